From an optimization exercise on the open Yosys and OpenROAD flow, aimed at small area and a short achievable clock period; shortcuts taken in it are not production practice.
At most, simulation tests tie the RTL to the original design; equivalence was not proved.
The runs stand in the order in which they began. Some may have run side by side, so a run need not build on the results above it, and the first need not be the original design.
The series may have gaps, and a smaller design here may also do less where the tests do not look.
No functional check of the RTL was part of runs 4 to 7.
Power figures rest on the tool's default switching activity, not on a simulated workload.

**flow/run.sh**
```bash
#!/bin/bash
# synth_recipe.tcl (not shown) runs the flow's synth.tcl, then flattens the netlist and writes it again
# the make line also repeats each setting of config.mk as NAME=value (left out here)
make -C /OpenROAD-flow-scripts/flow DESIGN_CONFIG=/design/flow/config.mk WORK_HOME=/design/flow/orfs CLKGATE_MAP_FILE= SYNTH_SCRIPT=/design/flow/synth_recipe.tcl finish
```
**flow/config.mk**
```make
export PLATFORM = sky130hd
export DESIGN_NAME = rv_core
export DESIGN_NICKNAME = rv_core
export VERILOG_FILES = /design/flow/design.v
export SDC_FILE = /design/flow/constraint.sdc
export NUM_CORES = 4
export LEC_CHECK = 0
export CAP_MARGIN = 20
export CORE_MARGIN = 2
export CORE_UTILIZATION = 40
export SLEW_MARGIN = 20
```
**flow/constraint.sdc**
```tcl
create_clock -name core_clock -period 8.0 [get_ports {clk}]
set_input_delay 1.6000 -clock core_clock [delete_from_list [all_inputs] [get_ports {clk}]]
set_output_delay 1.6000 -clock core_clock [all_outputs]
set_load 0.01 [all_outputs]
```
**flow/design.v**
```verilog
package rv_pkg;
    localparam int xlen       = 32;
    localparam int reg_addr_w = 5;
    localparam int n_regs     = 32;
    localparam int funct3_w   = 3;
    localparam logic [xlen-1:0] reset_pc = 32'h0040_0000;
    localparam logic [4:0] op_op_imm = 5'b00100;
    localparam logic [4:0] op_auipc  = 5'b00101;
    localparam logic [4:0] op_op     = 5'b01100;
    localparam logic [4:0] op_lui    = 5'b01101;
    localparam logic [funct3_w-1:0] alu_add  = 3'd0;
    localparam logic [funct3_w-1:0] alu_sll  = 3'd1;
    localparam logic [funct3_w-1:0] alu_slt  = 3'd2;
    localparam logic [funct3_w-1:0] alu_sltu = 3'd3;
    localparam logic [funct3_w-1:0] alu_xor  = 3'd4;
    localparam logic [funct3_w-1:0] alu_sr   = 3'd5;  
    localparam logic [funct3_w-1:0] alu_or   = 3'd6;
    localparam logic [funct3_w-1:0] alu_and  = 3'd7;
endpackage
import rv_pkg::*;
module fetch_unit (
    input  logic            clk,
    input  logic            rst_n,
    output logic [xlen-1:0] icache_addr,
    output logic [xlen-1:0] pc_if,
    output logic            if_valid
);
    logic [xlen-1:0] pc;
    always_ff @(posedge clk) begin
        if (!rst_n) begin
            pc       <= reset_pc;
            if_valid <= 1'b0;
        end else begin
            pc       <= pc + 32'd4;
            if_valid <= 1'b1;
        end
    end
    always_ff @(posedge clk) begin
        pc_if <= pc;
    end
    assign icache_addr = pc;
endmodule
import rv_pkg::*;
module inst_decoder (
    input  logic [xlen-1:0]       icache_data,
    output logic                  supported,
    output logic [reg_addr_w-1:0] rs1_addr_d,
    output logic [reg_addr_w-1:0] rs2_addr_d,
    output logic [reg_addr_w-1:0] rd_d,
    output logic [xlen-1:0]       imm_d,
    output logic                  use_pc,
    output logic                  use_imm,
    output logic [funct3_w-1:0]   funct3_d,
    output logic                  alt_d
);
    logic [31:0]         op_oh;
    logic                is_op;
    logic                is_op_imm;
    logic                is_lui;
    logic                is_auipc;
    logic [funct3_w-1:0] funct3;
    logic [xlen-1:0]     imm_i;
    logic [xlen-1:0]     imm_u;
    always_comb begin
        op_oh = '0;
        op_oh[icache_data[6:2]] = 1'b1;
    end
    assign is_op     = op_oh[op_op];
    assign is_op_imm = op_oh[op_op_imm];
    assign is_lui    = op_oh[op_lui];
    assign is_auipc  = op_oh[op_auipc];
    assign supported = is_op | is_op_imm | is_lui | is_auipc;
    assign funct3 = icache_data[14:12];
    assign imm_i  = {{20{icache_data[31]}}, icache_data[31:20]};
    assign imm_u  = {icache_data[31:12], 12'd0};
    assign rs1_addr_d = (is_op | is_op_imm) ? icache_data[19:15] : '0;
    assign rs2_addr_d = is_op ? icache_data[24:20] : '0;
    assign rd_d       = supported ? icache_data[11:7] : '0;
    assign imm_d = is_op_imm ? imm_i : ((is_lui | is_auipc) ? imm_u : '0);
    assign use_pc  = is_auipc;
    assign use_imm = is_op_imm | is_lui | is_auipc;
    assign funct3_d = (is_op | is_op_imm) ? funct3 : alu_add;
    assign alt_d = icache_data[30] & (is_op | (is_op_imm & (funct3 == alu_sr)));
endmodule
import rv_pkg::*;
module id_stage (
    input  logic                  clk,
    input  logic                  rst_n,
    input  logic                  if_valid,
    input  logic                  supported,
    input  logic [xlen-1:0]       pc_if,
    input  logic [reg_addr_w-1:0] rs1_addr_d,
    input  logic [reg_addr_w-1:0] rs2_addr_d,
    input  logic [reg_addr_w-1:0] rd_d,
    input  logic [xlen-1:0]       imm_d,
    input  logic                  use_pc,
    input  logic                  use_imm,
    input  logic [funct3_w-1:0]   funct3_d,
    input  logic                  alt_d,
    output logic [reg_addr_w-1:0] rs1_addr,
    output logic [reg_addr_w-1:0] rs2_addr,
    input  logic [xlen-1:0]       rs1,
    input  logic [xlen-1:0]       rs2,
    input  logic [xlen-1:0]       ex_result,
    input  logic                  wb_valid,
    input  logic [reg_addr_w-1:0] wb_rd,
    input  logic [xlen-1:0]       wb_data,
    output logic [xlen-1:0]       alu_a,
    output logic [xlen-1:0]       alu_b,
    output logic [funct3_w-1:0]   alu_funct3,
    output logic                  alu_alt,
    output logic [reg_addr_w-1:0] ex_rd,
    output logic                  ex_valid
);
    logic                  sup_q;
    logic [reg_addr_w-1:0] rd_q;
    logic [xlen-1:0]       imm_q;
    logic                  use_pc_q;
    logic                  use_imm_q;
    logic                  id_valid;
    logic [xlen-1:0]       rs1_fwd;
    logic [xlen-1:0]       rs2_fwd;
    always_ff @(posedge clk) begin
        if (!rst_n)
            sup_q <= 1'b0;
        else
            sup_q <= supported;
    end
    always_ff @(posedge clk) begin
        rs1_addr   <= rs1_addr_d;
        rs2_addr   <= rs2_addr_d;
        rd_q       <= rd_d;
        imm_q      <= imm_d;
        use_pc_q   <= use_pc;
        use_imm_q  <= use_imm;
        alu_funct3 <= funct3_d;
        alu_alt    <= alt_d;
    end
    assign id_valid = if_valid & sup_q;  
    always_comb begin
        if (rs1_addr == '0)
            rs1_fwd = '0;
        else if (ex_valid && ex_rd == rs1_addr)
            rs1_fwd = ex_result;
        else if (wb_valid && wb_rd == rs1_addr)
            rs1_fwd = wb_data;
        else
            rs1_fwd = rs1;
    end
    always_comb begin
        if (rs2_addr == '0)
            rs2_fwd = '0;
        else if (ex_valid && ex_rd == rs2_addr)
            rs2_fwd = ex_result;
        else if (wb_valid && wb_rd == rs2_addr)
            rs2_fwd = wb_data;
        else
            rs2_fwd = rs2;
    end
    assign alu_a = use_pc_q ? pc_if : rs1_fwd;
    assign alu_b = use_imm_q ? imm_q : rs2_fwd;
    always_ff @(posedge clk) begin
        if (!rst_n)
            ex_valid <= 1'b0;
        else
            ex_valid <= id_valid;
    end
    always_ff @(posedge clk) begin
        ex_rd <= rd_q;
    end
endmodule
import rv_pkg::*;
module alu (
    input  logic                clk,
    input  logic [xlen-1:0]     a,
    input  logic [xlen-1:0]     b,
    input  logic [funct3_w-1:0] funct3,
    input  logic                alt,
    output logic [xlen-1:0]     result
);
    logic [xlen-1:0] r;
    logic [4:0]      shamt;
    assign shamt = b[4:0];
    always_comb begin
        case (funct3)
            alu_add:  r = alt ? a - b : a + b;
            alu_sll:  r = a << shamt;
            alu_slt:  r = {31'd0, $signed(a) < $signed(b)};
            alu_sltu: r = {31'd0, a < b};
            alu_xor:  r = a ^ b;
            alu_sr:   r = alt ? $unsigned($signed(a) >>> shamt) : a >> shamt;
            alu_or:   r = a | b;
            default:  r = a & b;  
        endcase
    end
    always_ff @(posedge clk) begin
        result <= r;  
    end
endmodule
import rv_pkg::*;
module ma_stage (
    input  logic                  clk,
    input  logic                  rst_n,
    input  logic                  ex_valid,
    input  logic [reg_addr_w-1:0] ex_rd,
    input  logic [xlen-1:0]       ex_result,
    output logic                  wb_valid,
    output logic [reg_addr_w-1:0] wb_rd,
    output logic [xlen-1:0]       wb_data
);
    always_ff @(posedge clk) begin
        if (!rst_n)
            wb_valid <= 1'b0;
        else
            wb_valid <= ex_valid;
    end
    always_ff @(posedge clk) begin
        wb_rd   <= ex_rd;
        wb_data <= ex_result;
    end
endmodule
import rv_pkg::*;
module gpr_file (
    input  logic                  clk,
    input  logic [reg_addr_w-1:0] rs1_addr,
    input  logic [reg_addr_w-1:0] rs2_addr,
    output logic [xlen-1:0]       rs1,
    output logic [xlen-1:0]       rs2,
    input  logic                  wb_valid,
    input  logic [reg_addr_w-1:0] wb_rd,
    input  logic [xlen-1:0]       wb_data
);
    logic [xlen-1:0] regs [1:n_regs-1];  
    always_ff @(posedge clk) begin
        if (wb_valid && wb_rd != '0)
            regs[wb_rd] <= wb_data;
    end
    assign rs1 = (rs1_addr == '0) ? '0 : regs[rs1_addr];
    assign rs2 = (rs2_addr == '0) ? '0 : regs[rs2_addr];
endmodule
module rv_core (
    input  logic                          clk,
    input  logic                          rst_n,
    input  logic [rv_pkg::xlen-1:0]       icache_data,
    output logic [rv_pkg::xlen-1:0]       icache_addr,
    output logic                          wb_valid,
    output logic [rv_pkg::reg_addr_w-1:0] wb_rd,
    output logic [rv_pkg::xlen-1:0]       wb_data
);
    logic [rv_pkg::xlen-1:0]       pc_if;
    logic                          if_valid;
    logic                          supported;
    logic [rv_pkg::reg_addr_w-1:0] rs1_addr_d;
    logic [rv_pkg::reg_addr_w-1:0] rs2_addr_d;
    logic [rv_pkg::reg_addr_w-1:0] rd_d;
    logic [rv_pkg::xlen-1:0]       imm_d;
    logic                          use_pc;
    logic                          use_imm;
    logic [rv_pkg::funct3_w-1:0]   funct3_d;
    logic                          alt_d;
    logic [rv_pkg::reg_addr_w-1:0] rs1_addr;
    logic [rv_pkg::reg_addr_w-1:0] rs2_addr;
    logic [rv_pkg::xlen-1:0]       rs1;
    logic [rv_pkg::xlen-1:0]       rs2;
    logic [rv_pkg::xlen-1:0]       alu_a;
    logic [rv_pkg::xlen-1:0]       alu_b;
    logic [rv_pkg::funct3_w-1:0]   alu_funct3;
    logic                          alu_alt;
    logic [rv_pkg::xlen-1:0]       ex_result;
    logic [rv_pkg::reg_addr_w-1:0] ex_rd;
    logic                          ex_valid;
    fetch_unit u_fetch (
        .clk(clk), .rst_n(rst_n), .icache_addr(icache_addr),
        .pc_if(pc_if), .if_valid(if_valid)
    );
    inst_decoder u_dec (
        .icache_data(icache_data), .supported(supported),
        .rs1_addr_d(rs1_addr_d), .rs2_addr_d(rs2_addr_d), .rd_d(rd_d), .imm_d(imm_d),
        .use_pc(use_pc), .use_imm(use_imm), .funct3_d(funct3_d), .alt_d(alt_d)
    );
    id_stage u_id (
        .clk(clk), .rst_n(rst_n), .if_valid(if_valid), .supported(supported), .pc_if(pc_if),
        .rs1_addr_d(rs1_addr_d), .rs2_addr_d(rs2_addr_d), .rd_d(rd_d), .imm_d(imm_d),
        .use_pc(use_pc), .use_imm(use_imm), .funct3_d(funct3_d), .alt_d(alt_d),
        .rs1_addr(rs1_addr), .rs2_addr(rs2_addr), .rs1(rs1), .rs2(rs2),
        .ex_result(ex_result), .wb_valid(wb_valid), .wb_rd(wb_rd), .wb_data(wb_data),
        .alu_a(alu_a), .alu_b(alu_b), .alu_funct3(alu_funct3), .alu_alt(alu_alt),
        .ex_rd(ex_rd), .ex_valid(ex_valid)
    );
    alu u_alu (
        .clk(clk), .a(alu_a), .b(alu_b), .funct3(alu_funct3), .alt(alu_alt),
        .result(ex_result)
    );
    ma_stage u_ma (
        .clk(clk), .rst_n(rst_n), .ex_valid(ex_valid), .ex_rd(ex_rd), .ex_result(ex_result),
        .wb_valid(wb_valid), .wb_rd(wb_rd), .wb_data(wb_data)
    );
    gpr_file u_gpr (
        .clk(clk), .rs1_addr(rs1_addr), .rs2_addr(rs2_addr), .rs1(rs1), .rs2(rs2),
        .wb_valid(wb_valid), .wb_rd(wb_rd), .wb_data(wb_data)
    );
endmodule
```
==> results of run 1 <==
## power by group through the flow
stage | logic (mW) | clock network [mW] | registers (mW)
finish | 1.11 | 5.59 | 6.84
global route | 1.17 | 5.88 | 6.83
CTS | 1.09 | 5.64 | 6.83
detailed placement | 1.08 | 0 | 6.96
global placement | 1.08 | 0 | 6.96
floorplan | 0.531 | 0 | 7.01
## cell families after synthesis
group	share of synthesized area [%]
compound gates	10.90
simple gates	6.721
buf+inv	3.394
fa+ha+maj	2.162
flops	54.17
xor+xnor	0.9457
mux	21.70
other cells	0.006043
## how the worst max path moves through the flow
stage / from / end / slack, ns / depth (start not counted)
2_1_floorplan: u_id.rs2_addr[0] / u_alu.result[0] / 1.21 / 26
4_1_cts: u_id.rs1_addr[0] / u_alu.result[0] / 0.68 / 19
3_3_place_gp: u_id.rs1_addr[0] / u_alu.result[0] / 0.67 / 19
3_5_place_dp: u_id.rs1_addr[0] / u_alu.result[0] / 0.72 / 19
6_report: u_id.rs1_addr[0] / u_alu.result[0] / 0.51 / 19
5_1_grt: u_id.rs1_addr[0] / u_alu.result[0] / 0.22 / 19
## synthesized netlist by cell type (15+ instances only)
master       n
nand2b_1    19
mux4_2     414
o211ai_1    20
nor2b_1     22
clkbuf_1   199
a22o_1      45
a211oi_1    49
dfxtp_1    191
nand2_1    243
o22a_1      20
buf_2       71
buf_4       23
mux2_2      45
buf_6       15
nor4_1      15
xor2_1      17
nand4_1     29
nor2_1     287
o221ai_1    37
and2_1      70
o21ai_0    164
a221oi_1    22
mux4_1      18
o22ai_1     49
and3_1      30
a221o_1     17
edfxtp_1   992
a31oi_1     35
xnor2_1     50
mux2i_1    309
a22oi_1     35
nand3_1     55
inv_1      106
a2111oi_0   26
o21a_1      22
a21o_1      42
buf_1       40
ha_1       104
a21oi_1    224
nor3_1      60
a21boi_0    22
## area by class of cell
type | instances | share of cell area (%)
clock inverters | 76 | 1.040
diodes | 2 | 0.007111
well taps | 2044 | 3.634
inverters | 113 | 0.6026
repair buffers | 367 | 4.551
clock buffers | 144 | 4.451
flip-flops and latches | 1183 | 47.81
multi-input cells | 2836 | 37.91
## stage by stage
step / utilization, % / instance area [sq um] / cells
after CTS: 45.67 / 70360 / 6763
after global routing: 45.69 / 70380 / 6765
after detailed placement: 43.16 / 66490 / 6543
final: 45.69 / 70380 / 6765
after global placement: 43.16 / 66490 / 6543
after floorplan: - / 62050 / 4485
## sequential cells by signal, summed over array words and instances (netlist names), 30 cells and up
name and count:
u_fetch.pc 30, u_gpr.regs 992, u_alu.result 32, u_id.imm_q 32, u_ma.wb_data 32, u_fetch.pc_if 30
## routing by layer
layer | up-vias | global-route usage (%) | part of all wire [%] | wire length [um]
li1 | 18150 | - | - | -
met4 | 6 | 14.17 | 5.5 | 12630
met3 | 514 | 5.899 | 9.7 | 22330
met2 | 2495 | 44.86 | 46 | 106000
met1 | 22720 | 37.69 | 39 | 88640
met5 | - | 0 | 0.018 | 41
## cell usage in the layout, fill, tap and decap left out, types with 29 or more instances in the layout
master           netlist  final
a211oi_1              49     49
a21o_1                42     41
a21oi_1              224    222
a22o_1                45     45
a22oi_1               35     35
a31oi_1               35     33
and2_1                70     70
and3_1                30     29
buf_4                 23    252
clkbuf_16              0    120
clkdlybuf4s50_1        0     99
dfxtp_1              191    176
edfxtp_1             992    992
ha_1                 104    104
inv_1                106    104
mux2_2                45     45
mux2i_1              309    309
mux4_2               414    414
nand2_1              243    243
nand3_1               55     54
nand4_1               29     29
nor2_1               287    257
nor3_1                60     58
o21ai_0              164    164
o221ai_1              37     37
o22ai_1               49     49
xnor2_1               50     50
==> reports/metrics.cfg, run 1 <==
[pwr]
p_switching_mw=3.244
power_frac_comb_pct=8.2
power_frac_seq_pct=50.5
clkPwrFrac_pct=41.3
vdd_drop_max_uv=190.5
p_leak_nw=23.12
fin_total_pwr_mw=13.54
power_density_mw_per_mm2=192.3
swShare_pct=23.97
internal-power_mw=10.29

[run_status]
run_status=finished clean

[clocking]
cts-buffers-inserted=117
cts_setup_buffers=0
clk_path_buf_depth=3
cts_resized=0
clk_pin_slew_worst_paths_ns=0.06
hold_buffers=0
cts_tree=done
htreeDepth=3
cts_sinks=1183
clock_latency_ns=0.76
cts_root_buf=clkbuf_16

[finish]
regArea_sq_mm=0.03365
fill_cells=13660
multi_input_area_sq_mm=0.02668
area_growth_pct=13.43
fin_nets=4758
layout-drive-gt1-share_pct=21.76

[sta]
whs_ns=0.3272
hold_viol_final=0
finalCriticalPeriod_ns=7.487
fin_tns_setup_ns=0
period_share_pct=93.59
worstMarginPinSlew_ns=1.119
setup_viol=0
setup_ws_ns=0.5126
slew_headroom_pct=23.48
grt_setup_unrepaired=false
fin_skew_ns=0.04291
fmax_ghz=0.1336
drv_slew=0

[critical_path]
critical-path-top-delay-family=simple AND/OR/NAND/NOR gates
r2r-start=u_id.rs1_addr[0]
cp_data_required_time_ns=8.63
crit_fanout=32
end_kind=flop
worstReg2RegEnd=u_alu.result[0]
crit_path_start_kind=flop
critPathSlowestCell=a2111oi_0
path_cells=mux4_2, a22o_1, a2111oi_0, nor4_2, a311oi_1, nand2_1, ha_1, or2_2, or4_1, nand3b_1, or4_1, a2111oi_0, buf_4, o22ai_1, nor2_1, a21oi_1, o21ai_0, a21oi_1, or3_1
r2r_cells=19
rrSetupSlack_ns=0.51
arrival_ns=8.12
critPathBufInv=1
slowest_delay_ns=0.88
critical_path_class=reg2reg

[drt]
route.antenna.remaining_nets=0
wl_mm=229.6
drc_errors=0
wl_per_cell_um=33.95
vias_per_cell=6.487
vias=43890
firstDrtPassIters=6
drtIter0Drc=5950

[yosys]
ys_types=94
synth_cells=4484
yosys.area.top_type=edfxtp_1
seq_area_frac_synth_pct=54.17
synth-seq-cells=1183
netlist.area_leader.share_pct=48.01
postSynthAreaPerCell_sq_um=13.84
synthArstFlopShare_pct=0
synth_ff_type=edfxtp_1
ys_top_cells_by_area=edfxtp_1, mux4_2, dfxtp_1
yosysWarnings=6
mappedNetlistArea_sq_mm=0.06205
synth_edf_count=992

[placed_design]
dp_hpwl_mm=152.3
routabilityCongestion=0.9879
dp_worst_setup_slack_ns=0.7217
portBuffers=99

[global_route]
grt_overflow=0
grt_pass1_vias=42630
antenna_found_initial=8
track_usage_pct=28.56
grt_max_degree=66
grt_pass1_wl_mm=321.9

[floorplan]
core_sq_mm=0.1540
fp.dieW_um=397.9
die_h_um=397.9
rows=144
ios=104
die_area_sq_mm=0.1583
start_util_pct=40.28

[min_path]
worstHoldPathCells=0
hold_path_end=u_id.ex_rd[2]
hp-class=reg2reg
holdCritStartpoint=u_id.rd_q[2]

[job]
maxCapViolCount=0

==> run 2: changes to the inputs <==
==> flow/design.v (replaced) <==
package rv_pkg;
    localparam int xlen       = 32;
    localparam int reg_addr_w = 5;
    localparam int n_regs     = 32;
    localparam int funct3_w   = 3;
    localparam logic [xlen-1:0] reset_pc = 32'h0040_0000;
    localparam logic [4:0] op_op_imm = 5'b00100;
    localparam logic [4:0] op_auipc  = 5'b00101;
    localparam logic [4:0] op_op     = 5'b01100;
    localparam logic [4:0] op_lui    = 5'b01101;
    localparam logic [funct3_w-1:0] alu_add  = 3'd0;
    localparam logic [funct3_w-1:0] alu_sll  = 3'd1;
    localparam logic [funct3_w-1:0] alu_slt  = 3'd2;
    localparam logic [funct3_w-1:0] alu_sltu = 3'd3;
    localparam logic [funct3_w-1:0] alu_xor  = 3'd4;
    localparam logic [funct3_w-1:0] alu_sr   = 3'd5;  
    localparam logic [funct3_w-1:0] alu_or   = 3'd6;
    localparam logic [funct3_w-1:0] alu_and  = 3'd7;
endpackage
import rv_pkg::*;
module fetch_unit (
    input  logic            clk,
    input  logic            rst_n,
    output logic [xlen-1:0] icache_addr,
    output logic [xlen-1:2] pc_dec
);
    logic [xlen-1:2] pc;
    always_ff @(posedge clk) begin
        if (!rst_n)
            pc <= reset_pc[xlen-1:2];
        else
            pc <= pc + 30'd1;
    end
    assign icache_addr = {pc, 2'b00};
    assign pc_dec      = pc - 30'd1;
endmodule
import rv_pkg::*;
module inst_decoder (
    input  logic [xlen-1:2]       ir,
    output logic                  is_op,
    output logic                  is_op_imm,
    output logic                  is_lui,
    output logic                  is_auipc,
    output logic [xlen-1:0]       imm,
    output logic [9:0]            sel,    
    output logic                  sub,
    output logic                  sra
);
    logic [2:0] f3;
    assign is_op     = ir[6:2] == op_op;
    assign is_op_imm = ir[6:2] == op_op_imm;
    assign is_lui    = ir[6:2] == op_lui;
    assign is_auipc  = ir[6:2] == op_auipc;
    assign f3 = ir[14:12];
    assign imm = (is_lui | is_auipc) ? {ir[31:12], 12'd0} : {{20{ir[31]}}, ir[31:20]};
    logic alu_op;
    assign alu_op = is_op | is_op_imm;
    always_comb begin
        sel = '0;
        if (alu_op)
            sel[f3] = 1'b1;
        else
            sel[0] = 1'b1;
    end
    assign sub = alu_op & ((f3 == alu_add & ir[30] & is_op) | f3 == alu_slt | f3 == alu_sltu);
    assign sra = ir[30] & (f3 == alu_sr);
endmodule
import rv_pkg::*;
module alu (
    input  logic [xlen-1:0] a,
    input  logic [xlen-1:0] b,
    input  logic [9:0]      sel,
    input  logic            sub,
    input  logic            sra,
    output logic [xlen-1:0] r
);
    logic [xlen-1:0] bx;
    logic [xlen+1:0] s;
    logic [xlen-1:0] sum;
    logic            cout;
    logic            lt;
    logic            ltu;
    logic [4:0]      sh;
    logic [xlen-1:0] sll;
    logic [xlen-1:0] sr;
    assign bx   = b ^ {xlen{sub}};
    assign s    = {1'b0, a, 1'b1} + {1'b0, bx, sub};
    assign sum  = s[xlen:1];
    assign cout = s[xlen+1];
    assign ltu  = ~cout;
    assign lt   = (a[xlen-1] ^ b[xlen-1]) ? a[xlen-1] : sum[xlen-1];
    assign sh  = b[4:0];
    assign sll = a << sh;
    assign sr  = xlen'($signed({sra & a[xlen-1], a}) >>> sh);
    assign r = ({xlen{sel[0]}} & sum)
             | ({xlen{sel[1]}} & sll)
             | {31'd0, (sel[2] & lt) | (sel[3] & ltu)}
             | ({xlen{sel[4]}} & (a ^ b))
             | ({xlen{sel[5]}} & sr)
             | ({xlen{sel[6]}} & (a | b))
             | ({xlen{sel[7]}} & (a & b));
endmodule
import rv_pkg::*;
module gpr_file (
    input  logic                  clk,
    input  logic [reg_addr_w-1:0] rs1_addr,
    input  logic [reg_addr_w-1:0] rs2_addr,
    output logic [xlen-1:0]       rs1,
    output logic [xlen-1:0]       rs2,
    input  logic [reg_addr_w-1:0] wr_addr,   
    input  logic [xlen-1:0]       wr_data
);
    logic [xlen-1:0] regs [1:n_regs-1];  
    always_ff @(posedge clk) begin
        if (wr_addr != '0)
            regs[wr_addr] <= wr_data;
    end
    assign rs1 = (rs1_addr == '0) ? '0 : regs[rs1_addr];
    assign rs2 = (rs2_addr == '0) ? '0 : regs[rs2_addr];
endmodule
import rv_pkg::*;
module rv_core (
    input  logic                          clk,
    input  logic                          rst_n,
    input  logic [rv_pkg::xlen-1:0]       icache_data,
    output logic [rv_pkg::xlen-1:0]       icache_addr,
    output logic                          wb_valid,
    output logic [rv_pkg::reg_addr_w-1:0] wb_rd,
    output logic [rv_pkg::xlen-1:0]       wb_data
);
    logic [xlen-1:2] pc_dec;
    logic [xlen-1:2] ir;
    logic            d_valid;
    fetch_unit u_fetch (.clk(clk), .rst_n(rst_n), .icache_addr(icache_addr), .pc_dec(pc_dec));
    always_ff @(posedge clk) begin
        ir      <= icache_data[xlen-1:2];
        d_valid <= rst_n;
    end
    logic            is_op, is_op_imm, is_lui, is_auipc;
    logic [xlen-1:0] imm;
    logic [9:0]      sel_d;
    logic            sub_d, sra_d;
    inst_decoder u_dec (
        .ir(ir), .is_op(is_op), .is_op_imm(is_op_imm), .is_lui(is_lui), .is_auipc(is_auipc),
        .imm(imm), .sel(sel_d), .sub(sub_d), .sra(sra_d)
    );
    logic [4:0]      rs1_a, rs2_a, rd_d;
    logic [xlen-1:0] rf1, rf2;
    logic            exec_d;
    assign rs1_a  = ir[19:15];
    assign rs2_a  = ir[24:20];
    assign rd_d   = ir[11:7];
    assign exec_d = d_valid & (is_op | is_op_imm | is_lui | is_auipc);
    logic            e_valid;
    logic [4:0]      e_rd;      
    logic [xlen-1:0] e_a, e_b;
    logic            e_fa, e_fb;
    logic [9:0]      e_sel;
    logic            e_sub, e_sra;
    logic [4:0]      w_rd;      
    logic [xlen-1:0] w_data;
    gpr_file u_gpr (
        .clk(clk), .rs1_addr(rs1_a), .rs2_addr(rs2_a), .rs1(rf1), .rs2(rf2),
        .wr_addr(w_rd), .wr_data(w_data)
    );
    logic use_rs1, use_rs2;
    logic fa_d, fb_d;
    logic [xlen-1:0] a_d, b_d;
    assign use_rs1 = is_op | is_op_imm;
    assign use_rs2 = is_op;
    assign fa_d = use_rs1 & (rs1_a != 5'd0) & (rs1_a == e_rd);
    assign fb_d = use_rs2 & (rs2_a != 5'd0) & (rs2_a == e_rd);
    always_comb begin
        if (is_auipc)
            a_d = {pc_dec, 2'b00};
        else if (!use_rs1 || rs1_a == 5'd0)
            a_d = '0;
        else if (rs1_a == w_rd)
            a_d = w_data;
        else
            a_d = rf1;
    end
    always_comb begin
        if (!use_rs2)
            b_d = imm;
        else if (rs2_a == 5'd0)
            b_d = '0;
        else if (rs2_a == w_rd)
            b_d = w_data;
        else
            b_d = rf2;
    end
    always_ff @(posedge clk) begin
        e_valid <= rst_n & exec_d;
        e_rd    <= (rst_n & exec_d) ? rd_d : 5'd0;
        e_a     <= a_d;
        e_b     <= b_d;
        e_fa    <= fa_d;
        e_fb    <= fb_d;
        e_sel   <= sel_d;
        e_sub   <= sub_d;
        e_sra   <= sra_d;
    end
    logic [xlen-1:0] a, b, r;
    assign a = e_fa ? w_data : e_a;
    assign b = e_fb ? w_data : e_b;
    alu u_alu (.a(a), .b(b), .sel(e_sel), .sub(e_sub), .sra(e_sra), .r(r));
    always_ff @(posedge clk) begin
        wb_valid <= rst_n & e_valid;
        w_rd     <= e_rd;
        w_data   <= r;
    end
    assign wb_rd   = w_rd;
    assign wb_data = w_data;
endmodule
==> run 2 against run 1 <==
Clock skew shrank 0.010 ns. Synthesized cell count shrank 12%. Critical path depth shrank 7. Global-route usage shrank 4.2 points. Routed wire length shrank 18%. Combinational power grew about 50%. Core utilization shrank 0.28 points. Final area shrank 4.5%. Non-clock buffer count shrank 150. Register-to-register slack gained 2.5 ns. Cell count shrank 11%. Critical endpoint is now w_data[29]. Highest routed layer is now met4.
==> reports/metrics.cfg, run 2 <==
[run_status]
run_status=finished clean

[critical_path]
r2r-start=e_fb
rrSetupSlack_ns=3.03  ; +2.52 ns
startpoint=e_fb
arrival_ns=5.60  ; -2.52 ns
cp_data_required_time_ns=8.64  ; about the same
crit_path_start_kind=flop
r2r_cells=12  ; -7
crit_fanout=48  ; +50%
end_kind=flop
critical_path_class=reg2reg

[drt]
wl_mm=187.5  ; -18%
vias=37720  ; -14%
met1_length_mm=74.97  ; -15%
vias_per_cell=6.274  ; -3.3%
firstDrtPassIters=6  ; unchanged
route.met3.wl_mm=15.99  ; -28%
route.antenna.remaining_nets=0  ; unchanged
drtIter0Drc=4428  ; -26%
top_layer=met4
drc_errors=0  ; unchanged
wl_met2_mm=88.86  ; -16%
wl_per_cell_um=31.19  ; -8.1%

[finish]
area_growth_pct=12.49
fin_nets=4113  ; -14%
multi_input_area_sq_mm=0.02522  ; -5.5%
largest_reg_flops=992  ; unchanged
fin_cells=6011  ; -11%
final_util_pct=45.41  ; -0.28 points
mostFrequentLayoutCells=edfxtp_1, mux4_2, mux2i_1, a21oi_1, nor2_1
fill_cells=12790  ; -6.4%
regArea_sq_mm=0.03345  ; -0.58%
final_common_cell=edfxtp_1
top_register=u_gpr.regs
layout-drive-gt1-share_pct=23.41  ; +1.6 points

[yosys]
netlist.area_leader.share_pct=49.85  ; +1.8 points
synthArstFlopShare_pct=0  ; unchanged
synth_edf_count=992  ; unchanged
seq_area_frac_synth_pct=55.91  ; +1.7 points
synth_cells=3941  ; -12%
postSynthAreaPerCell_sq_um=15.16  ; +9.6%
yosysWarnings=4  ; -2
ys_types=68  ; -28%
mappedNetlistArea_sq_mm=0.05976  ; -3.7%
yosys.area.top_type=edfxtp_1
synth-seq-cells=1173  ; -0.85%
synth_ff_type=edfxtp_1
yosys.cell_count.top_type=edfxtp_1
synth.top_cells.by_count=edfxtp_1, mux4_2, mux2i_1
ys_top_cells_by_area=edfxtp_1, mux4_2, dfxtp_1

[sta]
whs_ns=0.4253  ; +0.09814 ns
drv_slew=0  ; unchanged
fmax_ghz=0.2014  ; +51%
grt_setup_unrepaired=false
slew_headroom_pct=19.33  ; -4.1 points
fin_skew_ns=0.03253  ; -0.01039 ns
period_share_pct=62.07  ; -32 points
setup_viol=0  ; unchanged
finalCriticalPeriod_ns=4.966  ; -2.522 ns
hold_viol_final=0  ; unchanged
fin_tns_setup_ns=0  ; unchanged
worstMarginPinSlew_ns=1.206  ; +0.08722 ns

[min_path]
holdCritStartpoint=ir[8]
hp-class=reg2reg
worstHoldPathCells=1  ; +1

[floorplan]
die_h_um=390.5  ; -1.8%
fp.dieW_um=390.5  ; -1.8%
die_area_sq_mm=0.1525  ; -3.7%
core_sq_mm=0.1480  ; -3.9%
ios=104  ; unchanged
start_util_pct=40.37  ; +0.091 points
rows=141  ; -2.1%

[global_route]
grt_pass1_wl_mm=269.3  ; -16%
grt_max_degree=122  ; +85%
antenna_found_initial=7  ; -1
grt_pass1_vias=37580  ; -12%
grt_overflow=0  ; unchanged
track_usage_pct=24.40  ; -4.2 points

[placed_design]
place_inst=5785  ; -12%
portBuffers=99  ; unchanged
dp_hpwl_mm=116.3  ; -24%
routabilityCongestion=0.9310  ; -5.8%

[clocking]
clock_latency_ns=0.75  ; about the same
clk_pin_slew_worst_paths_ns=0.07  ; about the same
clk_path_buf_depth=3  ; unchanged
cts_setup_buffers=0  ; unchanged
cts-buffers-inserted=118  ; +0.85%
cts_sinks=1173  ; -0.85%
cts_tree=done
cts_root_buf=clkbuf_16
htreeDepth=3  ; unchanged
cts_resized=0  ; unchanged
hold_buffers=0  ; unchanged

[pwr]
vdd_drop_max_uv=176.0  ; -7.7%
p_leak_nw=22.55  ; -2.5%
power_density_mw_per_mm2=211.7  ; +10%

[job]
maxCapViolCount=0  ; unchanged

-- run 2: cell count changes after synthesis, sizes merged, moves of 26 or more --
cell,previous run,this run
a2111oi,30,1
a211oi,50,12
a22o,45,0
a22oi,35,9
a31oi,40,14
and2,72,39
buf,153,81
inv,111,83
mux4,432,527
nand2,243,158
nor2,287,200
o21ai,175,134
xnor2,50,99
-- run 2: path summary, 6_finish.rpt --
path,to
worst max-delay path,w_data[29]
worst min-delay path,e_rd[1]
worst max register to register,w_data[29]
worst min register to register,e_rd[1]
-- run 2: layout make-up --
| type | count | area share [%] |
|---|---|---|
| Tap cell | 1930 | 3.592 |
| Timing Repair Buffer | 217 | 2.867 |
| Clock inverter | 73 | 1.096 |
| Clock buffer | 152 | 4.687 |
| Antenna cell | 1 | 0.003723 |
| Multi-Input combinational cell | 2380 | 37.51 |
| Inverter | 85 | 0.4746 |
| Sequential cell | 1173 | 49.77 |
-- run 2: power by group --
part,total (mW),internal [mW],switching (mW)
combinational,1.67,0.619,1.05
sequential,6.94,6.86,0.0820
clock,5.62,3.18,2.45
total,14.2,10.7,3.58
-- run 2: critical path: stages (launching register included) --
cell	delay (ns)
dfxtp_2	0.32
buf_4	0.53
mux2i_4	0.33
buf_4	0.61
inv_2	0.04
buf_4	0.34
mux2i_1	0.27
or4_1	0.64
a311o_1	0.44
and4b_1	0.23
o41a_1	0.49
and4_1	0.22
or3_1	0.29
-- run 2: cell families (layout without fill, tap and decap cells) --
logic type / Yosys count / in the layout / synth area share, %
buffers and inverters: 389 / 527 / 2.477
other: 1 / 3 / 0.006276
multiplexers: 900 / 900 / 26.25
adder cells (fa/ha/maj): 104 / 104 / 2.178
flip-flops: 1173 / 1173 / 55.91
XOR/XNOR: 130 / 130 / 1.905
AND/OR/NAND/NOR: 622 / 622 / 4.858
AO/OA/AOI/OAI: 622 / 622 / 6.416
-- run 2: metal layers --
metal | GRT usage (%) | up-vias
li1 | - | 15900
met1 | 33.37 | 19650
met2 | 39.09 | 1826
met3 | 3.925 | 339
met4 | 9.575 | 0
met5 | 0 | -
-- run 2: metrics by stage --
stage	cell area (sq um)	total power [mW]	setup WS (ns)
3_5_place_dp	63330	8.715	3.079
4_1_cts	67220	14.29	3.054
5_1_grt	67220	14.64	2.896
3_3_place_gp	63320	8.704	3.065
6_report	67220	14.23	3.034
2_1_floorplan	59760	8.059	3.169
==> run 3: changes to the inputs <==
--- a/flow/config.mk
+++ b/flow/config.mk
@@ -9,3 +9,4 @@
 export CORE_MARGIN = 2
 export CORE_UTILIZATION = 40
+export SETUP_SLACK_MARGIN = 5
 export SLEW_MARGIN = 20
==> run 3 against run 2 <==
Clock skew up 0.066 ns. Count of clock-buffer cells in the layout is 1 higher. Still clean on timing, DRC and antenna. Largest cell class unchanged. Area after synthesis unchanged. Routed wire length is 17% higher. Largest power group unchanged. Clock power about the same.
==> reports/metrics.cfg, run 3 <==
[yosys]
postSynthAreaPerCell_sq_um=15.16  ; unchanged
netlist.area_leader.share_pct=49.85  ; unchanged
seq_area_frac_synth_pct=55.91  ; unchanged
synthArstFlopShare_pct=0  ; unchanged
yosys.cell_count.top_type=edfxtp_1
ys_top_cells_by_area=edfxtp_1, mux4_2, dfxtp_1
synth_edf_count=992  ; unchanged
mappedNetlistArea_sq_mm=0.05976  ; unchanged
synth_cells=3941  ; unchanged
yosysWarnings=4  ; unchanged
ys_types=68  ; unchanged
synth_ff_type=edfxtp_1
synth-seq-cells=1173  ; unchanged
synth.top_cells.by_count=edfxtp_1, mux4_2, mux2i_1
yosys.area.top_type=edfxtp_1

[global_route]
grt_overflow=0  ; unchanged
antenna_found_initial=16  ; +9
grt_max_degree=79  ; -35%
grt_pass1_wl_mm=301.6  ; +12%
grt_pass1_vias=39300  ; +4.6%
track_usage_pct=28.07  ; +3.7 points

[clocking]
cts_sinks=1173  ; unchanged
cts-buffers-inserted=121  ; +2.5%
clk_pin_slew_worst_paths_ns=0.06  ; about the same
clock_latency_ns=0.79  ; +0.04 ns
cts_tree=done
clk_path_buf_depth=3  ; unchanged
htreeDepth=3  ; unchanged
hold_buffers=0  ; unchanged
cts_root_buf=clkbuf_16

[critical_path]
arrival_ns=4.21  ; -1.39 ns
crit_fanout=6  ; -88%
startpoint=e_fa
r2r-start=e_fa
rrSetupSlack_ns=4.41  ; +1.37 ns
cp_data_required_time_ns=8.62  ; -0.02 ns
critical_path_class=reg2reg
end_kind=flop
crit_path_start_kind=flop
r2r_cells=12  ; unchanged
worstReg2RegEnd=w_data[29]

[sta]
grt_setup_unrepaired=true
fin_tns_setup_ns=0  ; unchanged
worstMarginPinSlew_ns=1.113  ; -0.09362 ns
fin_skew_ns=0.09879  ; +0.06626 ns
slew_headroom_pct=25.73  ; +6.4 points
fmax_ghz=0.2785  ; +38%
drv_slew=0  ; unchanged
period_share_pct=44.89  ; -17 points
finalCriticalPeriod_ns=3.591  ; -1.375 ns
hold_viol_final=0  ; unchanged
setup_viol=0  ; unchanged

[drt]
vias_per_cell=6.481  ; +3.3%
wl_mm=220.1  ; +17%
firstDrtPassIters=6  ; unchanged
route.antenna.remaining_nets=0  ; unchanged
vias=40690  ; +7.9%
drc_errors=0  ; unchanged
wl_per_cell_um=35.05  ; +12%
drtIter0Drc=5703  ; +29%

[placed_design]
portBuffers=99  ; unchanged
routabilityCongestion=0.9251  ; -0.63%
dp_hpwl_mm=120.1  ; +3.3%
place_inst=5783  ; -0.035%

[min_path]
worstHoldPathCells=0  ; -1
hp-class=reg2reg
hold_path_end=w_rd[2]
holdCritStartpoint=e_rd[2]

[pwr]
p_leak_nw=25.17  ; +12%
fin_total_pwr_mw=15.03  ; +5.6%
vdd_drop_max_uv=219.3  ; +25%
power_density_mw_per_mm2=204.5  ; -3.4%

[floorplan]
core_sq_mm=0.1480  ; unchanged
die_area_sq_mm=0.1525  ; unchanged
fp.dieW_um=390.5  ; unchanged
start_util_pct=40.37  ; unchanged
rows=141  ; unchanged
ios=104  ; unchanged
die_h_um=390.5  ; unchanged

[finish]
fin_cells=6278  ; +4.4%
final_common_cell=edfxtp_1
mostFrequentLayoutCells=edfxtp_1, mux4_2, a21oi_1, buf_4, mux2i_1
largest_reg_flops=992  ; unchanged
fill_cells=12180  ; -4.7%
layout-drive-gt1-share_pct=35.45  ; +12 points
top_register=u_gpr.regs
area_growth_pct=22.99
fin_nets=4377  ; +6.4%

[job]
maxCapViolCount=0  ; unchanged

[run_status]
run_status=finished clean

run 3: what timing repair did:
item	CTS	global route
setup buffers	153	52
pin swaps	19	33
gates cloned	46	12
gates resized for setup	730	163
setup endpoints to repair	396	144
run 3: power breakdown:
part           leakage, nW  switching, mW  internal, mW
Sequential            10.5         0.0982          6.85
Combinational         12.8           1.39          1.08
Clock                 1.92           2.51          3.10
Total                 25.2           4.00          11.0
run 3: area by class of cell:
| type | count | area (sq um) | share of cell area, % |
|---|---|---|---|
| diodes | 4 | 10.01 | 0.01362 |
| clock buffers | 153 | 3241 | 4.409 |
| clock inverters | 75 | 668.1 | 0.9091 |
| inverters | 85 | 321.6 | 0.4375 |
| multi-input cells | 2380 | 26760 | 36.40 |
| flip-flops and latches | 1173 | 33690 | 45.84 |
| well taps | 1930 | 2415 | 3.286 |
| repair buffers | 478 | 6397 | 8.704 |
run 3: layer usage:
metal	global-route usage, %	up-vias	part of all wire (%)
met5	0	-	0.032
met4	10.09	10	4.2
li1	-	16460	-
met3	8.546	439	12
met2	42.72	2521	45
met1	38.06	21260	38
run 3: worst max-delay path: stages, from the launching register on:
cell,delay (ns)
dfxtp_4,0.40
buf_12,0.17
mux2i_4,0.30
inv_2,0.12
ha_4,0.30
and4_4,0.27
nand2_4,0.06
or4_4,0.44
a311o_1,0.36
and4b_1,0.23
o41a_1,0.38
and4_1,0.17
or3_1,0.30
run 3: how the worst max path moves through the flow:
stage                       to  slack, ns  cells past startpoint
floorplan           w_data[29]       4.34                     15
global route        w_data[29]       4.36                     13
detailed placement   w_data[0]       3.21                     12
finish              w_data[29]       4.41                     12
CTS                 w_data[29]       4.32                     12
global placement     w_data[0]       3.27                     12
run 3: stage by stage:
step	instance area, sq um	hold WS [ns]	util, %	setup WS, ns
detailed placement	63440	0.3927	42.86	3.213
CTS	72030	0.3594	48.67	4.320
global placement	63440	0.3867	42.86	3.273
finish	73500	0.3741	49.65	4.409
global route	73490	0.3662	49.65	4.363
floorplan	60050	0.3730	-	4.337
run 3: logic make-up (layout without fill, tap and decap cells):
kind of cell    count (synthesis)  in the layout  synth area share (%)
flops                        1173           1173                 55.91
mux                           900            900                 26.25
compound gates                622            622                 6.416
simple gates                  622            622                 4.858
buf+inv                       389            791                 2.477
xor+xnor                      130            130                 1.905
fa+ha+maj                     104            104                 2.178
other cells                     1              6              0.006276
==> run 4: changes to the inputs <==
--- a/flow/design.v
+++ b/flow/design.v
@@ -116,6 +116,12 @@
             regs[wr_addr] <= wr_data;
     end
-    assign rs1 = (rs1_addr == '0) ? '0 : regs[rs1_addr];
-    assign rs2 = (rs2_addr == '0) ? '0 : regs[rs2_addr];
+    always_comb begin
+        rs1 = '0;
+        rs2 = '0;
+        for (int i = 1; i < n_regs; i++) begin
+            rs1 = rs1 | ({xlen{rs1_addr == reg_addr_w'(i)}} & regs[i]);
+            rs2 = rs2 | ({xlen{rs2_addr == reg_addr_w'(i)}} & regs[i]);
+        end
+    end
 endmodule
 import rv_pkg::*;
==> run 4 against run 3 <==
Cell count increased by 5.2%. Area after synthesis decreased by 8.5%. Critical path depth increased by 3. Clock skew decreased by 0.051 ns. Still clean on timing, DRC and antenna. Sequential power about the same. Worst setup slack improved by 0.17 ns.
==> reports/metrics.cfg, run 4 <==
[run_status]
run_status=finished clean

[global_route]
track_usage_pct=39.74  ; +12 points
grt_pass1_vias=46700  ; +19%
grt_pass1_wl_mm=384.6  ; +28%
grt_max_degree=48  ; -39%
grt_overflow=0  ; unchanged
antenna_found_initial=24  ; +8

[sta]
period_share_pct=42.78  ; -2.1 points
worstMarginPinSlew_ns=1.196  ; +0.08351 ns
setup_viol=0  ; unchanged
finalCriticalPeriod_ns=3.423  ; -0.1685 ns
fmax_ghz=0.2922  ; +4.9%
hold_viol_final=0  ; unchanged
fin_skew_ns=0.04819  ; -0.05060 ns
drv_slew=0  ; unchanged
slew_headroom_pct=20.27  ; -5.5 points
grt_setup_unrepaired=true
fin_tns_setup_ns=0  ; unchanged
setup_ws_ns=4.577  ; +0.1685 ns

[yosys]
synth_cells=4303  ; +9.2%
synth_ff_type=edfxtp_1
yosysWarnings=4  ; unchanged
synthArstFlopShare_pct=0  ; unchanged
mappedNetlistArea_sq_mm=0.05466  ; -8.5%
synth-seq-cells=1173  ; unchanged
yosys.cell_count.top_type=edfxtp_1
seq_area_frac_synth_pct=61.13  ; +5.2 points
postSynthAreaPerCell_sq_um=12.70  ; -16%
synth_edf_count=992  ; unchanged
ys_top_cells_by_area=edfxtp_1, dfxtp_1, a221oi_1
synth.top_cells.by_count=edfxtp_1, a221oi_1, a22o_1
ys_types=79  ; +16%
yosys.area.top_type=edfxtp_1
netlist.area_leader.share_pct=54.50  ; +4.6 points

[finish]
layout-drive-gt1-share_pct=25.28  ; -10 points
mostFrequentLayoutCells=edfxtp_1, buf_4, a221oi_1, a22o_1, a22oi_1
final_common_cell=edfxtp_1
area_growth_pct=26.70
top_register=u_gpr.regs
final_area_sq_mm=0.06925  ; -5.8%
fill_cells=11490  ; -5.7%
largest_reg_flops=992  ; unchanged
fin_nets=4844  ; +11%

[min_path]
hp-class=reg2reg
worstHoldPathCells=0  ; unchanged

[drt]
route.antenna.remaining_nets=0  ; unchanged
drtIter0Drc=11690  ; +100%
vias=50680  ; +25%
wl_per_cell_um=43.84  ; +25%
wl_mm=289.7  ; +32%
met1_length_mm=93.91  ; +12%
firstDrtPassIters=13  ; +7
route.met3.wl_mm=54.76  ; +100%
wl_met2_mm=113.9  ; +14%
top_layer=met5
vias_per_cell=7.671  ; +18%
drc_errors=0  ; unchanged

[critical_path]
end_kind=flop
cp.depth=15  ; +3
arrival_ns=4.07  ; -0.14 ns
critical_path_class=reg2reg
critPathSlowestCell=dfxtp_4
path_cells=buf_16, mux2i_4, inv_1, ha_4, and4_1, o211ai_1, buf_4, buf_6, buf_6, a21oi_4, nor2_2, a21oi_2, a31oi_1, xnor2_1, a221o_1
crit_fanout=7  ; +1
crit_path_start_kind=flop
r2r_cells=15  ; +3
critical-path-top-delay-family=compound AO/OA/AOI/OAI gates
slowest_delay_ns=0.47  ; +0.03 ns
cp_data_required_time_ns=8.65  ; +0.03 ns
cp_common_cell=buf_6
critPathBufInv=5  ; +3

[clocking]
cts_tree=done
clk_pin_slew_worst_paths_ns=0.06  ; about the same
cts_sinks=1173  ; unchanged
cts-buffers-inserted=121  ; unchanged
htreeDepth=3  ; unchanged
clock_latency_ns=0.80  ; about the same
cts_root_buf=clkbuf_16
clk_path_buf_depth=3  ; unchanged

[floorplan]
die_h_um=373.7  ; -4.3%
core_sq_mm=0.1355  ; -8.5%
die_area_sq_mm=0.1396  ; -8.4%
rows=135  ; -4.3%
fp.dieW_um=373.7  ; -4.3%
ios=104  ; unchanged
start_util_pct=40.35  ; about the same

[placed_design]
dp_worst_setup_slack_ns=3.080  ; -0.1322 ns
dpl_cell_area_sq_mm=0.05896  ; -7.1%
dp_hpwl_mm=148.6  ; +24%
portBuffers=99  ; unchanged
routabilityCongestion=0.9487  ; +2.6%

[job]
maxCapViolCount=0  ; unchanged

[pwr]
fin_total_pwr_mw=15.05  ; +0.18%
vdd_drop_max_uv=187.9  ; -14%
power_density_mw_per_mm2=217.4  ; +6.3%
p_leak_nw=23.71  ; -5.8%

==> run 4: cell types whose count changed after synthesis, moves of 57 or more <==
cell,delta
a21oi_1,-115
a22oi_1,+254
nand3_1,+57
nand4_1,+131
mux4_2,-527
mux2i_1,-151
a22o_1,+319
a221oi_1,+289
a222oi_1,+64
clkbuf_1,+58
==> run 4: cells by family (layout without fill, tap and decap cells) <==
| logic type | Yosys count | in the layout | share of synthesized area [%] |
|---|---|---|---|
| flops | 1173 | 1173 | 61.13 |
| compound gates | 1470 | 1470 | 20.63 |
| mux | 171 | 171 | 3.193 |
| other cells | 1 | 22 | 0.006861 |
| xor+xnor | 129 | 129 | 2.067 |
| simple gates | 844 | 844 | 7.662 |
| buf+inv | 410 | 912 | 2.905 |
| fa+ha+maj | 105 | 105 | 2.404 |
==> run 4: where the power goes <==
group          internal [mW]  total [mW]  switching (mW)
Clock                   3.37        5.94            2.57
Combinational          0.802        2.19            1.39
Sequential              6.85        6.92          0.0696
==> run 4: per-stage QoR <==
| stage | utilization (%) | hold WS [ns] | instances |
|---|---|---|---|
| 6_report | 51.12 | 0.4014 | 6607 |
| 5_1_grt | 51.09 | 0.4130 | 6588 |
| 4_1_cts | 50.46 | 0.3931 | 6541 |
| 3_5_place_dp | 43.53 | 0.3990 | 6021 |
| 3_3_place_gp | 43.53 | 0.3911 | 6021 |
| 2_1_floorplan | - | 0.3730 | 4304 |
==> run 4: cell type report <==
cell class                 instances  area [sq um]  share of cell area [%]
antenna                           20         50.05                 0.07227
clock buffer                     144          3156                   4.557
clock inverter                    80         940.9                   1.359
inverter                          78         310.3                  0.4481
multi-input combinational       2721         22230                   32.10
sequential                      1173         33700                   48.66
tap                             1781          2228                   3.218
timing repair buffer             610          6635                   9.581
==> run 4: final timing paths <==
| check | end | slack [ns] | startpoint |
|---|---|---|---|
| worst max register to register | w_data[30] | 4.58 | e_fa |
| worst min-delay path | w_rd[0] | 0.40 | e_rd[0] |
| worst max-delay path | w_data[30] | 4.58 | e_fa |
| worst min register to register | w_rd[0] | 0.40 | e_rd[0] |
==> run 4: routing by layer <==
| layer | global-route usage, % | up-vias |
|---|---|---|
| li1 | - | 18460 |
| met4 | 27.35 | 26 |
| met2 | 54.88 | 5892 |
| met1 | 45.90 | 24560 |
| met5 | 2.401 | - |
| met3 | 22.94 | 1736 |
==> run 4: worst reg2reg max path, stage by stage (launching register included) <==
cell and delay [ns]:
dfxtp_4 0.47, buf_16 0.20, mux2i_4 0.36, inv_1 0.19, ha_4 0.37, and4_1 0.23
o211ai_1 0.11, buf_4 0.20, buf_6 0.12, buf_6 0.11, a21oi_4 0.17, nor2_2 0.06
a21oi_2 0.16, a31oi_1 0.12, xnor2_1 0.15, a221o_1 0.29
==> run 4: what timing repair did <==
item                                    4_1_cts  5_1_grt
setup buffers                               261       45
resized for setup                           756      104
hold buffers                                  0        0
cloned                                       35        1
endpoints found under the setup margin      164      101
pin swaps                                    79       54
==> run 5: changes to the inputs <==
--- a/flow/design.v
+++ b/flow/design.v
@@ -69,11 +69,12 @@
 module alu (
     input  logic [xlen-1:0] a,
-    input  logic [xlen-1:0] b,
+    input  logic [xlen-1:0] bx,
     input  logic [9:0]      sel,
     input  logic            sub,
     input  logic            sra,
+    input  logic [4:0]      shl,    
+    input  logic [4:0]      shr,    
     output logic [xlen-1:0] r
 );
-    logic [xlen-1:0] bx;
     logic [xlen+1:0] s;
     logic [xlen-1:0] sum;
@@ -81,23 +82,20 @@
     logic            lt;
     logic            ltu;
-    logic [4:0]      sh;
     logic [xlen-1:0] sll;
     logic [xlen-1:0] sr;
-    assign bx   = b ^ {xlen{sub}};
     assign s    = {1'b0, a, 1'b1} + {1'b0, bx, sub};
     assign sum  = s[xlen:1];
     assign cout = s[xlen+1];
     assign ltu  = ~cout;
-    assign lt   = (a[xlen-1] ^ b[xlen-1]) ? a[xlen-1] : sum[xlen-1];
-    assign sh  = b[4:0];
-    assign sll = a << sh;
-    assign sr  = xlen'($signed({sra & a[xlen-1], a}) >>> sh);
+    assign lt   = (a[xlen-1] ^ bx[xlen-1]) ? sum[xlen-1] : a[xlen-1];
+    assign sll = a << shl;
+    assign sr  = xlen'($signed({sra & a[xlen-1], a}) >>> shr);
     assign r = ({xlen{sel[0]}} & sum)
              | ({xlen{sel[1]}} & sll)
              | {31'd0, (sel[2] & lt) | (sel[3] & ltu)}
-             | ({xlen{sel[4]}} & (a ^ b))
+             | ({xlen{sel[4]}} & (a ^ bx))
              | ({xlen{sel[5]}} & sr)
-             | ({xlen{sel[6]}} & (a | b))
-             | ({xlen{sel[7]}} & (a & b));
+             | ({xlen{sel[6]}} & (a | bx))
+             | ({xlen{sel[7]}} & (a & bx));
 endmodule
 import rv_pkg::*;
@@ -160,6 +158,6 @@
     logic            e_valid;
     logic [4:0]      e_rd;      
-    logic [xlen-1:0] e_a, e_b;
-    logic            e_fa, e_fb;
+    logic [xlen-1:0] e_a, e_bx;    
+    logic [4:0]      e_shl, e_shr;  
     logic [9:0]      e_sel;
     logic            e_sub, e_sra;
@@ -197,19 +195,19 @@
             b_d = rf2;
     end
+    logic [xlen-1:0] r;
+    logic [xlen-1:0] b_nxt;
+    assign b_nxt = fb_d ? r : b_d;
     always_ff @(posedge clk) begin
         e_valid <= rst_n & exec_d;
         e_rd    <= (rst_n & exec_d) ? rd_d : 5'd0;
-        e_a     <= a_d;
-        e_b     <= b_d;
-        e_fa    <= fa_d;
-        e_fb    <= fb_d;
+        e_a     <= fa_d ? r : a_d;
+        e_bx    <= b_nxt ^ {xlen{sub_d}};
+        e_shl   <= sel_d[1] ? b_nxt[4:0] : 5'd0;
+        e_shr   <= sel_d[5] ? b_nxt[4:0] : 5'd0;
         e_sel   <= sel_d;
         e_sub   <= sub_d;
         e_sra   <= sra_d;
     end
-    logic [xlen-1:0] a, b, r;
-    assign a = e_fa ? w_data : e_a;
-    assign b = e_fb ? w_data : e_b;
-    alu u_alu (.a(a), .b(b), .sel(e_sel), .sub(e_sub), .sra(e_sra), .r(r));
+    alu u_alu (.a(e_a), .bx(e_bx), .sel(e_sel), .sub(e_sub), .sra(e_sra), .shl(e_shl), .shr(e_shr), .r(r));
     always_ff @(posedge clk) begin
         wb_valid <= rst_n & e_valid;
--- a/flow/config.mk
+++ b/flow/config.mk
@@ -9,4 +9,6 @@
 export CORE_MARGIN = 2
 export CORE_UTILIZATION = 40
+export CTS_CLUSTER_SIZE = 30
 export SETUP_SLACK_MARGIN = 5
 export SLEW_MARGIN = 20
+export TNS_END_PERCENT = 10
==> run 5 against run 4 <==
Global-route usage rose by 1.0 points. Non-clock buffer count fell by 39. Register-to-register slack improved by 0.10 ns. Combinational power fell by 14%. First-iteration DRC count rose by 14%. Cell count rose by 7.6%.
==> reports/metrics.cfg, run 5 <==
[run_status]
run_status=finished clean

[clocking]
cts-buffers-inserted=121  ; unchanged
hold_buffers=0  ; unchanged
cts_tree=done
clock_latency_ns=0.81  ; about the same
cts_sinks=1181  ; +0.68%
cts_root_buf=clkbuf_16
htreeDepth=3  ; unchanged
clk_pin_slew_worst_paths_ns=0.06  ; about the same
clk_path_buf_depth=3  ; unchanged

[critical_path]
critical_path_class=reg2reg
crit_path_start_kind=flop
cp_data_required_time_ns=8.70  ; +0.05 ns
arrival_ns=4.02  ; -0.05 ns
crit_fanout=21  ; +14
end_kind=flop

[yosys]
synth_ff_type=edfxtp_1
ys_types=89  ; +13%
synth.top_cells.by_count=edfxtp_1, a22oi_1, nand2_1
ys_top_cells_by_area=edfxtp_1, a22oi_1, dfxtp_1
mappedNetlistArea_sq_mm=0.05718  ; +4.6%
yosys.area.top_type=edfxtp_1
seq_area_frac_synth_pct=58.71  ; -2.4 points
postSynthAreaPerCell_sq_um=11.99  ; -5.6%
synth-seq-cells=1181  ; +0.68%
yosysWarnings=4  ; unchanged
synth_edf_count=992  ; unchanged
netlist.area_leader.share_pct=52.09  ; -2.4 points
yosys.cell_count.top_type=edfxtp_1
synthArstFlopShare_pct=0  ; unchanged
synth_cells=4770  ; +11%

[drt]
wl_met2_mm=121.7  ; +6.9%
wl_mm=315.0  ; +8.7%
vias_per_cell=7.657  ; -0.17%
route.antenna.remaining_nets=0  ; unchanged
wl_per_cell_um=44.29  ; +1.0%
firstDrtPassIters=17  ; +4
route.met3.wl_mm=59.50  ; +8.6%
drtIter0Drc=13310  ; +14%
top_layer=met5
vias=54460  ; +7.5%
drc_errors=0  ; unchanged
met1_length_mm=98.48  ; +4.9%

[global_route]
grt_overflow=0  ; unchanged
track_usage_pct=40.77  ; +1.0 points
grt_pass1_wl_mm=409.0  ; +6.4%
grt_max_degree=48  ; unchanged
antenna_found_initial=16  ; -33%
grt_pass1_vias=48660  ; +4.2%

[floorplan]
ios=104  ; unchanged
die_area_sq_mm=0.1460  ; +4.6%
rows=138  ; +2.2%
start_util_pct=40.34  ; about the same
die_h_um=382.1  ; +2.3%
core_sq_mm=0.1418  ; +4.6%
fp.dieW_um=382.1  ; +2.3%

[sta]
hold_viol_final=0  ; unchanged
period_share_pct=41.51  ; -1.3 points
whs_ns=0.4283  ; +0.02690 ns
fmax_ghz=0.3011  ; +3.1%
fin_skew_ns=0.08791  ; +0.03973 ns
finalCriticalPeriod_ns=3.321  ; -0.1019 ns
grt_setup_unrepaired=true
worstMarginPinSlew_ns=1.202  ; +0.005817 ns
drv_slew=0  ; unchanged
slew_headroom_pct=19.88  ; -0.39 points
fin_tns_setup_ns=0  ; unchanged
setup_viol=0  ; unchanged

[finish]
layout-drive-gt1-share_pct=23.53  ; -1.7 points
area_growth_pct=24.64
final_area_sq_mm=0.07127  ; +2.9%
top_register=u_gpr.regs
fin_cells=7112  ; +7.6%
final_common_cell=edfxtp_1
fill_cells=12130  ; +5.5%
mostFrequentLayoutCells=edfxtp_1, a22oi_1, nand2_1, buf_4, and3_1
fin_nets=5197  ; +7.3%
largest_reg_flops=992  ; unchanged

[placed_design]
routabilityCongestion=1.010  ; +6.5%
dpl_cell_area_sq_mm=0.06123  ; +3.8%
dp_hpwl_mm=173.5  ; +17%
portBuffers=99  ; unchanged
place_inst=6584  ; +9.4%

[pwr]
internal-power_mw=10.98  ; -0.40%
p_switching_mw=3.942  ; -2.2%
swShare_pct=26.41  ; -0.35 points
vdd_drop_max_uv=196.9  ; +4.8%
power_frac_seq_pct=47.1  ; +1.1 points
power_density_mw_per_mm2=209.4  ; -3.7%
p_leak_nw=25.10  ; +5.9%
clkPwrFrac_pct=40.3  ; +0.9 points
power_frac_comb_pct=12.6  ; -2.0 points

[job]
maxCapViolCount=0  ; unchanged

[min_path]
hp-class=reg2reg

## run 5: per-stage QoR
| step | setup slack (ns) | utilization, % | power (mW) |
|---|---|---|---|
| 3_3_place_gp | 3.212 | 43.18 | 8.429 |
| 4_1_cts | 4.772 | 48.59 | 14.53 |
| 5_1_grt | 4.720 | 50.25 | 15.10 |
| 6_report | 4.679 | 50.28 | 14.92 |
| 2_1_floorplan | 5.001 | - | 7.751 |
| 3_5_place_dp | 3.133 | 43.19 | 8.435 |
## run 5: routing by layer
| metal | up-vias | GRT usage, % |
|---|---|---|
| met2 | 6546 | 55.53 |
| met5 | - | 2.480 |
| li1 | 19700 | - |
| met4 | 26 | 31.26 |
| met1 | 26020 | 47.07 |
| met3 | 2173 | 22.61 |
## run 5: cell type report
cell class	count	area, sq um	share of cell area, %
sequential	1181	33890	47.55
tap	1890	2365	3.318
timing repair buffer	571	6441	9.038
clock buffer	141	3154	4.426
clock inverter	85	985.9	1.383
antenna	29	72.57	0.1018
multi-input combinational	3088	23880	33.51
inverter	127	476.7	0.6689
## run 5: cells by family after synthesis
family | after synthesis | share of synthesized area, %
simple gates | 1260 | 11.18
fa+ha+maj | 73 | 1.610
mux | 142 | 3.976
flops | 1181 | 58.71
compound gates | 1489 | 19.18
other cells | 1 | 0.006558
xor+xnor | 117 | 1.792
buf+inv | 507 | 3.547
## run 5: path summary, 6_finish.rpt
check	startpoint	end	slack [ns]	cells past startpoint
min	ir[11]	e_rd[4]	0.43	1
max reg2reg	ir[23]	e_bx[9]	4.68	10
max	ir[23]	e_bx[9]	4.68	10
min reg2reg	ir[11]	e_rd[4]	0.43	1
## run 5: power groups by stage
stage / registers, mW / logic (mW) / clock network [mW]
2_1_floorplan: 7.24 / 0.512 / 0
3_3_place_gp: 7.16 / 1.27 / 0
3_5_place_dp: 7.16 / 1.27 / 0
4_1_cts: 7.01 / 1.55 / 5.97
5_1_grt: 7.03 / 1.87 / 6.19
6_report: 7.03 / 1.88 / 6.01
## run 5: what timing repair did
item,4_1_cts,5_1_grt
setup endpoints to repair,168,146
pin swaps,67,63
setup buffers,126,103
gates cloned,23,20
resized for setup,654,293
## run 5: critical path: stages, from the launching register on
cell	delay [ns]
dfxtp_4	0.46
clkbuf_16	0.23
nand3_2	0.23
nor2_4	0.57
buf_12	0.35
a22oi_1	0.12
and4_1	0.17
a21oi_1	0.33
a211o_1	0.17
a2bb2oi_2	0.39
xnor2_1	0.16
==> run 6: changes to the inputs <==
--- a/flow/design.v
+++ b/flow/design.v
@@ -102,6 +102,6 @@
 module gpr_file (
     input  logic                  clk,
-    input  logic [reg_addr_w-1:0] rs1_addr,
-    input  logic [reg_addr_w-1:0] rs2_addr,
+    input  logic [n_regs-1:1]     rs1_sel,   
+    input  logic [n_regs-1:1]     rs2_sel,
     output logic [xlen-1:0]       rs1,
     output logic [xlen-1:0]       rs2,
@@ -118,6 +118,6 @@
         rs2 = '0;
         for (int i = 1; i < n_regs; i++) begin
-            rs1 = rs1 | ({xlen{rs1_addr == reg_addr_w'(i)}} & regs[i]);
-            rs2 = rs2 | ({xlen{rs2_addr == reg_addr_w'(i)}} & regs[i]);
+            rs1 = rs1 | ({xlen{rs1_sel[i]}} & regs[i]);
+            rs2 = rs2 | ({xlen{rs2_sel[i]}} & regs[i]);
         end
     end
@@ -137,7 +137,20 @@
     logic            d_valid;
     fetch_unit u_fetch (.clk(clk), .rst_n(rst_n), .icache_addr(icache_addr), .pc_dec(pc_dec));
+    logic [n_regs-1:1] rs1_sel_f, rs2_sel_f;
+    logic [n_regs-1:1] rs1_sel, rs2_sel;
+    logic              f_rs1, f_rs2;
+    assign f_rs1 = icache_data[6:2] == op_op || icache_data[6:2] == op_op_imm;
+    assign f_rs2 = icache_data[6:2] == op_op;
+    always_comb begin
+        for (int i = 1; i < n_regs; i++) begin
+            rs1_sel_f[i] = f_rs1 && icache_data[19:15] == reg_addr_w'(i);
+            rs2_sel_f[i] = f_rs2 && icache_data[24:20] == reg_addr_w'(i);
+        end
+    end
     always_ff @(posedge clk) begin
         ir      <= icache_data[xlen-1:2];
         d_valid <= rst_n;
+        rs1_sel <= rs1_sel_f;
+        rs2_sel <= rs2_sel_f;
     end
     logic            is_op, is_op_imm, is_lui, is_auipc;
@@ -162,9 +175,10 @@
     logic [9:0]      e_sel;
     logic            e_sub, e_sra;
-    logic [4:0]      w_rd;      
+    logic [4:0]      w_rd;
     logic [xlen-1:0] w_data;
+    logic [xlen-1:0] r;         
     gpr_file u_gpr (
-        .clk(clk), .rs1_addr(rs1_a), .rs2_addr(rs2_a), .rs1(rf1), .rs2(rf2),
-        .wr_addr(w_rd), .wr_data(w_data)
+        .clk(clk), .rs1_sel(rs1_sel), .rs2_sel(rs2_sel), .rs1(rf1), .rs2(rf2),
+        .wr_addr(e_rd), .wr_data(r)
     );
     logic use_rs1, use_rs2;
@@ -175,25 +189,6 @@
     assign fa_d = use_rs1 & (rs1_a != 5'd0) & (rs1_a == e_rd);
     assign fb_d = use_rs2 & (rs2_a != 5'd0) & (rs2_a == e_rd);
-    always_comb begin
-        if (is_auipc)
-            a_d = {pc_dec, 2'b00};
-        else if (!use_rs1 || rs1_a == 5'd0)
-            a_d = '0;
-        else if (rs1_a == w_rd)
-            a_d = w_data;
-        else
-            a_d = rf1;
-    end
-    always_comb begin
-        if (!use_rs2)
-            b_d = imm;
-        else if (rs2_a == 5'd0)
-            b_d = '0;
-        else if (rs2_a == w_rd)
-            b_d = w_data;
-        else
-            b_d = rf2;
-    end
-    logic [xlen-1:0] r;
+    assign a_d = rf1 | (is_auipc ? {pc_dec, 2'b00} : '0);
+    assign b_d = rf2 | (use_rs2 ? '0 : imm);
     logic [xlen-1:0] b_nxt;
     assign b_nxt = fb_d ? r : b_d;
==> run 6 against run 5 <==
Via count decreased by 9.1%. Sequential power increased by 4.0%. Worst hold slack got worse by 0.00081 ns. Final area decreased by 5.8%. Register-to-register slack worse by 0.05 ns. Worst setup slack got worse by 0.049 ns. Cell count shrank 8.7%. Die area shrank 1.9%.
==> reports/metrics.cfg, run 6 <==
[run_status]
run_status=finished clean

[drt]
drtIter0Drc=11820  ; -11%
vias=49490  ; -9.1%
drc_errors=0  ; unchanged
vias_per_cell=7.624  ; -0.44%
wl_mm=284.4  ; -9.7%
firstDrtPassIters=13  ; -4
wl_per_cell_um=43.81  ; -1.1%
route.antenna.remaining_nets=0  ; unchanged

[finish]
fin_cells=6491  ; -8.7%
largest_reg_flops=992  ; unchanged
top_register=u_gpr.regs
fill_cells=12130  ; +0.016%
mostFrequentLayoutCells=edfxtp_1, a22oi_1, a22o_1, a221oi_1, buf_4
area_growth_pct=19.64
final_common_cell=edfxtp_1
fin_nets=4591  ; -12%
layout-drive-gt1-share_pct=21.20  ; -2.3 points

[yosys]
synthArstFlopShare_pct=0  ; unchanged
synth.top_cells.by_count=edfxtp_1, a22oi_1, clkbuf_1
synth-seq-cells=1243  ; +5.2%
ys_types=89  ; unchanged
synth_ff_type=edfxtp_1
mappedNetlistArea_sq_mm=0.05611  ; -1.9%
ys_top_cells_by_area=edfxtp_1, dfxtp_1, a22oi_1
yosys.cell_count.top_type=edfxtp_1
synth_cells=4285  ; -10%
yosysWarnings=4  ; unchanged
yosys.area.top_type=edfxtp_1
seq_area_frac_synth_pct=62.04  ; +3.3 points
synth_edf_count=992  ; unchanged
postSynthAreaPerCell_sq_um=13.09  ; +9.2%
netlist.area_leader.share_pct=53.09  ; +0.99 points

[placed_design]
portBuffers=99  ; unchanged
place_inst=6097  ; -7.4%
dp_hpwl_mm=157.6  ; -9.2%
routabilityCongestion=0.9798  ; -3.0%

[floorplan]
die_h_um=378.5  ; -0.93%
ios=104  ; unchanged
core_sq_mm=0.1394  ; -1.7%
die_area_sq_mm=0.1433  ; -1.9%
rows=137  ; -0.72%
fp.dieW_um=378.5  ; -0.93%
start_util_pct=40.26  ; -0.074 points

[clocking]
cts_sinks=1243  ; +5.2%
cts-buffers-inserted=134  ; +11%
cts_tree=done
cts_root_buf=clkbuf_16
hold_buffers=0  ; unchanged
htreeDepth=4  ; +1
clk_path_buf_depth=3  ; unchanged
clock_latency_ns=0.79  ; -0.02 ns
clk_pin_slew_worst_paths_ns=0.06  ; about the same

[sta]
drv_slew=0  ; unchanged
fmax_ghz=0.2968  ; -1.4%
hold_viol_final=0  ; unchanged
worstMarginPinSlew_ns=1.267  ; +0.06501 ns
period_share_pct=42.12  ; +0.61 points
fin_tns_setup_ns=0  ; unchanged
finalCriticalPeriod_ns=3.369  ; +0.04875 ns
slew_headroom_pct=14.89  ; -5.0 points
fin_skew_ns=0.03740  ; -0.05051 ns
setup_viol=0  ; unchanged
grt_setup_unrepaired=true

[pwr]
internal-power_mw=11.32  ; +3.1%
p_leak_nw=21.88  ; -13%
power_frac_comb_pct=8.4  ; -4.2 points
clkPwrFrac_pct=42.8  ; +2.5 points
power_density_mw_per_mm2=223.1  ; +6.6%
swShare_pct=24.44  ; -2.0 points
fin_total_pwr_mw=14.98  ; +0.38%
power_frac_seq_pct=48.8  ; +1.7 points
p_switching_mw=3.662  ; -7.1%
vdd_drop_max_uv=206.3  ; +4.8%

[critical_path]
rrSetupSlack_ns=4.63  ; -0.05 ns
critical_path_class=reg2reg
crit_path_start_kind=flop
crit_fanout=18  ; -14%
cp_data_required_time_ns=8.69  ; about the same
r2r-start=rs2_sel[28]
r2r_cells=9  ; -1
end_kind=flop
arrival_ns=4.06  ; +0.04 ns
startpoint=rs2_sel[28]
worstReg2RegEnd=e_bx[28]

[global_route]
grt_overflow=0  ; unchanged
track_usage_pct=38.23  ; -2.5 points
grt_pass1_vias=45230  ; -7.0%
antenna_found_initial=29  ; +13
grt_pass1_wl_mm=374.2  ; -8.5%
grt_max_degree=52  ; +8.3%

[job]
maxCapViolCount=0  ; unchanged

[min_path]
worstHoldPathCells=1  ; unchanged
holdCritStartpoint=e_valid
hp-class=reg2reg
hold_path_end=wb_valid

-- run 6: cell count changes after synthesis, moves of 32 or more --
cell | previous run | this run
nor4_1 | 54 | 14
mux2_2 | 21 | 55
a22o_1 | 34 | 230
a22oi_1 | 773 | 448
dfxtp_1 | 189 | 251
a221oi_1 | 33 | 235
a2111oi_0 | 45 | 13
nor3_1 | 34 | 76
nand2_1 | 388 | 189
and3_1 | 158 | 15
buf_2 | 70 | 13
nand4_1 | 71 | 182
-- run 6: power by group through the flow --
stage / Combinational [mW] / Sequential [mW] / Clock, mW
floorplan: 0.493 / 7.44 / 0
global route: 1.29 / 7.31 / 6.66
finish: 1.26 / 7.31 / 6.41
detailed placement: 0.932 / 7.46 / 0
global placement: 0.925 / 7.47 / 0
CTS: 1.08 / 7.31 / 6.40
-- run 6: how the worst max path moves through the flow --
stage / endpoint / slack (ns) / cells past startpoint
2_1_floorplan: e_a[29] / 4.82 / 7
3_3_place_gp: u_gpr.regs[8][9] / 3.65 / 7
3_5_place_dp: u_gpr.regs[8][9] / 3.63 / 7
4_1_cts: wb_data[25] / 4.74 / 1
5_1_grt: wb_data[25] / 4.73 / 1
6_report: e_bx[28] / 4.63 / 9
-- run 6: what timing repair did --
action | in CTS | in global routing
resized for setup | 248 | 136
hold endpoints to repair | 0 | 0
setup buffers | 57 | 38
setup endpoints to repair | 1231 | 1172
cloned | 21 | 11
pin swaps | 16 | 21
-- run 6: kinds of logic (layout without fill, tap and decap cells) --
kind of cell | after synthesis | after routing | share of synthesized area, %
AO/OA/AOI/OAI | 1389 | 1390 | 19.10
AND/OR/NAND/NOR | 892 | 900 | 8.074
other | 1 | 23 | 0.006683
buffers and inverters | 421 | 720 | 2.961
adder cells (fa/ha/maj) | 73 | 73 | 1.641
multiplexers | 167 | 167 | 4.627
XOR/XNOR | 99 | 99 | 1.545
flip-flops | 1243 | 1243 | 62.04
-- run 6: routing by layer --
metal	global-route usage [%]	share of wire, %	up-vias
met1	44.70	32	23930
li1	-	-	18080
met3	18.83	18	1763
met2	53.92	40	5686
met4	28.03	9.9	29
met5	0.8919	0.21	-
-- run 6: worst max-delay path: stages (launching register included) --
cell      delay, ns
dfxtp_2        0.59
buf_4          0.46
a22o_1         0.27
a221oi_1       0.25
nand3_1        0.15
nor4_1         0.67
nand3_1        0.28
mux2_2         0.30
o211ai_1       0.08
nor3_1         0.17
-- run 6: metrics by stage --
stage / worst slack [ns] / area [sq um] / hold WS, ns / util [%]
after floorplan: 4.823 / 56490 / 0.3290 / -
after global placement: 3.645 / 59950 / 0.4126 / 43.02
after detailed placement: 3.635 / 59980 / 0.4160 / 43.04
after CTS: 4.738 / 65990 / 0.4306 / 47.35
after global routing: 4.735 / 67090 / 0.4472 / 48.14
final: 4.631 / 67130 / 0.4275 / 48.17
-- run 6: final cells by class --
class	count	area, sq um	area share (%)
repair inverters	12	90.09	0.1342
clock buffers	166	3694	5.502
clock inverters	80	792.0	1.180
multi-input cells	2631	21120	31.46
repair buffers	359	3513	5.233
flip-flops and latches	1243	35100	52.28
well taps	1876	2347	3.496
inverters	103	426.7	0.6355
diodes	21	52.55	0.07828
==> run 7: changes to the inputs <==
==> flow/flow/run.sh (new file) <==
#!/bin/bash
# The standard layout (standard.sh, standard synthesis unchanged), with
# two placement/resizing options changed:
#  - ports are buffered with buf_4 instead of the slow delay cell that
#    buffer_ports picks by default;
#  - the resizer may swap a cell for one with a different footprint.
set -uo pipefail
bash standard.sh \
  "BUFFER_PORTS_ARGS=-buffer_cell sky130_fd_sc_hd__buf_4" \
  MATCH_CELL_FOOTPRINT=0 \
  finish > standard.log 2>&1
==> flow/standard.sh (new file) <==
#!/bin/bash
# synth_recipe.tcl (not shown) runs the flow's synth.tcl, then flattens the netlist and writes it again
# the make line also repeats each setting of config.mk as NAME=value (left out here)
make -C /OpenROAD-flow-scripts/flow DESIGN_CONFIG=/design/flow/config.mk WORK_HOME=/design/flow/orfs CLKGATE_MAP_FILE= SYNTH_SCRIPT=/design/flow/synth_recipe.tcl "${@:-finish}"
removed: flow/run.sh
==> run 7 against run 6 <==
Still clean on timing, DRC and antenna. Clock power is 1% higher. Die area stayed put. Flip-flop and latch count stayed put. Worst hold slack worse by 0.0025 ns. Cell count is 0.46% lower. First-iteration DRC count is 8.6% lower. Final area is 1.1% lower. Core utilization is 0.53 points lower. Critical path type unchanged. Largest power group unchanged.
==> reports/metrics.cfg, run 7 <==
[clocking]
cts_sinks=1243  ; unchanged
clk_path_buf_depth=3  ; unchanged
htreeDepth=4  ; unchanged
clock_latency_ns=0.81  ; +0.02 ns
cts_tree=done
hold_buffers=0  ; unchanged
cts-buffers-inserted=134  ; unchanged
cts_root_buf=clkbuf_16
clk_pin_slew_worst_paths_ns=0.06  ; about the same

[global_route]
antenna_found_initial=16  ; -45%
grt_pass1_vias=45200  ; -0.062%
grt_pass1_wl_mm=376.8  ; +0.69%
grt_max_degree=52  ; unchanged
track_usage_pct=38.47  ; +0.24 points
grt_overflow=0  ; unchanged

[finish]
fin_nets=4569  ; -0.48%
largest_reg_flops=992  ; unchanged
top_register=u_gpr.regs
layout-drive-gt1-share_pct=21.71  ; +0.51 points
area_growth_pct=18.33
final_util_pct=47.64  ; -0.53 points
fill_cells=12210  ; +0.67%
regArea_sq_mm=0.03503  ; -0.19%
mostFrequentLayoutCells=edfxtp_1, a22oi_1, buf_4, a221oi_1, a22o_1
multi_input_area_sq_mm=0.02090  ; -1.0%
final_common_cell=edfxtp_1

[drt]
wl_per_cell_um=43.93  ; +0.29%
firstDrtPassIters=12  ; -1
route.antenna.remaining_nets=0  ; unchanged
drtIter0Drc=10800  ; -8.6%
drc_errors=0  ; unchanged
vias_per_cell=7.536  ; -1.2%
vias=48690  ; -1.6%
wl_mm=283.9  ; -0.18%

[yosys]
mappedNetlistArea_sq_mm=0.05611  ; unchanged
seq_area_frac_synth_pct=62.04  ; unchanged
ys_types=89  ; unchanged
yosysWarnings=4  ; unchanged
synth.top_cells.by_count=edfxtp_1, a22oi_1, clkbuf_1
synth-seq-cells=1243  ; unchanged
yosys.area.top_type=edfxtp_1
synth_cells=4285  ; unchanged
yosys.cell_count.top_type=edfxtp_1
postSynthAreaPerCell_sq_um=13.09  ; unchanged
synth_edf_count=992  ; unchanged
netlist.area_leader.share_pct=53.09  ; unchanged
synthArstFlopShare_pct=0  ; unchanged
ys_top_cells_by_area=edfxtp_1, dfxtp_1, a22oi_1
synth_ff_type=edfxtp_1

[placed_design]
dp_hpwl_mm=161.9  ; +2.7%
routabilityCongestion=0.9845  ; +0.48%
portBuffers=99  ; unchanged

[run_status]
run_status=finished clean

[critical_path]
crit_path_start_kind=flop
r2r-start=rs2_sel[29]
critical_path_class=reg2reg
critPathSlowestCell=nor3_1
slowest_delay_ns=0.98  ; +0.31 ns
r2r_cells=7  ; -2
cp_data_required_time_ns=8.64  ; -0.05 ns
end_kind=flop
arrival_ns=4.06  ; about the same
rrSetupSlack_ns=4.59  ; -0.04 ns
crit_fanout=17  ; -1
worstReg2RegEnd=e_bx[25]
path_cells=buf_4, a22o_1, a221oi_1, nand4_1, nor3_1, a32oi_1, xor2_1

[sta]
fmax_ghz=0.2930  ; -1.3%
fin_skew_ns=0.04051  ; +0.003109 ns
hold_viol_final=0  ; unchanged
period_share_pct=42.66  ; +0.54 points
setup_viol=0  ; unchanged
grt_setup_unrepaired=true
drv_slew=0  ; unchanged
slew_headroom_pct=8.969  ; -5.9 points
fin_tns_setup_ns=0  ; unchanged
finalCriticalPeriod_ns=3.412  ; +0.04299 ns
worstMarginPinSlew_ns=1.355  ; +0.08820 ns

[min_path]
holdCritStartpoint=ir[7]
hold_path_end=e_rd[0]
hp-class=reg2reg
worstHoldPathCells=1  ; unchanged

[floorplan]
ios=104  ; unchanged
fp.dieW_um=378.5  ; unchanged
die_area_sq_mm=0.1433  ; unchanged
rows=137  ; unchanged
die_h_um=378.5  ; unchanged
start_util_pct=40.26  ; unchanged
core_sq_mm=0.1394  ; unchanged

[pwr]
power_density_mw_per_mm2=226.0  ; +1.3%
p_leak_nw=21.65  ; -1.0%
vdd_drop_max_uv=232.0  ; +12%

[job]
maxCapViolCount=0  ; unchanged

==> run 7: cell types whose count changed in the layout (fill, tap and decap cells not counted), sizes merged, moves of 17 or more <==
| cell | before | now |
|---|---|---|
| dlygate4sd2 | 46 | 0 |
| buf | 250 | 330 |
| clkdlybuf4s50 | 52 | 0 |
| clkbuf | 170 | 187 |
==> run 7: cell type report <==
type / count / area share (%)
Tap cell: 1876 / 3.535
Inverter: 103 / 0.6407
Multi-Input combinational cell: 2627 / 31.48
Timing Repair Buffer: 342 / 4.617
Clock buffer: 175 / 5.567
Clock inverter: 69 / 1.223
Sequential cell: 1243 / 52.76
Timing Repair inverter: 11 / 0.1206
Antenna cell: 15 / 0.05653
==> run 7: where the power goes <==
group | switching, mW | internal [mW] | total [mW]
sequential | 0.0828 | 7.24 | 7.32
clock | 2.69 | 3.79 | 6.48
combinational | 0.814 | 0.391 | 1.21
==> run 7: metrics by stage <==
stage | hold WS [ns] | power, mW | instance area [sq um] | instances | setup slack (ns)
2_1_floorplan | 0.3290 | 7.928 | 56480 | 4286 | 4.823
3_3_place_gp | 0.4102 | 8.386 | 59820 | 6108 | 3.605
3_5_place_dp | 0.4129 | 8.393 | 59820 | 6108 | 3.599
4_1_cts | 0.4271 | 14.86 | 65690 | 6411 | 4.881
5_1_grt | 0.4445 | 15.28 | 66360 | 6447 | 4.733
6_report | 0.4250 | 15.01 | 66400 | 6461 | 4.588
==> run 7: worst max-delay path, delay by kind of cell (launching register included) <==
kind	cells	cell delay, ns
and+or+nand+nor	2	1.16
DFF	1	0.57
xor gates and xnor gates	1	0.20
buffers and inverters	1	0.45
AOI/OAI and AO/OA	3	0.83
==> run 7: repair_timing <==
item	4_1_cts	5_1_grt
gates cloned	18	10
resized for setup	192	62
setup buffers	41	25
endpoints found under the setup margin	1206	1016
endpoints found under the hold margin	0	0
pin swaps	24	17
==> run 7: how the worst max path moves through the flow <==
stage,start,end,slack (ns),depth (start not counted)
after floorplan,e_shl[1],e_a[29],4.82,7
after detailed placement,e_a[8],u_gpr.regs[9][25],3.60,9
after CTS,u_fetch.pc[4],icache_addr[4],4.88,1
after global placement,e_a[8],u_gpr.regs[13][25],3.60,9
final,rs2_sel[29],e_bx[25],4.59,7
after global routing,e_sel[0],e_bx[23],4.73,10
==> run 7: cells by family (layout without fill, tap and decap cells) <==
family | count (synthesis) | count (layout) | synth area share [%]
AOI/OAI and AO/OA | 1389 | 1389 | 19.10
DFF | 1243 | 1243 | 62.04
and+or+nand+nor | 892 | 897 | 8.074
buffers and inverters | 421 | 700 | 2.961
muxes | 167 | 167 | 4.627
xor gates and xnor gates | 99 | 99 | 1.545
adders and majority gates | 73 | 73 | 1.641
other | 1 | 17 | 0.006683
==> run 7: layer usage <==
| layer | vias up | GRT usage (%) | part of all wire [%] |
|---|---|---|---|
| met3 | 1656 | 18.39 | 17 |
| met4 | 18 | 29.02 | 9.9 |
| li1 | 17970 | - | - |
| met2 | 5245 | 54.63 | 41 |
| met5 | - | 0.4460 | 0.075 |
| met1 | 23800 | 44.75 | 32 |
==> run 8: changes to the inputs <==
--- a/flow/design.v
+++ b/flow/design.v
@@ -140,10 +140,15 @@
     logic [n_regs-1:1] rs1_sel, rs2_sel;
     logic              f_rs1, f_rs2;
+    logic              fw1_f, fw2_f;
+    logic              fw1, fw2;
+    logic [4:0]        e_rd;      
     assign f_rs1 = icache_data[6:2] == op_op || icache_data[6:2] == op_op_imm;
     assign f_rs2 = icache_data[6:2] == op_op;
+    assign fw1_f = f_rs1 && icache_data[19:15] == e_rd && e_rd != 5'd0;
+    assign fw2_f = f_rs2 && icache_data[24:20] == e_rd && e_rd != 5'd0;
     always_comb begin
         for (int i = 1; i < n_regs; i++) begin
-            rs1_sel_f[i] = f_rs1 && icache_data[19:15] == reg_addr_w'(i);
-            rs2_sel_f[i] = f_rs2 && icache_data[24:20] == reg_addr_w'(i);
+            rs1_sel_f[i] = f_rs1 && !fw1_f && icache_data[19:15] == reg_addr_w'(i);
+            rs2_sel_f[i] = f_rs2 && !fw2_f && icache_data[24:20] == reg_addr_w'(i);
         end
     end
@@ -153,4 +158,6 @@
         rs1_sel <= rs1_sel_f;
         rs2_sel <= rs2_sel_f;
+        fw1     <= fw1_f;
+        fw2     <= fw2_f;
     end
     logic            is_op, is_op_imm, is_lui, is_auipc;
@@ -170,5 +177,4 @@
     assign exec_d = d_valid & (is_op | is_op_imm | is_lui | is_auipc);
     logic            e_valid;
-    logic [4:0]      e_rd;      
     logic [xlen-1:0] e_a, e_bx;    
     logic [4:0]      e_shl, e_shr;  
@@ -180,5 +186,5 @@
     gpr_file u_gpr (
         .clk(clk), .rs1_sel(rs1_sel), .rs2_sel(rs2_sel), .rs1(rf1), .rs2(rf2),
-        .wr_addr(e_rd), .wr_data(r)
+        .wr_addr(w_rd), .wr_data(w_data)
     );
     logic use_rs1, use_rs2;
@@ -189,6 +195,6 @@
     assign fa_d = use_rs1 & (rs1_a != 5'd0) & (rs1_a == e_rd);
     assign fb_d = use_rs2 & (rs2_a != 5'd0) & (rs2_a == e_rd);
-    assign a_d = rf1 | (is_auipc ? {pc_dec, 2'b00} : '0);
-    assign b_d = rf2 | (use_rs2 ? '0 : imm);
+    assign a_d = rf1 | (fw1 ? w_data : '0) | (is_auipc ? {pc_dec, 2'b00} : '0);
+    assign b_d = rf2 | (fw2 ? w_data : '0) | (use_rs2 ? '0 : imm);
     logic [xlen-1:0] b_nxt;
     assign b_nxt = fb_d ? r : b_d;
==> run 8 against run 7 <==
Final area down 0.65%. Core utilization decreased by 0.88 points. Critical path depth is 1 higher. Sequential share of layout area is 0.38 points higher. First-iteration DRC count up 0.25%. Register-to-register slack better by 0.16 ns. Clock power about the same. Sequential power about the same.
==> reports/metrics.cfg, run 8 <==
[run_status]
run_status=finished clean

[sta]
fin_tns_setup_ns=0  ; unchanged
setup_viol=0  ; unchanged
hold_viol_final=0  ; unchanged
fmax_ghz=0.3077  ; +5.0%
setup_ws_ns=4.750  ; +0.1626 ns
period_share_pct=40.62  ; -2.0 points
finalCriticalPeriod_ns=3.250  ; -0.1626 ns
slew_headroom_pct=16.17  ; +7.2 points
worstMarginPinSlew_ns=1.257  ; -0.09755 ns
fin_skew_ns=0.05048  ; +0.009969 ns
grt_setup_unrepaired=true
drv_slew=0  ; unchanged

[finish]
regArea_sq_mm=0.03505  ; about the same
final_util_pct=46.76  ; -0.88 points
mostFrequentLayoutCells=edfxtp_1, a22oi_1, buf_4, a221oi_1, a22o_1
largest_reg_flops=992  ; unchanged
layout-drive-gt1-share_pct=19.02  ; -2.7 points
fill_cells=12510  ; +2.5%
final_common_cell=edfxtp_1
fin_nets=4587  ; +0.39%
multi_input_area_sq_mm=0.02080  ; -0.48%
top_register=u_gpr.regs
area_growth_pct=16.58

[clocking]
clk_pin_slew_worst_paths_ns=0.07  ; about the same
cts_tree=done
cts_root_buf=clkbuf_16
clock_latency_ns=0.81  ; about the same
hold_buffers=0  ; unchanged
clk_path_buf_depth=3  ; unchanged
htreeDepth=4  ; unchanged
cts-buffers-inserted=135  ; +0.75%
cts_sinks=1245  ; +0.16%

[drt]
wl_mm=282.2  ; -0.57%
drtIter0Drc=10830  ; +0.25%
vias=49450  ; +1.6%
drc_errors=0  ; unchanged
firstDrtPassIters=11  ; -1
route.antenna.remaining_nets=0  ; unchanged
wl_per_cell_um=43.46  ; -1.1%
vias_per_cell=7.614  ; +1.0%

[yosys]
synth_edf_count=992  ; unchanged
yosysWarnings=4  ; unchanged
synthArstFlopShare_pct=0  ; unchanged
synth-seq-cells=1245  ; +0.16%
mappedNetlistArea_sq_mm=0.05659  ; +0.85%
synth_ff_type=edfxtp_1
netlist.area_leader.share_pct=52.64  ; -0.45 points
synth.top_cells.by_count=edfxtp_1, a22oi_1, clkbuf_1
ys_top_cells_by_area=edfxtp_1, dfxtp_1, a22oi_1
yosys.cell_count.top_type=edfxtp_1
postSynthAreaPerCell_sq_um=13.00  ; -0.70%
seq_area_frac_synth_pct=61.59  ; -0.45 points
synth_cells=4352  ; +1.6%
ys_types=86  ; -3.4%
yosys.area.top_type=edfxtp_1

[critical_path]
end_kind=flop
r2r_cells=8  ; +1
crit_path_start_kind=flop
cp_data_required_time_ns=8.69  ; +0.05 ns
rrSetupSlack_ns=4.75  ; +0.16 ns
r2r-start=rs2_sel[2]
critical_path_class=reg2reg
arrival_ns=3.94  ; -0.12 ns
crit_fanout=18  ; +1
worstReg2RegEnd=e_bx[9]

[pwr]
p_leak_nw=21.71  ; +0.31%
power_density_mw_per_mm2=226.2  ; about the same
vdd_drop_max_uv=234.1  ; +0.90%

[floorplan]
core_sq_mm=0.1411  ; +1.2%
ios=104  ; unchanged
rows=138  ; +0.73%
die_area_sq_mm=0.1445  ; +0.84%
start_util_pct=40.11  ; -0.15 points
fp.dieW_um=380.1  ; +0.42%
die_h_um=380.1  ; +0.42%

[placed_design]
dp_hpwl_mm=158.9  ; -1.8%
portBuffers=99  ; unchanged
dp_worst_setup_slack_ns=3.951  ; +0.3525 ns
routabilityCongestion=0.9955  ; +1.1%

[job]
maxCapViolCount=0  ; unchanged

[global_route]
grt_pass1_vias=45210  ; +0.020%
grt_overflow=0  ; unchanged
track_usage_pct=37.58  ; -0.90 points
grt_max_degree=58  ; +12%
grt_pass1_wl_mm=376.5  ; about the same
antenna_found_initial=23  ; +7

[min_path]
hold_path_end=e_rd[4]
hp-class=reg2reg
holdCritStartpoint=ir[11]
worstHoldPathCells=1  ; unchanged

==> run 8: cell count changes after synthesis, moves of 17 or more <==
cell	change
a222oi_1	-62
a2111oi_0	+27
mux2_2	-20
a221oi_1	-20
nor4_1	+17
o21ai_0	-38
nor3_1	-30
a22o_1	-18
a22oi_1	+162
==> run 8: worst max path at each step <==
stage               startpoint           to  slack [ns]
global placement      e_shl[2]      e_a[23]        4.03
finish              rs2_sel[2]      e_bx[9]        4.75
detailed placement    e_shl[2]      e_a[23]        3.95
floorplan              e_a[15]     e_bx[26]        5.01
CTS                 w_data[26]  wb_data[26]        4.80
global route         w_data[2]   wb_data[2]        4.75
==> run 8: cell families after synthesis <==
group,share of synthesized area (%)
AO/OA/AOI/OAI,19.61
flip-flops,61.59
AND/OR/NAND/NOR,8.095
buffers and inverters,2.943
multiplexers,4.451
XOR/XNOR,1.703
adder cells (fa/ha/maj),1.605
other,0.006627
==> run 8: worst max-delay path: stages, from the launching register on <==
cell and delay [ns]:
dfxtp_2 0.65, buf_4 0.51, a22o_1 0.29, a221oi_1 0.25, nand4_1 0.16, a2111oi_1 0.76, nand2_1 0.15, o21ai_1 0.24
xnor2_1 0.10
==> run 8: layout make-up <==
class,count,share of cell area (%)
inverter,102,0.6069
antenna,13,0.04931
timing repair buffer,319,4.197
clock buffer,180,5.817
tap,1890,3.585
multi-input combinational,2678,31.53
clock inverter,67,1.075
sequential,1245,53.14
==> run 8: power breakdown <==
group          leakage, nW  internal (mW)  total, mW  switching [mW]
registers             11.0           7.25       7.34          0.0907
clock network         2.21           3.78       6.48            2.71
logic                 8.47          0.332       1.10           0.763
total                 21.7           11.4       14.9            3.56
==> run 8: through the flow <==
step	hold WS (ns)	std cells	instance area [sq um]	power (mW)
finish	0.4245	6494	65970	14.92
global route	0.4354	6482	65940	15.20
CTS	0.4284	6471	65690	14.83
detailed placement	0.4158	6194	60200	8.414
global placement	0.4092	6193	60180	8.409
floorplan	0.3290	4353	56600	7.923
==> run 8: per-layer routing <==
layer	up-vias	wire length [um]	track usage (%)
li1	18140	-	-
met1	23820	89840	43.97
met2	5622	113700	52.93
met3	1832	49420	17.96
met4	34	28870	28.81
met5	-	398	0.6283
==> run 8: timing repair <==
action	in CTS	in global routing
setup buffers	27	7
gates resized for setup	205	17
pin swaps	17	4
cloned	3	2
endpoints found under the setup margin	166	166
==> run 9: changes to the inputs <==
--- a/flow/design.v
+++ b/flow/design.v
@@ -70,18 +70,20 @@
     input  logic [xlen-1:0] a,
     input  logic [xlen-1:0] bx,
-    input  logic [9:0]      sel,
+    input  logic [9:0]      sel,    
     input  logic            sub,
     input  logic            sra,
     input  logic [4:0]      shl,    
     input  logic [4:0]      shr,    
+    output logic [xlen-1:0] sum,
+    output logic [xlen-1:0] sll,
+    output logic [xlen-1:0] sr,
+    output logic [xlen-1:0] lg,     
+    output logic            cmp,    
     output logic [xlen-1:0] r
 );
     logic [xlen+1:0] s;
-    logic [xlen-1:0] sum;
     logic            cout;
     logic            lt;
     logic            ltu;
-    logic [xlen-1:0] sll;
-    logic [xlen-1:0] sr;
     assign s    = {1'b0, a, 1'b1} + {1'b0, bx, sub};
     assign sum  = s[xlen:1];
@@ -91,11 +93,13 @@
     assign sll = a << shl;
     assign sr  = xlen'($signed({sra & a[xlen-1], a}) >>> shr);
+    assign lg  = ({xlen{sel[4]}} & (a ^ bx))
+               | ({xlen{sel[6]}} & (a | bx))
+               | ({xlen{sel[7]}} & (a & bx));
+    assign cmp = (sel[2] & lt) | (sel[3] & ltu);
     assign r = ({xlen{sel[0]}} & sum)
              | ({xlen{sel[1]}} & sll)
-             | {31'd0, (sel[2] & lt) | (sel[3] & ltu)}
-             | ({xlen{sel[4]}} & (a ^ bx))
              | ({xlen{sel[5]}} & sr)
-             | ({xlen{sel[6]}} & (a | bx))
-             | ({xlen{sel[7]}} & (a & bx));
+             | lg
+             | {31'd0, cmp};
 endmodule
 import rv_pkg::*;
@@ -197,11 +201,39 @@
     assign a_d = rf1 | (fw1 ? w_data : '0) | (is_auipc ? {pc_dec, 2'b00} : '0);
     assign b_d = rf2 | (fw2 ? w_data : '0) | (use_rs2 ? '0 : imm);
-    logic [xlen-1:0] b_nxt;
-    assign b_nxt = fb_d ? r : b_d;
+    logic [xlen-1:0] sum, sll, sr, lg;
+    logic            cmp;
+    logic            fbp, fbn;
+    logic [xlen-1:0] a_nxt, b_nxt, bx_nxt;
+    assign fbp = fb_d & ~sub_d;
+    assign fbn = fb_d & sub_d;
+    assign a_nxt = ({xlen{fa_d & e_sel[0]}} & sum)
+                 | ({xlen{fa_d & e_sel[1]}} & sll)
+                 | ({xlen{fa_d & e_sel[5]}} & sr)
+                 | ({xlen{fa_d}} & lg)
+                 | {31'd0, fa_d & cmp}
+                 | ({xlen{~fa_d}} & a_d);
+    assign b_nxt = ({xlen{fb_d & e_sel[0]}} & sum)
+                 | ({xlen{fb_d & e_sel[1]}} & sll)
+                 | ({xlen{fb_d & e_sel[5]}} & sr)
+                 | ({xlen{fb_d}} & lg)
+                 | {31'd0, fb_d & cmp}
+                 | ({xlen{~fb_d}} & b_d);
+    assign bx_nxt = ({xlen{fbp & e_sel[0]}} & sum)
+                  | ({xlen{fbp & e_sel[1]}} & sll)
+                  | ({xlen{fbp & e_sel[5]}} & sr)
+                  | ({xlen{fbp}} & lg)
+                  | {31'd0, fbp & cmp}
+                  | ~(({xlen{fbn & e_sel[0]}} & sum)
+                    | ({xlen{fbn & e_sel[1]}} & sll)
+                    | ({xlen{fbn & e_sel[5]}} & sr)
+                    | ({xlen{fbn}} & lg)
+                    | {31'd0, fbn & cmp}
+                    | ({xlen{~fbn}} & {xlen{1'b1}}))
+                  | ({xlen{~fb_d}} & (b_d ^ {xlen{sub_d}}));
     always_ff @(posedge clk) begin
         e_valid <= rst_n & exec_d;
         e_rd    <= (rst_n & exec_d) ? rd_d : 5'd0;
-        e_a     <= fa_d ? r : a_d;
-        e_bx    <= b_nxt ^ {xlen{sub_d}};
+        e_a     <= a_nxt;
+        e_bx    <= bx_nxt;
         e_shl   <= sel_d[1] ? b_nxt[4:0] : 5'd0;
         e_shr   <= sel_d[5] ? b_nxt[4:0] : 5'd0;
@@ -210,5 +242,6 @@
         e_sra   <= sra_d;
     end
-    alu u_alu (.a(e_a), .bx(e_bx), .sel(e_sel), .sub(e_sub), .sra(e_sra), .shl(e_shl), .shr(e_shr), .r(r));
+    alu u_alu (.a(e_a), .bx(e_bx), .sel(e_sel), .sub(e_sub), .sra(e_sra), .shl(e_shl), .shr(e_shr),
+              .sum(sum), .sll(sll), .sr(sr), .lg(lg), .cmp(cmp), .r(r));
     always_ff @(posedge clk) begin
         wb_valid <= rst_n & e_valid;
==> run 9 against run 8 <==
Still clean. Area after synthesis fell by 0.22%. Core utilization rose by 0.48 points. Non-clock buffer count increased by 17. Via count shrank 0.34%. Final area grew 0.16%.
==> reports/metrics.cfg, run 9 <==
[job]
maxCapViolCount=0  ; unchanged

[yosys]
ys_top_cells_by_area=edfxtp_1, a22oi_1, dfxtp_1
synth-seq-cells=1245  ; unchanged
mappedNetlistArea_sq_mm=0.05647  ; -0.22%
synth_cells=4368  ; +0.37%
synth_edf_count=992  ; unchanged
postSynthAreaPerCell_sq_um=12.93  ; -0.58%
yosys.cell_count.top_type=edfxtp_1
synth_ff_type=edfxtp_1
ys_types=95  ; +10%
yosysWarnings=4  ; unchanged
synthArstFlopShare_pct=0  ; unchanged
synth.top_cells.by_count=edfxtp_1, a22oi_1, dfxtp_1
seq_area_frac_synth_pct=61.73  ; +0.13 points
yosys.area.top_type=edfxtp_1
netlist.area_leader.share_pct=52.76  ; +0.11 points

[run_status]
run_status=finished clean

[placed_design]
portBuffers=99  ; unchanged
dp_hpwl_mm=156.4  ; -1.6%
routabilityCongestion=0.9956  ; about the same
dpl_cell_area_sq_mm=0.06003  ; -0.28%

[drt]
route.antenna.remaining_nets=0  ; unchanged
drtIter0Drc=11500  ; +6.2%
vias_per_cell=7.560  ; -0.71%
wl_per_cell_um=43.02  ; -1.0%
drc_errors=0  ; unchanged
firstDrtPassIters=9  ; -2
wl_mm=280.4  ; -0.65%
vias=49280  ; -0.34%

[finish]
final_common_cell=edfxtp_1
final_area_sq_mm=0.06608  ; +0.16%
layout-drive-gt1-share_pct=19.76  ; +0.74 points
fill_cells=12310  ; -1.6%
regArea_sq_mm=0.03508  ; about the same
area_growth_pct=17.02
fin_nets=4623  ; +0.78%
multi_input_area_sq_mm=0.02094  ; +0.67%
top_register=u_gpr.regs
mostFrequentLayoutCells=edfxtp_1, a22oi_1, buf_4, nand4_1, nand2_1
largest_reg_flops=992  ; unchanged

[clocking]
cts-buffers-inserted=131  ; -3.0%
clk_path_buf_depth=3  ; unchanged
clock_latency_ns=0.80  ; about the same
cts_tree=done
cts_root_buf=clkbuf_16
cts_sinks=1245  ; unchanged
clk_pin_slew_worst_paths_ns=0.06  ; about the same
htreeDepth=4  ; unchanged

[floorplan]
core_sq_mm=0.1399  ; -0.85%
start_util_pct=40.37  ; +0.25 points
ios=104  ; unchanged
fp.dieW_um=379.7  ; -0.11%
rows=137  ; -0.72%
die_area_sq_mm=0.1442  ; -0.22%
die_h_um=379.7  ; -0.11%

[critical_path]
arrival_ns=3.93  ; about the same
r2r-start=rs1_sel[29]
end_kind=flop
crit_path_start_kind=flop
critical_path_class=reg2reg
rrSetupSlack_ns=4.74  ; about the same
worstReg2RegEnd=e_a[27]
cp_data_required_time_ns=8.66  ; -0.03 ns
r2r_cells=7  ; -1
crit_fanout=17  ; -1

[sta]
fin_skew_ns=0.03447  ; -0.01601 ns
slew_headroom_pct=9.427  ; -6.7 points
fmax_ghz=0.3066  ; -0.36%
finalCriticalPeriod_ns=3.262  ; +0.01185 ns
hold_viol_final=0  ; unchanged
period_share_pct=40.77  ; +0.15 points
worstMarginPinSlew_ns=1.348  ; +0.09073 ns
fin_tns_setup_ns=0  ; unchanged
drv_slew=0  ; unchanged
grt_setup_unrepaired=true
setup_viol=0  ; unchanged

[pwr]
swShare_pct=24.02  ; +0.15 points
clkPwrFrac_pct=42.7  ; -0.8 points
vdd_drop_max_uv=167.7  ; -28%
power_density_mw_per_mm2=221.5  ; -2.1%
p_leak_nw=21.80  ; +0.40%
internal-power_mw=11.12  ; -2.1%
p_switching_mw=3.516  ; -1.3%
power_frac_comb_pct=7.4  ; about the same
power_frac_seq_pct=50.0  ; +0.8 points

[global_route]
grt_max_degree=43  ; -26%
grt_pass1_vias=44950  ; -0.57%
antenna_found_initial=19  ; -17%
grt_overflow=0  ; unchanged
track_usage_pct=37.21  ; -0.36 points
grt_pass1_wl_mm=373.5  ; -0.80%

[min_path]
worstHoldPathCells=1  ; unchanged
hold_path_end=e_rd[2]
hp-class=reg2reg
holdCritStartpoint=ir[9]

[run 9: cell types whose count changed in the layout (fill, tap and decap cells not counted), sizes merged, moves of 19 or more]
cell | previous run | this run
o21ai | 91 | 115
a21oi | 97 | 116
a22oi | 610 | 707
a22o | 212 | 162
a221oi | 215 | 172
a2111oi | 42 | 23
buf | 313 | 332
[run 9: area by class of cell]
class	count	share of cell area, %
antenna	16	0.06059
clock buffer	174	5.472
clock inverter	68	1.060
inverter	106	0.6192
multi-input combinational	2695	31.69
sequential	1245	53.09
tap	1876	3.552
timing repair buffer	336	4.444
timing repair inverter	2	0.01515
[run 9: kinds of logic after synthesis]
| kind of cell | count (synthesis) | share of synthesized area (%) |
|---|---|---|
| compound gates | 1456 | 19.36 |
| xor+xnor | 117 | 1.815 |
| fa+ha+maj | 72 | 1.609 |
| buf+inv | 429 | 2.998 |
| flops | 1245 | 61.73 |
| mux | 141 | 4.186 |
| other cells | 1 | 0.006641 |
| simple gates | 907 | 8.296 |
[run 9: critical path, cell delays in order (launching register included)]
cell,delay [ns]
dfxtp_2,0.58
buf_4,0.45
a22o_1,0.24
a221oi_1,0.23
nand3_1,0.15
nor4_2,0.97
o211ai_1,0.26
o21a_1,0.19
[run 9: routing by layer]
layer | part of all wire [%] | GRT usage (%)
met5 | 0.061 | 0
met4 | 9.7 | 27.73
met2 | 41 | 52.54
met1 | 32 | 43.48
met3 | 18 | 18.27
[run 9: repair_timing]
| action | CTS | global route |
|---|---|---|
| pin swaps | 8 | 16 |
| hold buffers | 0 | 0 |
| setup endpoints to repair | 162 | 137 |
| resized for setup | 134 | 166 |
| setup buffers | 21 | 37 |
| cloned | 2 | 4 |
[run 9: power by group through the flow]
stage | Sequential, mW | Combinational, mW | Clock [mW]
after floorplan | 7.56 | 0.317 | 0
after global placement | 7.47 | 0.876 | 0
after detailed placement | 7.47 | 0.881 | 0
after CTS | 7.31 | 0.945 | 6.22
after global routing | 7.31 | 1.11 | 6.47
final | 7.31 | 1.08 | 6.24
[run 9: worst max path at each step]
stage                        endpoint  slack (ns)  cells after the start            from
after detailed placement     e_bx[29]        4.15                     10          e_a[6]
after floorplan           rs2_sel[30]        4.89                      7  icache_data[2]
final                         e_a[27]        4.74                      7     rs1_sel[29]
after global placement        e_a[30]        4.15                     10          e_a[7]
after CTS                  wb_data[4]        4.75                      2       w_data[4]
after global routing          e_bx[0]        4.78                     10         e_a[25]
[run 9: per-stage QoR]
| step | setup slack, ns | hold WS [ns] | power [mW] | util (%) | instances |
|---|---|---|---|---|---|
| 2_1_floorplan | 4.887 | 0.3290 | 7.877 | - | 4369 |
| 3_3_place_gp | 4.147 | 0.4130 | 8.342 | 42.89 | 6196 |
| 3_5_place_dp | 4.149 | 0.4130 | 8.349 | 42.91 | 6196 |
| 4_1_cts | 4.747 | 0.4126 | 14.48 | 46.48 | 6461 |
| 5_1_grt | 4.784 | 0.4417 | 14.90 | 47.21 | 6502 |
| 6_report | 4.738 | 0.4211 | 14.64 | 47.24 | 6518 |
==> run 10: changes to the inputs <==
--- a/flow/config.mk
+++ b/flow/config.mk
@@ -9,5 +9,6 @@
 export CORE_MARGIN = 2
 export CORE_UTILIZATION = 40
-export CTS_CLUSTER_SIZE = 30
+export CTS_CLUSTER_DIAMETER = 140
+export CTS_CLUSTER_SIZE = 24
 export SETUP_SLACK_MARGIN = 5
 export SLEW_MARGIN = 20
==> run 10 against run 9 <==
Largest cell class unchanged. Global-route usage down 0.41 points. Core utilization fell by 1.8 points. Worst hold slack better by 0.012 ns. Clock power decreased by 44%. Sequential power about the same. Synthesized cell count did not move. Die area is the same. Routed wire length shrank 0.90%. Highest routed layer unchanged.
==> reports/metrics.cfg, run 10 <==
[floorplan]
core_sq_mm=0.1399  ; unchanged
die_area_sq_mm=0.1442  ; unchanged
fp.dieW_um=379.7  ; unchanged
rows=137  ; unchanged
start_util_pct=40.37  ; unchanged
die_h_um=379.7  ; unchanged
ios=104  ; unchanged

[yosys]
synth_edf_count=992  ; unchanged
yosysWarnings=4  ; unchanged
seq_area_frac_synth_pct=61.73  ; unchanged
ys_top_cells_by_area=edfxtp_1, a22oi_1, dfxtp_1
synthXorXnorAreaFrac_pct=1.815  ; unchanged
synth_cells=4368  ; unchanged
synthAdderAreaFrac_pct=1.609  ; unchanged
mappedNetlistArea_sq_mm=0.05647  ; unchanged
yosys.area_share.simple_pct=8.296  ; unchanged
synthMuxAreaShare_pct=4.186  ; unchanged
yosys.area.top_type=edfxtp_1
synth.top_cells.by_count=edfxtp_1, a22oi_1, dfxtp_1
synth-seq-cells=1245  ; unchanged
postSynthAreaPerCell_sq_um=12.93  ; unchanged
ys_types=95  ; unchanged
netlist.area_leader.share_pct=52.76  ; unchanged
synth_comb_area_leader=compound AO/OA/AOI/OAI gates
synthArstFlopShare_pct=0  ; unchanged
yosys.cell_count.top_type=edfxtp_1
synth_ff_type=edfxtp_1
synth_compound_area_share_pct=19.36  ; unchanged

[global_route]
grt_overflow=0  ; unchanged
grt_max_degree=43  ; unchanged
antenna_found_initial=20  ; +1
track_usage_pct=36.80  ; -0.41 points
grt_pass1_wl_mm=370.3  ; -0.85%
grt_pass1_vias=44130  ; -1.8%

[placed_design]
dp_hpwl_mm=156.4  ; unchanged
portBuffers=99  ; unchanged
dpl_cell_area_sq_mm=0.06003  ; unchanged
routabilityCongestion=0.9956  ; unchanged

[critical_path]
cp_data_required_time_ns=8.66  ; about the same
end_kind=flop
critical_path_class=reg2reg
rrSetupSlack_ns=4.73  ; about the same
path_cells=buf_4, buf_4, a22oi_1, nand4_1, nor4_2, o21ai_0, mux2_2
critPathSlowestCell=nor4_2
arrival_ns=3.93  ; about the same
slowest_delay_ns=0.90  ; -0.07 ns
crit_path_start_kind=flop
crit_fanout=14  ; -3
worstReg2RegEnd=e_a[26]
r2r-start=rs1_sel[24]
r2r_cells=7  ; unchanged
cp_common_cell=buf_4

[drt]
vias=48330  ; -1.9%
vias_per_cell=7.573  ; +0.17%
wl_per_cell_um=43.54  ; +1.2%
route.antenna.remaining_nets=0  ; unchanged
drc_errors=0  ; unchanged
drtIter0Drc=10940  ; -4.9%
wl_mm=277.9  ; -0.90%
firstDrtPassIters=8  ; -1

[sta]
setup_viol=0  ; unchanged
slew_headroom_pct=7.021  ; -2.4 points
period_share_pct=40.90  ; +0.13 points
drv_slew=0  ; unchanged
finalCriticalPeriod_ns=3.272  ; +0.01007 ns
fin_skew_ns=0.05599  ; +0.02152 ns
grt_setup_unrepaired=true
hold_viol_final=0  ; unchanged
fin_tns_setup_ns=0  ; unchanged
fmax_ghz=0.3056  ; -0.31%
worstMarginPinSlew_ns=1.384  ; +0.03581 ns

[finish]
top_register=u_gpr.regs
fill_cells=12580  ; +2.2%
largest_reg_flops=992  ; unchanged
fin_nets=4555  ; -1.5%
final_area_sq_mm=0.06353  ; -3.9%
final_common_cell=edfxtp_1
area_growth_pct=12.51
mostFrequentLayoutCells=edfxtp_1, a22oi_1, buf_4, nand4_1, nand2_1
layout-drive-gt1-share_pct=17.42  ; -2.3 points

[clocking]
htreeDepth=2  ; -2
cts_sinks=1245  ; unchanged
clk_pin_slew_worst_paths_ns=0.10  ; +0.04 ns
hold_buffers=0  ; unchanged
cts_tree=done
cts-buffers-inserted=57  ; -56%
clock_latency_ns=0.77  ; -0.03 ns
clk_path_buf_depth=3  ; unchanged
cts_root_buf=clkbuf_16

[min_path]
hp-class=reg2reg
worstHoldPathCells=1  ; unchanged
holdCritStartpoint=e_valid
hold_path_end=wb_valid

[pwr]
p_leak_nw=20.58  ; -5.6%
power_density_mw_per_mm2=187.7  ; -15%
vdd_drop_max_uv=247.5  ; +48%

[run_status]
run_status=finished clean

[job]
maxCapViolCount=0  ; unchanged

==> run 10: cell counts after synthesis <==
Identical to the previous run, type by type.
==> run 10: worst max-delay path: cells and delay by family (launching register included) <==
kind / cells / cell delay (ns)
muxes: 1 / 0.34
DFF: 1 / 0.58
and+or+nand+nor: 2 / 1.07
buffers and inverters: 2 / 0.69
AOI/OAI and AO/OA: 2 / 0.49
==> run 10: power breakdown <==
part	leakage, nW	internal (mW)	switching (mW)	total, mW
clock	0.788	1.40	2.11	3.51
combinational	8.73	0.354	0.754	1.11
sequential	11.1	7.22	0.0841	7.31
==> run 10: metal layers <==
metal	GRT usage [%]	share of wire, %	routed length [um]	up-vias
met2	52.71	40	112200	5412
met3	17.06	18	49010	1623
li1	-	-	-	17910
met1	43.48	32	88890	23370
met4	26.24	9.9	27590	18
met5	0	0.069	193	-
==> run 10: logic make-up (layout without fill, tap and decap cells) <==
group / Yosys count / after routing
muxes: 141 / 141
adders and majority gates: 72 / 72
other: 1 / 13
xor gates and xnor gates: 117 / 117
DFF: 1245 / 1245
and+or+nand+nor: 907 / 907
AOI/OAI and AO/OA: 1456 / 1456
buffers and inverters: 429 / 555
==> run 10: stage by stage <==
stage | cells | util (%) | hold WS, ns | setup WS (ns) | power [mW]
final | 6382 | 45.42 | 0.4333 | 4.728 | 11.93
after global routing | 6372 | 45.40 | 0.4575 | 4.796 | 12.14
after CTS | 6327 | 44.57 | 0.4358 | 4.430 | 11.71
after detailed placement | 6196 | 42.91 | 0.4130 | 4.149 | 8.349
after global placement | 6196 | 42.89 | 0.4130 | 4.147 | 8.342
after floorplan | 4369 | - | 0.3290 | 4.887 | 7.877
==> run 10: repair_timing <==
| action | CTS | global route |
|---|---|---|
| pin swaps | 11 | 16 |
| gates cloned | 2 | 4 |
| setup endpoints to repair | 160 | 142 |
| resized for setup | 121 | 187 |
| setup buffers | 24 | 40 |
| hold endpoints to repair | 0 | 0 |
==> run 10: worst max-delay path by stage <==
stage	from	slack (ns)	endpoint
floorplan	icache_data[2]	4.89	rs2_sel[30]
global placement	e_a[7]	4.15	e_a[30]
detailed placement	e_a[6]	4.15	e_bx[29]
CTS	u_fetch.pc[2]	4.43	e_a[25]
global route	w_data[15]	4.80	wb_data[15]
finish	rs1_sel[24]	4.73	e_a[26]
==> run 10: area by class of cell <==
| cell class | instances | area, sq um | share of cell area (%) |
|---|---|---|---|
| repair inverters | 1 | 7.507 | 0.01182 |
| repair buffers | 343 | 3018 | 4.750 |
| inverters | 106 | 405.4 | 0.6381 |
| clock inverters | 2 | 13.76 | 0.02166 |
| multi-input cells | 2695 | 20990 | 33.03 |
| well taps | 1876 | 2347 | 3.695 |
| flip-flops and latches | 1245 | 35080 | 55.22 |
| diodes | 11 | 27.53 | 0.04333 |
| clock buffers | 103 | 1642 | 2.584 |
==> run 11: changes to the inputs <==
==> flow/design.v (replaced) <==
package rv_pkg;
    localparam int xlen       = 32;
    localparam int reg_addr_w = 5;
    localparam int n_regs     = 32;
    localparam int funct3_w   = 3;
    localparam logic [xlen-1:0] reset_pc = 32'h0040_0000;
    localparam logic [4:0] op_op_imm = 5'b00100;
    localparam logic [4:0] op_auipc  = 5'b00101;
    localparam logic [4:0] op_op     = 5'b01100;
    localparam logic [4:0] op_lui    = 5'b01101;
    localparam logic [funct3_w-1:0] alu_add  = 3'd0;
    localparam logic [funct3_w-1:0] alu_sll  = 3'd1;
    localparam logic [funct3_w-1:0] alu_slt  = 3'd2;
    localparam logic [funct3_w-1:0] alu_sltu = 3'd3;
    localparam logic [funct3_w-1:0] alu_xor  = 3'd4;
    localparam logic [funct3_w-1:0] alu_sr   = 3'd5;  
    localparam logic [funct3_w-1:0] alu_or   = 3'd6;
    localparam logic [funct3_w-1:0] alu_and  = 3'd7;
endpackage
import rv_pkg::*;
module fetch_unit (
    input  logic            clk,
    input  logic            rst_n,
    output logic [xlen-1:0] icache_addr,
    output logic [xlen-1:2] pc_dec
);
    logic [xlen-1:2] pc;
    always_ff @(posedge clk) begin
        if (!rst_n)
            pc <= reset_pc[xlen-1:2];
        else
            pc <= pc + 30'd1;
    end
    assign icache_addr = {pc, 2'b00};
    assign pc_dec      = pc - 30'd1;
endmodule
import rv_pkg::*;
module inst_decoder (
    input  logic [xlen-1:0] w,
    output logic            supported,
    output logic            use_rs1,
    output logic            use_rs2,
    output logic            imm_u,      
    output logic            is_auipc,
    output logic [7:0]      sel,        
    output logic            sub,
    output logic            sra
);
    logic       is_op, is_op_imm, is_lui;
    logic [2:0] f3;
    assign is_op     = w[6:2] == op_op;
    assign is_op_imm = w[6:2] == op_op_imm;
    assign is_lui    = w[6:2] == op_lui;
    assign is_auipc  = w[6:2] == op_auipc;
    assign supported = is_op | is_op_imm | is_lui | is_auipc;
    assign use_rs1   = is_op | is_op_imm;
    assign use_rs2   = is_op;
    assign imm_u     = is_lui | is_auipc;
    assign f3 = w[14:12];
    always_comb begin
        sel = '0;
        if (use_rs1)
            sel[f3] = 1'b1;
        else
            sel[0] = 1'b1;
    end
    assign sub = use_rs1 & ((f3 == alu_add & w[30] & is_op) | f3 == alu_slt | f3 == alu_sltu);
    assign sra = w[30] & (f3 == alu_sr);
endmodule
import rv_pkg::*;
module alu (
    input  logic [xlen-1:0] a,
    input  logic [xlen-1:0] bx,
    input  logic [7:0]      sel,    
    input  logic            sub,
    input  logic            sra,
    input  logic [4:0]      shl,    
    input  logic [4:0]      shr,    
    output logic [xlen-1:0] sum,
    output logic [xlen-1:0] sll,
    output logic [xlen-1:0] sr,
    output logic [xlen-1:0] lg,     
    output logic            cmp,    
    output logic [xlen-1:0] r
);
    logic [xlen+1:0] s;
    logic            cout;
    logic            lt;
    logic            ltu;
    assign s    = {1'b0, a, 1'b1} + {1'b0, bx, sub};
    assign sum  = s[xlen:1];
    assign cout = s[xlen+1];
    assign ltu  = ~cout;
    assign lt   = (a[xlen-1] ^ bx[xlen-1]) ? sum[xlen-1] : a[xlen-1];
    assign sll = a << shl;
    assign sr  = xlen'($signed({sra & a[xlen-1], a}) >>> shr);
    assign lg  = ({xlen{sel[4]}} & (a ^ bx))
               | ({xlen{sel[6]}} & (a | bx))
               | ({xlen{sel[7]}} & (a & bx));
    assign cmp = (sel[2] & lt) | (sel[3] & ltu);
    assign r = ({xlen{sel[0]}} & sum)
             | ({xlen{sel[1]}} & sll)
             | ({xlen{sel[5]}} & sr)
             | lg
             | {31'd0, cmp};
endmodule
import rv_pkg::*;
module gpr_file (
    input  logic                  clk,
    input  logic [n_regs-1:1]     rs1_sel,   
    input  logic [n_regs-1:1]     rs2_sel,
    output logic [xlen-1:0]       rs1,
    output logic [xlen-1:0]       rs2,
    input  logic [reg_addr_w-1:0] wr_addr,   
    input  logic [xlen-1:0]       wr_data
);
    logic [xlen-1:0] regs [1:n_regs-1];  
    always_ff @(posedge clk) begin
        if (wr_addr != '0)
            regs[wr_addr] <= wr_data;
    end
    always_comb begin
        rs1 = '0;
        rs2 = '0;
        for (int i = 1; i < n_regs; i++) begin
            rs1 = rs1 | ({xlen{rs1_sel[i]}} & regs[i]);
            rs2 = rs2 | ({xlen{rs2_sel[i]}} & regs[i]);
        end
    end
endmodule
import rv_pkg::*;
module rv_core (
    input  logic                          clk,
    input  logic                          rst_n,
    input  logic [rv_pkg::xlen-1:0]       icache_data,
    output logic [rv_pkg::xlen-1:0]       icache_addr,
    output logic                          wb_valid,
    output logic [rv_pkg::reg_addr_w-1:0] wb_rd,
    output logic [rv_pkg::xlen-1:0]       wb_data
);
    logic [xlen-1:2] pc_dec;
    fetch_unit u_fetch (.clk(clk), .rst_n(rst_n), .icache_addr(icache_addr), .pc_dec(pc_dec));
    logic       f_sup, f_rs1, f_rs2, f_imm_u, f_auipc, f_sub, f_sra;
    logic [7:0] f_sel;
    inst_decoder u_dec (
        .w(icache_data), .supported(f_sup), .use_rs1(f_rs1), .use_rs2(f_rs2),
        .imm_u(f_imm_u), .is_auipc(f_auipc), .sel(f_sel), .sub(f_sub), .sra(f_sra)
    );
    logic [4:0] f_rs1_a, f_rs2_a;
    assign f_rs1_a = icache_data[19:15];
    assign f_rs2_a = icache_data[24:20];
    logic [xlen-1:7]   ir;         
    logic              d_exec;     
    logic              d_rs2, d_imm_u, d_auipc, d_sub, d_sra;
    logic [7:0]        d_sel;
    logic [n_regs-1:1] rs1_sel, rs2_sel;    
    logic              fw1, fw2;   
    logic              fe1, fe2;   
    logic              e_valid;
    logic [4:0]        e_rd;       
    logic              fe1_f, fe2_f, fw1_f, fw2_f;
    logic [n_regs-1:1] rs1_sel_f, rs2_sel_f;
    assign fe1_f = f_rs1 && f_rs1_a == ir[11:7] && d_exec && f_rs1_a != 5'd0;
    assign fe2_f = f_rs2 && f_rs2_a == ir[11:7] && d_exec && f_rs2_a != 5'd0;
    assign fw1_f = f_rs1 && f_rs1_a == e_rd && e_rd != 5'd0;
    assign fw2_f = f_rs2 && f_rs2_a == e_rd && e_rd != 5'd0;
    always_comb begin
        for (int i = 1; i < n_regs; i++) begin
            rs1_sel_f[i] = f_rs1 && !fw1_f && f_rs1_a == reg_addr_w'(i);
            rs2_sel_f[i] = f_rs2 && !fw2_f && f_rs2_a == reg_addr_w'(i);
        end
    end
    always_ff @(posedge clk) begin
        ir      <= icache_data[xlen-1:7];
        d_exec  <= rst_n & f_sup;
        d_rs2   <= f_rs2;
        d_imm_u <= f_imm_u;
        d_auipc <= f_auipc;
        d_sel   <= f_sel;
        d_sub   <= f_sub;
        d_sra   <= f_sra;
        rs1_sel <= rs1_sel_f;
        rs2_sel <= rs2_sel_f;
        fw1     <= fw1_f;
        fw2     <= fw2_f;
        fe1     <= fe1_f;
        fe2     <= fe2_f;
    end
    logic [xlen-1:0] e_a, e_bx;     
    logic [4:0]      e_shl, e_shr;  
    logic [7:0]      e_sel;
    logic            e_sub, e_sra;
    logic [4:0]      w_rd;
    logic [xlen-1:0] w_data;
    logic [xlen-1:0] r;             
    logic [xlen-1:0] rf1, rf2;
    logic [xlen-1:0] imm;
    gpr_file u_gpr (
        .clk(clk), .rs1_sel(rs1_sel), .rs2_sel(rs2_sel), .rs1(rf1), .rs2(rf2),
        .wr_addr(w_rd), .wr_data(w_data)
    );
    assign imm = d_imm_u ? {ir[31:12], 12'd0} : {{20{ir[31]}}, ir[31:20]};
    logic [xlen-1:0] a_d, b_d;
    assign a_d = rf1 | (fw1 ? w_data : '0) | (d_auipc ? {pc_dec, 2'b00} : '0);
    assign b_d = rf2 | (fw2 ? w_data : '0) | (d_rs2 ? '0 : imm);
    logic [xlen-1:0] sum, sll, sr, lg;
    logic            cmp;
    logic            fbp, fbn;
    logic [xlen-1:0] a_nxt, b_nxt, bx_nxt;
    assign fbp = fe2 & ~d_sub;
    assign fbn = fe2 & d_sub;
    assign a_nxt = ({xlen{fe1 & e_sel[0]}} & sum)
                 | ({xlen{fe1 & e_sel[1]}} & sll)
                 | ({xlen{fe1 & e_sel[5]}} & sr)
                 | ({xlen{fe1}} & lg)
                 | {31'd0, fe1 & cmp}
                 | ({xlen{~fe1}} & a_d);
    assign b_nxt = ({xlen{fe2 & e_sel[0]}} & sum)
                 | ({xlen{fe2 & e_sel[1]}} & sll)
                 | ({xlen{fe2 & e_sel[5]}} & sr)
                 | ({xlen{fe2}} & lg)
                 | {31'd0, fe2 & cmp}
                 | ({xlen{~fe2}} & b_d);
    assign bx_nxt = ({xlen{fbp & e_sel[0]}} & sum)
                  | ({xlen{fbp & e_sel[1]}} & sll)
                  | ({xlen{fbp & e_sel[5]}} & sr)
                  | ({xlen{fbp}} & lg)
                  | {31'd0, fbp & cmp}
                  | ~(({xlen{fbn & e_sel[0]}} & sum)
                    | ({xlen{fbn & e_sel[1]}} & sll)
                    | ({xlen{fbn & e_sel[5]}} & sr)
                    | ({xlen{fbn}} & lg)
                    | {31'd0, fbn & cmp}
                    | ({xlen{~fbn}} & {xlen{1'b1}}))
                  | ({xlen{~fe2}} & (b_d ^ {xlen{d_sub}}));
    always_ff @(posedge clk) begin
        e_valid <= rst_n & d_exec;
        e_rd    <= (rst_n & d_exec) ? ir[11:7] : 5'd0;
        e_a     <= a_nxt;
        e_bx    <= bx_nxt;
        e_shl   <= d_sel[1] ? b_nxt[4:0] : 5'd0;
        e_shr   <= d_sel[5] ? b_nxt[4:0] : 5'd0;
        e_sel   <= d_sel;
        e_sub   <= d_sub;
        e_sra   <= d_sra;
    end
    alu u_alu (.a(e_a), .bx(e_bx), .sel(e_sel), .sub(e_sub), .sra(e_sra), .shl(e_shl), .shr(e_shr),
              .sum(sum), .sll(sll), .sr(sr), .lg(lg), .cmp(cmp), .r(r));
    always_ff @(posedge clk) begin
        wb_valid <= rst_n & e_valid;
        w_rd     <= e_rd;
        w_data   <= r;
    end
    assign wb_rd   = w_rd;
    assign wb_data = w_data;
endmodule
==> run 11 against run 10 <==
Combinational power grew 5%. Clock power increased by 4%. Critical path depth stayed put. Cell count up 0.22%. Synthesized cell count grew 0.57%. Clock skew grew 0.0057 ns.
==> reports/metrics.cfg, run 11 <==
[run_status]
run_status=finished clean

[finish]
final_common_cell=edfxtp_1
mostFrequentLayoutCells=edfxtp_1, a22oi_1, a221oi_1, a22o_1, buf_4
area_growth_pct=12.44  ; about the same
largest_reg_flops=992  ; unchanged
fin_nets=4554  ; -0.022%
fill_cells=12700  ; +0.97%
final_util_pct=45.35  ; -0.069 points
layout-drive-gt1-share_pct=17.53  ; +0.11 points
top_register=u_gpr.regs

[global_route]
grt_pass1_wl_mm=386.1  ; +4.3%
grt_pass1_vias=45490  ; +3.1%
track_usage_pct=38.41  ; +1.6 points
grt_overflow=0  ; unchanged
grt_max_degree=45  ; +4.7%
antenna_found_initial=28  ; +40%

[yosys]
synthArstFlopShare_pct=0  ; unchanged
synth_edf_count=992  ; unchanged
ys_types=89  ; -6.3%
synth_cells=4393  ; +0.57%
yosys.area.top_type=edfxtp_1
synth-seq-cells=1255  ; +0.80%
mappedNetlistArea_sq_mm=0.05717  ; +1.3%
seq_area_frac_synth_pct=61.31  ; -0.41 points
synth_ff_type=edfxtp_1
yosysWarnings=4  ; unchanged
postSynthAreaPerCell_sq_um=13.01  ; +0.68%
ys_top_cells_by_area=edfxtp_1, dfxtp_1, a22oi_1
netlist.area_leader.share_pct=52.10  ; -0.65 points
yosys.cell_count.top_type=edfxtp_1
synth.top_cells.by_count=edfxtp_1, a22oi_1, a221oi_1

[critical_path]
end_kind=flop
crit_fanout=23  ; +9
arrival_ns=3.93  ; about the same
critical_path_class=reg2reg
crit_path_start_kind=flop
cp_data_required_time_ns=8.63  ; -0.03 ns

[drt]
drtIter0Drc=12250  ; +12%
drc_errors=0  ; unchanged
wl_per_cell_um=45.87  ; +5.3%
vias=50270  ; +4.0%
route.antenna.remaining_nets=0  ; unchanged
wl_mm=293.4  ; +5.6%
firstDrtPassIters=13  ; +5
vias_per_cell=7.859  ; +3.8%

[pwr]
swShare_pct=25.57  ; +0.83 points
internal-power_mw=9.060  ; +0.96%
power_frac_seq_pct=60.5  ; -0.8 points
power_density_mw_per_mm2=189.4  ; +0.88%
power_frac_comb_pct=9.6  ; +0.3 points
vdd_drop_max_uv=174.5  ; -29%
clkPwrFrac_pct=29.9  ; +0.4 points
p_switching_mw=3.113  ; +5.5%
p_leak_nw=20.77  ; +0.93%

[clocking]
cts_sinks=1255  ; +0.80%
clk_pin_slew_worst_paths_ns=0.10  ; about the same
htreeDepth=2  ; unchanged
cts_tree=done
cts-buffers-inserted=59  ; +3.5%
clk_path_buf_depth=3  ; unchanged
clock_latency_ns=0.78  ; about the same
cts_root_buf=clkbuf_16
hold_buffers=0  ; unchanged

[floorplan]
die_area_sq_mm=0.1460  ; +1.2%
fp.dieW_um=382.1  ; +0.62%
ios=104  ; unchanged
start_util_pct=40.33  ; about the same
rows=138  ; +0.73%
die_h_um=382.1  ; +0.62%
core_sq_mm=0.1418  ; +1.3%

[placed_design]
routabilityCongestion=0.9991  ; +0.35%
portBuffers=99  ; unchanged
dp_hpwl_mm=163.7  ; +4.7%

[sta]
finalCriticalPeriod_ns=3.302  ; +0.03067 ns
grt_setup_unrepaired=true
period_share_pct=41.28  ; +0.38 points
fin_skew_ns=0.06170  ; +0.005718 ns
worstMarginPinSlew_ns=1.275  ; -0.1093 ns
fmax_ghz=0.3028  ; -0.93%
fin_tns_setup_ns=0  ; unchanged
slew_headroom_pct=15.02  ; +8.0 points
drv_slew=0  ; unchanged
hold_viol_final=0  ; unchanged
setup_viol=0  ; unchanged

[min_path]
hp-class=reg2reg

[job]
maxCapViolCount=0  ; unchanged

==> run 11: power by group through the flow <==
stage | combinational, mW | sequential, mW | clock [mW]
2_1_floorplan | 0.352 | 7.62 | 0
3_3_place_gp | 0.965 | 7.52 | 0
3_5_place_dp | 0.974 | 7.52 | 0
4_1_cts | 1.09 | 7.36 | 3.59
5_1_grt | 1.20 | 7.37 | 3.79
6_report | 1.17 | 7.36 | 3.64
==> run 11: cell families after synthesis <==
group,count (synthesis),share of synthesized area [%]
AND/OR/NAND/NOR,869,7.627
flip-flops,1255,61.31
buffers and inverters,428,2.930
XOR/XNOR,118,1.808
other,1,0.006559
adder cells (fa/ha/maj),73,1.611
multiplexers,140,4.206
AO/OA/AOI/OAI,1509,20.50
==> run 11: path summary, 6_finish.rpt <==
check	start	endpoint	slack (ns)	cells after the start
setup / recovery	rs1_sel[23]	e_a[1]	4.70	7
hold / removal	d_sel[0]	e_sel[0]	0.33	0
setup reg to reg	rs1_sel[23]	e_a[1]	4.70	7
hold reg to reg	d_sel[0]	e_sel[0]	0.33	0
==> run 11: critical path, cell delays in order, from the launching register on <==
cell	delay, ns
dfxtp_2	0.62
buf_4	0.52
a22o_1	0.33
a221oi_1	0.29
nand4_1	0.15
nor3_1	0.96
a21oi_1	0.08
a21o_1	0.20
==> run 11: cell type report <==
| class | instances | area [sq um] | share of cell area (%) |
|---|---|---|---|
| diodes | 10 | 25.02 | 0.03893 |
| repair inverters | 1 | 7.507 | 0.01168 |
| repair buffers | 326 | 2909 | 4.525 |
| well taps | 1890 | 2365 | 3.678 |
| clock inverters | 6 | 113.9 | 0.1771 |
| flip-flops and latches | 1255 | 35310 | 54.93 |
| multi-input cells | 2711 | 21550 | 33.52 |
| clock buffers | 104 | 1645 | 2.559 |
| inverters | 93 | 360.3 | 0.5605 |
==> run 11: through the flow <==
| stage | worst slack, ns | total power [mW] | hold slack [ns] | instances | area [sq um] |
|---|---|---|---|---|---|
| after global placement | 4.124 | 8.484 | 0.3100 | 6214 | 60620 |
| final | 4.698 | 12.17 | 0.3310 | 6396 | 64290 |
| after global routing | 4.773 | 12.36 | 0.3488 | 6386 | 64260 |
| after floorplan | 4.923 | 7.976 | 0.3096 | 4394 | 57240 |
| after CTS | 4.864 | 12.03 | 0.3282 | 6356 | 63650 |
| after detailed placement | 4.067 | 8.493 | 0.3121 | 6214 | 60640 |
==> run 11: routing by layer <==
| layer | global-route usage [%] | wire length (um) | vias up |
|---|---|---|---|
| met1 | 47.27 | 96500 | 24550 |
| met5 | 2.910 | 1130 | - |
| met3 | 21.23 | 57380 | 1676 |
| met2 | 51.47 | 112700 | 5883 |
| li1 | - | - | 18110 |
| met4 | 23.95 | 25620 | 47 |
==> run 11: what timing repair did <==
action	4_1_cts	5_1_grt
pin swaps	21	18
setup buffers	30	26
gates cloned	2	1
setup endpoints to repair	166	160
gates resized for setup	261	76
==> run 12: changes to the inputs <==
--- a/flow/config.mk
+++ b/flow/config.mk
@@ -13,3 +13,3 @@
 export SETUP_SLACK_MARGIN = 5
 export SLEW_MARGIN = 20
-export TNS_END_PERCENT = 10
+export TNS_END_PERCENT = 100
==> run 12 against run 11 <==
Largest power group unchanged. Critical path type unchanged. Core utilization grew 1.4 points. Clock skew grew 0.036 ns. First-iteration DRC count grew 1.8%. Via count grew 2.0%. Final area grew 3.0%.
==> reports/metrics.cfg, run 12 <==
[finish]
mostFrequentLayoutCells=edfxtp_1, a22oi_1, buf_4, a221oi_1, a22o_1
largest_reg_flops=992  ; unchanged
final_common_cell=edfxtp_1
layout-drive-gt1-share_pct=20.96  ; +3.4 points
fin_nets=4661  ; +2.3%
fill_cells=12550  ; -1.1%
top_register=u_gpr.regs
fin_cells=6514  ; +1.8%
area_growth_pct=15.82

[critical_path]
path_cells=buf_4, a22o_1, a221oi_1, nand4_1, a2111oi_1, nand4_1, o21ai_1, a21boi_0, xnor2_1
critPathBufInv=1  ; unchanged
crit_fanout=32  ; +39%
arrival_ns=3.83  ; -0.10 ns
critical_path_class=reg2reg
r2r_cells=9  ; +2
cp_common_cell=nand4_1
cp.depth=9  ; +2
critPathSlowestCell=nand4_1
rrSetupSlack_ns=4.76  ; +0.06 ns
startpoint=rs2_sel[27]
cp_data_required_time_ns=8.59  ; -0.04 ns
r2r-start=rs2_sel[27]
critical-path-top-delay-family=compound AO/OA/AOI/OAI gates
crit_path_start_kind=flop
slowest_delay_ns=0.58  ; -0.38 ns
end_kind=flop

[run_status]
run_status=finished clean

[min_path]
worstHoldPathCells=0  ; unchanged
holdCritStartpoint=d_sel[7]
hp-class=reg2reg

[clocking]
cts_root_buf=clkbuf_16
htreeDepth=2  ; unchanged
clk_path_buf_depth=3  ; unchanged
cts_sinks=1255  ; unchanged
clk_pin_slew_worst_paths_ns=0.10  ; about the same
cts_tree=done
clock_latency_ns=0.80  ; +0.02 ns
cts-buffers-inserted=59  ; unchanged

[global_route]
antenna_found_initial=25  ; -11%
grt_pass1_wl_mm=396.8  ; +2.8%
use_met1_pct=47.48  ; +0.21 points
met2_usage_pct=53.50  ; +2.0 points
track_usage_pct=39.61  ; +1.2 points
grt_max_degree=45  ; unchanged
grt_overflow=0  ; unchanged
grt_pass1_vias=46660  ; +2.6%
grt.met3_usage_pct=22.15  ; +0.92 points
grt_busiest_layer=met2

[floorplan]
rows=138  ; unchanged
die_h_um=382.1  ; unchanged
die_area_sq_mm=0.1460  ; unchanged
start_util_pct=40.33  ; unchanged
fp.dieW_um=382.1  ; unchanged
core_sq_mm=0.1418  ; unchanged
ios=104  ; unchanged

[sta]
hold_viol_final=0  ; unchanged
fin_tns_setup_ns=0  ; unchanged
finalCriticalPeriod_ns=3.245  ; -0.05777 ns
fin_skew_ns=0.09759  ; +0.03588 ns
drv_slew=0  ; unchanged
grt_setup_unrepaired=true
worstMarginPinSlew_ns=1.177  ; -0.09812 ns
period_share_pct=40.56  ; -0.72 points
fmax_ghz=0.3082  ; +1.8%
slew_headroom_pct=21.56  ; +6.5 points
setup_viol=0  ; unchanged

[drt]
wl_mm=301.8  ; +2.9%
vias=51260  ; +2.0%
firstDrtPassIters=10  ; -3
route.antenna.remaining_nets=0  ; unchanged
vias_per_cell=7.869  ; +0.12%
drc_errors=0  ; unchanged
drtIter0Drc=12460  ; +1.8%
wl_per_cell_um=46.34  ; +1.0%

[placed_design]
portBuffers=99  ; unchanged
routabilityCongestion=0.9810  ; -1.8%
place_inst=6226  ; +0.19%
dp_hpwl_mm=163.2  ; -0.33%

[yosys]
yosysWarnings=4  ; unchanged
mappedNetlistArea_sq_mm=0.05717  ; unchanged
ys_top_cells_by_area=edfxtp_1, dfxtp_1, a22oi_1
synth-seq-cells=1255  ; unchanged
synth_edf_count=992  ; unchanged
ys_types=89  ; unchanged
synthArstFlopShare_pct=0  ; unchanged
postSynthAreaPerCell_sq_um=13.01  ; unchanged
netlist.area_leader.share_pct=52.10  ; unchanged
seq_area_frac_synth_pct=61.31  ; unchanged
synth.top_cells.by_count=edfxtp_1, a22oi_1, a221oi_1
yosys.area.top_type=edfxtp_1
yosys.cell_count.top_type=edfxtp_1
synth_ff_type=edfxtp_1
synth_cells=4393  ; unchanged

[pwr]
p_leak_nw=21.68  ; +4.4%
vdd_drop_max_uv=197.2  ; +13%
power_density_mw_per_mm2=189.5  ; about the same

[job]
maxCapViolCount=0  ; unchanged

## run 12: path summary, 6_finish.rpt
path,to
worst max-delay path,e_bx[12]
worst min-delay path,e_sel[7]
worst max register to register,e_bx[12]
worst min register to register,e_sel[7]
## run 12: layout make-up
class                      instances  area [sq um]  area share (%)
clock inverter                     6         102.6          0.1549
tap                             1890          2365           3.571
timing repair buffer             433          4493           6.785
antenna                           21         52.55         0.07936
clock buffer                     104          1655           2.500
inverter                          93         356.6          0.5385
timing repair inverter             1         5.005        0.007558
sequential                      1255         35440           53.53
multi-input combinational       2711         21740           32.84
## run 12: per-layer routing
metal  routed length (um)  up-vias
li1                     -    18350
met1                98250    24880
met2               116100     6132
met3                58470     1857
met4                28460       36
met5                  511        -
## run 12: cells by family after synthesis
family	after synthesis	share of synthesized area [%]
XOR/XNOR	118	1.808
multiplexers	140	4.206
adder cells (fa/ha/maj)	73	1.611
AO/OA/AOI/OAI	1509	20.50
buffers and inverters	428	2.930
other	1	0.006559
flip-flops	1255	61.31
AND/OR/NAND/NOR	869	7.627
## run 12: through the flow
step | utilization (%) | power, mW | cell area (sq um) | hold WS [ns] | setup slack (ns)
finish | 46.71 | 12.55 | 66220 | 0.3313 | 4.755
global route | 46.67 | 12.73 | 66160 | 0.3383 | 4.801
CTS | 46.09 | 12.35 | 65330 | 0.3340 | 4.927
detailed placement | 42.83 | 8.495 | 60720 | 0.3121 | 4.086
global placement | 42.83 | 8.488 | 60710 | 0.3097 | 3.833
floorplan | - | 7.976 | 57240 | 0.3096 | 4.923
## run 12: where the power goes
group / internal [mW] / switching, mW
registers: 7.28 / 0.0928
logic: 0.582 / 0.935
clock network: 1.44 / 2.21
## run 12: timing repair
action	CTS	global route
gates cloned	31	1
setup buffers	92	33
hold buffers	0	0
endpoints found under the setup margin	155	75
resized for setup	413	110
pin swaps	31	26
==> run 13: changes to the inputs <==
==> flow/design.v: back to that of run 9 <==
--- a/flow/config.mk
+++ b/flow/config.mk
@@ -11,5 +11,6 @@
 export CTS_CLUSTER_DIAMETER = 140
 export CTS_CLUSTER_SIZE = 24
+export PLACE_DENSITY = 0.72
 export SETUP_SLACK_MARGIN = 5
 export SLEW_MARGIN = 20
-export TNS_END_PERCENT = 100
+export TNS_END_PERCENT = 10
==> run 13 against run 12 <==
Global-route usage decreased by 5.2 points. Sequential share of layout area is 2.2 points higher. Worst hold slack improved by 0.11 ns. Critical path type unchanged. Combinational power fell by 33%. Routed wire length is 13% lower. Sequential power decreased by 0.7%. Critical path depth down 1. Fmax down 5.0%. Clock skew down 0.064 ns. Clock power shrank 5%. Total power is 5.8% lower.
==> reports/metrics.cfg, run 13 <==
[yosys]
synth_ff_type=edfxtp_1
synthArstFlopShare_pct=0  ; unchanged
mappedNetlistArea_sq_mm=0.05647  ; -1.2%
ys_top_cells_by_area=edfxtp_1, a22oi_1, dfxtp_1
ys_types=95  ; +6.7%
yosysWarnings=4  ; unchanged
seq_area_frac_synth_pct=61.73  ; +0.41 points
netlist.area_leader.share_pct=52.76  ; +0.65 points
yosys.area.top_type=edfxtp_1
synth_cells=4368  ; -0.57%
postSynthAreaPerCell_sq_um=12.93  ; -0.67%
yosys.cell_count.top_type=edfxtp_1
synth.top_cells.by_count=edfxtp_1, a22oi_1, dfxtp_1
synth_edf_count=992  ; unchanged
synth-seq-cells=1245  ; -0.80%

[global_route]
grt_pass1_vias=44760  ; -4.1%
grt_max_degree=43  ; -4.4%
antenna_found_initial=25  ; unchanged
track_usage_pct=34.40  ; -5.2 points
grt_pass1_wl_mm=350.9  ; -12%
grt_overflow=0  ; unchanged

[sta]
fin_skew_ns=0.03320  ; -0.06439 ns
fmax_ghz=0.2927  ; -5.0%
slew_headroom_pct=5.954  ; -16 points
drv_slew=0  ; unchanged
fin_tns_setup_ns=0  ; unchanged
setup_ws_ns=4.583  ; -0.1719 ns
finalCriticalPeriod_ns=3.417  ; +0.1719 ns
setup_viol=0  ; unchanged
period_share_pct=42.71  ; +2.1 points
worstMarginPinSlew_ns=1.400  ; +0.2233 ns
hold_viol_final=0  ; unchanged
grt_setup_unrepaired=true

[finish]
area_growth_pct=11.55
mostFrequentLayoutCells=edfxtp_1, a22oi_1, buf_4, nand4_1, nand2_1
fin_nets=4526  ; -2.9%
fill_cells=12460  ; -0.77%
largest_reg_flops=992  ; unchanged
final_common_cell=edfxtp_1
layout-drive-gt1-share_pct=16.27  ; -4.7 points
top_register=u_gpr.regs
final_util_pct=45.03  ; -1.7 points

[clocking]
clock_latency_ns=0.76  ; -0.04 ns
cts-buffers-inserted=57  ; -3.4%
htreeDepth=2  ; unchanged
cts_sinks=1245  ; -0.80%
cts_tree=done
clk_path_buf_depth=3  ; unchanged
clk_pin_slew_worst_paths_ns=0.11  ; about the same
cts_root_buf=clkbuf_16

[drt]
drc_errors=0  ; unchanged
firstDrtPassIters=13  ; +3
met1_length_mm=78.84  ; -20%
route.antenna.remaining_nets=0  ; unchanged
route.met3.wl_mm=51.40  ; -12%
drtIter0Drc=12350  ; -0.91%
wl_mm=261.8  ; -13%
wl_met2_mm=102.8  ; -12%
top_layer=met5
wl_per_cell_um=41.18  ; -11%
vias_per_cell=7.678  ; -2.4%
vias=48810  ; -4.8%

[placed_design]
portBuffers=99  ; unchanged
routabilityCongestion=1.013  ; +3.3%
dp_hpwl_mm=145.1  ; -11%
dp_worst_setup_slack_ns=4.105  ; +0.01955 ns

[critical_path]
critical_path_class=reg2reg
cp_data_required_time_ns=8.63  ; +0.04 ns
arrival_ns=4.04  ; +0.21 ns
crit_path_start_kind=flop
end_kind=flop
crit_fanout=32  ; unchanged
r2r_cells=8  ; -1

[pwr]
power_density_mw_per_mm2=187.6  ; -0.99%
vdd_drop_max_uv=171.0  ; -13%
p_leak_nw=20.33  ; -6.2%

[floorplan]
die_area_sq_mm=0.1442  ; -1.2%
fp.dieW_um=379.7  ; -0.61%
die_h_um=379.7  ; -0.61%
rows=137  ; -0.72%
core_sq_mm=0.1399  ; -1.3%
start_util_pct=40.37  ; about the same
ios=104  ; unchanged

[min_path]
worstHoldPathCells=1  ; +1
hp-class=reg2reg

[job]
maxCapViolCount=0  ; unchanged

[run_status]
run_status=finished clean

==> run 13: cell types whose count changed after synthesis, sizes merged, moves of 16 or more <==
| cell | previous run | this run |
|---|---|---|
| a22o | 272 | 162 |
| a222oi | 39 | 5 |
| nand2 | 207 | 184 |
| nor4 | 23 | 42 |
| nand4 | 152 | 195 |
| a221oi | 281 | 172 |
| a21oi | 139 | 116 |
| a2111oi | 39 | 23 |
| a22oi | 427 | 707 |
==> run 13: logic make-up after synthesis <==
group                      after synthesis  synth area share, %
AOI/OAI and AO/OA                     1456                19.36
DFF                                   1245                61.73
and+or+nand+nor                        907                8.296
buffers and inverters                  429                2.998
muxes                                  141                4.186
xor gates and xnor gates               117                1.815
adders and majority gates               72                1.609
other                                    1             0.006641
==> run 13: worst paths after layout <==
path                             startpoint       end  slack [ns]
worst max-delay path            rs2_sel[17]  e_bx[28]        4.58
worst min-delay path                 ir[10]   e_rd[3]        0.44
worst max register to register  rs2_sel[17]  e_bx[28]        4.58
worst min register to register       ir[10]   e_rd[3]        0.44
==> run 13: layout make-up <==
| class | count | area [sq um] | share of cell area [%] |
|---|---|---|---|
| repair inverters | 2 | 12.51 | 0.01986 |
| inverters | 106 | 405.4 | 0.6436 |
| flip-flops and latches | 1245 | 35070 | 55.68 |
| repair buffers | 313 | 2671 | 4.241 |
| clock buffers | 106 | 1663 | 2.640 |
| multi-input cells | 2695 | 20770 | 32.98 |
| well taps | 1876 | 2347 | 3.727 |
| clock inverters | 1 | 8.758 | 0.01391 |
| diodes | 13 | 32.53 | 0.05165 |
==> run 13: stage by stage <==
stage / total power, mW / cell area [sq um] / hold WS (ns) / cells
after floorplan: 7.877 / 56520 / 0.3290 / 4369
after global placement: 8.313 / 59930 / 0.4144 / 6189
after detailed placement: 8.326 / 59940 / 0.4115 / 6189
after CTS: 11.61 / 62120 / 0.4359 / 6313
after global routing: 12.01 / 62960 / 0.4486 / 6347
final: 11.82 / 62990 / 0.4369 / 6357
==> run 13: routing by layer <==
metal / GRT usage [%] / vias to the layer above
met1: 39.35 / 22940
li1: - / 17890
met5: 2.381 / -
met2: 47.91 / 5961
met3: 18.68 / 1990
met4: 25.72 / 36
==> run 13: timing repair <==
action | in CTS | in global routing
setup buffers | 16 | 29
pin swaps | 6 | 11
resized for setup | 106 | 139
setup endpoints to repair | 154 | 136
cloned | 1 | 2
hold buffers | 0 | 0
==> run 13: report_power, final <==
group          switching [mW]  internal [mW]
combinational           0.704          0.318
sequential              0.105           7.22
clock                    2.05           1.41
total                    2.86           8.95
==> run 13: worst max-delay path: stages (launching register included) <==
cell,delay (ns)
dfxtp_2,0.33
buf_4,0.41
a22o_1,0.34
a221oi_1,0.28
nand3_1,0.11
nor4_1,1.11
nand3_1,0.36
o41ai_1,0.18
xnor2_1,0.11
==> run 14: changes to the inputs <==
--- a/flow/config.mk
+++ b/flow/config.mk
@@ -8,5 +8,5 @@
 export CAP_MARGIN = 20
 export CORE_MARGIN = 2
-export CORE_UTILIZATION = 40
+export CORE_UTILIZATION = 55
 export CTS_CLUSTER_DIAMETER = 140
 export CTS_CLUSTER_SIZE = 24
==> run 14 against run 13 <==
Final area is 1.1% lower. Sequential power hardly changed. Fmax is 5.0% higher. Die area is 27% lower. Total power hardly changed. Register-to-register slack better by 0.16 ns. Critical endpoint is now e_bx[4]. Largest power group unchanged.
==> reports/metrics.cfg, run 14 <==
[run_status]
run_status=finished clean

[sta]
worstMarginPinSlew_ns=1.260  ; -0.1398 ns
fin_tns_setup_ns=0  ; unchanged
grt_setup_unrepaired=true
drv_slew=0  ; unchanged
slew_headroom_pct=15.34  ; +9.4 points
fmax_ghz=0.3074  ; +5.0%
hold_viol_final=0  ; unchanged
setup_viol=0  ; unchanged
period_share_pct=40.66  ; -2.0 points
finalCriticalPeriod_ns=3.253  ; -0.1634 ns
fin_skew_ns=0.04723  ; +0.01403 ns

[placed_design]
place_inst=5684  ; -8.2%
dp_hpwl_mm=143.6  ; -1.0%
routabilityCongestion=0.9956  ; -1.7%
dpl_cell_area_sq_mm=0.05932  ; -1.0%
portBuffers=99  ; unchanged

[global_route]
track_usage_pct=48.48  ; +14 points
grt_max_degree=43  ; unchanged
grt_overflow=0  ; unchanged
grt_pass1_vias=45270  ; +1.1%
antenna_found_initial=23  ; -8.0%
grt_pass1_wl_mm=355.6  ; +1.3%

[clocking]
cts-buffers-inserted=57  ; unchanged
clk_pin_slew_worst_paths_ns=0.10  ; about the same
htreeDepth=2  ; unchanged
cts_tree=done
clock_latency_ns=0.74  ; -0.02 ns
cts_root_buf=clkbuf_16
hold_buffers=0  ; unchanged
clk_path_buf_depth=3  ; unchanged
cts_sinks=1245  ; unchanged

[min_path]
holdCritStartpoint=ir[9]
worstHoldPathCells=1  ; unchanged
hold_path_end=e_rd[2]
hp-class=reg2reg

[yosys]
postSynthAreaPerCell_sq_um=12.93  ; unchanged
synth.top_cells.by_count=edfxtp_1, a22oi_1, dfxtp_1
mappedNetlistArea_sq_mm=0.05647  ; unchanged
synth_edf_count=992  ; unchanged
synth-seq-cells=1245  ; unchanged
yosys.area.top_type=edfxtp_1
synth_ff_type=edfxtp_1
yosysWarnings=4  ; unchanged
seq_area_frac_synth_pct=61.73  ; unchanged
ys_top_cells_by_area=edfxtp_1, a22oi_1, dfxtp_1
yosys.cell_count.top_type=edfxtp_1
synthArstFlopShare_pct=0  ; unchanged
netlist.area_leader.share_pct=52.76  ; unchanged
ys_types=95  ; unchanged
synth_cells=4368  ; unchanged

[floorplan]
core_sq_mm=0.1017  ; -27%
rows=117  ; -15%
start_util_pct=55.50  ; +15 points
ios=104  ; unchanged
die_area_sq_mm=0.1052  ; -27%
die_h_um=324.4  ; -15%
fp.dieW_um=324.4  ; -15%

[drt]
drc_errors=0  ; unchanged
wl_per_cell_um=45.37  ; +10%
vias_per_cell=8.474  ; +10%
vias=49560  ; +1.5%
wl_mm=265.3  ; +1.4%
route.antenna.remaining_nets=0  ; unchanged
drtIter0Drc=13400  ; +8.5%
firstDrtPassIters=11  ; -2

[finish]
largest_reg_flops=992  ; unchanged
final_common_cell=edfxtp_1
fin_cells=5848  ; -8.0%
top_register=u_gpr.regs
final_util_pct=61.21  ; +16 points
layout-drive-gt1-share_pct=16.30  ; +0.033 points
fin_nets=4518  ; -0.18%
final_area_sq_mm=0.06227  ; -1.1%
mostFrequentLayoutCells=edfxtp_1, a22oi_1, buf_4, nand4_1, nand2_1
area_growth_pct=10.28

[critical_path]
r2r-start=rs2_sel[14]
rrSetupSlack_ns=4.75  ; +0.16 ns
critical_path_class=reg2reg
end_kind=flop
crit_path_start_kind=flop
slowest_delay_ns=0.62  ; -0.49 ns
path_cells=buf_4, a22oi_1, nand4_1, a2111oi_0, nand4_1, mux2i_2, xnor2_1
worstReg2RegEnd=e_bx[4]
arrival_ns=3.85  ; -0.19 ns
critPathSlowestCell=a2111oi_0
r2r_cells=7  ; -1
crit_fanout=22  ; -31%
cp_common_cell=nand4_1
cp_data_required_time_ns=8.60  ; -0.03 ns

[pwr]
power_density_mw_per_mm2=189.7  ; +1.1%
p_leak_nw=20.25  ; -0.39%
vdd_drop_max_uv=207.4  ; +21%

[job]
maxCapViolCount=0  ; unchanged

-- run 14: cell counts after synthesis --
No cell type changed its count.
-- run 14: cell type report --
class,instances,area [sq um]
repair buffers,306,2512
multi-input cells,2695,20860
clock buffers,105,1659
flip-flops and latches,1245,35060
inverters,106,405.4
diodes,21,52.55
well taps,1368,1712
fillers,7878,39470
repair inverters,1,7.507
clock inverters,1,8.758
-- run 14: cells by family (layout without fill, tap and decap cells) --
family / after synthesis / after routing / synth area share (%)
flops: 1245 / 1245 / 61.73
other cells: 1 / 23 / 0.006641
simple gates: 907 / 907 / 8.296
compound gates: 1456 / 1456 / 19.36
mux: 141 / 141 / 4.186
buf+inv: 429 / 519 / 2.998
xor+xnor: 117 / 117 / 1.815
fa+ha+maj: 72 / 72 / 1.609
-- run 14: worst max-delay path: cells and delay by family, from the launching register on --
kind,cells,cell delay (ns)
xor+xnor,1,0.10
buf+inv,1,0.40
mux,1,0.52
compound gates,2,0.89
simple gates,2,0.66
flops,1,0.51
-- run 14: stage by stage --
step           total power, mW  worst slack [ns]  hold slack (ns)
3_3_place_gp             8.321             4.121           0.4091
5_1_grt                  11.98             4.785           0.4547
2_1_floorplan            7.877             4.887           0.3290
4_1_cts                  11.65             4.871           0.4329
6_report                 11.81             4.747           0.4343
3_5_place_dp             8.335             4.096           0.4107
-- run 14: report_power, final --
group          total [mW]  switching (mW)  internal [mW]
clock network        3.48            2.07           1.41
logic                1.01           0.708          0.299
registers            7.33           0.104           7.22
total                11.8            2.88           8.93
-- run 14: how the worst max path moves through the flow --
stage                     slack, ns           start           to  cells past startpoint
after global routing           4.79          e_a[2]      e_bx[0]                     12
after detailed placement       4.10         e_a[12]     e_bx[19]                     10
after global placement         4.12         e_a[12]      e_a[29]                     10
final                          4.75     rs2_sel[14]      e_bx[4]                      7
after floorplan                4.89  icache_data[2]  rs2_sel[30]                      7
after CTS                      4.87       w_data[0]   wb_data[0]                      2
-- run 14: repair_timing --
action,4_1_cts,5_1_grt
gates cloned,2,1
setup buffers,20,14
endpoints found under the setup margin,150,133
resized for setup,197,50
pin swaps,12,14
-- run 14: routing by layer --
| layer | GRT usage [%] | wire length [um] |
|---|---|---|
| met5 | 3.850 | 826 |
| met2 | 65.86 | 102600 |
| met1 | 56.20 | 79800 |
| met4 | 36.55 | 29560 |
| met3 | 27.53 | 52560 |
==> run 15: changes to the inputs <==
--- a/flow/config.mk
+++ b/flow/config.mk
@@ -8,9 +8,8 @@
 export CAP_MARGIN = 20
 export CORE_MARGIN = 2
-export CORE_UTILIZATION = 55
+export CORE_UTILIZATION = 40
 export CTS_CLUSTER_DIAMETER = 140
 export CTS_CLUSTER_SIZE = 24
-export PLACE_DENSITY = 0.72
 export SETUP_SLACK_MARGIN = 5
 export SLEW_MARGIN = 20
-export TNS_END_PERCENT = 10
+export TNS_END_PERCENT = 30
==> run 15 against run 14 <==
Critical path depth unchanged. Worst setup slack worse by 0.049 ns. Clock skew down 0.0081 ns. Global-route usage down 11 points. Total power up 2.7%. First-iteration DRC count down 19%. Count of clock-buffer cells in the layout down 2. Routed wire length up 8.9%. Sequential power about the same. Non-clock buffer count up 120.
==> reports/metrics.cfg, run 15 <==
[run_status]
run_status=finished clean

[pwr]
p_leak_nw=21.20  ; +4.7%
fin_total_pwr_mw=12.13  ; +2.7%
clkPwrFrac_pct=28.7  ; -0.7 points
p_switching_mw=3.040  ; +5.5%
power_frac_comb_pct=10.9  ; +2.4 points
power_frac_seq_pct=60.4  ; -1.6 points
power_density_mw_per_mm2=187.0  ; -1.4%
internal-power_mw=9.086  ; +1.7%
vdd_drop_max_uv=173.3  ; -16%
swShare_pct=25.07  ; +0.68 points

[clocking]
clock_latency_ns=0.74  ; about the same
htreeDepth=2  ; unchanged
clk_path_buf_depth=3  ; unchanged
clk_pin_slew_worst_paths_ns=0.11  ; about the same
cts-buffers-inserted=57  ; unchanged
cts_root_buf=clkbuf_16
cts_sinks=1245  ; unchanged
hold_buffers=0  ; unchanged
cts_tree=done

[floorplan]
fp.dieW_um=379.7  ; +17%
die_h_um=379.7  ; +17%
ios=104  ; unchanged
die_area_sq_mm=0.1442  ; +37%
core_sq_mm=0.1399  ; +37%
rows=137  ; +17%
start_util_pct=40.37  ; -15 points

[critical_path]
endpoint=e_bx[3]
path_cells=buf_4, a22oi_1, nand4_1, a2111oi_0, nand4_1, mux2i_2, xnor2_1
cp.depth=7  ; unchanged
r2r_cells=7  ; unchanged
r2r-start=fw2
startpoint=fw2
critical_path_class=reg2reg
cp_common_cell=nand4_1
crit_path_start_kind=flop
end_kind=flop
cp_data_required_time_ns=8.67  ; +0.07 ns
arrival_ns=3.97  ; +0.12 ns
rrSetupSlack_ns=4.70  ; -0.05 ns
critPathSlowestCell=dfxtp_2
slowest_delay_ns=0.69  ; +0.07 ns
critical-path-top-delay-family=compound AO/OA/AOI/OAI gates
critPathBufInv=1  ; unchanged
crit_fanout=18  ; -18%
worstReg2RegEnd=e_bx[3]

[sta]
setup_ws_ns=4.698  ; -0.04923 ns
slew_headroom_pct=14.74  ; -0.60 points
hold_viol_final=0  ; unchanged
fin_tns_setup_ns=0  ; unchanged
period_share_pct=41.28  ; +0.62 points
fmax_ghz=0.3028  ; -1.5%
drv_slew=0  ; unchanged
fin_skew_ns=0.03911  ; -0.008114 ns
grt_setup_unrepaired=true
worstMarginPinSlew_ns=1.268  ; +0.008136 ns
finalCriticalPeriod_ns=3.302  ; +0.04923 ns
setup_viol=0  ; unchanged

[yosys]
yosysWarnings=4  ; unchanged
synthArstFlopShare_pct=0  ; unchanged
ys_top_cells_by_area=edfxtp_1, a22oi_1, dfxtp_1
postSynthAreaPerCell_sq_um=12.93  ; unchanged
synthXorXnorAreaFrac_pct=1.815  ; unchanged
synth.top_cells.by_count=edfxtp_1, a22oi_1, dfxtp_1
yosys.area_share.simple_pct=8.296  ; unchanged
synth_compound_area_share_pct=19.36  ; unchanged
yosys.cell_count.top_type=edfxtp_1
synth_cells=4368  ; unchanged
synth_edf_count=992  ; unchanged
synthAdderAreaFrac_pct=1.609  ; unchanged
netlist.area_leader.share_pct=52.76  ; unchanged
mappedNetlistArea_sq_mm=0.05647  ; unchanged
yosys.area.top_type=edfxtp_1
ys_types=95  ; unchanged
synth-seq-cells=1245  ; unchanged
seq_area_frac_synth_pct=61.73  ; unchanged
synth_ff_type=edfxtp_1
synthMuxAreaShare_pct=4.186  ; unchanged
synth_comb_area_leader=compound AO/OA/AOI/OAI gates

[global_route]
use_met1_pct=43.92  ; -12 points
grt_max_degree=43  ; unchanged
grt.met3_usage_pct=17.45  ; -10 points
antenna_found_initial=18  ; -22%
met2_usage_pct=53.53  ; -12 points
grt_overflow=0  ; unchanged
grt_pass1_wl_mm=376.4  ; +5.9%
grt_busiest_layer=met2
track_usage_pct=37.60  ; -11 points
grt_pass1_vias=44870  ; -0.87%

[drt]
vias_per_cell=7.671  ; -9.5%
firstDrtPassIters=9  ; -2
route.antenna.remaining_nets=0  ; unchanged
wl_per_cell_um=44.68  ; -1.5%
vias=49630  ; +0.15%
wl_mm=289.1  ; +8.9%
drc_errors=0  ; unchanged
drtIter0Drc=10870  ; -19%

[finish]
final_common_cell=edfxtp_1
fill_cells=12560  ; +59%
top_register=u_gpr.regs
largest_reg_flops=992  ; unchanged
mostFrequentLayoutCells=edfxtp_1, a22oi_1, buf_4, nand4_1, nand2_1
fin_cells=6470  ; +11%
layout-drive-gt1-share_pct=19.62  ; +3.3 points
fin_nets=4639  ; +2.7%
area_growth_pct=14.84

[placed_design]
dp_hpwl_mm=162.2  ; +13%
place_inst=6208  ; +9.2%
routabilityCongestion=1.008  ; +1.2%
portBuffers=99  ; unchanged
dp_worst_setup_slack_ns=4.098  ; +0.002240 ns

[job]
maxCapViolCount=0  ; unchanged

[min_path]
hp-class=reg2reg

## run 15: cell counts after synthesis
No cell type changed its count.
## run 15: worst reg2reg max path: stages, from the launching register on
cell	delay, ns
dfxtp_2	0.69
buf_4	0.48
a22oi_1	0.26
nand4_1	0.11
a2111oi_0	0.62
nand4_1	0.40
mux2i_2	0.53
xnor2_1	0.17
## run 15: logic make-up after synthesis
logic type / Yosys count
adders and majority gates: 72
other: 1
buffers and inverters: 429
xor gates and xnor gates: 117
muxes: 141
and+or+nand+nor: 907
DFF: 1245
AOI/OAI and AO/OA: 1456
## run 15: repair_timing
item	CTS	global route
pin swaps	15	13
cloned	2	27
gates resized for setup	170	235
endpoints found under the setup margin	151	131
setup buffers	30	83
## run 15: per-layer routing
layer  wire, um  part of all wire, %
met5        416                 0.14
met1      91890                   32
met3      51030                   18
met2     116300                   40
met4      29450                   10
## run 15: how the worst min path moves through the flow
stage	depth (start not counted)	slack (ns)	end	start
2_1_floorplan	0	0.33	w_rd[0]	e_rd[0]
3_3_place_gp	1	0.41	e_rd[0]	ir[7]
3_5_place_dp	1	0.41	e_rd[3]	ir[10]
4_1_cts	1	0.44	e_rd[3]	ir[10]
5_1_grt	1	0.46	e_rd[4]	ir[11]
6_report	1	0.43	e_rd[4]	ir[11]
## run 15: area by class of cell
type / count / area [sq um] / share of cell area [%]
repair buffers: 426 / 4179 / 6.445
flip-flops and latches: 1245 / 35150 / 54.20
repair inverters: 2 / 12.51 / 0.01930
well taps: 1876 / 2347 / 3.620
inverters: 106 / 411.6 / 0.6348
clock buffers: 103 / 1599 / 2.466
clock inverters: 1 / 5.005 / 0.007718
diodes: 16 / 40.04 / 0.06175
multi-input cells: 2695 / 21100 / 32.54
## run 15: metrics by stage
stage / instance area [sq um] / utilization, % / hold slack [ns]
6_report: 64840 / 46.36 / 0.4325
5_1_grt: 64810 / 46.33 / 0.4573
4_1_cts: 62600 / 44.75 / 0.4359
3_5_place_dp: 60120 / 42.98 / 0.4130
3_3_place_gp: 60110 / 42.97 / 0.4123
2_1_floorplan: 56520 / - / 0.3290
## run 15: power by group through the flow
| stage | Sequential [mW] | Clock (mW) | Combinational [mW] |
|---|---|---|---|
| after floorplan | 7.56 | 0 | 0.317 |
| after global placement | 7.46 | 0 | 0.879 |
| after detailed placement | 7.47 | 0 | 0.884 |
| after CTS | 7.30 | 3.44 | 0.959 |
| after global routing | 7.33 | 3.66 | 1.34 |
| final | 7.32 | 3.48 | 1.32 |
==> run 16: changes to the inputs <==
==> flow/flow/run.sh (replaced) <==
#!/bin/bash
# The standard layout (standard.sh, on the standard synthesis script),
# with these options changed:
#  - ports are buffered with buf_4 instead of the slow delay cell that
#    buffer_ports picks by default;
#  - the resizer may swap a cell for one with a different footprint;
#  - slow cells with four transistors in series (and the weak _0 sizes) are
#    added to the platform's don't-use list, for synthesis and resizing alike.
#    This changes only the combinational mapping: the registers are the same.
set -uo pipefail
DONT_USE="sky130_fd_sc_hd__probe_p_8 sky130_fd_sc_hd__probec_p_8 sky130_fd_sc_hd__lpflow_bleeder_1 sky130_fd_sc_hd__lpflow_clkbufkapwr_1 sky130_fd_sc_hd__lpflow_clkbufkapwr_16 sky130_fd_sc_hd__lpflow_clkbufkapwr_2 sky130_fd_sc_hd__lpflow_clkbufkapwr_4 sky130_fd_sc_hd__lpflow_clkbufkapwr_8 sky130_fd_sc_hd__lpflow_clkinvkapwr_1 sky130_fd_sc_hd__lpflow_clkinvkapwr_16 sky130_fd_sc_hd__lpflow_clkinvkapwr_2 sky130_fd_sc_hd__lpflow_clkinvkapwr_4 sky130_fd_sc_hd__lpflow_clkinvkapwr_8 sky130_fd_sc_hd__lpflow_decapkapwr_12 sky130_fd_sc_hd__lpflow_decapkapwr_3 sky130_fd_sc_hd__lpflow_decapkapwr_4 sky130_fd_sc_hd__lpflow_decapkapwr_6 sky130_fd_sc_hd__lpflow_decapkapwr_8 sky130_fd_sc_hd__lpflow_inputiso0n_1 sky130_fd_sc_hd__lpflow_inputiso0p_1 sky130_fd_sc_hd__lpflow_inputiso1n_1 sky130_fd_sc_hd__lpflow_inputiso1p_1 sky130_fd_sc_hd__lpflow_inputisolatch_1 sky130_fd_sc_hd__lpflow_isobufsrc_1 sky130_fd_sc_hd__lpflow_isobufsrc_16 sky130_fd_sc_hd__lpflow_isobufsrc_2 sky130_fd_sc_hd__lpflow_isobufsrc_4 sky130_fd_sc_hd__lpflow_isobufsrc_8 sky130_fd_sc_hd__lpflow_isobufsrckapwr_16 sky130_fd_sc_hd__lpflow_lsbuf_lh_hl_isowell_tap_1 sky130_fd_sc_hd__lpflow_lsbuf_lh_hl_isowell_tap_2 sky130_fd_sc_hd__lpflow_lsbuf_lh_hl_isowell_tap_4 sky130_fd_sc_hd__lpflow_lsbuf_lh_isowell_4 sky130_fd_sc_hd__lpflow_lsbuf_lh_isowell_tap_1 sky130_fd_sc_hd__lpflow_lsbuf_lh_isowell_tap_2 sky130_fd_sc_hd__lpflow_lsbuf_lh_isowell_tap_4 sky130_fd_sc_hd__a2111oi_0 sky130_fd_sc_hd__a21boi_0 sky130_fd_sc_hd__and2_0 sky130_fd_sc_hd__o21ai_0 sky130_fd_sc_hd__o311ai_0 sky130_fd_sc_hd__or2_0 sky130_fd_sc_hd__a2111oi_1 sky130_fd_sc_hd__a2111oi_2 sky130_fd_sc_hd__a2111oi_4 sky130_fd_sc_hd__nor4_1 sky130_fd_sc_hd__nor4_2 sky130_fd_sc_hd__nor4_4 sky130_fd_sc_hd__nor4b_1 sky130_fd_sc_hd__nor4b_2 sky130_fd_sc_hd__nor4b_4 sky130_fd_sc_hd__nor4bb_1 sky130_fd_sc_hd__nor4bb_2 sky130_fd_sc_hd__nor4bb_4 sky130_fd_sc_hd__o41ai_1 sky130_fd_sc_hd__o41ai_2 sky130_fd_sc_hd__o41ai_4 sky130_fd_sc_hd__o2111ai_1 sky130_fd_sc_hd__o2111ai_2 sky130_fd_sc_hd__o2111ai_4"
bash standard.sh \
  "BUFFER_PORTS_ARGS=-buffer_cell sky130_fd_sc_hd__buf_4" \
  MATCH_CELL_FOOTPRINT=0 \
  "DONT_USE_CELLS=$DONT_USE" \
  finish > standard.log 2>&1
--- a/flow/config.mk
+++ b/flow/config.mk
@@ -13,3 +13,3 @@
 export SETUP_SLACK_MARGIN = 5
 export SLEW_MARGIN = 20
-export TNS_END_PERCENT = 30
+export TNS_END_PERCENT = 10
==> run 16 against run 15 <==
Total power is 1.7% lower. Combinational power is about 20% lower. Critical path depth stayed put. Flip-flop and latch count stayed put. Fmax hardly changed. Via count is 2.3% lower. Area after synthesis is 0.18% higher. Worst setup slack better by 0.0011 ns. Final area is 2.7% lower. Register-to-register slack hardly changed. Still clean. Synthesized cell count is 0.48% higher. Highest routed layer unchanged. Clock power is 3% higher.
==> reports/metrics.cfg, run 16 <==
[run_status]
run_status=finished clean

[finish]
fin_cells=6382  ; -1.4%
mostFrequentLayoutCells=edfxtp_1, a22oi_1, a221oi_1, a22o_1, buf_4
layout-drive-gt1-share_pct=16.02  ; -3.6 points
top_register=u_gpr.regs
largest_reg_flops=992  ; unchanged
fin_nets=4541  ; -2.1%
final_common_cell=edfxtp_1
area_growth_pct=11.50

[clocking]
hold_buffers=0  ; unchanged
cts_tree=done
cts_sinks=1245  ; unchanged
htreeDepth=2  ; unchanged
cts_root_buf=clkbuf_16
clk_pin_slew_worst_paths_ns=0.11  ; about the same
clk_path_buf_depth=3  ; unchanged
clock_latency_ns=0.78  ; +0.04 ns
cts-buffers-inserted=58  ; +1.8%

[floorplan]
rows=137  ; unchanged
fp.dieW_um=380.1  ; about the same
ios=104  ; unchanged
core_sq_mm=0.1399  ; unchanged
start_util_pct=40.44  ; +0.073 points
die_h_um=380.1  ; about the same
die_area_sq_mm=0.1444  ; +0.18%

[critical_path]
critical-path-top-delay-family=simple AND/OR/NAND/NOR gates
rrSetupSlack_ns=4.70  ; about the same
crit_path_start_kind=flop
r2r_cells=7  ; unchanged
critPathBufInv=1  ; unchanged
r2r-start=rs2_sel[20]
worstReg2RegEnd=e_bx[17]
critical_path_class=reg2reg
slowest_delay_ns=0.68  ; about the same
crit_fanout=21  ; +3
end_kind=flop
cp.depth=7  ; unchanged
critPathSlowestCell=nor3_2
arrival_ns=3.88  ; -0.09 ns
cp_data_required_time_ns=8.58  ; -0.09 ns
path_cells=buf_4, a221oi_1, nand4_1, nor3_2, and3_1, a21oi_1, xor2_1

[yosys]
synth-seq-cells=1245  ; unchanged
yosysWarnings=4  ; unchanged
synthArstFlopShare_pct=0  ; unchanged
ys_types=83  ; -13%
yosys.cell_count.top_type=edfxtp_1
mappedNetlistArea_sq_mm=0.05657  ; +0.18%
netlist.area_leader.share_pct=52.66  ; -0.096 points
synth.top_cells.by_count=edfxtp_1, a22oi_1, a221oi_1
seq_area_frac_synth_pct=61.61  ; -0.11 points
synth_ff_type=edfxtp_1
ys_top_cells_by_area=edfxtp_1, dfxtp_1, a22oi_1
synth_cells=4389  ; +0.48%
synth_edf_count=992  ; unchanged
postSynthAreaPerCell_sq_um=12.89  ; -0.30%
yosys.area.top_type=edfxtp_1

[global_route]
antenna_found_initial=11  ; -7
grt_max_degree=49  ; +14%
track_usage_pct=37.13  ; -0.47 points
grt_pass1_vias=44050  ; -1.8%
grt_overflow=0  ; unchanged
grt_pass1_wl_mm=373.5  ; -0.77%

[pwr]
fin_total_pwr_mw=11.92  ; -1.7%
vdd_drop_max_uv=197.6  ; +14%
p_leak_nw=20.42  ; -3.7%
power_density_mw_per_mm2=189.1  ; +1.1%

[sta]
fmax_ghz=0.3029  ; about the same
grt_setup_unrepaired=true
finalCriticalPeriod_ns=3.301  ; -0.001130 ns
hold_viol_final=0  ; unchanged
worstMarginPinSlew_ns=1.241  ; -0.02683 ns
fin_tns_setup_ns=0  ; unchanged
drv_slew=0  ; unchanged
setup_ws_ns=4.699  ; +0.001130 ns
setup_viol=0  ; unchanged
slew_headroom_pct=17.24  ; +2.5 points
period_share_pct=41.27  ; about the same
fin_skew_ns=0.08420  ; +0.04509 ns

[placed_design]
dp_hpwl_mm=159.8  ; -1.5%
dp_worst_setup_slack_ns=4.072  ; -0.02638 ns
routabilityCongestion=1.014  ; +0.58%
place_inst=6208  ; unchanged
portBuffers=99  ; unchanged

[min_path]
holdCritStartpoint=ir[7]
hold_path_end=e_rd[0]
worstHoldPathCells=1  ; unchanged
hp-class=reg2reg

[job]
maxCapViolCount=0  ; unchanged

[drt]
wl_per_cell_um=43.93  ; -1.7%
drc_errors=0  ; unchanged
vias_per_cell=7.596  ; -0.98%
firstDrtPassIters=11  ; +2
vias=48480  ; -2.3%
drtIter0Drc=10200  ; -6.1%
route.antenna.remaining_nets=0  ; unchanged
wl_mm=280.4  ; -3.0%

run 16: cell count changes after synthesis, moves of 13 or more:
cell       previous run  this run
a22o_1              162       278
a221oi_1            171       292
nor4_1               41         0
nor3_1               48        79
a211oi_1             10        40
a21oi_1             116       129
nor2_1              176       197
a2111oi_0            21         0
mux2i_1              46        62
nand4_1             195       176
a22oi_1             707       480
buf_1                62        48
o21ai_0             110         0
o21ai_1               4       116
run 16: worst max-delay path by stage:
stage                     slack [ns]     endpoint           start
after global routing            4.78      e_a[21]     rs1_sel[31]
after global placement          4.07   w_data[14]          e_a[5]
after CTS                       4.66     e_bx[13]     rs2_sel[31]
final                           4.70     e_bx[17]     rs2_sel[20]
after floorplan                 4.94  rs1_sel[30]  icache_data[6]
after detailed placement        4.07   w_data[14]          e_a[5]
run 16: power breakdown:
part / switching [mW] / total (mW) / internal, mW
registers: 0.0887 / 7.31 / 7.22
clock network: 2.17 / 3.57 / 1.40
logic: 0.733 / 1.05 / 0.313
total: 2.99 / 11.9 / 8.93
run 16: cell type report:
| type | count | area, sq um |
|---|---|---|
| fillers | 12770 | 76800 |
| flip-flops and latches | 1245 | 35070 |
| multi-input cells | 2715 | 20920 |
| repair buffers | 305 | 2564 |
| well taps | 1876 | 2347 |
| clock buffers | 102 | 1617 |
| inverters | 109 | 412.9 |
| clock inverters | 5 | 83.83 |
| diodes | 24 | 60.06 |
| repair inverters | 1 | 5.005 |
run 16: logic make-up after synthesis:
logic type	after synthesis	synth area share (%)
compound gates	1468	19.79
buf+inv	430	3.039
simple gates	909	8.197
other cells	1	0.006629
flops	1245	61.61
mux	148	3.944
xor+xnor	116	1.809
fa+ha+maj	72	1.606
run 16: metrics by stage:
| stage | util (%) | hold WS, ns | area (sq um) |
|---|---|---|---|
| floorplan | - | 0.3290 | 56590 |
| global placement | 42.87 | 0.4104 | 59960 |
| detailed placement | 42.87 | 0.4154 | 59970 |
| CTS | 44.36 | 0.4374 | 62050 |
| global route | 45.05 | 0.4678 | 63010 |
| finish | 45.09 | 0.4347 | 63070 |
run 16: timing repair:
item / 4_1_cts / 5_1_grt
pin swaps: 9 / 19
gates cloned: 0 / 4
setup buffers: 12 / 25
gates resized for setup: 88 / 157
setup endpoints to repair: 144 / 136
run 16: layer usage:
layer / share of wire [%] / vias up / wire, um / global-route usage (%)
li1: - / 17940 / - / -
met2: 41 / 5380 / 114100 / 52.71
met1: 33 / 23600 / 92660 / 45.20
met4: 9.3 / 10 / 26010 / 25.13
met5: 0.060 / - / 168 / 0.8598
met3: 17 / 1547 / 47430 / 16.51
==> run 17: changes to the inputs <==
--- a/flow/config.mk
+++ b/flow/config.mk
@@ -13,3 +13,3 @@
 export SETUP_SLACK_MARGIN = 5
 export SLEW_MARGIN = 20
-export TNS_END_PERCENT = 10
+export TNS_END_PERCENT = 30
==> run 17 against run 16 <==
Total power up 3.2%. Core utilization up 1.0 points. Sequential share of layout area shrank 1.1 points. Fmax down 3.1%. Worst hold slack got worse by 0.0029 ns. Register-to-register slack worse by 0.11 ns. Cell count rose by 1.5%. Clock power barely moved. Critical path depth grew 1. Global-route usage about the same. Non-clock buffer count increased by 105. Critical endpoint is now e_bx[22]. Highest routed layer unchanged.
==> reports/metrics.cfg, run 17 <==
[run_status]
run_status=finished clean

[yosys]
postSynthAreaPerCell_sq_um=12.89  ; unchanged
ys_types=83  ; unchanged
synth_edf_count=992  ; unchanged
ys_top_cells_by_area=edfxtp_1, dfxtp_1, a22oi_1
synth_cells=4389  ; unchanged
yosysWarnings=4  ; unchanged
mappedNetlistArea_sq_mm=0.05657  ; unchanged
seq_area_frac_synth_pct=61.61  ; unchanged
synth.top_cells.by_count=edfxtp_1, a22oi_1, a221oi_1
yosys.area.top_type=edfxtp_1
synth_ff_type=edfxtp_1
synth-seq-cells=1245  ; unchanged
synthArstFlopShare_pct=0  ; unchanged
yosys.cell_count.top_type=edfxtp_1
netlist.area_leader.share_pct=52.66  ; unchanged

[critical_path]
r2r_cells=8  ; +1
rrSetupSlack_ns=4.59  ; -0.11 ns
cp_data_required_time_ns=8.59  ; about the same
critPathSlowestCell=dfxtp_2
r2r-start=rs2_sel[12]
path_cells=buf_4, a22o_1, a221oi_1, nand4_1, nor3_1, and3_1, a31oi_1, xor2_1
crit_fanout=20  ; -4.8%
arrival_ns=4.00  ; +0.12 ns
worstReg2RegEnd=e_bx[22]
slowest_delay_ns=0.67  ; about the same
critical_path_class=reg2reg
end_kind=flop
crit_path_start_kind=flop

[clocking]
cts-buffers-inserted=58  ; unchanged
cts_root_buf=clkbuf_16
cts_tree=done
htreeDepth=2  ; unchanged
hold_buffers=0  ; unchanged
clk_path_buf_depth=3  ; unchanged
clk_pin_slew_worst_paths_ns=0.11  ; about the same
clock_latency_ns=0.79  ; about the same
cts_sinks=1245  ; unchanged

[placed_design]
dpl_cell_area_sq_mm=0.06002  ; about the same
portBuffers=99  ; unchanged
dp_hpwl_mm=160.9  ; +0.67%
routabilityCongestion=0.9876  ; -2.6%
dp_worst_setup_slack_ns=4.284  ; +0.2123 ns

[global_route]
grt_max_degree=49  ; unchanged
grt_overflow=0  ; unchanged
grt_pass1_wl_mm=373.1  ; about the same
track_usage_pct=37.10  ; about the same
grt_pass1_vias=44560  ; +1.2%
antenna_found_initial=21  ; +10

[min_path]
hold_path_end=e_rd[1]
worstHoldPathCells=1  ; unchanged
hp-class=reg2reg
holdCritStartpoint=ir[8]

[finish]
top_register=u_gpr.regs
area_growth_pct=14.07
largest_reg_flops=992  ; unchanged
layout-drive-gt1-share_pct=18.57  ; +2.5 points
mostFrequentLayoutCells=edfxtp_1, a22oi_1, buf_4, a221oi_1, a22o_1
final_area_sq_mm=0.06453  ; +2.3%
fin_nets=4646  ; +2.3%
final_common_cell=edfxtp_1

[sta]
fmax_ghz=0.2935  ; -3.1%
grt_setup_unrepaired=true
setup_viol=0  ; unchanged
worstMarginPinSlew_ns=1.390  ; +0.1490 ns
fin_skew_ns=0.08335  ; -0.0008506 ns
hold_viol_final=0  ; unchanged
finalCriticalPeriod_ns=3.407  ; +0.1055 ns
slew_headroom_pct=7.304  ; -9.9 points
drv_slew=0  ; unchanged
fin_tns_setup_ns=0  ; unchanged
setup_ws_ns=4.593  ; -0.1055 ns
period_share_pct=42.58  ; +1.3 points

[floorplan]
ios=104  ; unchanged
die_h_um=380.1  ; unchanged
start_util_pct=40.44  ; unchanged
die_area_sq_mm=0.1444  ; unchanged
rows=137  ; unchanged
fp.dieW_um=380.1  ; unchanged
core_sq_mm=0.1399  ; unchanged

[drt]
wl_mm=287.1  ; +2.4%
wl_per_cell_um=44.31  ; +0.87%
firstDrtPassIters=15  ; +4
vias_per_cell=7.685  ; +1.2%
route.antenna.remaining_nets=0  ; unchanged
vias=49800  ; +2.7%
drtIter0Drc=11370  ; +11%
drc_errors=0  ; unchanged

[job]
maxCapViolCount=0  ; unchanged

[pwr]
p_leak_nw=21.21  ; +3.9%
vdd_drop_max_uv=216.8  ; +9.7%
power_density_mw_per_mm2=190.7  ; +0.85%

[run 17: power breakdown]
part,switching (mW),total [mW],leakage (nW),internal [mW]
combinational,0.851,1.39,9.33,0.535
clock,2.18,3.58,0.813,1.40
sequential,0.104,7.34,11.1,7.23
total,3.13,12.3,21.2,9.17
[run 17: layer usage]
layer  vias up  GRT usage (%)  wire length, um
met3      1868          17.41            52590
met4        44          27.07            28820
met5         -          1.124              719
met1     23870          44.49            91670
met2      5897          51.84           113300
li1      18120              -                -
[run 17: layout make-up]
class,instances,area (sq um)
timing repair buffer,410,4074
fill,12580,75350
multi-input combinational,2715,20790
tap,1876,2347
timing repair inverter,1,5.005
sequential,1245,35130
antenna,15,37.54
inverter,109,412.9
clock buffer,103,1620
clock inverter,6,106.4
[run 17: metrics by stage]
step	utilization [%]	hold slack [ns]	std cells	power, mW
2_1_floorplan	-	0.3290	4390	7.888
3_3_place_gp	42.90	0.4154	6214	8.365
3_5_place_dp	42.91	0.4209	6214	8.372
4_1_cts	44.65	0.4388	6347	11.80
5_1_grt	46.11	0.4511	6466	12.49
6_report	46.13	0.4317	6480	12.30
[run 17: worst max-delay path, delay by kind of cell (launching register included)]
family,cells,cell delay [ns]
simple gates,3,1.25
flops,1,0.67
compound gates,3,0.63
buf+inv,1,0.49
xor+xnor,1,0.16
[run 17: what timing repair did]
item | 4_1_cts | 5_1_grt
pin swaps | 11 | 9
endpoints found under the setup margin | 143 | 121
gates resized for setup | 141 | 184
setup buffers | 22 | 88
cloned | 2 | 29
[run 17: how the worst max path moves through the flow]
stage	start	endpoint	slack [ns]	cells past startpoint
CTS	w_data[19]	wb_data[19]	4.72	2
detailed placement	e_a[5]	e_bx[0]	4.28	10
floorplan	icache_data[6]	rs1_sel[30]	4.94	6
global route	w_data[31]	wb_data[31]	4.76	2
global placement	e_a[5]	e_bx[0]	4.33	10
finish	rs2_sel[12]	e_bx[22]	4.59	8
[run 17: kinds of logic (layout without fill, tap and decap cells)]
kind of cell,after synthesis,in the layout,share of synthesized area (%)
multiplexers,148,148,3.944
adder cells (fa/ha/maj),72,72,1.606
XOR/XNOR,116,116,1.809
buffers and inverters,430,629,3.039
AO/OA/AOI/OAI,1468,1468,19.79
other,1,17,0.006629
flip-flops,1245,1245,61.61
AND/OR/NAND/NOR,909,909,8.197
==> run 18: changes to the inputs <==
==> flow/design.v: back to that of run 11 <==
--- a/flow/config.mk
+++ b/flow/config.mk
@@ -13,3 +13,3 @@
 export SETUP_SLACK_MARGIN = 5
 export SLEW_MARGIN = 20
-export TNS_END_PERCENT = 30
+export TNS_END_PERCENT = 10
==> run 18 against run 17 <==
Still clean on timing, DRC and antenna. Core utilization shrank 1.1 points. Synthesized cell count grew 1.7%. Combinational power shrank 19%. Total power shrank 2.1%. Worst setup slack gained 0.059 ns. Flip-flop and latch count grew 10. Die area grew 1.3%. Sequential power is essentially flat. Global-route usage grew 0.51 points. Critical path type unchanged. Critical endpoint is now e_bx[25].
==> reports/metrics.cfg, run 18 <==
[pwr]
power_density_mw_per_mm2=188.5  ; -1.1%
vdd_drop_max_uv=199.8  ; -7.8%
p_leak_nw=20.62  ; -2.8%

[yosys]
synth-seq-cells=1255  ; +0.80%
yosys.cell_count.top_type=edfxtp_1
synth_ff_type=edfxtp_1
postSynthAreaPerCell_sq_um=12.85  ; -0.30%
yosysWarnings=4  ; unchanged
yosys.area.top_type=edfxtp_1
synth_edf_count=992  ; unchanged
mappedNetlistArea_sq_mm=0.05734  ; +1.4%
netlist.area_leader.share_pct=51.95  ; -0.71 points
ys_top_cells_by_area=edfxtp_1, dfxtp_1, a22oi_1
synthArstFlopShare_pct=0  ; unchanged
synth_cells=4462  ; +1.7%
ys_types=83  ; unchanged
seq_area_frac_synth_pct=61.14  ; -0.48 points
synth.top_cells.by_count=edfxtp_1, a22oi_1, dfxtp_1

[clocking]
clk_pin_slew_worst_paths_ns=0.10  ; about the same
cts_root_buf=clkbuf_16
cts_sinks=1255  ; +0.80%
clock_latency_ns=0.78  ; about the same
hold_buffers=0  ; unchanged
cts-buffers-inserted=58  ; unchanged
cts_tree=done
clk_path_buf_depth=3  ; unchanged
htreeDepth=2  ; unchanged

[drt]
drtIter0Drc=11670  ; +2.7%
vias=50160  ; +0.72%
firstDrtPassIters=9  ; -6
vias_per_cell=7.794  ; +1.4%
drc_errors=0  ; unchanged
wl_mm=286.9  ; about the same
wl_per_cell_um=44.58  ; +0.61%
route.antenna.remaining_nets=0  ; unchanged

[job]
maxCapViolCount=0  ; unchanged

[critical_path]
crit_path_start_kind=flop
crit_fanout=17  ; -15%
critical-path-top-delay-family=simple AND/OR/NAND/NOR gates
slowest_delay_ns=0.61  ; -0.06 ns
path_cells=buf_6, a221oi_1, nand4_1, nor3_1, nand4_1, mux2_2, a221o_1
critPathSlowestCell=dfxtp_2
critPathBufInv=1  ; unchanged
cp_common_cell=nand4_1
critical_path_class=reg2reg
end_kind=flop
cp_data_required_time_ns=8.62  ; +0.03 ns
arrival_ns=3.97  ; -0.03 ns

[min_path]
hp-class=reg2reg

[finish]
mostFrequentLayoutCells=edfxtp_1, a22oi_1, buf_4, a221oi_1, a22o_1
fill_cells=12890  ; +2.5%
final_common_cell=edfxtp_1
area_growth_pct=11.45
regArea_sq_mm=0.03532  ; +0.53%
fin_nets=4592  ; -1.2%
layout-drive-gt1-share_pct=16.59  ; -2.0 points
top_register=u_gpr.regs
multi_input_area_sq_mm=0.02142  ; +3.0%
largest_reg_flops=992  ; unchanged

[global_route]
grt_max_degree=43  ; -12%
grt_overflow=0  ; unchanged
grt_pass1_vias=45700  ; +2.6%
track_usage_pct=37.61  ; +0.51 points
antenna_found_initial=14  ; -33%
grt_pass1_wl_mm=380.3  ; +1.9%

[sta]
setup_ws_ns=4.653  ; +0.05941 ns
period_share_pct=41.84  ; -0.74 points
fin_skew_ns=0.07546  ; -0.007896 ns
fin_tns_setup_ns=0  ; unchanged
grt_setup_unrepaired=true
finalCriticalPeriod_ns=3.347  ; -0.05941 ns
worstMarginPinSlew_ns=1.447  ; +0.05698 ns
drv_slew=0  ; unchanged
slew_headroom_pct=2.763  ; -4.5 points
hold_viol_final=0  ; unchanged
fmax_ghz=0.2987  ; +1.8%
setup_viol=0  ; unchanged

[placed_design]
dp_hpwl_mm=150.4  ; -6.5%
routabilityCongestion=0.9691  ; -1.9%
portBuffers=99  ; unchanged
dp_worst_setup_slack_ns=4.168  ; -0.1165 ns

[floorplan]
core_sq_mm=0.1419  ; +1.5%
fp.dieW_um=382.6  ; +0.67%
start_util_pct=40.40  ; -0.044 points
die_area_sq_mm=0.1464  ; +1.3%
ios=104  ; unchanged
rows=138  ; +0.73%
die_h_um=382.6  ; +0.67%

[run_status]
run_status=finished clean

## run 18: logic make-up after synthesis
family | synth area share (%)
compound gates | 19.76
flops | 61.14
simple gates | 8.249
buf+inv | 3.014
mux | 4.545
xor+xnor | 1.680
fa+ha+maj | 1.606
other cells | 0.006540
## run 18: final timing paths
| check | from | endpoint | slack (ns) | depth (start not counted) |
|---|---|---|---|---|
| min | d_sel[0] | e_sel[0] | 0.34 | 0 |
| min reg2reg | d_sel[0] | e_sel[0] | 0.34 | 0 |
| max | rs2_sel[27] | e_bx[25] | 4.65 | 7 |
| max reg2reg | rs2_sel[27] | e_bx[25] | 4.65 | 7 |
## run 18: repair_timing
item / in CTS / in global routing
gates resized for setup: 181 / 84
setup buffers: 31 / 20
endpoints found under the hold margin: 0 / 0
gates cloned: 6 / 1
pin swaps: 21 / 14
endpoints found under the setup margin: 142 / 124
## run 18: cell type report
type                       instances  area share (%)
timing repair buffer             303           4.218
clock inverter                     4          0.1253
multi-input combinational       2771           33.52
antenna                           13         0.05091
sequential                      1255           55.27
tap                             1890           3.701
inverter                          96          0.5737
clock buffer                     103           2.536
## run 18: stage by stage
step	total power [mW]	hold slack (ns)	cell area, sq um	util (%)	instances
5_1_grt	12.25	0.3496	63870	45.00	6422
2_1_floorplan	7.980	0.3096	57360	-	4463
3_5_place_dp	8.448	0.3147	60540	42.66	6255
3_3_place_gp	8.436	0.3138	60540	42.66	6255
4_1_cts	11.91	0.3404	63290	44.60	6399
6_report	12.04	0.3373	63900	45.02	6435
## run 18: power breakdown
part / leakage, nW / switching (mW) / internal [mW]
Clock: 0.801 / 2.17 / 1.40
Sequential: 11.1 / 0.0771 / 7.28
Combinational: 8.68 / 0.778 / 0.340
Total: 20.6 / 3.03 / 9.01
## run 18: routing by layer
layer  track usage, %  vias to the layer above  wire (um)
met5            2.149                        -        476
met4            20.66                       18      22270
met3            21.56                     1506      56500
met2            51.70                     5727     113000
met1            45.81                    24700      94700
li1                 -                    18200          -

port drivers added, routing unchanged:
How much do the figures lean on ideal ports? The routed layouts below were timed once more, with nothing changed but the port constraints. Step 1: set_driving_cell puts a clkbuf_16 on clk and a buf_2 on each other input, an assumption about the parent block. Step 2, shift: input delay + t, output delay - t, t = (earliest + latest rising clock arrival at the registers) / 2. This alone moves slack from input paths to output paths. Slacks: ideal ports / drivers / drivers and shift; pairs: ideal ports / drivers.
run | shift t [ns] | slack for setup (ns) | worst hold slack (ns)
run 1 | 0.825 | 0.513 / 0.513 / 0.513 | 0.327 / 0.327 / 0.327
run 2 | 0.813 | 3.034 / 3.034 / 3.034 | 0.425 / 0.425 / 0.425
run 3 | 0.821 | 4.409 / 4.409 / 4.409 | 0.374 / 0.374 / 0.374
run 4 | 0.855 | 4.577 / 4.577 / 4.577 | 0.401 / 0.401 / 0.401
run 5 | 0.844 | 4.679 / 4.679 / 4.679 | 0.428 / 0.428 / 0.428
run 6 | 0.845 | 4.631 / 4.631 / 4.369 | 0.427 / 0.427 / 0.427
run 7 | 0.864 | 4.588 / 4.588 / 4.588 | 0.425 / 0.425 / 0.425
run 8 | 0.867 | 4.750 / 4.703 / 4.494 | 0.424 / 0.424 / 0.424
run 9 | 0.859 | 4.738 / 4.738 / 4.501 | 0.421 / 0.421 / 0.421
run 10 | 0.819 | 4.728 / 4.727 / 4.517 | 0.433 / 0.433 / 0.433
run 11 | 0.827 | 4.698 / 4.698 / 4.375 | 0.331 / 0.331 / 0.331
run 12 | 0.828 | 4.755 / 4.755 / 4.385 | 0.331 / 0.331 / 0.331
run 13 | 0.816 | 4.583 / 4.583 / 4.503 | 0.437 / 0.437 / 0.437
run 14 | 0.782 | 4.747 / 4.747 / 4.450 | 0.434 / 0.434 / 0.434
run 15 | 0.792 | 4.698 / 4.698 / 4.409 | 0.433 / 0.433 / 0.433
run 16 | 0.815 | 4.699 / 4.699 / 4.385 | 0.435 / 0.435 / 0.435
run 17 | 0.831 | 4.593 / 4.593 / 4.401 | 0.432 / 0.432 / 0.432
run 18 | 0.820 | 4.653 / 4.653 / 4.539 | 0.337 / 0.337 / 0.337
After both steps setup and hold are still met in every run listed. The setup slack of run 12, which loses most, moves by 0.000 ns with the drivers and by -0.370 ns with both steps.
